Context: an optimization exercise on an open-source flow, tuned for small area, a short achievable clock period and few clock cycles per item. The choices shown serve that exercise and are no tape-out recipe.
Only simulation tests tie the RTL to the original design; equivalence was not proved.
Order is by start time. A run may have started before the one above it ended, and the first run may already hold edits.
The series may have gaps, and a smaller design here may also do less where the tests do not look.
Power figures rest on the tool's default switching activity, not on a simulated workload.

==> flow/design.v <==
`default_nettype none
package sfd_pkg;
	localparam int HIST_LEN = 11;
	localparam logic [7:0] BYTE_START = 8'h41;
	localparam logic [7:0] BYTE_END   = 8'h40;
	localparam logic [16:0] FACTOR_RESET = 17'd19661;
	localparam logic [16:0] FACTOR_ONE   = 17'd65536;
	localparam logic [12:0] ANGLE_WHOLE = 13'd5761;
	localparam logic [5:0]  ANGLE_FRAC  = 6'd37;
	localparam logic [21:0] ANGLE_BIAS  = 22'd45;
	localparam logic [22:0] ANGLE_RECIP = 23'd5899681;
	localparam int          RECIP_SHIFT = 29;
	typedef struct packed {
		logic [15:0] count;
		logic [31:0] speed_bits;
		logic [31:0] angle_bits;
	} frame_t;
endpackage
`default_nettype wire
`default_nettype none
import sfd_pkg::*;
module sfd_front (
	input  wire logic      clk,
	input  wire logic      arst_n,
	input  wire logic      rx_valid,
	output logic           rx_ready,
	input  wire logic [7:0] rx_byte,
	output logic [79:0]    push_data,
	output logic           push_valid,
	input  wire logic      push_ready
);
	logic [7:0] hist_q [HIST_LEN];
	logic       match;
	assign rx_ready  = push_ready;
	assign match     = (rx_byte == BYTE_END) && (hist_q[HIST_LEN-1] == BYTE_START);
	assign push_valid = rx_valid && match;
	assign push_data = {hist_q[9], hist_q[8], hist_q[7], hist_q[6], hist_q[5], hist_q[4],
		hist_q[3], hist_q[2], hist_q[1], hist_q[0]};
	always_ff @(posedge clk or negedge arst_n) begin
		if (!arst_n) begin
			for (int i = 0; i < HIST_LEN; i++) begin
				hist_q[i] <= 8'h00;
			end
		end else if (rx_valid && rx_ready) begin
			for (int i = HIST_LEN - 1; i > 0; i--) begin
				hist_q[i] <= hist_q[i-1];
			end
			hist_q[0] <= rx_byte;
		end
	end
endmodule
`default_nettype wire
`default_nettype none
import sfd_pkg::*;
module sfd_queue (
	input  wire logic   clk,
	input  wire logic   arst_n,
	input  wire logic [79:0] push_data,
	input  wire logic   push_valid,
	output logic        push_ready,
	output logic [79:0]    pop_data,
	output logic        pop_valid,
	input  wire logic   pop_ready
);
	localparam int DEPTH = 2;
	localparam int PW    = $clog2(DEPTH);
	logic [79:0]     mem [DEPTH];
	logic [PW-1:0]   wr_ptr_q;
	logic [PW-1:0]   rd_ptr_q;
	logic [PW:0]     fill_q;
	logic            do_push;
	logic            do_pop;
	assign push_ready = (fill_q != (PW+1)'(DEPTH));
	assign pop_valid  = (fill_q != '0);
	assign pop_data   = mem[rd_ptr_q];
	assign do_push    = push_valid && push_ready;
	assign do_pop     = pop_valid && pop_ready;
	always_ff @(posedge clk) begin
		if (do_push) begin
			mem[wr_ptr_q] <= push_data;
		end
	end
	always_ff @(posedge clk or negedge arst_n) begin
		if (!arst_n) begin
			wr_ptr_q <= '0;
			rd_ptr_q <= '0;
			fill_q   <= '0;
		end else begin
			if (do_push) begin
				wr_ptr_q <= wr_ptr_q + PW'(1);
			end
			if (do_pop) begin
				rd_ptr_q <= rd_ptr_q + PW'(1);
			end
			if (do_push && !do_pop) begin
				fill_q <= fill_q + (PW+1)'(1);
			end else if (do_pop && !do_push) begin
				fill_q <= fill_q - (PW+1)'(1);
			end
		end
	end
endmodule
`default_nettype wire
`default_nettype none
import sfd_pkg::*;
module sfd_back (
	input  wire logic         clk,
	input  wire logic         arst_n,
	input  wire logic [16:0]  factor,
	input  wire logic [79:0]  pop_data,
	input  wire logic         pop_valid,
	output logic              pop_ready,
	output logic              res_valid,
	input  wire logic         res_ready,
	output logic [28:0]       res_encoder_angle_avg,
	output logic [31:0]       res_wind_speed_avg,
	output logic [31:0]       res_wind_angle_avg,
	output logic [15:0]       res_raw_count,
	output logic              res_float_saturated
);
	localparam logic [2:0] ST_IDLE  = 3'd0;
	localparam logic [2:0] ST_FRAC  = 3'd1;
	localparam logic [2:0] ST_SCALE = 3'd2;
	localparam logic [2:0] ST_MUL   = 3'd3;
	localparam logic [2:0] ST_ADD   = 3'd4;
	localparam logic [2:0] ST_OUT   = 3'd5;
	typedef struct packed {
		logic [31:0] value;
		logic        sat;
	} conv_t;
	function automatic conv_t to_q16(input logic [31:0] bits);
		logic        neg;
		logic [7:0]  ex;
		logic [23:0] sig;
		logic [32:0] mag;
		logic [7:0]  k;
		conv_t       r;
		begin
			neg = bits[31];
			ex  = bits[30:23];
			sig = {1'b1, bits[22:0]};
			r   = '0;
			mag = '0;
			k   = '0;
			if (ex == 8'hFF) begin
				r.sat = 1'b1;
				if (bits[22:0] != '0) begin
					r.value = 32'h0000_0000;
				end else begin
					r.value = neg ? 32'h8000_0000 : 32'h7FFF_FFFF;
				end
			end else begin
				if (ex == 8'h00) begin
					mag = '0;
				end else if (ex >= 8'd134) begin
					k = ex - 8'd134;
					if (k > 8'd8) begin
						mag = 33'h1_0000_0000;
					end else begin
						mag = {9'b0, sig} << k[3:0];
					end
				end else begin
					k = 8'd134 - ex;
					if (k >= 8'd24) begin
						mag = '0;
					end else begin
						mag = {9'b0, sig} >> k[4:0];
					end
				end
				if (neg) begin
					if (mag > 33'h0_8000_0000) begin
						r.sat   = 1'b1;
						r.value = 32'h8000_0000;
					end else begin
						r.value = (~mag[31:0]) + 32'd1;
					end
				end else begin
					if (mag > 33'h0_7FFF_FFFF) begin
						r.sat   = 1'b1;
						r.value = 32'h7FFF_FFFF;
					end else begin
						r.value = mag[31:0];
					end
				end
			end
			to_q16 = r;
		end
	endfunction
	logic [2:0]            state_q;
	logic [1:0]            lane_q;
	logic [21:0]           frac_q;
	logic [28:0]           enc_smp_q;
	logic [15:0]           count_q;
	logic [31:0]           spd_q;
	logic [31:0]           ang_q;
	logic                  sat_q;
	logic [31:0]           enc_state_q;
	logic [31:0]           spd_state_q;
	logic [31:0]           ang_state_q;
	logic signed [51:0]    prod_q;
	logic                  out_valid_q;
	logic [28:0]           out_enc_q;
	logic [31:0]           out_spd_q;
	logic [31:0]           out_ang_q;
	logic [15:0]           out_cnt_q;
	logic                  out_sat_q;
	conv_t                 spd_conv;
	conv_t                 ang_conv;
	logic [21:0]           frac_sum;
	logic [44:0]           recip_prod;
	logic [15:0]           frac_quot;
	logic [28:0]           enc_sample;
	logic [16:0]           fac_clamped;
	logic signed [33:0]    x_sel;
	logic signed [33:0]    s_sel;
	logic signed [33:0]    diff;
	logic [31:0]           s_new;
	logic                  out_load;
	assign spd_conv = to_q16(pop_data[63:32]);
	assign ang_conv = to_q16(pop_data[31:0]);
	assign frac_sum   = ({6'd0, count_q} * 22'(ANGLE_FRAC)) + ANGLE_BIAS;
	assign recip_prod = {23'd0, frac_q} * {22'd0, ANGLE_RECIP};
	assign frac_quot  = recip_prod[RECIP_SHIFT +: 16];
	assign enc_sample = ({13'd0, count_q} * {16'd0, ANGLE_WHOLE}) + {13'd0, frac_quot};
	assign fac_clamped = (factor > FACTOR_ONE) ? FACTOR_ONE : factor;
	always_comb begin
		case (lane_q)
			2'd0: begin
				x_sel = {5'b0, enc_smp_q};
				s_sel = {2'b0, enc_state_q};
			end
			2'd1: begin
				x_sel = {{2{spd_q[31]}}, spd_q};
				s_sel = {{2{spd_state_q[31]}}, spd_state_q};
			end
			default: begin
				x_sel = {{2{ang_q[31]}}, ang_q};
				s_sel = {{2{ang_state_q[31]}}, ang_state_q};
			end
		endcase
	end
	assign diff  = x_sel - s_sel;
	assign s_new = s_sel[31:0] + prod_q[47:16];
	assign pop_ready = (state_q == ST_IDLE);
	assign out_load  = (state_q == ST_OUT) && (!out_valid_q || res_ready);
	assign res_valid             = out_valid_q;
	assign res_encoder_angle_avg = out_enc_q;
	assign res_wind_speed_avg    = out_spd_q;
	assign res_wind_angle_avg    = out_ang_q;
	assign res_raw_count         = out_cnt_q;
	assign res_float_saturated   = out_sat_q;
	always_ff @(posedge clk) begin
		unique case (state_q)
			ST_IDLE: begin
				count_q <= pop_data[79:64];
				spd_q   <= spd_conv.value;
				ang_q   <= ang_conv.value;
				sat_q   <= spd_conv.sat | ang_conv.sat;
			end
			ST_FRAC: begin
				frac_q <= frac_sum;
			end
			ST_SCALE: begin
				enc_smp_q <= enc_sample;
			end
			ST_MUL: begin
				prod_q <= diff * $signed({1'b0, fac_clamped});
			end
			ST_ADD, ST_OUT: begin
			end
			default: begin
			end
		endcase
		if (out_load) begin
			out_enc_q <= enc_state_q[28:0];
			out_spd_q <= spd_state_q;
			out_ang_q <= ang_state_q;
			out_cnt_q <= count_q;
			out_sat_q <= sat_q;
		end
	end
	always_ff @(posedge clk or negedge arst_n) begin
		if (!arst_n) begin
			state_q     <= ST_IDLE;
			lane_q      <= '0;
			enc_state_q <= '0;
			spd_state_q <= '0;
			ang_state_q <= '0;
			out_valid_q <= 1'b0;
		end else begin
			if (out_load) begin
				out_valid_q <= 1'b1;
			end else if (out_valid_q && res_ready) begin
				out_valid_q <= 1'b0;
			end
			unique case (state_q)
				ST_IDLE: begin
					if (pop_valid) begin
						state_q <= ST_FRAC;
					end
				end
				ST_FRAC: begin
					state_q <= ST_SCALE;
				end
				ST_SCALE: begin
					lane_q  <= '0;
					state_q <= ST_MUL;
				end
				ST_MUL: begin
					state_q <= ST_ADD;
				end
				ST_ADD: begin
					case (lane_q)
						2'd0:    enc_state_q <= s_new;
						2'd1:    spd_state_q <= s_new;
						default: ang_state_q <= s_new;
					endcase
					if (lane_q == 2'd2) begin
						state_q <= ST_OUT;
					end else begin
						lane_q  <= lane_q + 2'd1;
						state_q <= ST_MUL;
					end
				end
				ST_OUT: begin
					if (out_load) begin
						state_q <= ST_IDLE;
					end
				end
				default: begin
					state_q <= ST_IDLE;
				end
			endcase
		end
	end
endmodule
`default_nettype wire
`default_nettype none
import sfd_pkg::*;
module sensor_frame_deframer_smoother (
	input  wire logic         clk,
	input  wire logic         arst_n,
	input  wire logic         rx_valid,
	output logic              rx_ready,
	input  wire logic [7:0]   rx_byte,
	output logic              result_valid,
	input  wire logic         result_ready,
	output logic [28:0]       encoder_angle_avg,
	output logic [31:0]       wind_speed_avg,
	output logic [31:0]       wind_angle_avg,
	output logic [15:0]       raw_count,
	output logic              float_saturated,
	input  wire logic         cfg_we,
	input  wire logic [16:0]  cfg_wdata
);
	logic [16:0] factor_q;
	logic [79:0] push_data;
	logic        push_valid;
	logic        push_ready;
	logic [79:0] pop_data;
	logic        pop_valid;
	logic        pop_ready;
	always_ff @(posedge clk or negedge arst_n) begin
		if (!arst_n) begin
			factor_q <= FACTOR_RESET;
		end else if (cfg_we) begin
			factor_q <= cfg_wdata;
		end
	end
	sfd_front u_front (
		.clk        (clk),
		.arst_n     (arst_n),
		.rx_valid   (rx_valid),
		.rx_ready   (rx_ready),
		.rx_byte    (rx_byte),
		.push_data  (push_data),
		.push_valid (push_valid),
		.push_ready (push_ready)
	);
	sfd_queue u_queue (
		.clk        (clk),
		.arst_n     (arst_n),
		.push_data  (push_data),
		.push_valid (push_valid),
		.push_ready (push_ready),
		.pop_data   (pop_data),
		.pop_valid  (pop_valid),
		.pop_ready  (pop_ready)
	);
	sfd_back u_back (
		.clk       (clk),
		.arst_n    (arst_n),
		.factor    (factor_q),
		.pop_data  (pop_data),
		.pop_valid (pop_valid),
		.pop_ready (pop_ready),
		.res_valid             (result_valid),
		.res_ready             (result_ready),
		.res_encoder_angle_avg (encoder_angle_avg),
		.res_wind_speed_avg    (wind_speed_avg),
		.res_wind_angle_avg    (wind_angle_avg),
		.res_raw_count         (raw_count),
		.res_float_saturated   (float_saturated)
	);
endmodule
`default_nettype wire
==> flow/run.sh <==
#!/bin/bash
# synth_recipe.tcl (not shown) runs the flow's synth.tcl, then flattens the netlist and writes it again
# the make line also repeats each setting of config.mk as NAME=value (left out here)
make -C /OpenROAD-flow-scripts/flow DESIGN_CONFIG=/design/flow/config.mk WORK_HOME=/design/flow/orfs CLKGATE_MAP_FILE= SYNTH_SCRIPT=/design/flow/synth_recipe.tcl finish
==> flow/config.mk <==
export PLATFORM = sky130hd
export DESIGN_NAME = sensor_frame_deframer_smoother
export DESIGN_NICKNAME = sensor_frame_deframer_smoother
export VERILOG_FILES = /design/flow/design.v
export SDC_FILE = /design/flow/constraint.sdc
export NUM_CORES = 4
export LEC_CHECK = 0
export CAP_MARGIN = 20
export CORE_MARGIN = 2
export CORE_UTILIZATION = 40
export PLACE_DENSITY = 0.6
export SLEW_MARGIN = 20
==> flow/constraint.sdc <==
create_clock -name core_clock -period 11.0 [get_ports {clk}]
set_input_delay 2.2000 -clock core_clock [delete_from_list [all_inputs] [get_ports {clk}]]
set_output_delay 2.2000 -clock core_clock [all_outputs]
set_load 0.01 [all_outputs]
==> reports/qor.csv, run 1 <==
metric,value,unit
outcome,finished clean,
relative slew slack,20.4,%
gr usage total,22.8,%
fillers,14900,
WL final,185000,µm
Slowest Stage Delay on Critical Path,530,ps
Async SR Flop Fraction,32.7,%
"Reg clk slew, reported paths",60,ps
worst slew pin tran,1190,ps
Vias/cell,5.49,
gr busiest metal,met2,
diode count,0,
total number of vias,46600,
gr ovfl total,0,
CP Max Fanout,6,
"Slew Viols, Final",0,
vias in the first global route,47400,
HP Class,reg -> reg,
final hold violation count,0,
clk_skew,49.1,ps
Hold Crit Start,u_back.spd_state_q[0]$_DFFE_PN0P_,
DP HPWL,147000,µm
die height,404,µm
Post-synth top cells,"996 x inv_1, 672 x fa_1, 595 x nand2_1",
sequential standard cell area,0.0183,mm²
Synth area leaders,"fa_1 21%, edfxtp_1 20%, ha_1 11%",
initial core utilization,40.4,%
"Req. time, crit path",11510,ps
most frequent cell after synthesis,inv_1,
IO Port Bufs,141,
CP max-delay cell,fa_1,
synth unique cells,105,
clock latency on the worst-skew pair,700,ps
# rows,146,
CP Launch Point,u_back.lane_q[0]$_DFFE_PN0P_,
Max Fclk,96.5,MHz
Avg Inst Size Synth,10.2,µm²
"flops & latches, synth",645,
first-pass iteration count of the detailed router,6,
CTS root buf,clkbuf_16,
Mapped Nets,7492,
"Area growth, synth to finish",10.7,%
Final period util,94.2,%
Synth Flop Type,edfxtp_1,
final non-filler cell total,8495,
top cell type's share of synthesized area,21.0,%
Wirelength per Cell,21.7,µm
die width,404,µm
TritonCTS clock tree,built,
Mapped Cells,6252,
I/O pin count,142,
"area leader, netlist",fa_1,
Multi-input gate area,0.0410,mm²
Critical Path Source Type,register,
"Net count, final",7601,
Max-Cap Viols,0,
CTS max path bufs,3,
global-route wire length before repair,286000,µm
Core Region,0.159,mm²
number of H-tree levels,3,
met3 Use GR,3.17,%
DRC Markers,0,
Yosys warnings,5,
CP endpoint kind,register,
pre-CTS setup slack,-53.4,ps
Die ar.,0.163,mm²
initial antenna violation count,2,
met1 usage,30.8,%
met2 usage in global routing,37.7,%
fin area,0.0709,mm²
CTS Hold Bufs,0,
Final setup viols,0,
Num CTS Buffers,74,
pin count of the biggest net entering global routing,145,
Setup Crit Path Kind,reg -> reg,
CP Data Arrival Time,10870,ps
final worst slack,639,ps
"EDFF count, synth",434,
Antenna Nets Post-Route,0,
Worst R2R Start,u_back.lane_q[0]$_DFFE_PN0P_,
global placer's final weighted congestion,0.931,
minimum clock period after layout,10360,ps
# clock sinks,645,
Cells after DPL,8354,
Post-Synthesis Cell Area,0.0640,mm²
DP Area,0.0681,mm²
register area share after synthesis,28.6,%
DRT iter0 DRCs,4024,
proportion of layout cells with a drive suffix above 1,9.76,%
==> sequential cells by signal (all words and copies together) (netlist names), 3 cells and up <==
name,count
u_queue.mem,160
u_front.hist_q,88
u_back.ang_q,32
u_back.ang_state_q,32
u_back.enc_state_q,32
u_back.out_ang_q,32
u_back.out_spd_q,32
u_back.prod_q,32
u_back.spd_q,32
u_back.spd_state_q,32
u_back.enc_smp_q,29
u_back.out_enc_q,29
u_back.frac_q,22
factor_q,17
u_back.count_q,16
u_back.out_cnt_q,16
u_back.state_q,3
==> path summary, 6_finish.rpt <==
| check | end | slack [ps] | cells past startpoint |
|---|---|---|---|
| worst max-delay path | u_back.prod_q[38]$_DFFE_PN_ | 640 | 42 |
| worst min register to register | u_back.out_spd_q[0]$_DFFE_PP_ | 480 | 0 |
| max in group asynchronous | u_back.out_valid_q$_DFFE_PN0P_ | 8040 | 2 |
| worst min-delay path | u_back.out_spd_q[0]$_DFFE_PP_ | 480 | 0 |
| min in group asynchronous | u_front.hist_q[9][6]$_DFFE_PN0P_ | 1500 | 1 |
| worst max register to register | u_back.prod_q[38]$_DFFE_PN_ | 640 | 42 |
==> logic make-up after synthesis <==
logic type,Yosys count,share of synthesized area (%)
AO/OA/AOI/OAI,946,9.88
buffers and inverters,1248,7.57
XOR/XNOR,221,3.04
AND/OR/NAND/NOR,1542,10.8
adder cells (fa/ha/maj),1211,31.6
multiplexers,439,8.52
flip-flops,645,28.6
==> per-layer routing <==
layer | share of wire, % | vias to the layer above | wire (µm)
met5 | 0.011 | - | 20
met4 | 3.8 | 2 | 6980
met3 | 6.3 | 340 | 11700
met2 | 47 | 1597 | 87300
met1 | 43 | 23400 | 78600
li1 | - | 21300 | -
==> layout make-up <==
type / instances / share of cell area [%]
Sequential cell: 645 / 25.9
Clock inverter: 47 / 0.844
Tap cell: 2072 / 3.66
Clock buffer: 91 / 2.87
Inverter: 1005 / 5.32
Timing Repair Buffer: 276 / 3.52
Multi-Input combinational cell: 4359 / 57.9
==> critical path, delay by kind of cell, from the launching register on <==
| kind | cells | cell delay, ps |
|---|---|---|
| AOI/OAI and AO/OA | 14 | 3080 |
| adders and majority gates | 10 | 4170 |
| xor gates and xnor gates | 1 | 260 |
| DFF | 1 | 420 |
| and+or+nand+nor | 10 | 1640 |
| buffers and inverters | 7 | 610 |
==> cell usage in the layout, fill, tap and decap left out, types with 13 or more instances in the layout <==
cell type | Yosys | final
inv_1 | 996 | 996
fa_1 | 672 | 671
nand2_1 | 595 | 591
ha_1 | 538 | 536
nor2_1 | 483 | 480
edfxtp_1 | 434 | 434
o21ai_0 | 225 | 224
dfrtp_1 | 203 | 202
a21oi_1 | 193 | 192
mux2_2 | 189 | 189
mux2i_1 | 179 | 178
xnor2_1 | 151 | 147
clkdlybuf4s50_1 | 0 | 140
buf_4 | 10 | 126
a21o_1 | 85 | 85
nor3_1 | 80 | 79
clkbuf_16 | 0 | 78
nand3_1 | 67 | 67
xor2_1 | 69 | 67
mux4_2 | 61 | 61
and2_1 | 46 | 45
and3_1 | 40 | 40
o21a_1 | 38 | 38
nand2b_1 | 38 | 38
a22oi_1 | 38 | 38
a22o_1 | 36 | 36
o21bai_1 | 33 | 33
o211ai_1 | 31 | 31
nand4_1 | 30 | 30
or3_1 | 29 | 29
a211oi_1 | 32 | 29
nor2b_1 | 30 | 28
a31oi_1 | 28 | 27
or2_2 | 23 | 23
o31ai_1 | 20 | 20
nor4_1 | 21 | 20
o221ai_1 | 15 | 15
o21ai_1 | 13 | 13
==> timing repair <==
item / 4_1_cts / 5_1_grt
setup buffers: 0 / 2
pin swaps: 0 / 6
cloned: 0 / 0
setup endpoints to repair: 2 / 17
resized for setup: 1 / 23
==> stage by stage <==
| stage | utilization, % | setup TNS [ps] | hold WS, ps |
|---|---|---|---|
| CTS | 44.6 | 0 | 469 |
| global route | 44.7 | -7.19 | 483 |
| detailed placement | 42.9 | -86.2 | 456 |
| floorplan | - | 0 | 400 |
| global placement | 42.9 | 0 | 455 |
| finish | 44.7 | 0 | 476 |
Testbench counts, summed over its fixed seeds: cycles 14,488, items 1,200.
Power of run 1 is not shown: default switching activity piles up to over one toggle a cycle in this logic, so the estimate is an artifact.
==> run 2, diff against run 1 <==
==> flow/design.v (replaced) <==
`default_nettype none
package sfd_pkg;
	localparam logic [7:0] BYTE_START = 8'h41;
	localparam logic [7:0] BYTE_END   = 8'h40;
	localparam logic [16:0] FACTOR_RESET = 17'd19661;
	localparam logic [16:0] FACTOR_ONE   = 17'd65536;
endpackage
`default_nettype wire
`default_nettype none
import sfd_pkg::*;
module sensor_frame_deframer_smoother (
	input  wire logic         clk,
	input  wire logic         arst_n,
	input  wire logic         rx_valid,
	output logic              rx_ready,
	input  wire logic [7:0]   rx_byte,
	output logic              result_valid,
	input  wire logic         result_ready,
	output logic [28:0]       encoder_angle_avg,
	output logic [31:0]       wind_speed_avg,
	output logic [31:0]       wind_angle_avg,
	output logic [15:0]       raw_count,
	output logic              float_saturated,
	input  wire logic         cfg_we,
	input  wire logic [16:0]  cfg_wdata
);
	function automatic logic [32:0] to_q16(input logic [31:0] bits);
		logic        s;
		logic [7:0]  e;
		logic [7:0]  sh;
		logic [31:0] mag;
		logic        inr;
		logic        big;
		logic [31:0] v;
		logic        sat;
		begin
			s   = bits[31];
			e   = bits[30:23];
			sh  = 8'd142 - e;
			mag = {1'b1, bits[22:0], 8'b0} >> sh[4:0];
			inr = (e >= 8'd111) && (e <= 8'd141);
			big = (e >= 8'd142);
			sat = big && !(s && (e == 8'd142) && (bits[22:0] == 23'd0));
			if (inr) begin
				v = s ? (~mag + 32'd1) : mag;
			end else if (big && !((e == 8'hFF) && (bits[22:0] != 23'd0))) begin
				v = s ? 32'h8000_0000 : 32'h7FFF_FFFF;
			end else begin
				v = 32'd0;
			end
			to_q16 = {sat, v};
		end
	endfunction
	logic [7:0]  hist_q [11];
	logic [3:0]  fill_q;
	logic        start_q;
	logic        pend_q;
	logic        run_q;
	logic        valid_q;
	logic        xfer;
	logic        snap;
	assign rx_ready = !(pend_q && (run_q || valid_q));
	assign xfer     = rx_valid && rx_ready;
	assign snap     = pend_q && !(run_q || valid_q);
	always_ff @(posedge clk) begin
		if (xfer) begin
			hist_q[0] <= rx_byte;
			for (int i = 1; i < 11; i++) begin
				hist_q[i] <= hist_q[i-1];
			end
		end
	end
	always_ff @(posedge clk or negedge arst_n) begin
		if (!arst_n) begin
			fill_q  <= '0;
			start_q <= 1'b0;
			pend_q  <= 1'b0;
		end else begin
			if (xfer) begin
				if (fill_q != 4'd10) begin
					fill_q <= fill_q + 4'd1;
				end
				start_q <= (fill_q == 4'd10) && (hist_q[9] == BYTE_START);
			end
			pend_q <= (xfer && start_q && (rx_byte == BYTE_END)) || (pend_q && !snap);
		end
	end
	logic [15:0] cnt_q;
	logic        sat_q;
	logic [31:0] xs_q;
	logic [31:0] xd_q;
	logic [32:0] spd_conv;
	logic [32:0] dir_conv;
	logic [15:0] frame_cnt;
	logic [21:0] cnt45;
	logic [45:0] ang_z;
	logic [28:0] enc_smp;
	assign frame_cnt = {hist_q[10], hist_q[9]};
	assign spd_conv  = to_q16({hist_q[8], hist_q[7], hist_q[6], hist_q[5]});
	assign dir_conv  = to_q16({hist_q[4], hist_q[3], hist_q[2], hist_q[1]});
	assign cnt45     = ({6'd0, frame_cnt} << 5) + ({6'd0, frame_cnt} << 3)
		+ ({6'd0, frame_cnt} << 2) + {6'd0, frame_cnt};
	assign ang_z     = (({24'd0, cnt45} << 24) | {24'd0, cnt45}) + ({24'd0, cnt45} << 12)
		+ 46'h1_0000;
	assign enc_smp   = ang_z[45:17];
	always_ff @(posedge clk) begin
		if (snap) begin
			cnt_q <= frame_cnt;
			sat_q <= spd_conv[32] | dir_conv[32];
			xs_q  <= spd_conv[31:0];
			xd_q  <= dir_conv[31:0];
		end
	end
	logic [16:0] g_q;
	logic [3:0]  ph_q;
	logic [32:0] d_q;
	logic [33:0] acc_q;
	logic [31:0] p0_q;
	logic [31:0] p1_q;
	logic [31:0] p2_q;
	logic        ph_sub;
	logic        ph_last;
	logic [1:0]  step;
	logic [31:0] xin;
	logic [31:0] ain;
	logic [32:0] diff;
	logic        dig8;
	logic [2:0]  bw [8];
	logic [2:0]  ca;
	logic [2:0]  cb;
	logic [2:0]  cc;
	logic [34:0] row_a;
	logic [34:0] row_b;
	logic [34:0] row_c;
	logic        neg_a;
	logic        neg_b;
	logic        neg_c;
	logic [39:0] op_c;
	logic [39:0] op_d;
	logic [39:0] sum;
	function automatic logic [2:0] booth(input logic b2, input logic b1, input logic b0);
		booth = {b2 & !(b1 & b0), (b2 & !b1 & !b0) | (!b2 & b1 & b0), b1 ^ b0};
	endfunction
	function automatic logic [34:0] brow(input logic [2:0] c, input logic [32:0] x);
		logic [34:0] m;
		begin
			m = c[0] ? {{2{x[32]}}, x} : (c[1] ? {x[32], x, 1'b0} : 35'd0);
			brow = m ^ {35{c[2]}};
		end
	endfunction
	always_comb begin
		for (int j = 0; j < 8; j++) begin
			bw[j] = booth(g_q[2*j+1], g_q[2*j], (j == 0) ? 1'b0 : g_q[2*j-1]);
		end
	end
	assign dig8 = g_q[16] | g_q[15];
	assign ph_sub  = (ph_q == 4'd0) || (ph_q == 4'd3) || (ph_q == 4'd6);
	assign ph_last = (ph_q == 4'd3) || (ph_q == 4'd6) || (ph_q == 4'd9);
	assign step    = (ph_q == 4'd1 || ph_q == 4'd4 || ph_q == 4'd7) ? 2'd0 :
		((ph_q == 4'd2 || ph_q == 4'd5 || ph_q == 4'd8) ? 2'd1 : 2'd2);
	assign xin  = (ph_q == 4'd0) ? d_q[31:0] : ((ph_q == 4'd3) ? xs_q : xd_q);
	assign ain  = (ph_q == 4'd0) ? p0_q : p1_q;
	assign diff = {xin[31], xin} - {ain[31], ain};
	always_comb begin
		case (step)
			2'd0:    begin ca = bw[0]; cb = bw[1]; cc = bw[2]; end
			2'd1:    begin ca = bw[3]; cb = bw[4]; cc = bw[5]; end
			default: begin ca = bw[6]; cb = bw[7]; cc = 3'd0;  end
		endcase
	end
	assign row_a = brow(ca, d_q);
	assign row_b = brow(cb, d_q);
	assign row_c = brow(cc, d_q);
	assign neg_a = ca[2];
	assign neg_b = cb[2];
	assign neg_c = cc[2];
	assign op_c  = (step == 2'd2) ? ({{8{p0_q[31]}}, p0_q} << 4) : ({{5{row_c[34]}}, row_c} << 4);
	assign op_d  = (step == 2'd0) ? 40'd0 : {{6{acc_q[33]}}, acc_q};
	assign sum   = {{5{row_a[34]}}, row_a} + ({{5{row_b[34]}}, row_b} << 2) + op_c + op_d
		+ {39'd0, neg_a} + {37'd0, neg_b, 2'd0} + {35'd0, neg_c, 4'd0};
	always_ff @(posedge clk) begin
		acc_q <= sum[39:6];
		if (snap) begin
			d_q <= {4'd0, enc_smp};
		end else if (run_q && ph_sub) begin
			d_q <= diff;
		end
	end
	always_ff @(posedge clk or negedge arst_n) begin
		if (!arst_n) begin
			g_q     <= FACTOR_RESET;
			run_q   <= 1'b0;
			valid_q <= 1'b0;
			ph_q    <= '0;
			p0_q    <= '0;
			p1_q    <= '0;
			p2_q    <= '0;
		end else begin
			if (cfg_we) begin
				g_q <= (cfg_wdata > FACTOR_ONE) ? FACTOR_ONE : cfg_wdata;
			end
			if (snap) begin
				run_q <= 1'b1;
				ph_q  <= '0;
			end else if (run_q) begin
				ph_q <= ph_q + 4'd1;
				if (ph_q == 4'd9) begin
					run_q   <= 1'b0;
					valid_q <= 1'b1;
				end
			end
			if (valid_q && result_ready) begin
				valid_q <= 1'b0;
			end
			if (run_q && ph_last) begin
				p0_q <= (dig8 && ph_q != 4'd9) ? xin : p1_q;
				p1_q <= p2_q;
				p2_q <= sum[35:4];
			end else if (run_q && ph_q == 4'd0 && dig8) begin
				p0_q <= xin;
			end
		end
	end
	assign result_valid      = valid_q;
	assign encoder_angle_avg = p0_q[28:0];
	assign wind_speed_avg    = p1_q;
	assign wind_angle_avg    = p2_q;
	assign raw_count         = cnt_q;
	assign float_saturated   = sat_q;
endmodule
`default_nettype wire
==> run 2 against run 1 <==
  * First-iteration DRC count decreased by 50%
  * Non-clock buffer count down 89
  * Cell count shrank 49%
  * Critical path depth fell by 10
  * Critical endpoint is now acc_q[33]$_DFF_P_
==> reports/qor.csv, run 2 <==
metric,value,unit
outcome,finished clean,
DP HPWL,69300,µm
gr ovfl total,0,
CTS Hold Bufs,0,
Worst R2R Start,ph_q[1]$_DFFE_PN0P_,
Mapped Nets,3582,
die width,281,µm
synth unique cells,95,
vias in the first global route,24000,
final worst slack,1600,ps
initial core utilization,40.5,%
final hold violation count,0,
global placer's final weighted congestion,0.926,
top flop regs,"hist_q x88, acc_q x34, d_q x33",
initial antenna violation count,0,
global-route wire length before repair,142000,µm
postcts setup bufs,0,
hold path endpoint,hist_q[1][6]$_DFFE_PP_,
WL final,91600,µm
number of H-tree levels,2,
Synth Flop Type,edfxtp_1,
DRC Markers,0,
Reg with most FFs,hist_q,
most frequent cell after synthesis,nand2_1,
Setup Crit Path Kind,reg -> reg,
R2R depth,32,
flop2flop setup slack,1600,ps
Synth area leaders,"edfxtp_1 19%, dfrtp_1 9.5%, ha_1 8.7%",
Critical Path Source Type,register,
Post-Synthesis Cell Area,0.0308,mm²
total number of vias,24900,
IO Port Bufs,141,
"Slew Viols, Final",0,
"Req. time, crit path",11500,ps
CP Data Arrival Time,9890,ps
Die ar.,0.0792,mm²
clk_skew,19.7,ps
worst slew pin tran,1080,ps
RSZ-0062 raised after global routing,false,
Vias/cell,5.69,
"Area growth, synth to finish",12.2,%
DRT iter0 DRCs,2011,
HP Class,reg -> reg,
I/O pin count,142,
CTS root buf,clkbuf_16,
Mapped Cells,3273,
CP Max Fanout,35,
post-cts sizing count,0,
relative slew slack,26.0,%
first-pass iteration count of the detailed router,6,
"commonest cells after routing, fill and taps aside","348 x nand2_1, 214 x ha_1, 207 x nor2_1, 207 x o21ai_0, 204 x a21oi_1",
minimum clock period after layout,9400,ps
fin area,0.0345,mm²
register area share after synthesis,32.0,%
Wirelength per Cell,21.0,µm
Max-Cap Viols,0,
Final period util,85.4,%
# rows,101,
"area leader, netlist",edfxtp_1,
worst hold slack,417,ps
reg-to-reg critical path endpoint,acc_q[33]$_DFF_P_,
Antenna Nets Post-Route,0,
pre-CTS setup slack,1740,ps
"flops & latches, synth",361,
DP Area,0.0331,mm²
Core Region,0.0761,mm²
# clock sinks,361,
Max Fclk,106,MHz
Avg Inst Size Synth,9.40,µm²
clock latency on the worst-skew pair,610,ps
diode count,0,
top cell type's share of synthesized area,19.3,%
CTS max path bufs,3,
Hold Crit Start,hist_q[0][6]$_DFFE_PP_,
CP endpoint kind,register,
die height,281,µm
"Reg clk slew, reported paths",70,ps
TritonCTS clock tree,built,
Final setup viols,0,
Post-synth top cells,"349 x nand2_1, 214 x ha_1, 212 x nor2_1",
"Net count, final",3612,
Slowest Stage Delay on Critical Path,1020,ps
max reg flops,88,
Async SR Flop Fraction,34.6,%
post-route setup TNS,0,ps
Yosys warnings,3,
Num CTS Buffers,45,
pin count of the biggest net entering global routing,87,
gr usage total,23.0,%
worst hold path stage count,0,
"EDFF count, synth",198,
CP max-delay cell,a2111oi_0,
"commonest non-fill, non-tap cell in the layout",nand2_1,
Buffers & Inverters on Critical Path,3,
cell family with most CP delay,compound AO/OA/AOI/OAI gates,
proportion of layout cells with a drive suffix above 1,10.1,%
## run 2: per-layer routing
metal | GRT usage, % | routed length [µm] | part of all wire, % | vias up
li1 | - | - | - | 12100
met1 | 30.7 | 40200 | 44 | 12000
met2 | 37.8 | 43200 | 47 | 642
met3 | 3.29 | 4670 | 5.1 | 145
met4 | 8.58 | 3480 | 3.8 | 0
met5 | 0 | 0 | 0 | -
## run 2: through the flow
step                      cells  util, %
final                      4370     45.4
after detailed placement   4286     43.5
after floorplan            3273        -
after global routing       4370     45.4
after CTS                  4370     45.4
after global placement     4286     43.5
## run 2: area by class of cell
| type | instances | area [µm²] |
|---|---|---|
| Clock buffer | 63 | 1290 |
| Clock inverter | 21 | 148 |
| Fill cell | 7467 | 41600 |
| Inverter | 103 | 389 |
| Multi-Input combinational cell | 2605 | 19800 |
| Sequential cell | 361 | 9840 |
| Tap cell | 1030 | 1290 |
| Timing Repair Buffer | 187 | 1760 |
## run 2: worst max-delay path by stage
stage                         from                end  slack (ps)  cells past startpoint
6_report       ph_q[1]$_DFFE_PN0P_  acc_q[33]$_DFF_P_        1600                     32
5_1_grt        ph_q[1]$_DFFE_PN0P_  acc_q[33]$_DFF_P_        1030                     32
4_1_cts        ph_q[1]$_DFFE_PN0P_  acc_q[33]$_DFF_P_        1710                     32
3_5_place_dp   ph_q[1]$_DFFE_PN0P_  acc_q[33]$_DFF_P_        1740                     32
3_3_place_gp   ph_q[1]$_DFFE_PN0P_  acc_q[33]$_DFF_P_        1930                     34
2_1_floorplan  ph_q[3]$_DFFE_PN0P_  acc_q[33]$_DFF_P_        3160                     35
## run 2: logic make-up (layout without fill, tap and decap cells)
group / count (synthesis) / count (layout) / share of synthesized area [%]
and+or+nand+nor: 957 / 957 / 14.8
AOI/OAI and AO/OA: 834 / 834 / 17.1
DFF: 361 / 361 / 32.0
buffers and inverters: 307 / 374 / 4.33
muxes: 305 / 305 / 12.3
adders and majority gates: 279 / 279 / 12.9
xor gates and xnor gates: 230 / 230 / 6.57
## run 2: worst reg2reg max path, delay by kind of cell (launching register included)
family                   cells  cell delay, ps
multiplexers                 1             320
AO/OA/AOI/OAI               14            3950
adder cells (fa/ha/maj)      5            1800
XOR/XNOR                     3             500
buffers and inverters        3             700
flip-flops                   1             420
AND/OR/NAND/NOR              6            1610
Testbench counts for the RTL of run 2, summed over its fixed seeds: cycles 14,496, items 1,200.
Power of run 2 is left out for the same reason.
==> run 3, diff against run 2 <==
--- a/flow/config.mk
+++ b/flow/config.mk
@@ -6,7 +6,9 @@
 export NUM_CORES = 4
 export LEC_CHECK = 0
+export ABC_CLOCK_PERIOD_IN_PS = 3000
 export CAP_MARGIN = 20
 export CORE_MARGIN = 2
 export CORE_UTILIZATION = 40
 export PLACE_DENSITY = 0.6
+export SETUP_SLACK_MARGIN = 5
 export SLEW_MARGIN = 20
==> run 3 against run 2 <==
  * Register-to-register slack better by 2100 ps
  * Fmax up 30%
  * Routed wire length rose by 8.0%
  * Setup slack better by 2100 ps
  * Design area up 13%
  * Sequential cell count is the same
  * Non-clock buffer count increased by 198
  * Die area unchanged
  * Worst hold slack hardly changed
  * Global-route usage grew 1.3 points
  * Count of clock-buffer cells in the layout is 2 lower
  * Critical endpoint is now p2_q[29]$_DFFE_PN0P_
==> reports/qor.csv, run 3 <==
metric,value,unit
outcome,finished clean,
CP Data Arrival Time,7710,ps
global placer's final weighted congestion,0.934,
Post-synth top cells,"349 x nand2_1, 214 x ha_1, 212 x nor2_1",
CTS Hold Bufs,0,
"Req. time, crit path",11470,ps
max reg flops,88,
Avg Inst Size Synth,9.40,µm²
Num CTS Buffers,45,
"area leader, netlist",edfxtp_1,
global-route wire length before repair,150000,µm
"Area growth, synth to finish",26.2,%
Post-Synthesis Cell Area,0.0308,mm²
pin count of the biggest net entering global routing,86,
Worst R2R Start,ph_q[0]$_DFFE_PN0P_,
I/O pin count,142,
minimum clock period after layout,7250,ps
Final period util,65.9,%
R2R depth,37,
sequential standard cell area,0.00985,mm²
Simple-Gate Fraction of Synth Area,14.8,%
Reg with most FFs,hist_q,
gr usage total,24.3,%
worst hold path stage count,0,
register area share after synthesis,32.0,%
Max-Cap Viols,0,
largest family of logic cells by synthesized area,compound AO/OA/AOI/OAI gates,
worst slew pin tran,1090,ps
WL final,98900,µm
vias in the first global route,25300,
reg-to-reg critical path endpoint,p2_q[29]$_DFFE_PN0P_,
Synth Flop Type,edfxtp_1,
# rows,101,
"commonest cells after routing, fill and taps aside","339 x nand2_1, 198 x edfxtp_1, 197 x buf_4, 190 x nor2_1, 177 x o21ai_0",
CTS root buf,clkbuf_16,
IO Port Bufs,141,
Multi-input gate area,0.0222,mm²
first-pass iteration count of the detailed router,6,
relative slew slack,26.1,%
hold path endpoint,hist_q[1][4]$_DFFE_PP_,
Wirelength per Cell,21.6,µm
Antenna Nets Post-Route,0,
area share of fa/ha/maj cells after synthesis,12.9,%
post-route setup TNS,0,ps
die width,281,µm
CP endpoint kind,register,
top flop regs,"hist_q x88, acc_q x34, d_q x33",
Setup Crit Path Kind,reg -> reg,
Vias/cell,5.74,
HP Class,reg -> reg,
fillers,6894,
total number of vias,26300,
gr ovfl total,0,
top cell type's share of synthesized area,19.3,%
Critical Path Source Type,register,
"Slew Viols, Final",0,
Slowest Stage Delay on Critical Path,450,ps
final hold violation count,0,
RSZ-0062 raised after global routing,true,
TritonCTS clock tree,built,
Max Fclk,138,MHz
"Net count, final",3811,
XOR/XNOR Fraction of Synth Area,6.57,%
clk_skew,17.4,ps
proportion of layout cells with a drive suffix above 1,23.5,%
Core Region,0.0761,mm²
die height,281,µm
Async SR Flop Fraction,34.6,%
post-synthesis mux area share,12.3,%
initial antenna violation count,1,
CTS max path bufs,3,
clock latency on the worst-skew pair,590,ps
"commonest non-fill, non-tap cell in the layout",nand2_1,
"Reg clk slew, reported paths",60,ps
Mapped Nets,3582,
CP Max Fanout,5,
number of H-tree levels,2,
initial core utilization,40.5,%
synth unique cells,95,
DRT iter0 DRCs,2048,
Synth area leaders,"edfxtp_1 19%, dfrtp_1 9.5%, ha_1 8.7%",
flop2flop setup slack,3750,ps
Die ar.,0.0792,mm²
DP HPWL,70400,µm
Mapped Cells,3273,
"flops & latches, synth",361,
Yosys warnings,3,
"EDFF count, synth",198,
cell mode on critical path,buf_4,
Final setup viols,0,
CP max-delay cell,dfrtp_2,
# clock sinks,361,
Hold Crit Start,hist_q[0][4]$_DFFE_PP_,
compound-gate portion of the synthesized area,17.1,%
DRC Markers,0,
most frequent cell after synthesis,nand2_1,
[run 3: stage by stage]
step | hold WS, ps | utilization, % | setup slack (ps) | std cells | area, µm²
final | 417 | 51.1 | 3750 | 4570 | 38800
after global routing | 426 | 51.1 | 3460 | 4569 | 38800
after CTS | 419 | 49.1 | 3830 | 4500 | 37300
after detailed placement | 405 | 44.1 | 2190 | 4286 | 33600
after global placement | 403 | 44.1 | 2280 | 4286 | 33600
after floorplan | 400 | - | 4160 | 3273 | 31300
[run 3: cells by family (layout without fill, tap and decap cells)]
logic type | after synthesis | after routing
AOI/OAI and AO/OA | 834 | 834
xor gates and xnor gates | 230 | 230
buffers and inverters | 307 | 572
other | 0 | 1
DFF | 361 | 361
and+or+nand+nor | 957 | 958
adders and majority gates | 279 | 279
muxes | 305 | 305
[run 3: worst max path at each step]
stage / start / endpoint / slack, ps / cells past startpoint
floorplan: ph_q[3]$_DFFE_PN0P_ / p2_q[29]$_DFFE_PN0P_ / 4160 / 36
global placement: ph_q[1]$_DFFE_PN0P_ / acc_q[33]$_DFF_P_ / 2280 / 35
detailed placement: ph_q[1]$_DFFE_PN0P_ / acc_q[33]$_DFF_P_ / 2190 / 34
CTS: ph_q[1]$_DFFE_PN0P_ / acc_q[33]$_DFF_P_ / 3830 / 38
global route: ph_q[0]$_DFFE_PN0P_ / acc_q[31]$_DFF_P_ / 3460 / 38
finish: ph_q[0]$_DFFE_PN0P_ / p2_q[29]$_DFFE_PN0P_ / 3750 / 37
[run 3: area by class of cell]
type | count | share of cell area (%)
diodes | 1 | 0.00644
clock inverters | 23 | 0.622
inverters | 103 | 1.01
clock buffers | 61 | 3.32
well taps | 1030 | 3.32
repair buffers | 385 | 9.29
multi-input cells | 2606 | 57.1
flip-flops and latches | 361 | 25.4
[run 3: timing repair]
action                     CTS  global route
setup endpoints to repair   92            88
pin swaps                  129           153
gates resized for setup    201           187
setup buffers              125            68
gates cloned                 5             1
[run 3: routing by layer]
layer	wire length (µm)	GRT usage (%)
met3	5090	3.22
met1	41600	31.2
met4	4360	9.83
met2	47900	41.3
met5	0	0
[run 3: critical path: cells and delay by family (launching register included)]
kind / cells / cell delay [ps]
compound gates: 14 / 2290
xor+xnor: 3 / 390
fa+ha+maj: 5 / 1510
buf+inv: 7 / 980
flops: 1 / 450
mux: 1 / 270
simple gates: 7 / 1220
Power of run 3 is left out for the same reason.
==> run 4, diff against run 3 <==
--- a/flow/design.v
+++ b/flow/design.v
@@ -56,11 +56,10 @@
 	logic        start_q;
 	logic        pend_q;
-	logic        run_q;
 	logic        valid_q;
 	logic        xfer;
 	logic        snap;
-	assign rx_ready = !(pend_q && (run_q || valid_q));
+	assign rx_ready = !(pend_q && (run || valid_q));
 	assign xfer     = rx_valid && rx_ready;
-	assign snap     = pend_q && !(run_q || valid_q);
+	assign snap     = pend_q && !(run || valid_q);
 	always_ff @(posedge clk) begin
 		if (xfer) begin
@@ -90,13 +89,17 @@
 	logic [31:0] xs_q;
 	logic [31:0] xd_q;
-	logic [32:0] spd_conv;
-	logic [32:0] dir_conv;
 	logic [15:0] frame_cnt;
 	logic [21:0] cnt45;
 	logic [45:0] ang_z;
 	logic [28:0] enc_smp;
+	logic        shf_q;
+	logic [31:0] conv_in;
+	logic [32:0] conv;
+	logic [9:0]  ph_q;
 	assign frame_cnt = {hist_q[10], hist_q[9]};
-	assign spd_conv  = to_q16({hist_q[8], hist_q[7], hist_q[6], hist_q[5]});
-	assign dir_conv  = to_q16({hist_q[4], hist_q[3], hist_q[2], hist_q[1]});
+	assign conv_in   = snap ? {hist_q[8], hist_q[7], hist_q[6], hist_q[5]} :
+		(shf_q ? {hist_q[5], hist_q[4], hist_q[3], hist_q[2]}
+		       : {hist_q[4], hist_q[3], hist_q[2], hist_q[1]});
+	assign conv      = to_q16(conv_in);
 	assign cnt45     = ({6'd0, frame_cnt} << 5) + ({6'd0, frame_cnt} << 3)
 		+ ({6'd0, frame_cnt} << 2) + {6'd0, frame_cnt};
@@ -105,13 +108,20 @@
 	assign enc_smp   = ang_z[45:17];
 	always_ff @(posedge clk) begin
+		shf_q <= xfer;
 		if (snap) begin
 			cnt_q <= frame_cnt;
-			sat_q <= spd_conv[32] | dir_conv[32];
-			xs_q  <= spd_conv[31:0];
-			xd_q  <= dir_conv[31:0];
+			sat_q <= conv[32];
+			xs_q  <= conv[31:0];
+		end else if (ph_q[0]) begin
+			sat_q <= sat_q | conv[32];
+			xd_q  <= conv[31:0];
 		end
 	end
 	logic [16:0] g_q;
-	logic [3:0]  ph_q;
+	logic [2:0]  ca_q;
+	logic [2:0]  cb_q;
+	logic [2:0]  cc_q;
+	logic        run;
+	logic        step0;
 	logic [32:0] d_q;
 	logic [33:0] acc_q;
@@ -121,5 +131,4 @@
 	logic        ph_sub;
 	logic        ph_last;
-	logic [1:0]  step;
 	logic [31:0] xin;
 	logic [31:0] ain;
@@ -127,7 +136,4 @@
 	logic        dig8;
 	logic [2:0]  bw [8];
-	logic [2:0]  ca;
-	logic [2:0]  cb;
-	logic [2:0]  cc;
 	logic [34:0] row_a;
 	logic [34:0] row_b;
@@ -155,26 +161,28 @@
 	end
 	assign dig8 = g_q[16] | g_q[15];
-	assign ph_sub  = (ph_q == 4'd0) || (ph_q == 4'd3) || (ph_q == 4'd6);
-	assign ph_last = (ph_q == 4'd3) || (ph_q == 4'd6) || (ph_q == 4'd9);
-	assign step    = (ph_q == 4'd1 || ph_q == 4'd4 || ph_q == 4'd7) ? 2'd0 :
-		((ph_q == 4'd2 || ph_q == 4'd5 || ph_q == 4'd8) ? 2'd1 : 2'd2);
-	assign xin  = (ph_q == 4'd0) ? d_q[31:0] : ((ph_q == 4'd3) ? xs_q : xd_q);
-	assign ain  = (ph_q == 4'd0) ? p0_q : p1_q;
+	assign run     = |ph_q;
+	assign ph_sub  = ph_q[0] | ph_q[3] | ph_q[6];
+	assign step0   = ph_q[1] | ph_q[4] | ph_q[7];
+	assign ph_last = ph_q[3] | ph_q[6] | ph_q[9];
+	assign xin  = ph_q[0] ? d_q[31:0] : (ph_q[3] ? xs_q : xd_q);
+	assign ain  = ph_q[0] ? p0_q : p1_q;
 	assign diff = {xin[31], xin} - {ain[31], ain};
-	always_comb begin
-		case (step)
-			2'd0:    begin ca = bw[0]; cb = bw[1]; cc = bw[2]; end
-			2'd1:    begin ca = bw[3]; cb = bw[4]; cc = bw[5]; end
-			default: begin ca = bw[6]; cb = bw[7]; cc = 3'd0;  end
-		endcase
-	end
-	assign row_a = brow(ca, d_q);
-	assign row_b = brow(cb, d_q);
-	assign row_c = brow(cc, d_q);
-	assign neg_a = ca[2];
-	assign neg_b = cb[2];
-	assign neg_c = cc[2];
-	assign op_c  = (step == 2'd2) ? ({{8{p0_q[31]}}, p0_q} << 4) : ({{5{row_c[34]}}, row_c} << 4);
-	assign op_d  = (step == 2'd0) ? 40'd0 : {{6{acc_q[33]}}, acc_q};
+	always_ff @(posedge clk) begin
+		if (ph_sub) begin
+			ca_q <= bw[0]; cb_q <= bw[1]; cc_q <= bw[2];
+		end else if (step0) begin
+			ca_q <= bw[3]; cb_q <= bw[4]; cc_q <= bw[5];
+		end else begin
+			ca_q <= bw[6]; cb_q <= bw[7]; cc_q <= 3'd0;
+		end
+	end
+	assign row_a = brow(ca_q, d_q);
+	assign row_b = brow(cb_q, d_q);
+	assign row_c = brow(cc_q, d_q);
+	assign neg_a = ca_q[2];
+	assign neg_b = cb_q[2];
+	assign neg_c = cc_q[2];
+	assign op_c  = ph_last ? ({{8{p0_q[31]}}, p0_q} << 4) : ({{5{row_c[34]}}, row_c} << 4);
+	assign op_d  = step0 ? 40'd0 : {{6{acc_q[33]}}, acc_q};
 	assign sum   = {{5{row_a[34]}}, row_a} + ({{5{row_b[34]}}, row_b} << 2) + op_c + op_d
 		+ {39'd0, neg_a} + {37'd0, neg_b, 2'd0} + {35'd0, neg_c, 4'd0};
@@ -183,5 +191,5 @@
 		if (snap) begin
 			d_q <= {4'd0, enc_smp};
-		end else if (run_q && ph_sub) begin
+		end else if (ph_sub) begin
 			d_q <= diff;
 		end
@@ -190,5 +198,4 @@
 		if (!arst_n) begin
 			g_q     <= FACTOR_RESET;
-			run_q   <= 1'b0;
 			valid_q <= 1'b0;
 			ph_q    <= '0;
@@ -201,21 +208,19 @@
 			end
 			if (snap) begin
-				run_q <= 1'b1;
-				ph_q  <= '0;
-			end else if (run_q) begin
-				ph_q <= ph_q + 4'd1;
-				if (ph_q == 4'd9) begin
-					run_q   <= 1'b0;
-					valid_q <= 1'b1;
-				end
+				ph_q <= 10'd1;
+			end else begin
+				ph_q <= {ph_q[8:0], 1'b0};
+			end
+			if (ph_q[9]) begin
+				valid_q <= 1'b1;
 			end
 			if (valid_q && result_ready) begin
 				valid_q <= 1'b0;
 			end
-			if (run_q && ph_last) begin
-				p0_q <= (dig8 && ph_q != 4'd9) ? xin : p1_q;
+			if (ph_last) begin
+				p0_q <= (dig8 && !ph_q[9]) ? xin : p1_q;
 				p1_q <= p2_q;
 				p2_q <= sum[35:4];
-			end else if (run_q && ph_q == 4'd0 && dig8) begin
+			end else if (ph_q[0] && dig8) begin
 				p0_q <= xin;
 			end
--- a/flow/config.mk
+++ b/flow/config.mk
@@ -6,5 +6,4 @@
 export NUM_CORES = 4
 export LEC_CHECK = 0
-export ABC_CLOCK_PERIOD_IN_PS = 3000
 export CAP_MARGIN = 20
 export CORE_MARGIN = 2
==> run 4 against run 3 <==
  * Still clean on timing, DRC and antenna
  * Area after synthesis down 4.9%
  * Sequential share of layout area up 3.4 points
  * Fmax up 16%
  * Synthesized cell count down 2.9%
  * Critical path type unchanged
==> reports/qor.csv, run 4 <==
metric,value,unit
outcome,finished clean,
Vias/cell,5.53,
final core utilization,48.7,%
"EDFF count, synth",198,
Synth area leaders,"edfxtp_1 20%, dfrtp_1 10%, ha_1 8.6%",
IO Port Bufs,141,
Wirelength per Cell,19.6,µm
I/O pin count,142,
"Slew Viols, Final",0,
"commonest non-fill, non-tap cell in the layout",nand2_1,
clk_skew,40.4,ps
# rows,99,
Static Leak,0.0140,µW
NetSw,4610,µW
CP endpoint kind,register,
CP Max Fanout,5,
Async SR Flop Fraction,34.6,%
Die ar.,0.0753,mm²
Setup Crit Path Kind,reg -> reg,
Max-Cap Viols,0,
clock latency on the worst-skew pair,610,ps
TritonCTS clock tree,built,
worst slew pin tran,1080,ps
vias in the first global route,23400,
# clock sinks,376,
gr ovfl total,0,
Post-Synthesis Cell Area,0.0293,mm²
register area share after synthesis,34.8,%
pin count of the biggest net entering global routing,82,
switching share of power,43.2,%
"flops & latches, synth",376,
Avg Inst Size Synth,9.20,µm²
DRC Markers,0,
top flop regs,"hist_q x88, acc_q x34, d_q x33",
Post-synth top cells,"469 x nand2_1, 234 x o21ai_0, 221 x mux2i_1",
final hold violation count,0,
sequential power share,20.9,%
"area leader, netlist",edfxtp_1,
clock network power share,15.4,%
proportion of layout cells with a drive suffix above 1,15.4,%
die height,274,µm
WL final,84800,µm
Critical Path Source Type,register,
Final period util,56.9,%
fillers,6752,
RSZ-0062 raised after global routing,true,
diode count,0,
"Reg clk slew, reported paths",60,ps
Final setup viols,0,
Antenna Nets Post-Route,0,
gr usage total,22.3,%
die width,274,µm
Reg with most FFs,hist_q,
Mapped Cells,3179,
Num CTS Buffers,46,
number of H-tree levels,2,
total number of vias,23900,
Pint,6060,µW
CP max-delay cell,fa_1,
cell mode on critical path,buf_12,
initial core utilization,40.2,%
Yosys warnings,3,
Slowest Stage Delay on Critical Path,540,ps
top cell type's share of synthesized area,20.3,%
Comb pwr share,63.7,%
CP Data Arrival Time,6740,ps
relative slew slack,28.3,%
DP HPWL,61200,µm
"Area growth, synth to finish",21.0,%
"commonest cells after routing, fill and taps aside","467 x nand2_1, 221 x mux2i_1, 212 x o21ai_0, 198 x edfxtp_1, 194 x nor2_1",
global-route wire length before repair,133000,µm
"Req. time, crit path",11490,ps
most frequent cell after synthesis,nand2_1,
Max Fclk,160,MHz
DRT iter0 DRCs,1906,
first-pass iteration count of the detailed router,6,
"Net count, final",3629,
Synth Flop Type,edfxtp_1,
HP Class,reg -> reg,
VDD IR-drop max,0.000242,V
Core Region,0.0727,mm²
post-route setup TNS,0,ps
Mapped Nets,3476,
synth unique cells,95,
max reg flops,88,
global placer's final weighted congestion,0.903,
minimum clock period after layout,6260,ps
CTS root buf,clkbuf_16,
CTS max path bufs,3,
initial antenna violation count,0,
power per cell area,302,mW/mm²
## run 4: kinds of logic (layout without fill, tap and decap cells)
| logic type | Yosys count | after routing | synth area share, % |
|---|---|---|---|
| XOR/XNOR | 238 | 238 | 7.15 |
| buffers and inverters | 319 | 508 | 4.54 |
| multiplexers | 276 | 276 | 9.80 |
| adder cells (fa/ha/maj) | 267 | 267 | 13.1 |
| flip-flops | 376 | 376 | 34.8 |
| AND/OR/NAND/NOR | 992 | 992 | 15.5 |
| AO/OA/AOI/OAI | 711 | 712 | 15.1 |
## run 4: area by class of cell
type | instances | area, µm² | area share [%]
Timing Repair Buffer | 302 | 2860 | 8.09
Sequential cell | 376 | 10200 | 28.8
Inverter | 120 | 458 | 1.29
Tap cell | 959 | 1200 | 3.39
Clock inverter | 23 | 323 | 0.912
Clock buffer | 62 | 1370 | 3.86
Timing Repair inverter | 1 | 7.51 | 0.0212
Multi-Input combinational cell | 2485 | 19000 | 53.6
## run 4: metal layers
layer | track usage, % | routed length [µm]
met1 | 29.9 | 38000
met3 | 1.99 | 3280
met5 | 0 | 0
met4 | 7.27 | 2820
met2 | 37.7 | 40700
## run 4: power by group through the flow
stage	clock network (µW)	registers, µW	logic, µW
2_1_floorplan	0	2110	4110
3_3_place_gp	0	2250	5600
3_5_place_dp	0	2250	5600
4_1_cts	1680	2220	6230
5_1_grt	1740	2260	7440
6_report	1650	2230	6800
## run 4: final timing paths
path,from,endpoint,slack [ps],depth (start not counted)
max,cb_q[0]$_DFF_P_,acc_q[33]$_DFF_P_,4740,29
min,hist_q[0][2]$_DFFE_PP_,hist_q[1][2]$_DFFE_PP_,420,0
max reg2reg,cb_q[0]$_DFF_P_,acc_q[33]$_DFF_P_,4740,29
min reg2reg,hist_q[0][2]$_DFFE_PP_,hist_q[1][2]$_DFFE_PP_,420,0
max in group asynchronous,arst_n,ph_q[0]$_DFF_PN0_,7940,2
min in group asynchronous,arst_n,p1_q[15]$_DFFE_PN0N_,1590,1
## run 4: per-stage QoR
stage               hold slack (ps)  instances  total power, µW  setup slack (ps)  area [µm²]
floorplan                       400       3179             6220              4940       29600
global placement                403       4117             7840              3990       31600
detailed placement              405       4117             7850              3940       31600
CTS                             423       4285            10100              4800       34600
global route                    433       4328            11400              4510       35400
finish                          420       4328            10700              4740       35400
## run 4: critical path: cells and delay by family (launching register included)
kind | cells | cell delay, ps
AOI/OAI and AO/OA | 14 | 2440
and+or+nand+nor | 6 | 1250
xor gates and xnor gates | 2 | 320
buffers and inverters | 3 | 440
DFF | 1 | 350
adders and majority gates | 4 | 1340
## run 4: timing repair
action | CTS | global route
hold buffers | 0 | 0
setup buffers | 77 | 43
resized for setup | 108 | 111
pin swaps | 95 | 106
setup endpoints to repair | 111 | 93
cloned | 6 | 0
Testbench counts for the RTL of run 4, summed over its fixed seeds: cycles 14,496, items 1,200.
==> run 5, diff against run 4 <==
--- a/flow/config.mk
+++ b/flow/config.mk
@@ -10,4 +10,3 @@
 export CORE_UTILIZATION = 40
 export PLACE_DENSITY = 0.6
-export SETUP_SLACK_MARGIN = 5
 export SLEW_MARGIN = 20
==> run 5 against run 4 <==
  * Largest power group unchanged
  * Fmax down 20%
  * Area after synthesis unchanged
  * Sequential share of layout area up 2.2 points
  * Sequential power about the same
  * Die area unchanged
  * Setup slack worse by 1500 ps
  * Core utilization down 3.5 points
  * Via count down 3.9%
  * Clock power down 8%
  * Critical endpoint is now d_q[27]$_DFFE_PP_
  * Highest routed layer unchanged
  * Still clean
  * Sequential cell count unchanged
  * Global-route usage down 1.3 points
  * Combinational power down about 20%
==> reports/qor.csv, run 5 <==
metric,value,unit
outcome,finished clean,
first-pass iteration count of the detailed router,6,
CTS Hold Bufs,0,
top flop regs,"hist_q x88, acc_q x34, d_q x33",
initial antenna violation count,0,
Synth Flop Type,edfxtp_1,
power per cell area,279,mW/mm²
CTS root buf,clkbuf_16,
"Area growth, synth to finish",12.3,%
Final period util,70.7,%
Reg with most FFs,hist_q,
cell family with most CP delay,compound AO/OA/AOI/OAI gates,
Critical Path Source Type,register,
Yosys warnings,3,
postcts setup bufs,0,
Wirelength per Cell,18.9,µm
post-cts sizing count,0,
Max Fclk,129,MHz
Post-synth top cells,"469 x nand2_1, 234 x o21ai_0, 221 x mux2i_1",
Async SR Flop Fraction,34.6,%
HP Class,reg -> reg,
worst slew pin tran,1090,ps
Vias/cell,5.48,
Synth area leaders,"edfxtp_1 20%, dfrtp_1 10%, ha_1 8.6%",
register area share after synthesis,34.8,%
DRT iter0 DRCs,1686,
relative slew slack,27.1,%
initial core utilization,40.2,%
"commonest non-fill, non-tap cell in the layout",nand2_1,
post-route setup TNS,0,ps
Post-Synthesis Cell Area,0.0293,mm²
Num CTS Buffers,45,
RSZ-0062 raised after global routing,false,
DRC Markers,0,
CP max-delay cell,a21oi_1,
Mapped Nets,3476,
global-route wire length before repair,126000,µm
IO Port Bufs,141,
VDD IR-drop max,0.000214,V
flop2flop setup slack,3230,ps
Cells after DPL,4115,
total number of vias,23000,
Avg Inst Size Synth,9.20,µm²
die height,274,µm
Final setup viols,0,
proportion of layout cells with a drive suffix above 1,6.67,%
Core Region,0.0727,mm²
Buffers & Inverters on Critical Path,2,
number of H-tree levels,2,
worst-path cell chain,"inv_1, fa_1, inv_1, fa_1, ha_1, a21o_1, a21oi_1, o21ai_0, o211ai_1, a21oi_1, o41ai_1, xnor2_1, xnor2_1, ha_1, a21o_1, nor2_1, nand2_1, or3b_2, a31oi_1, o21ai_1, a21oi_1, and4b_1, xnor2_1, o21ai_0",
synth unique cells,95,
Die ar.,0.0753,mm²
clk_skew,31.5,ps
pin count of the biggest net entering global routing,83,
I/O pin count,142,
"area leader, netlist",edfxtp_1,
"Slew Viols, Final",0,
minimum clock period after layout,7770,ps
worst hold slack,417,ps
# rows,99,
final non-filler cell total,4199,
CP Data Arrival Time,8100,ps
max reg flops,88,
"commonest cells after routing, fill and taps aside","467 x nand2_1, 234 x o21ai_0, 221 x mux2i_1, 207 x nor2_1, 202 x ha_1",
"flops & latches, synth",376,
final hold violation count,0,
"Net count, final",3500,
CP endpoint kind,register,
vias in the first global route,22000,
most frequent cell after synthesis,nand2_1,
Static Leak,0.0131,µW
WL final,79300,µm
Antenna Nets Post-Route,0,
final core utilization,45.2,%
"Reg clk slew, reported paths",60,ps
gr usage total,21.0,%
# clock sinks,376,
clock latency on the worst-skew pair,610,ps
die width,274,µm
gr ovfl total,0,
"Req. time, crit path",11330,ps
"EDFF count, synth",198,
Max-Cap Viols,0,
CP Max Fanout,10,
CTS max path bufs,3,
top cell type's share of synthesized area,20.3,%
DP HPWL,60700,µm
global placer's final weighted congestion,0.882,
Mapped Cells,3179,
Setup Crit Path Kind,reg -> reg,
Slowest Stage Delay on Critical Path,690,ps
TritonCTS clock tree,built,
## run 5: changes by cell type in the layout (fill, tap and decap cells not counted), sizes merged
cell / previous run / this run
a21oi: 163 / 162
clkinv: 12 / 18
diode: 0 / 1
buf: 159 / 36
bufinv: 5 / 3
clkbuf: 62 / 56
bufbuf: 3 / 0
clkinvlp: 7 / 4
inv: 120 / 122
## run 5: cell families (layout without fill, tap and decap cells)
| logic type | count (synthesis) | in the layout | synth area share (%) |
|---|---|---|---|
| and+or+nand+nor | 992 | 992 | 15.5 |
| muxes | 276 | 276 | 9.80 |
| AOI/OAI and AO/OA | 711 | 711 | 15.1 |
| DFF | 376 | 376 | 34.8 |
| xor gates and xnor gates | 238 | 238 | 7.15 |
| buffers and inverters | 319 | 379 | 4.54 |
| adders and majority gates | 267 | 267 | 13.1 |
| other | 0 | 1 | 0 |
## run 5: where the power goes
group / internal, µW / switching, µW / leakage [µW]
Sequential: 1860 / 363 / 0.00384
Clock: 878 / 637 / 0.000736
Combinational: 2340 / 3100 / 0.00852
Total: 5080 / 4100 / 0.0131
## run 5: worst paths after layout
kind	endpoint	cells past startpoint	startpoint
setup reg to reg	d_q[27]$_DFFE_PP_	24	hist_q[9][3]$_DFFE_PP_
min in group asynchronous	g_q[4]$_DFFE_PN0P_	1	arst_n
setup / recovery	d_q[27]$_DFFE_PP_	24	hist_q[9][3]$_DFFE_PP_
max in group asynchronous	p1_q[4]$_DFFE_PN0N_	2	arst_n
hold / removal	hist_q[1][3]$_DFFE_PP_	0	hist_q[0][3]$_DFFE_PP_
hold reg to reg	hist_q[1][3]$_DFFE_PP_	0	hist_q[0][3]$_DFFE_PP_
## run 5: through the flow
stage | setup slack [ps] | power [µW] | instance area, µm²
after global placement | 3490 | 7640 | 31300
after floorplan | 4160 | 6010 | 29300
after global routing | 2660 | 9920 | 32800
after detailed placement | 3370 | 7650 | 31300
after CTS | 3350 | 9220 | 32800
final | 3230 | 9180 | 32800
## run 5: cell type report
class | instances | area [µm²]
fillers | 7018 | 39900
flip-flops and latches | 376 | 10200
clock inverters | 27 | 287
repair buffers | 176 | 1680
clock buffers | 56 | 1230
diodes | 1 | 2.50
multi-input cells | 2484 | 17800
well taps | 959 | 1200
inverters | 120 | 452
## run 5: layer usage
layer  GRT usage, %  vias up  routed length, µm
met5              0        -                  0
met4           4.96        0               1600
met3           2.06       92               2840
met2           35.3      455              37700
met1           29.0    11100              37200
li1               -    11300                  -
==> run 6, diff against run 5 <==
--- a/flow/design.v
+++ b/flow/design.v
@@ -59,7 +59,11 @@
 	logic        xfer;
 	logic        snap;
-	assign rx_ready = !(pend_q && (run || valid_q));
+	logic        snapped_q;
+	logic        busy_d;
+	logic        ph0;
+	assign busy_d   = snapped_q || run;
+	assign rx_ready = !(pend_q && busy_d);
 	assign xfer     = rx_valid && rx_ready;
-	assign snap     = pend_q && !(run || valid_q);
+	assign snap     = pend_q && !busy_d;
 	always_ff @(posedge clk) begin
 		if (xfer) begin
@@ -85,6 +89,9 @@
 		end
 	end
+	logic [32:0] d_q;
 	logic [15:0] cnt_q;
 	logic        sat_q;
+	logic [15:0] cnt_out_q;
+	logic        sat_out_q;
 	logic [31:0] xs_q;
 	logic [31:0] xd_q;
@@ -96,5 +103,6 @@
 	logic [31:0] conv_in;
 	logic [32:0] conv;
-	logic [9:0]  ph_q;
+	logic [10:1] ph_q;
+	logic        s1_q;
 	assign frame_cnt = {hist_q[10], hist_q[9]};
 	assign conv_in   = snap ? {hist_q[8], hist_q[7], hist_q[6], hist_q[5]} :
@@ -104,14 +112,19 @@
 	assign cnt45     = ({6'd0, frame_cnt} << 5) + ({6'd0, frame_cnt} << 3)
 		+ ({6'd0, frame_cnt} << 2) + {6'd0, frame_cnt};
-	assign ang_z     = (({24'd0, cnt45} << 24) | {24'd0, cnt45}) + ({24'd0, cnt45} << 12)
-		+ 46'h1_0000;
+	assign ang_z     = (({24'd0, d_q[21:0]} << 24) | {24'd0, d_q[21:0]})
+		+ ({24'd0, d_q[21:0]} << 12) + 46'h1_0000;
 	assign enc_smp   = ang_z[45:17];
 	always_ff @(posedge clk) begin
 		shf_q <= xfer;
+		s1_q  <= snap;
+		if (ph_q[10]) begin
+			cnt_out_q <= cnt_q;
+			sat_out_q <= sat_q;
+		end
 		if (snap) begin
 			cnt_q <= frame_cnt;
 			sat_q <= conv[32];
 			xs_q  <= conv[31:0];
-		end else if (ph_q[0]) begin
+		end else if (s1_q) begin
 			sat_q <= sat_q | conv[32];
 			xd_q  <= conv[31:0];
@@ -124,5 +137,4 @@
 	logic        run;
 	logic        step0;
-	logic [32:0] d_q;
 	logic [33:0] acc_q;
 	logic [31:0] p0_q;
@@ -162,9 +174,10 @@
 	assign dig8 = g_q[16] | g_q[15];
 	assign run     = |ph_q;
-	assign ph_sub  = ph_q[0] | ph_q[3] | ph_q[6];
-	assign step0   = ph_q[1] | ph_q[4] | ph_q[7];
-	assign ph_last = ph_q[3] | ph_q[6] | ph_q[9];
-	assign xin  = ph_q[0] ? d_q[31:0] : (ph_q[3] ? xs_q : xd_q);
-	assign ain  = ph_q[0] ? p0_q : p1_q;
+	assign ph0     = snapped_q && !valid_q && !run;
+	assign ph_sub  = ph_q[1] | ph_q[4] | ph_q[7];
+	assign step0   = ph_q[2] | ph_q[5] | ph_q[8];
+	assign ph_last = ph_q[4] | ph_q[7] | ph_q[10];
+	assign xin  = ph_q[1] ? d_q[31:0] : (ph_q[4] ? xs_q : xd_q);
+	assign ain  = ph_q[1] ? p0_q : p1_q;
 	assign diff = {xin[31], xin} - {ain[31], ain};
 	always_ff @(posedge clk) begin
@@ -190,4 +203,6 @@
 		acc_q <= sum[39:6];
 		if (snap) begin
+			d_q <= {11'd0, cnt45};
+		end else if (ph0) begin
 			d_q <= {4'd0, enc_smp};
 		end else if (ph_sub) begin
@@ -199,4 +214,5 @@
 			g_q     <= FACTOR_RESET;
 			valid_q <= 1'b0;
+			snapped_q <= 1'b0;
 			ph_q    <= '0;
 			p0_q    <= '0;
@@ -208,9 +224,10 @@
 			end
 			if (snap) begin
-				ph_q <= 10'd1;
-			end else begin
-				ph_q <= {ph_q[8:0], 1'b0};
-			end
-			if (ph_q[9]) begin
+				snapped_q <= 1'b1;
+			end else if (ph0) begin
+				snapped_q <= 1'b0;
+			end
+			ph_q <= {ph_q[9:1], ph0};
+			if (ph_q[10]) begin
 				valid_q <= 1'b1;
 			end
@@ -219,8 +236,8 @@
 			end
 			if (ph_last) begin
-				p0_q <= (dig8 && !ph_q[9]) ? xin : p1_q;
+				p0_q <= (dig8 && !ph_q[10]) ? xin : p1_q;
 				p1_q <= p2_q;
 				p2_q <= sum[35:4];
-			end else if (ph_q[0] && dig8) begin
+			end else if (ph_q[1] && dig8) begin
 				p0_q <= xin;
 			end
@@ -231,6 +248,6 @@
 	assign wind_speed_avg    = p1_q;
 	assign wind_angle_avg    = p2_q;
-	assign raw_count         = cnt_q;
-	assign float_saturated   = sat_q;
+	assign raw_count         = cnt_out_q;
+	assign float_saturated   = sat_out_q;
 endmodule
 `default_nettype wire
--- a/flow/config.mk
+++ b/flow/config.mk
@@ -10,3 +10,4 @@
 export CORE_UTILIZATION = 40
 export PLACE_DENSITY = 0.6
+export SETUP_SLACK_MARGIN = 5
 export SLEW_MARGIN = 20
==> run 6 against run 5 <==
  * Sequential share of layout area decreased by 0.76 points
  * First-iteration DRC count increased by 21%
  * Design area rose by 7.6%
  * Fmax grew 21%
  * Count of clock-buffer cells in the layout is 14 higher
  * Core utilization increased by 2.2 points
  * Sequential cell count rose by 19
  * Routed wire length increased by 20%
  * Register-to-register slack improved by 1400 ps
  * Worst hold slack worse by 23 ps
  * Setup slack improved by 1400 ps
  * Still clean on timing, DRC and antenna
  * Critical path depth up 3
==> reports/qor.csv, run 6 <==
metric,value,unit
outcome,finished clean,
Final period util,58.2,%
hold path endpoint,cnt_out_q[14]$_DFFE_PP_,
Yosys warnings,3,
Antenna Nets Post-Route,0,
fillers,6995,
global-route wire length before repair,144000,µm
gr ovfl total,0,
"Area growth, synth to finish",17.0,%
number of H-tree levels,2,
first-pass iteration count of the detailed router,5,
Hold Crit Start,cnt_q[14]$_DFFE_PP_,
final hold violation count,0,
CP max-delay cell,fa_1,
DP HPWL,67700,µm
initial antenna violation count,1,
die width,279,µm
clk_skew,30.2,ps
HP Class,reg -> reg,
minimum clock period after layout,6400,ps
DRC Markers,0,
DRT iter0 DRCs,2046,
Avg Inst Size Synth,9.42,µm²
Max Fclk,156,MHz
"Net count, final",3590,
register area share after synthesis,35.3,%
global placer's final weighted congestion,0.944,
Num CTS Buffers,47,
Vias/cell,5.76,
Mapped Nets,3506,
cell family with most CP delay,compound AO/OA/AOI/OAI gates,
total number of vias,24800,
Wirelength per Cell,22.1,µm
Post-synth top cells,"461 x nand2_1, 225 x o21ai_0, 208 x edfxtp_1",
sequential standard cell area,0.0107,mm²
proportion of layout cells with a drive suffix above 1,12.7,%
# clock sinks,395,
pin count of the biggest net entering global routing,82,
Final setup viols,0,
IO Port Bufs,141,
synth unique cells,111,
Synth Flop Type,edfxtp_1,
Mapped Cells,3207,
vias in the first global route,23800,
critical path depth,27,
CTS Hold Bufs,0,
"flops & latches, synth",395,
Die ar.,0.0777,mm²
"commonest cells after routing, fill and taps aside","456 x nand2_1, 218 x o21ai_0, 208 x edfxtp_1, 194 x mux2i_1, 180 x ha_1",
"EDFF count, synth",208,
"area leader, netlist",edfxtp_1,
# rows,100,
CTS max path bufs,3,
gr usage total,23.9,%
Cells after DPL,4133,
TritonCTS clock tree,built,
Multi-input gate area,0.0190,mm²
flop2flop setup slack,4600,ps
Max-Cap Viols,0,
clock latency on the worst-skew pair,620,ps
I/O pin count,142,
Post-Synthesis Cell Area,0.0302,mm²
"Reg clk slew, reported paths",60,ps
top flop regs,"hist_q x88, acc_q x34, d_q x33",
Critical Path Source Type,register,
relative slew slack,32.3,%
Synth area leaders,"edfxtp_1 21%, dfrtp_1 10%, ha_1 8.5%",
die height,279,µm
R2R depth,27,
post-route setup TNS,0,ps
Slowest Stage Delay on Critical Path,440,ps
most frequent cell after synthesis,nand2_1,
Buffers & Inverters on Critical Path,3,
Async SR Flop Fraction,33.2,%
RSZ-0062 raised after global routing,true,
worst hold path stage count,0,
"Slew Viols, Final",0,
reg-to-reg critical path endpoint,acc_q[32]$_DFF_P_,
CP Data Arrival Time,6910,ps
"Req. time, crit path",11510,ps
"commonest non-fill, non-tap cell in the layout",nand2_1,
max reg flops,88,
final non-filler cell total,4300,
Worst R2R Start,ca_q[0]$_DFF_P_,
Core Region,0.0746,mm²
Setup Crit Path Kind,reg -> reg,
Reg with most FFs,hist_q,
CTS root buf,clkbuf_16,
top cell type's share of synthesized area,20.7,%
CP endpoint kind,register,
CP Max Fanout,7,
worst slew pin tran,1010,ps
WL final,94900,µm
initial core utilization,40.5,%
-- run 6: worst max path at each step --
stage	startpoint	to
after floorplan	ca_q[0]$_DFF_P_	acc_q[32]$_DFF_P_
final	ca_q[0]$_DFF_P_	acc_q[32]$_DFF_P_
after global placement	ca_q[1]$_DFF_P_	acc_q[32]$_DFF_P_
after CTS	ca_q[0]$_DFF_P_	acc_q[32]$_DFF_P_
after global routing	ca_q[0]$_DFF_P_	acc_q[33]$_DFF_P_
after detailed placement	ca_q[1]$_DFF_P_	acc_q[32]$_DFF_P_
-- run 6: worst register-to-register path, delay by kind of cell, from the launching register on --
kind                     cells  cell delay, ps
AO/OA/AOI/OAI               15            3050
adder cells (fa/ha/maj)      4            1310
flip-flops                   1             350
buffers and inverters        3             430
AND/OR/NAND/NOR              3             770
XOR/XNOR                     2             390
-- run 6: cell families (layout without fill, tap and decap cells) --
group,count (synthesis),after routing,synth area share [%]
buffers and inverters,298,418,4.57
AO/OA/AOI/OAI,775,775,16.2
XOR/XNOR,228,228,6.61
adder cells (fa/ha/maj),269,269,12.8
flip-flops,395,395,35.3
AND/OR/NAND/NOR,983,986,15.2
multiplexers,259,259,9.38
other,0,1,0
-- run 6: metal layers --
metal	track usage [%]	wire, µm	vias to the layer above
met5	0	0	-
met2	40.5	45400	684
met1	31.8	41200	12100
li1	-	-	11800
met3	2.17	4520	187
met4	8.84	3770	0
-- run 6: area by class of cell --
type                            count  share of cell area, %
Clock buffer                       70                   3.95
Timing Repair inverter              1                 0.0213
Sequential cell                   395                   30.2
Clock inverter                     18                  0.963
Antenna cell                        1                0.00708
Tap cell                          969                   3.43
Multi-Input combinational cell   2517                   53.7
Timing Repair Buffer              248                   6.80
Inverter                           81                  0.875
-- run 6: repair_timing --
item	4_1_cts	5_1_grt
gates resized for setup	67	81
endpoints found under the setup margin	103	70
cloned	7	2
setup buffers	39	30
pin swaps	54	67
-- run 6: through the flow --
step	instance area (µm²)	setup WS [ps]	hold slack, ps	util (%)
2_1_floorplan	30300	4940	355	-
3_3_place_gp	32100	3830	385	43.1
3_5_place_dp	32100	3760	383	43.1
4_1_cts	34600	4520	392	46.4
5_1_grt	35300	4380	398	47.4
6_report	35300	4600	393	47.4
Testbench counts for the RTL of run 6, summed over its fixed seeds: cycles 14,504, items 1,200.
Power of run 6 is left out: the tool's default activity adds up to more than one toggle a clock period on the data nets, which glitch-free logic cannot reach.
==> run 7, diff against run 6 <==
--- a/flow/design.v
+++ b/flow/design.v
@@ -52,18 +52,32 @@
 		end
 	endfunction
+	function automatic logic [2:0] booth(input logic b2, input logic b1, input logic b0);
+		booth = {b2 & !(b1 & b0), (b2 & !b1 & !b0) | (!b2 & b1 & b0), b1 ^ b0};
+	endfunction
+	function automatic logic [34:0] brow(input logic [2:0] c, input logic [32:0] x);
+		logic [34:0] m;
+		begin
+			m = c[0] ? {{2{x[32]}}, x} : (c[1] ? {x[32], x, 1'b0} : 35'd0);
+			brow = m ^ {35{c[2]}};
+		end
+	endfunction
 	logic [7:0]  hist_q [11];
 	logic [3:0]  fill_q;
 	logic        start_q;
 	logic        pend_q;
+	logic        snapped_q;
 	logic        valid_q;
+	logic [10:1] ph_q;
+	logic        run;
+	logic        busy_d;
 	logic        xfer;
 	logic        snap;
-	logic        snapped_q;
-	logic        busy_d;
 	logic        ph0;
+	assign run      = |ph_q;
 	assign busy_d   = snapped_q || run;
 	assign rx_ready = !(pend_q && busy_d);
 	assign xfer     = rx_valid && rx_ready;
 	assign snap     = pend_q && !busy_d;
+	assign ph0      = snapped_q && !valid_q && !run;
 	always_ff @(posedge clk) begin
 		if (xfer) begin
@@ -96,13 +110,10 @@
 	logic [31:0] xs_q;
 	logic [31:0] xd_q;
+	logic        shf_q;
+	logic        s1_q;
 	logic [15:0] frame_cnt;
 	logic [21:0] cnt45;
-	logic [45:0] ang_z;
-	logic [28:0] enc_smp;
-	logic        shf_q;
 	logic [31:0] conv_in;
 	logic [32:0] conv;
-	logic [10:1] ph_q;
-	logic        s1_q;
 	assign frame_cnt = {hist_q[10], hist_q[9]};
 	assign conv_in   = snap ? {hist_q[8], hist_q[7], hist_q[6], hist_q[5]} :
@@ -112,14 +123,7 @@
 	assign cnt45     = ({6'd0, frame_cnt} << 5) + ({6'd0, frame_cnt} << 3)
 		+ ({6'd0, frame_cnt} << 2) + {6'd0, frame_cnt};
-	assign ang_z     = (({24'd0, d_q[21:0]} << 24) | {24'd0, d_q[21:0]})
-		+ ({24'd0, d_q[21:0]} << 12) + 46'h1_0000;
-	assign enc_smp   = ang_z[45:17];
 	always_ff @(posedge clk) begin
 		shf_q <= xfer;
 		s1_q  <= snap;
-		if (ph_q[10]) begin
-			cnt_out_q <= cnt_q;
-			sat_out_q <= sat_q;
-		end
 		if (snap) begin
 			cnt_q <= frame_cnt;
@@ -130,62 +134,69 @@
 			xd_q  <= conv[31:0];
 		end
+		if (ph_q[10]) begin
+			cnt_out_q <= cnt_q;
+			sat_out_q <= sat_q;
+		end
 	end
 	logic [16:0] g_q;
+	logic [31:0] p0_q;
+	logic [31:0] p1_q;
+	logic [31:0] p2_q;
 	logic [2:0]  ca_q;
 	logic [2:0]  cb_q;
 	logic [2:0]  cc_q;
-	logic        run;
+	logic [43:0] accs_q;
+	logic [43:0] accc_q;
+	logic        cin_q;
+	logic        ph_sub;
 	logic        step0;
-	logic [33:0] acc_q;
-	logic [31:0] p0_q;
-	logic [31:0] p1_q;
-	logic [31:0] p2_q;
-	logic        ph_sub;
-	logic        ph_last;
+	logic        step1;
+	logic        step2;
+	logic [2:0]  bw [9];
+	logic [49:0] ang_t;
 	logic [31:0] xin;
-	logic [31:0] ain;
 	logic [32:0] diff;
-	logic        dig8;
-	logic [2:0]  bw [8];
 	logic [34:0] row_a;
 	logic [34:0] row_b;
 	logic [34:0] row_c;
-	logic        neg_a;
-	logic        neg_b;
-	logic        neg_c;
-	logic [39:0] op_c;
-	logic [39:0] op_d;
-	logic [39:0] sum;
-	function automatic logic [2:0] booth(input logic b2, input logic b1, input logic b0);
-		booth = {b2 & !(b1 & b0), (b2 & !b1 & !b0) | (!b2 & b1 & b0), b1 ^ b0};
-	endfunction
-	function automatic logic [34:0] brow(input logic [2:0] c, input logic [32:0] x);
-		logic [34:0] m;
-		begin
-			m = c[0] ? {{2{x[32]}}, x} : (c[1] ? {x[32], x, 1'b0} : 35'd0);
-			brow = m ^ {35{c[2]}};
-		end
-	endfunction
+	logic [49:0] in0;
+	logic [49:0] in1;
+	logic [49:0] in2;
+	logic [49:0] in3;
+	logic [49:0] in4;
+	logic [49:0] in5;
+	logic [49:0] s1;
+	logic [49:0] c1;
+	logic [49:0] s2;
+	logic [49:0] c2;
+	logic [49:0] s3;
+	logic [49:0] c3;
+	logic [49:0] cs_s;
+	logic [49:0] cs_c;
+	logic [6:0]  low;
+	logic [31:0] a_new;
 	always_comb begin
 		for (int j = 0; j < 8; j++) begin
 			bw[j] = booth(g_q[2*j+1], g_q[2*j], (j == 0) ? 1'b0 : g_q[2*j-1]);
 		end
-	end
-	assign dig8 = g_q[16] | g_q[15];
-	assign run     = |ph_q;
-	assign ph0     = snapped_q && !valid_q && !run;
-	assign ph_sub  = ph_q[1] | ph_q[4] | ph_q[7];
-	assign step0   = ph_q[2] | ph_q[5] | ph_q[8];
-	assign ph_last = ph_q[4] | ph_q[7] | ph_q[10];
-	assign xin  = ph_q[1] ? d_q[31:0] : (ph_q[4] ? xs_q : xd_q);
-	assign ain  = ph_q[1] ? p0_q : p1_q;
-	assign diff = {xin[31], xin} - {ain[31], ain};
-	always_ff @(posedge clk) begin
-		if (ph_sub) begin
+		bw[8] = {2'b00, g_q[16] | g_q[15]};
+	end
+	assign ph_sub = ph_q[3] | ph_q[6];
+	assign step0  = ph_q[1] | ph_q[4] | ph_q[7];
+	assign step1  = ph_q[2] | ph_q[5] | ph_q[8];
+	assign step2  = ph_q[3] | ph_q[6] | ph_q[9];
+	assign ang_t = {4'd0, ({24'd0, d_q[21:0]} << 24) | {24'd0, d_q[21:0]}}
+		+ ({28'd0, d_q[21:0]} << 12)
+		+ {~{p0_q[31], p0_q}, 17'd0}
+		+ 50'h3_0000;
+	assign xin  = ph_q[3] ? xs_q : xd_q;
+	assign diff = {xin[31], xin} - {p1_q[31], p1_q};
+	always_ff @(posedge clk) begin
+		if (step0) begin
+			ca_q <= bw[3]; cb_q <= bw[4]; cc_q <= bw[5];
+		end else if (step1) begin
+			ca_q <= bw[6]; cb_q <= bw[7]; cc_q <= bw[8];
+		end else begin
 			ca_q <= bw[0]; cb_q <= bw[1]; cc_q <= bw[2];
-		end else if (step0) begin
-			ca_q <= bw[3]; cb_q <= bw[4]; cc_q <= bw[5];
-		end else begin
-			ca_q <= bw[6]; cb_q <= bw[7]; cc_q <= 3'd0;
 		end
 	end
@@ -193,17 +204,28 @@
 	assign row_b = brow(cb_q, d_q);
 	assign row_c = brow(cc_q, d_q);
-	assign neg_a = ca_q[2];
-	assign neg_b = cb_q[2];
-	assign neg_c = cc_q[2];
-	assign op_c  = ph_last ? ({{8{p0_q[31]}}, p0_q} << 4) : ({{5{row_c[34]}}, row_c} << 4);
-	assign op_d  = step0 ? 40'd0 : {{6{acc_q[33]}}, acc_q};
-	assign sum   = {{5{row_a[34]}}, row_a} + ({{5{row_b[34]}}, row_b} << 2) + op_c + op_d
-		+ {39'd0, neg_a} + {37'd0, neg_b, 2'd0} + {35'd0, neg_c, 4'd0};
-	always_ff @(posedge clk) begin
-		acc_q <= sum[39:6];
+	assign in0 = {{13{row_a[34]}}, row_a, 2'd0};
+	assign in1 = {{11{row_b[34]}}, row_b, 4'd0};
+	assign in2 = {{9{row_c[34]}}, row_c, 6'd0};
+	assign in3 = step0 ? {p0_q, 18'd0} : {6'd0, accs_q};
+	assign in4 = step0 ? 50'd0 : {6'd0, accc_q};
+	assign in5 = {43'd0, cc_q[2], 1'b0, cb_q[2], 1'b0, ca_q[2], 1'b0, cin_q & !step0};
+	assign s1   = in0 ^ in1 ^ in2;
+	assign c1   = ((in0 & in1) | (in0 & in2) | (in1 & in2)) << 1;
+	assign s2   = in3 ^ in4 ^ in5;
+	assign c2   = ((in3 & in4) | (in3 & in5) | (in4 & in5)) << 1;
+	assign s3   = s1 ^ c1 ^ s2;
+	assign c3   = ((s1 & c1) | (s1 & s2) | (c1 & s2)) << 1;
+	assign cs_s = s3 ^ c3 ^ c2;
+	assign cs_c = ((s3 & c3) | (s3 & c2) | (c3 & c2)) << 1;
+	assign low  = {1'b0, cs_s[5:0]} + {1'b0, cs_c[5:0]};
+	assign a_new = accs_q[31:0] + accc_q[31:0] + {31'd0, cin_q};
+	always_ff @(posedge clk) begin
+		accs_q <= cs_s[49:6];
+		accc_q <= cs_c[49:6];
+		cin_q  <= low[6];
 		if (snap) begin
 			d_q <= {11'd0, cnt45};
 		end else if (ph0) begin
-			d_q <= {4'd0, enc_smp};
+			d_q <= ang_t[49:17];
 		end else if (ph_sub) begin
 			d_q <= diff;
@@ -212,11 +234,11 @@
 	always_ff @(posedge clk or negedge arst_n) begin
 		if (!arst_n) begin
-			g_q     <= FACTOR_RESET;
-			valid_q <= 1'b0;
+			g_q       <= FACTOR_RESET;
+			valid_q   <= 1'b0;
 			snapped_q <= 1'b0;
-			ph_q    <= '0;
-			p0_q    <= '0;
-			p1_q    <= '0;
-			p2_q    <= '0;
+			ph_q      <= '0;
+			p0_q      <= '0;
+			p1_q      <= '0;
+			p2_q      <= '0;
 		end else begin
 			if (cfg_we) begin
@@ -231,14 +253,13 @@
 			if (ph_q[10]) begin
 				valid_q <= 1'b1;
-			end
-			if (valid_q && result_ready) begin
+			end else if (valid_q && result_ready) begin
 				valid_q <= 1'b0;
 			end
-			if (ph_last) begin
-				p0_q <= (dig8 && !ph_q[10]) ? xin : p1_q;
+			if (step2) begin
+				p0_q <= p1_q;
 				p1_q <= p2_q;
-				p2_q <= sum[35:4];
-			end else if (ph_q[1] && dig8) begin
-				p0_q <= xin;
+			end
+			if (ph_q[4] || ph_q[7] || ph_q[10]) begin
+				p2_q <= a_new;
 			end
 		end
==> run 7 against run 6 <==
  * Still clean on timing, DRC and antenna
  * Non-clock buffer count shrank 56
  * Global-route usage shrank 0.99 points
  * Critical path depth decreased by 9
  * Area after synthesis rose by 6.8%
  * Via count decreased by 1.7%
  * Die area up 6.7%
  * Cell count grew 1.5%
==> reports/qor.csv, run 7 <==
metric,value,unit
outcome,finished clean,
number of H-tree levels,2,
pin count of the biggest net entering global routing,82,
hold path endpoint,cnt_out_q[15]$_DFFE_PP_,
Avg Inst Size Synth,10.1,µm²
"EDFF count, synth",208,
# rows,104,
CP Max Fanout,72,
Yosys warnings,3,
"Reg clk slew, reported paths",60,ps
Worst R2R Start,ph_q[6]$_DFF_PN0_,
minimum clock period after layout,5660,ps
I/O pin count,142,
DP Area,0.0345,mm²
Reg with most FFs,hist_q,
most frequent cell after synthesis,nand2_1,
WL final,94900,µm
worst slew pin tran,1030,ps
"Area growth, synth to finish",12.8,%
Slowest Stage Delay on Critical Path,670,ps
synth unique cells,96,
"area leader, netlist",edfxtp_1,
# clock sinks,450,
Critical Path Source Type,register,
Async SR Flop Fraction,29.1,%
DRT iter0 DRCs,1986,
TritonCTS clock tree,built,
Num CTS Buffers,54,
Max Fclk,177,MHz
top cell type's share of synthesized area,19.4,%
Post-Synthesis Cell Area,0.0323,mm²
global-route wire length before repair,146000,µm
"Req. time, crit path",11340,ps
worst-path cell chain,"nor3_4, buf_12, nand4_1, buf_4, mux2_2, ha_2, clkinvlp_4, buf_4, mux4_2, nor3_1, a21oi_1, a211o_1, or2_2, or4_1, nor3_4, nand2_2, nor4b_2, nor3_1",
Vias/cell,5.58,
Mapped Nets,3632,
gr ovfl total,0,
"Slew Viols, Final",0,
Synth area leaders,"edfxtp_1 19%, fa_1 10%, dfrtp_1 9.5%",
RSZ-0062 raised after global routing,false,
final hold violation count,0,
worst hold slack,418,ps
worst hold path stage count,0,
CTS root buf,clkbuf_16,
die width,288,µm
Static Leak,0.0152,µW
Antenna Nets Post-Route,0,
reg-to-reg critical path endpoint,xs_q[31]$_DFFE_PP_,
gr usage total,22.9,%
CTS max path bufs,3,
DP HPWL,71000,µm
register area share after synthesis,36.4,%
flop2flop setup slack,5340,ps
DRC Markers,0,
vias in the first global route,24000,
R2R depth,18,
Die ar.,0.0830,mm²
CP max-delay cell,or4_1,
HP Class,reg -> reg,
clk_skew,48.7,ps
final core utilization,45.4,%
total number of vias,24300,
fillers,7665,
cell family with most CP delay,simple AND/OR/NAND/NOR gates,
die height,288,µm
IO Port Bufs,141,
initial antenna violation count,1,
fin area,0.0364,mm²
power per cell area,254,mW/mm²
top flop regs,"hist_q x88, accc_q x44, accs_q x44",
Final setup viols,0,
CP endpoint kind,register,
"flops & latches, synth",450,
Wirelength per Cell,21.7,µm
proportion of layout cells with a drive suffix above 1,8.80,%
CP Data Arrival Time,6000,ps
initial core utilization,40.3,%
Synth Flop Type,edfxtp_1,
Max-Cap Viols,0,
relative slew slack,31.1,%
Hold Crit Start,cnt_q[15]$_DFFE_PP_,
"commonest cells after routing, fill and taps aside","355 x nand2_1, 242 x o21ai_0, 236 x ha_1, 208 x edfxtp_1, 189 x inv_1",
first-pass iteration count of the detailed router,5,
max reg flops,88,
Core Region,0.0802,mm²
total design power,9260,µW
Final period util,51.5,%
post-route setup TNS,0,ps
Post-synth top cells,"355 x nand2_1, 243 x o21ai_0, 237 x ha_1",
Setup Crit Path Kind,reg -> reg,
VDD IR-drop max,0.000121,V
global placer's final weighted congestion,0.908,
"commonest non-fill, non-tap cell in the layout",nand2_1,
Buffers & Inverters on Critical Path,4,
Mapped Cells,3197,
"Net count, final",3696,
clock latency on the worst-skew pair,640,ps
-- run 7: cell families (layout without fill, tap and decap cells) --
| kind of cell | count (synthesis) | count (layout) | share of synthesized area, % |
|---|---|---|---|
| other cells | 0 | 1 | 0 |
| fa+ha+maj | 405 | 405 | 19.6 |
| xor+xnor | 191 | 191 | 5.18 |
| simple gates | 849 | 850 | 12.5 |
| buf+inv | 378 | 485 | 5.03 |
| compound gates | 729 | 729 | 14.1 |
| mux | 195 | 195 | 7.14 |
| flops | 450 | 450 | 36.4 |
-- run 7: area by class of cell --
| cell class | count | area [µm²] | area share [%] |
|---|---|---|---|
| antenna | 1 | 2.50 | 0.00687 |
| clock buffer | 67 | 1470 | 4.04 |
| clock inverter | 33 | 329 | 0.904 |
| inverter | 193 | 728 | 2.00 |
| multi-input combinational | 2370 | 19000 | 52.1 |
| sequential | 450 | 11800 | 32.3 |
| tap | 1060 | 1330 | 3.64 |
| timing repair buffer | 192 | 1820 | 5.00 |
-- run 7: worst max-delay path by stage --
stage / start / end / cells past startpoint
6_report: ph_q[6]$_DFF_PN0_ / xs_q[31]$_DFFE_PP_ / 18
5_1_grt: ph_q[6]$_DFF_PN0_ / xs_q[31]$_DFFE_PP_ / 19
4_1_cts: ph_q[6]$_DFF_PN0_ / xs_q[31]$_DFFE_PP_ / 19
3_5_place_dp: ph_q[2]$_DFF_PN0_ / xs_q[31]$_DFFE_PP_ / 15
3_3_place_gp: ph_q[2]$_DFF_PN0_ / xd_q[31]$_DFFE_PP_ / 17
2_1_floorplan: rx_valid / fill_q[1]$_DFFE_PN0P_ / 5
-- run 7: layer usage --
metal | vias to the layer above | share of wire (%) | global-route usage [%]
met5 | - | 0.014 | 0
li1 | 11500 | - | -
met4 | 2 | 3.7 | 8.26
met2 | 685 | 47 | 37.9
met1 | 12000 | 43 | 30.8
met3 | 140 | 5.5 | 2.84
-- run 7: report_power, final --
group	total, µW	internal, µW	leakage, µW	switching, µW
sequential	2610	2200	0.00443	411
clock	1820	1050	0.000893	765
combinational	4820	2110	0.00987	2710
-- run 7: stage by stage --
stage / instances / setup WS (ps)
after detailed placement: 4253 / 3780
final: 4366 / 5340
after floorplan: 3197 / 5430
after global routing: 4365 / 5010
after CTS: 4362 / 5070
after global placement: 4253 / 3900
-- run 7: repair_timing --
item / 4_1_cts / 5_1_grt
setup endpoints to repair: 64 / 40
resized for setup: 6 / 7
hold buffers: 0 / 0
endpoints found under the hold margin: 0 / 0
gates cloned: 1 / 0
setup buffers: 8 / 2
pin swaps: 4 / 0
Testbench counts for the RTL of run 7, summed over its fixed seeds: cycles 14,504, items 1,200.
==> run 8, diff against run 7 <==
--- a/flow/design.v
+++ b/flow/design.v
@@ -25,5 +25,5 @@
 	input  wire logic [16:0]  cfg_wdata
 );
-	function automatic logic [32:0] to_q16(input logic [31:0] bits);
+	function automatic logic [33:0] to_q16(input logic [31:0] bits);
 		logic        s;
 		logic [7:0]  e;
@@ -43,5 +43,5 @@
 			sat = big && !(s && (e == 8'd142) && (bits[22:0] == 23'd0));
 			if (inr) begin
-				v = s ? (~mag + 32'd1) : mag;
+				v = s ? ~mag : mag;
 			end else if (big && !((e == 8'hFF) && (bits[22:0] != 23'd0))) begin
 				v = s ? 32'h8000_0000 : 32'h7FFF_FFFF;
@@ -49,5 +49,5 @@
 				v = 32'd0;
 			end
-			to_q16 = {sat, v};
+			to_q16 = {sat, inr & s, v};
 		end
 	endfunction
@@ -70,14 +70,20 @@
 	logic [10:1] ph_q;
 	logic        run;
-	logic        busy_d;
 	logic        xfer;
 	logic        snap;
 	logic        ph0;
-	assign run      = |ph_q;
-	assign busy_d   = snapped_q || run;
-	assign rx_ready = !(pend_q && busy_d);
-	assign xfer     = rx_valid && rx_ready;
-	assign snap     = pend_q && !busy_d;
-	assign ph0      = snapped_q && !valid_q && !run;
+	logic        busy_q;
+	logic        rdy_q;
+	logic        pend_n;
+	logic        snapped_n;
+	logic        busy_n;
+	assign run       = |ph_q;
+	assign rx_ready  = rdy_q;
+	assign xfer      = rx_valid && rdy_q;
+	assign snap      = pend_q && !busy_q;
+	assign ph0       = snapped_q && !valid_q && !run;
+	assign pend_n    = (xfer && start_q && (rx_byte == BYTE_END)) || (pend_q && !snap);
+	assign snapped_n = snap || (snapped_q && !ph0);
+	assign busy_n    = snapped_n || ph0 || (|ph_q[9:1]);
 	always_ff @(posedge clk) begin
 		if (xfer) begin
@@ -93,5 +99,9 @@
 			start_q <= 1'b0;
 			pend_q  <= 1'b0;
+			busy_q  <= 1'b0;
+			rdy_q   <= 1'b1;
 		end else begin
+			busy_q <= busy_n;
+			rdy_q  <= !(pend_n && busy_n);
 			if (xfer) begin
 				if (fill_q != 4'd10) begin
@@ -100,5 +110,5 @@
 				start_q <= (fill_q == 4'd10) && (hist_q[9] == BYTE_START);
 			end
-			pend_q <= (xfer && start_q && (rx_byte == BYTE_END)) || (pend_q && !snap);
+			pend_q <= pend_n;
 		end
 	end
@@ -108,6 +118,6 @@
 	logic [15:0] cnt_out_q;
 	logic        sat_out_q;
-	logic [31:0] xs_q;
-	logic [31:0] xd_q;
+	logic [32:0] xs_q;
+	logic [32:0] xd_q;
 	logic        shf_q;
 	logic        s1_q;
@@ -115,5 +125,5 @@
 	logic [21:0] cnt45;
 	logic [31:0] conv_in;
-	logic [32:0] conv;
+	logic [33:0] conv;
 	assign frame_cnt = {hist_q[10], hist_q[9]};
 	assign conv_in   = snap ? {hist_q[8], hist_q[7], hist_q[6], hist_q[5]} :
@@ -128,9 +138,9 @@
 		if (snap) begin
 			cnt_q <= frame_cnt;
-			sat_q <= conv[32];
-			xs_q  <= conv[31:0];
+			sat_q <= conv[33];
+			xs_q  <= conv[32:0];
 		end else if (s1_q) begin
-			sat_q <= sat_q | conv[32];
-			xd_q  <= conv[31:0];
+			sat_q <= sat_q | conv[33];
+			xd_q  <= conv[32:0];
 		end
 		if (ph_q[10]) begin
@@ -155,5 +165,5 @@
 	logic [2:0]  bw [9];
 	logic [49:0] ang_t;
-	logic [31:0] xin;
+	logic [32:0] xin;
 	logic [32:0] diff;
 	logic [34:0] row_a;
@@ -191,5 +201,5 @@
 		+ 50'h3_0000;
 	assign xin  = ph_q[3] ? xs_q : xd_q;
-	assign diff = {xin[31], xin} - {p1_q[31], p1_q};
+	assign diff = {xin[31], xin[31:0]} + {~p1_q[31], ~p1_q} + {31'd0, xin[32], !xin[32]};
 	always_ff @(posedge clk) begin
 		if (step0) begin
@@ -245,9 +255,5 @@
 				g_q <= (cfg_wdata > FACTOR_ONE) ? FACTOR_ONE : cfg_wdata;
 			end
-			if (snap) begin
-				snapped_q <= 1'b1;
-			end else if (ph0) begin
-				snapped_q <= 1'b0;
-			end
+			snapped_q <= snapped_n;
 			ph_q <= {ph_q[9:1], ph0};
 			if (ph_q[10]) begin
==> run 8 against run 7 <==
  * Global-route usage down 1.1 points
  * Clock power up 8%
  * Critical endpoint is now d_q[31]$_SDFFE_PP0P_
  * Count of clock-buffer cells in the layout unchanged
  * Core utilization is 0.29 points higher
==> reports/qor.csv, run 8 <==
metric,value,unit
outcome,finished clean,
gr ovfl total,0,
post-synthesis mux area share,7.61,%
Vias/cell,5.34,
IO Port Bufs,141,
Hold Crit Start,ph_q[2]$_DFF_PN0_,
VDD IR-drop max,0.000135,V
DRT iter0 DRCs,1501,
cell family with most CP delay,compound AO/OA/AOI/OAI gates,
Avg Inst Size Synth,10.3,µm²
"flops & latches, synth",454,
HP Class,reg -> reg,
WL final,89500,µm
flop2flop setup slack,6020,ps
"Slew Viols, Final",0,
# rows,103,
Mapped Cells,3093,
Final period util,45.3,%
initial core utilization,40.4,%
"commonest cells after routing, fill and taps aside","327 x nand2_1, 269 x ha_1, 241 x o21ai_0, 210 x edfxtp_1, 199 x inv_1",
pre-CTS setup slack,6080,ps
Critical Path Source Type,register,
worst hold path stage count,0,
compound-gate portion of the synthesized area,12.8,%
most frequent cell after synthesis,nand2_1,
global-route wire length before repair,137000,µm
"Reg clk slew, reported paths",70,ps
DRC Markers,0,
"EDFF count, synth",210,
Core Region,0.0791,mm²
number of H-tree levels,2,
initial antenna violation count,1,
CTS root buf,clkbuf_16,
clk_skew,49.1,ps
gr usage total,21.8,%
largest family of logic cells by synthesized area,adder cells,
Final setup viols,0,
total number of vias,22700,
register area share after synthesis,37.1,%
hold path endpoint,ph_q[3]$_DFF_PN0_,
CP max-delay cell,fa_1,
final hold violation count,0,
CP Data Arrival Time,5480,ps
Synth Flop Type,edfxtp_1,
Yosys warnings,3,
clock latency on the worst-skew pair,640,ps
Setup Crit Path Kind,reg -> reg,
power per cell area,282,mW/mm²
top cell type's share of synthesized area,19.7,%
Simple-Gate Fraction of Synth Area,10.8,%
I/O pin count,142,
relative slew slack,27.3,%
global placer's final weighted congestion,0.931,
area share of fa/ha/maj cells after synthesis,21.2,%
DP HPWL,68800,µm
"commonest non-fill, non-tap cell in the layout",nand2_1,
Max-Cap Viols,0,
Slowest Stage Delay on Critical Path,530,ps
"Area growth, synth to finish",13.1,%
Post-synth top cells,"327 x nand2_1, 269 x ha_1, 241 x o21ai_0",
Wirelength per Cell,21.0,µm
"area leader, netlist",edfxtp_1,
Buffers & Inverters on Critical Path,2,
XOR/XNOR Fraction of Synth Area,5.72,%
die height,287,µm
Static Leak,0.0156,µW
Worst R2R Start,ph_q[3]$_DFF_PN0_,
Mapped Nets,3562,
minimum clock period after layout,4980,ps
CP Max Fanout,34,
Die ar.,0.0822,mm²
first-pass iteration count of the detailed router,5,
top flop regs,"hist_q x88, accc_q x44, accs_q x44",
"Req. time, crit path",11490,ps
RSZ-0062 raised after global routing,false,
diode count,0,
Max Fclk,201,MHz
"Net count, final",3630,
worst-path cell chain,"buf_4, mux2i_1, fa_1, inv_1, ha_1, fa_1, a211oi_1, o211ai_1, a41oi_1, o21bai_1, a211oi_1, mux2_2, o221ai_1, o311a_1, a21oi_1",
postcts setup bufs,0,
worst slew pin tran,1090,ps
Async SR Flop Fraction,29.3,%
CTS Hold Bufs,0,
final worst slack,6020,ps
Post-Synthesis Cell Area,0.0320,mm²
TritonCTS clock tree,built,
Num CTS Buffers,54,
CP endpoint kind,register,
post-route setup TNS,0,ps
Synth area leaders,"edfxtp_1 20%, fa_1 11%, ha_1 11%",
final core utilization,45.7,%
critical path depth,15,
CTS max path bufs,3,
# clock sinks,454,
die width,287,µm
max reg flops,88,
CP Launch Point,ph_q[3]$_DFF_PN0_,
R2R depth,15,
reg-to-reg critical path endpoint,d_q[31]$_SDFFE_PP0P_,
pin count of the biggest net entering global routing,73,
synth unique cells,86,
vias in the first global route,22800,
proportion of layout cells with a drive suffix above 1,8.54,%
Antenna Nets Post-Route,0,
post-cts sizing count,0,
Reg with most FFs,hist_q,
[run 8: cell count changes after synthesis, sizes merged, moves of 18 or more]
| cell | before | now |
|---|---|---|
| nor3 | 76 | 38 |
| ha | 237 | 269 |
| mux2 | 72 | 102 |
| nand2 | 358 | 328 |
| a22oi | 64 | 37 |
| clkbuf | 115 | 94 |
| nand3 | 52 | 31 |
| a21o | 38 | 58 |
| nor4 | 27 | 7 |
| o22ai | 27 | 8 |
| xor2 | 52 | 70 |
[run 8: worst max path at each step]
stage / to
finish: d_q[31]$_SDFFE_PP0P_
global route: d_q[29]$_SDFFE_PP0P_
CTS: d_q[31]$_SDFFE_PP0P_
detailed placement: d_q[31]$_SDFFE_PP0P_
global placement: d_q[31]$_SDFFE_PP0P_
floorplan: rdy_q$_DFF_PN1_
[run 8: where the power goes]
part / switching [µW] / internal [µW]
sequential: 333 / 2240
clock: 790 / 1170
combinational: 3230 / 2430
[run 8: area by class of cell]
cell class                      instances  area [µm²]
Fill cell                            7493       43000
Multi-Input combinational cell       2272       18600
Sequential cell                       454       11900
Timing Repair Buffer                  175        1670
Clock buffer                           67        1460
Tap cell                             1050        1310
Inverter                              204         768
Clock inverter                         35         500
[run 8: cell families after synthesis]
kind of cell / after synthesis
adders and majority gates: 439
AOI/OAI and AO/OA: 669
and+or+nand+nor: 736
xor gates and xnor gates: 208
muxes: 220
DFF: 454
buffers and inverters: 367
[run 8: metrics by stage]
stage | cells | hold slack, ps | total power (µW) | area (µm²)
2_1_floorplan | 3093 | 352 | 6340 | 32000
3_3_place_gp | 4155 | 379 | 8200 | 34200
3_5_place_dp | 4155 | 381 | 8200 | 34200
4_1_cts | 4257 | 391 | 10300 | 36200
5_1_grt | 4257 | 397 | 11000 | 36200
6_report | 4257 | 386 | 10200 | 36200
[run 8: routing by layer]
| layer | vias to the layer above | track usage (%) | share of wire [%] |
|---|---|---|---|
| met5 | - | 0 | 0 |
| met4 | 0 | 6.54 | 3.0 |
| met3 | 114 | 4.47 | 6.2 |
| met2 | 584 | 34.8 | 46 |
| met1 | 11000 | 29.7 | 45 |
| li1 | 11000 | - | - |
Testbench counts for the RTL of run 8, summed over its fixed seeds: cycles 14,504, items 1,200.
==> run 9, diff against run 8 <==
--- a/flow/design.v
+++ b/flow/design.v
@@ -8,4 +8,39 @@
 `default_nettype wire
 `default_nettype none
+module sfd_add #(
+	parameter int W = 32
+) (
+	input  wire logic [W-1:0] a,
+	input  wire logic [W-1:0] b,
+	input  wire logic         cin,
+	output logic [W-1:0]      s,
+	output logic              cout
+);
+	localparam int L = $clog2(W);
+	logic [W-1:0] p;
+	logic [W-1:0] gg [L+1];
+	logic [W-1:0] pp [L+1];
+	logic [W:0]   c;
+	assign p     = a ^ b;
+	assign gg[0] = (a & b) | {{(W-1){1'b0}}, p[0] & cin};
+	assign pp[0] = p;
+	for (genvar l = 0; l < L; l++) begin : g_lvl
+		for (genvar i = 0; i < W; i++) begin : g_bit
+			if (((i >> l) & 1) == 1) begin : g_op
+				localparam int J = ((i >> l) << l) - 1;
+				assign gg[l+1][i] = gg[l][i] | (pp[l][i] & gg[l][J]);
+				assign pp[l+1][i] = pp[l][i] & pp[l][J];
+			end else begin : g_pass
+				assign gg[l+1][i] = gg[l][i];
+				assign pp[l+1][i] = pp[l][i];
+			end
+		end
+	end
+	assign c    = {gg[L], cin};
+	assign s    = p ^ c[W-1:0];
+	assign cout = c[W];
+endmodule
+`default_nettype wire
+`default_nettype none
 import sfd_pkg::*;
 module sensor_frame_deframer_smoother (
@@ -131,6 +166,23 @@
 		       : {hist_q[4], hist_q[3], hist_q[2], hist_q[1]});
 	assign conv      = to_q16(conv_in);
-	assign cnt45     = ({6'd0, frame_cnt} << 5) + ({6'd0, frame_cnt} << 3)
-		+ ({6'd0, frame_cnt} << 2) + {6'd0, frame_cnt};
+	logic [21:0] m45_s1;
+	logic [21:0] m45_c1;
+	logic [21:0] m45_s2;
+	logic [21:0] m45_c2;
+	logic        m45_co;
+	assign m45_s1 = ({6'd0, frame_cnt} << 5) ^ ({6'd0, frame_cnt} << 3) ^ ({6'd0, frame_cnt} << 2);
+	assign m45_c1 = ((({6'd0, frame_cnt} << 5) & ({6'd0, frame_cnt} << 3))
+		| (({6'd0, frame_cnt} << 5) & ({6'd0, frame_cnt} << 2))
+		| (({6'd0, frame_cnt} << 3) & ({6'd0, frame_cnt} << 2))) << 1;
+	assign m45_s2 = m45_s1 ^ m45_c1 ^ {6'd0, frame_cnt};
+	assign m45_c2 = ((m45_s1 & m45_c1) | (m45_s1 & {6'd0, frame_cnt})
+		| (m45_c1 & {6'd0, frame_cnt})) << 1;
+	sfd_add #(.W(22)) u_add45 (
+		.a    (m45_s2),
+		.b    (m45_c2),
+		.cin  (1'b0),
+		.s    (cnt45),
+		.cout (m45_co)
+	);
 	always_ff @(posedge clk) begin
 		shf_q <= xfer;
@@ -196,10 +248,31 @@
 	assign step1  = ph_q[2] | ph_q[5] | ph_q[8];
 	assign step2  = ph_q[3] | ph_q[6] | ph_q[9];
-	assign ang_t = {4'd0, ({24'd0, d_q[21:0]} << 24) | {24'd0, d_q[21:0]}}
-		+ ({28'd0, d_q[21:0]} << 12)
-		+ {~{p0_q[31], p0_q}, 17'd0}
-		+ 50'h3_0000;
+	logic [49:0] ang_a1;
+	logic [49:0] ang_a2;
+	logic [49:0] ang_a3;
+	logic [49:0] ang_s;
+	logic [49:0] ang_c;
+	logic        ang_co;
+	logic        diff_co;
+	assign ang_a1 = {4'd0, ({24'd0, d_q[21:0]} << 24) | {24'd0, d_q[21:0]}};
+	assign ang_a2 = {28'd0, d_q[21:0]} << 12;
+	assign ang_a3 = {~{p0_q[31], p0_q}, 17'h1_0000};
+	assign ang_s  = ang_a1 ^ ang_a2 ^ ang_a3;
+	assign ang_c  = ((ang_a1 & ang_a2) | (ang_a1 & ang_a3) | (ang_a2 & ang_a3)) << 1;
+	sfd_add #(.W(50)) u_add_ang (
+		.a    (ang_s),
+		.b    (ang_c),
+		.cin  (1'b0),
+		.s    (ang_t),
+		.cout (ang_co)
+	);
 	assign xin  = ph_q[3] ? xs_q : xd_q;
-	assign diff = {xin[31], xin[31:0]} + {~p1_q[31], ~p1_q} + {31'd0, xin[32], !xin[32]};
+	sfd_add #(.W(33)) u_add_diff (
+		.a    ({xin[31], xin[31:0]}),
+		.b    (~{p1_q[31], p1_q}),
+		.cin  (xin[32]),
+		.s    (diff),
+		.cout (diff_co)
+	);
 	always_ff @(posedge clk) begin
 		if (step0) begin
@@ -218,5 +291,5 @@
 	assign in2 = {{9{row_c[34]}}, row_c, 6'd0};
 	assign in3 = step0 ? {p0_q, 18'd0} : {6'd0, accs_q};
-	assign in4 = step0 ? 50'd0 : {6'd0, accc_q};
+	assign in4 = step0 ? {31'd0, g_q, 2'd0} : {6'd0, accc_q};
 	assign in5 = {43'd0, cc_q[2], 1'b0, cb_q[2], 1'b0, ca_q[2], 1'b0, cin_q & !step0};
 	assign s1   = in0 ^ in1 ^ in2;
@@ -228,6 +301,19 @@
 	assign cs_s = s3 ^ c3 ^ c2;
 	assign cs_c = ((s3 & c3) | (s3 & c2) | (c3 & c2)) << 1;
-	assign low  = {1'b0, cs_s[5:0]} + {1'b0, cs_c[5:0]};
-	assign a_new = accs_q[31:0] + accc_q[31:0] + {31'd0, cin_q};
+	logic        anew_co;
+	sfd_add #(.W(6)) u_add_low (
+		.a    (cs_s[5:0]),
+		.b    (cs_c[5:0]),
+		.cin  (1'b0),
+		.s    (low[5:0]),
+		.cout (low[6])
+	);
+	sfd_add #(.W(32)) u_add_new (
+		.a    (accs_q[31:0]),
+		.b    (accc_q[31:0]),
+		.cin  (cin_q),
+		.s    (a_new),
+		.cout (anew_co)
+	);
 	always_ff @(posedge clk) begin
 		accs_q <= cs_s[49:6];
==> run 9 against run 8 <==
  * Count of clock-buffer cells in the layout grew 6
  * Sequential power is 2% higher
  * Clock power fell by 12%
  * Via count is 5.5% lower
  * First-iteration DRC count rose by 41%
  * Fmax rose by 12%
  * Global-route usage grew 1.4 points
  * Critical endpoint is now d_q[30]$_SDFFE_PP0P_
  * Largest cell class unchanged
  * Largest power group unchanged
==> reports/qor.csv, run 9 <==
metric,value,unit
# rows,100,
Pint,5260,µW
Synth Flop Type,edfxtp_1,
proportion of layout cells with a drive suffix above 1,9.69,%
Final setup viols,0,
top cell type's share of synthesized area,21.0,%
"commonest cells after routing, fill and taps aside","309 x nand2_1, 210 x edfxtp_1, 208 x ha_1, 193 x inv_1, 179 x fa_1",
routed wl met2,39300,µm
Post-Synthesis Cell Area,0.0300,mm²
Post-synth top cells,"309 x nand2_1, 210 x edfxtp_1, 208 x ha_1",
max reg flops,88,
die width,278,µm
Avg Inst Size Synth,10.8,µm²
NetSw,3940,µW
CTS root buf,clkbuf_16,
# clock sinks,454,
final hold violation count,0,
"EDFF count, synth",210,
DP HPWL,69400,µm
Setup Crit Path Kind,reg -> reg,
DRC Markers,0,
RSZ-0062 raised after global routing,false,
final core utilization,45.7,%
sequential power share,28.5,%
Comb pwr share,52.7,%
TritonCTS clock tree,built,
initial antenna violation count,3,
clk_skew,41.0,ps
Buffers & Inverters on Critical Path,2,
XOR/XNOR Fraction of Synth Area,5.80,%
CP Max Fanout,28,
R2R depth,14,
CTS Hold Bufs,0,
CTS max path bufs,3,
DRT iter0 DRCs,2119,
Final period util,40.4,%
area share of fa/ha/maj cells after synthesis,20.6,%
minimum clock period after layout,4440,ps
"commonest non-fill, non-tap cell in the layout",nand2_1,
Async SR Flop Fraction,29.3,%
post-synthesis mux area share,7.85,%
gr ovfl total,0,
CP max-delay cell,dfrtp_1,
pin count of the biggest net entering global routing,96,
post-cts sizing count,0,
"Area growth, synth to finish",13.0,%
WL final,89300,µm
CP Data Arrival Time,4930,ps
register area share after synthesis,39.5,%
synth unique cells,84,
Met1 Wirelength,40900,µm
"Net count, final",3273,
power per cell area,271,mW/mm²
Max Fclk,225,MHz
"flops & latches, synth",454,
relative slew slack,25.9,%
Synth area leaders,"edfxtp_1 21%, fa_1 12%, dfrtp_1 10%",
Slowest Stage Delay on Critical Path,570,ps
Reg with most FFs,hist_q,
Die ar.,0.0773,mm²
global-route wire length before repair,137000,µm
IO Port Bufs,141,
Static Leak,0.0144,µW
Mapped Cells,2778,
Num CTS Buffers,52,
worst-path cell chain,"buf_4, mux2i_1, fa_1, fa_1, nand2b_1, a21oi_1, o211a_1, o21ai_0, buf_4, a211oi_1, a21oi_1, xnor2_1, o21ai_0, a311oi_1",
"Req. time, crit path",11490,ps
"Reg clk slew, reported paths",60,ps
CP endpoint kind,register,
Vias/cell,5.55,
first-pass iteration count of the detailed router,6,
gr usage total,23.2,%
HP Class,reg -> reg,
clock network power share,18.7,%
Mapped Nets,3195,
cell family with most CP delay,compound AO/OA/AOI/OAI gates,
die height,278,µm
VDD IR-drop max,0.000141,V
worst slew pin tran,1110,ps
critical path depth,14,
Max-Cap Viols,0,
top flop regs,"hist_q x88, accc_q x44, accs_q x44",
met3 WL,6280,µm
I/O pin count,142,
postcts setup bufs,0,
compound-gate portion of the synthesized area,11.5,%
initial core utilization,40.4,%
Antenna Nets Post-Route,0,
largest family of logic cells by synthesized area,adder cells,
worst hold path stage count,0,
Simple-Gate Fraction of Synth Area,9.72,%
switching share of power,42.9,%
vias in the first global route,21700,
Critical Path Source Type,register,
DR top layer,met4,
post-route setup TNS,0,ps
global placer's final weighted congestion,0.976,
total number of vias,21500,
clock latency on the worst-skew pair,620,ps
"Slew Viols, Final",0,
most frequent cell after synthesis,nand2_1,
Core Region,0.0743,mm²
Wirelength per Cell,23.1,µm
"area leader, netlist",edfxtp_1,
Yosys warnings,18,
total design power,9200,µW
number of H-tree levels,2,
outcome,finished clean,
[run 9: cell types whose count changed after synthesis, moves of 24 or more]
cell	previous run	this run
ha_1	269	208
xnor2_1	137	162
mux2i_1	109	83
a211oi_1	36	12
nor2_1	140	106
a21oi_1	147	111
o21ai_0	241	177
a22oi_1	37	68
xor2_1	70	30
[run 9: stage by stage]
| stage | cell area (µm²) | setup WS [ps] | std cells | hold slack (ps) |
|---|---|---|---|---|
| 6_report | 33900 | 6560 | 3869 | 403 |
| 5_1_grt | 33900 | 6290 | 3868 | 415 |
| 4_1_cts | 33900 | 6590 | 3867 | 400 |
| 3_5_place_dp | 32200 | 6530 | 3770 | 383 |
| 3_3_place_gp | 32200 | 6580 | 3769 | 379 |
| 2_1_floorplan | 30000 | 6260 | 2778 | 352 |
[run 9: layer usage]
layer,up-vias,GRT usage [%]
met5,-,0
met4,0,7.07
met3,121,3.89
met2,799,35.3
met1,10700,33.8
li1,9869,-
[run 9: logic make-up after synthesis]
group | Yosys count
and+or+nand+nor | 636
AOI/OAI and AO/OA | 550
DFF | 454
adders and majority gates | 387
buffers and inverters | 349
muxes | 207
xor gates and xnor gates | 195
[run 9: final cells by class]
class | count | area (µm²)
diodes | 1 | 2.50
multi-input cells | 1975 | 16700
fillers | 6847 | 40400
inverters | 197 | 743
flip-flops and latches | 454 | 11900
well taps | 969 | 1210
clock buffers | 73 | 1440
clock inverters | 24 | 256
repair buffers | 176 | 1720
[run 9: worst paths after layout]
kind                                         from                   end  slack [ps]
worst max-delay path            ph_q[3]$_DFF_PN0_  d_q[30]$_SDFFE_PP0P_        6560
max in group asynchronous                  arst_n    ph_q[10]$_DFF_PN0_        7890
worst min-delay path            ph_q[8]$_DFF_PN0_     ph_q[9]$_DFF_PN0_         400
min in group asynchronous                  arst_n   g_q[16]$_DFFE_PN0P_        1610
worst max register to register  ph_q[3]$_DFF_PN0_  d_q[30]$_SDFFE_PP0P_        6560
worst min register to register  ph_q[8]$_DFF_PN0_     ph_q[9]$_DFF_PN0_         400
[run 9: power by group through the flow]
stage	clock, µW	combinational [µW]	sequential (µW)
detailed placement	0	4780	2650
global placement	0	4690	2640
finish	1720	4850	2620
CTS	1770	4820	2620
global route	1830	5370	2670
floorplan	0	3010	2520
Testbench counts for the RTL of run 9, summed over its fixed seeds: cycles 14,504, items 1,200.
==> run 10, diff against run 9 <==
--- a/flow/design.v
+++ b/flow/design.v
@@ -63,5 +63,5 @@
 		logic        s;
 		logic [7:0]  e;
-		logic [7:0]  sh;
+		logic [62:0] y;
 		logic [31:0] mag;
 		logic        inr;
@@ -72,6 +72,6 @@
 			s   = bits[31];
 			e   = bits[30:23];
-			sh  = 8'd142 - e;
-			mag = {1'b1, bits[22:0], 8'b0} >> sh[4:0];
+			y   = {31'd0, 1'b1, bits[22:0], 8'b0} << e[4:0];
+			mag = e[7] ? y[45:14] : {15'd0, y[62:46]};
 			inr = (e >= 8'd111) && (e <= 8'd141);
 			big = (e >= 8'd142);
@@ -155,6 +155,7 @@
 	logic [32:0] xs_q;
 	logic [32:0] xd_q;
-	logic        shf_q;
 	logic        s1_q;
+	logic        dsel0_q;
+	logic        dsel1_q;
 	logic [15:0] frame_cnt;
 	logic [21:0] cnt45;
@@ -162,7 +163,7 @@
 	logic [33:0] conv;
 	assign frame_cnt = {hist_q[10], hist_q[9]};
-	assign conv_in   = snap ? {hist_q[8], hist_q[7], hist_q[6], hist_q[5]} :
-		(shf_q ? {hist_q[5], hist_q[4], hist_q[3], hist_q[2]}
-		       : {hist_q[4], hist_q[3], hist_q[2], hist_q[1]});
+	assign conv_in   = ({32{snap}} & {hist_q[8], hist_q[7], hist_q[6], hist_q[5]})
+		| ({32{dsel1_q}} & {hist_q[5], hist_q[4], hist_q[3], hist_q[2]})
+		| ({32{dsel0_q}} & {hist_q[4], hist_q[3], hist_q[2], hist_q[1]});
 	assign conv      = to_q16(conv_in);
 	logic [21:0] m45_s1;
@@ -186,6 +187,7 @@
 	);
 	always_ff @(posedge clk) begin
-		shf_q <= xfer;
-		s1_q  <= snap;
+		s1_q    <= snap;
+		dsel0_q <= snap && !xfer;
+		dsel1_q <= snap && xfer;
 		if (snap) begin
 			cnt_q <= frame_cnt;
@@ -205,4 +207,5 @@
 	logic [31:0] p1_q;
 	logic [31:0] p2_q;
+	logic        selx_q;
 	logic [2:0]  ca_q;
 	logic [2:0]  cb_q;
@@ -267,5 +270,5 @@
 		.cout (ang_co)
 	);
-	assign xin  = ph_q[3] ? xs_q : xd_q;
+	assign xin  = selx_q ? xs_q : xd_q;
 	sfd_add #(.W(33)) u_add_diff (
 		.a    ({xin[31], xin[31:0]}),
@@ -276,4 +279,9 @@
 	);
 	always_ff @(posedge clk) begin
+		if (ph_q[2]) begin
+			selx_q <= 1'b1;
+		end else if (ph_q[5]) begin
+			selx_q <= 1'b0;
+		end
 		if (step0) begin
 			ca_q <= bw[3]; cb_q <= bw[4]; cc_q <= bw[5];
==> run 10 against run 9 <==
  * Register-to-register slack worse by 1000 ps
  * Clock power is 9% higher
  * Global-route usage is 0.23 points higher
  * Cell count is 0.44% higher
  * Routed wire length is 1.1% higher
  * Critical path depth is 2 lower
  * Power is 2.7% lower
  * Area after synthesis hardly changed
  * Still clean
  * Via count is 2.2% higher
  * Synthesized cell count is 1.0% higher
  * First-iteration DRC count is 4.1% higher
==> reports/qor.csv, run 10 <==
metric,value,unit
Avg Inst Size Synth,10.7,µm²
final hold violation count,0,
DP HPWL,69000,µm
final core utilization,45.7,%
Wirelength per Cell,23.2,µm
outcome,finished clean,
power per cell area,263,mW/mm²
worst hold path stage count,0,
R2R depth,12,
global-route wire length before repair,138000,µm
CTS Hold Bufs,0,
Final period util,49.9,%
global placer's final weighted congestion,0.944,
Max-Cap Viols,0,
worst hold slack,396,ps
TritonCTS clock tree,built,
"commonest non-fill, non-tap cell in the layout",nand2_1,
die height,278,µm
HP Class,reg -> reg,
Post-synth top cells,"283 x nand2_1, 222 x o21ai_0, 210 x edfxtp_1",
Num CTS Buffers,52,
Die ar.,0.0773,mm²
CTS max path bufs,3,
# clock sinks,456,
Hold Crit Start,ph_q[6]$_DFF_PN0_,
# rows,100,
Worst R2R Start,pend_q$_DFF_PN0_,
relative slew slack,32.3,%
Max Fclk,182,MHz
first-pass iteration count of the detailed router,6,
Mapped Cells,2806,
proportion of layout cells with a drive suffix above 1,8.30,%
pin count of the biggest net entering global routing,91,
NetSw,3670,µW
VDD IR-drop max,0.000137,V
Yosys warnings,18,
flop2flop setup slack,5510,ps
die width,278,µm
"Area growth, synth to finish",13.2,%
top cell type's share of synthesized area,21.0,%
"flops & latches, synth",456,
"Net count, final",3287,
register area share after synthesis,39.7,%
Comb pwr share,50.1,%
most frequent cell after synthesis,nand2_1,
IO Port Bufs,141,
post-cts sizing count,0,
WL final,90300,µm
Post-Synthesis Cell Area,0.0300,mm²
Vias/cell,5.64,
top flop regs,"hist_q x88, accc_q x44, accs_q x44",
postcts setup bufs,0,
vias in the first global route,22400,
clock network power share,20.9,%
total number of vias,21900,
Final setup viols,0,
RSZ-0062 raised after global routing,false,
clock latency on the worst-skew pair,620,ps
CTS root buf,clkbuf_16,
max reg flops,88,
"EDFF count, synth",210,
"commonest cells after routing, fill and taps aside","280 x nand2_1, 222 x o21ai_0, 210 x edfxtp_1, 202 x ha_1, 201 x inv_1",
hold path endpoint,ph_q[7]$_DFF_PN0_,
Pint,5280,µW
Setup Crit Path Kind,reg -> reg,
Mapped Nets,3217,
"Req. time, crit path",11280,ps
Static Leak,0.0139,µW
fillers,6842,
total design power,8950,µW
Core Region,0.0744,mm²
switching share of power,41.0,%
reg-to-reg critical path endpoint,xs_q[21]$_DFFE_PP_,
gr usage total,23.4,%
synth unique cells,79,
gr ovfl total,0,
post-route setup TNS,0,ps
DRC Markers,0,
Critical Path Source Type,register,
Antenna Nets Post-Route,0,
Synth Flop Type,edfxtp_1,
Synth area leaders,"edfxtp_1 21%, fa_1 12%, dfrtp_1 10%",
CP Max Fanout,73,
worst slew pin tran,1020,ps
CP Data Arrival Time,5770,ps
"area leader, netlist",edfxtp_1,
DRT iter0 DRCs,2205,
I/O pin count,142,
"Slew Viols, Final",0,
Async SR Flop Fraction,29.2,%
CP endpoint kind,register,
minimum clock period after layout,5490,ps
"Reg clk slew, reported paths",60,ps
clk_skew,42.3,ps
met2 usage in global routing,38.3,%
sequential power share,29.1,%
initial core utilization,40.3,%
Reg with most FFs,hist_q,
initial antenna violation count,6,
number of H-tree levels,2,
met3 Use GR,3.62,%
diode count,0,
gr busiest metal,met2,
met1 usage,32.0,%
run 10: kinds of logic (layout without fill, tap and decap cells):
group	after synthesis	in the layout	share of synthesized area, %
simple gates	613	613	9.48
flops	456	456	39.7
fa+ha+maj	381	381	20.3
compound gates	616	616	13.1
buf+inv	363	474	5.18
mux	181	181	6.48
xor+xnor	196	196	5.72
run 10: final cells by class:
cell class                      instances  area (µm²)  share of cell area [%]
Sequential cell                       456       11900                    35.0
Timing Repair Buffer                  174        1660                    4.89
Clock buffer                           72        1500                    4.41
Clock inverter                         23         347                    1.02
Inverter                              205         772                    2.27
Multi-Input combinational cell       1987       16600                    48.8
Tap cell                              969        1210                    3.57
run 10: layer usage:
metal	vias to the layer above	wire length, µm
met4	2	2930
met5	-	58
met2	818	42600
met1	10900	39100
met3	136	5670
li1	10000	-
run 10: stage by stage:
stage          setup WS [ps]  std cells  area [µm²]
2_1_floorplan           6210       2806       30000
3_3_place_gp            5400       3791       32100
3_5_place_dp            5240       3791       32100
4_1_cts                 5210       3886       34000
5_1_grt                 5010       3886       34000
6_report                5510       3886       34000
run 10: worst max-delay path, stage by stage, from the launching register on:
cell and delay (ps):
dfrtp_1 390, nand2b_2 70, buf_4 520, clkinv_2 650
buf_4 580, a21oi_1 850, nor4_1 230, o21ai_1 240
nand2_1 90, nand2_2 480, nor2_1 250, a21boi_1 440
o311ai_0 290
run 10: worst max path at each step:
stage	from	cells after the start	endpoint	slack, ps
floorplan	rx_valid	5	rdy_q$_DFF_PN1_	6210
global placement	pend_q$_DFF_PN0_	12	xd_q[20]$_DFFE_PP_	5400
detailed placement	pend_q$_DFF_PN0_	12	xs_q[22]$_DFFE_PP_	5240
CTS	pend_q$_DFF_PN0_	12	xs_q[22]$_DFFE_PP_	5210
global route	pend_q$_DFF_PN0_	12	xd_q[23]$_DFFE_PP_	5010
finish	pend_q$_DFF_PN0_	12	xs_q[21]$_DFFE_PP_	5510
run 10: power by group through the flow:
stage	logic [µW]	registers [µW]	clock network, µW
finish	4480	2600	1870
global route	4980	2650	1970
CTS	4480	2600	1900
detailed placement	4430	2630	0
global placement	4350	2620	0
floorplan	2830	2510	0
Testbench counts for the RTL of run 10, summed over its fixed seeds: cycles 14,504, items 1,200.
==> run 11, diff against run 10 <==
--- a/flow/design.v
+++ b/flow/design.v
@@ -110,4 +110,5 @@
 	logic        busy_q;
 	logic        rdy_q;
+	logic        snap_q;
 	logic        pend_n;
 	logic        snapped_n;
@@ -116,5 +117,5 @@
 	assign rx_ready  = rdy_q;
 	assign xfer      = rx_valid && rdy_q;
-	assign snap      = pend_q && !busy_q;
+	assign snap      = snap_q;
 	assign ph0       = snapped_q && !valid_q && !run;
 	assign pend_n    = (xfer && start_q && (rx_byte == BYTE_END)) || (pend_q && !snap);
@@ -136,5 +137,7 @@
 			busy_q  <= 1'b0;
 			rdy_q   <= 1'b1;
+			snap_q  <= 1'b0;
 		end else begin
+			snap_q <= pend_n && !busy_n;
 			busy_q <= busy_n;
 			rdy_q  <= !(pend_n && busy_n);
@@ -295,10 +298,11 @@
 	assign row_b = brow(cb_q, d_q);
 	assign row_c = brow(cc_q, d_q);
-	assign in0 = {{13{row_a[34]}}, row_a, 2'd0};
-	assign in1 = {{11{row_b[34]}}, row_b, 4'd0};
-	assign in2 = {{9{row_c[34]}}, row_c, 6'd0};
+	assign in0 = {13'd0, !row_a[34], row_a[33:0], 2'd0};
+	assign in1 = {11'd0, !row_b[34], row_b[33:0], 4'd0};
+	assign in2 = {9'd0, !row_c[34], row_c[33:0], 6'd0};
 	assign in3 = step0 ? {p0_q, 18'd0} : {6'd0, accs_q};
 	assign in4 = step0 ? {31'd0, g_q, 2'd0} : {6'd0, accc_q};
-	assign in5 = {43'd0, cc_q[2], 1'b0, cb_q[2], 1'b0, ca_q[2], 1'b0, cin_q & !step0};
+	assign in5 = 50'h3_feb0_0000_0000
+		| {43'd0, cc_q[2], 1'b0, cb_q[2], 1'b0, ca_q[2], 1'b0, cin_q & !step0};
 	assign s1   = in0 ^ in1 ^ in2;
 	assign c1   = ((in0 & in1) | (in0 & in2) | (in1 & in2)) << 1;
==> run 11 against run 10 <==
  * Die area decreased by 1.7%
  * Register-to-register slack improved by 1100 ps
  * Largest power group unchanged
  * Worst hold slack improved by 0.91 ps
  * Highest routed layer is now met4
  * Still clean on timing, DRC and antenna
  * Via count decreased by 3.0%
  * Core utilization increased by 0.13 points
==> reports/qor.csv, run 11 <==
metric,value,unit
Wirelength per Cell,21.4,µm
minimum clock period after layout,4370,ps
Die ar.,0.0759,mm²
"commonest non-fill, non-tap cell in the layout",nand2_1,
register area share after synthesis,40.4,%
top cell type's share of synthesized area,21.4,%
clk_skew,31.6,ps
power per cell area,182,mW/mm²
CTS root buf,clkbuf_16,
Synth Flop Type,edfxtp_1,
CP Max Fanout,7,
synth unique cells,83,
"commonest cells after routing, fill and taps aside","305 x nand2_1, 210 x edfxtp_1, 207 x ha_1, 203 x inv_1, 184 x o21ai_0",
Post-Synthesis Cell Area,0.0295,mm²
DRC Markers,0,
VDD IR-drop max,0.000114,V
global-route wire length before repair,126000,µm
Post-synth top cells,"305 x nand2_1, 210 x edfxtp_1, 207 x ha_1",
Final setup viols,0,
initial antenna violation count,0,
"area leader, netlist",edfxtp_1,
"Area growth, synth to finish",13.3,%
most frequent cell after synthesis,nand2_1,
max reg flops,88,
gr ovfl total,0,
Synth area leaders,"edfxtp_1 21%, fa_1 11%, dfrtp_1 11%",
Static Leak,0.0130,µW
Critical Path Source Type,register,
relative slew slack,29.6,%
number of H-tree levels,2,
CTS max path bufs,3,
postcts setup bufs,0,
proportion of layout cells with a drive suffix above 1,8.88,%
Num CTS Buffers,52,
Async SR Flop Fraction,29.2,%
vias in the first global route,21300,
Yosys warnings,18,
clock latency on the worst-skew pair,610,ps
CP max-delay cell,edfxtp_1,
cell mode on critical path,fa_1,
Reg with most FFs,hist_q,
CTS Hold Bufs,0,
Max Fclk,229,MHz
I/O pin count,142,
"flops & latches, synth",456,
WL final,82400,µm
HP Class,reg -> reg,
Mapped Cells,2783,
pin count of the biggest net entering global routing,78,
final non-filler cell total,3855,
gr usage total,21.6,%
DP HPWL,63100,µm
CP endpoint kind,register,
outcome,finished clean,
"Reg clk slew, reported paths",60,ps
total number of vias,21300,
TritonCTS clock tree,built,
Core Region,0.0730,mm²
Final period util,39.8,%
RSZ-0062 raised after global routing,false,
Mapped Nets,3184,
Max-Cap Viols,0,
Avg Inst Size Synth,10.6,µm²
"EDFF count, synth",210,
DRT iter0 DRCs,1869,
"Req. time, crit path",11320,ps
Setup Crit Path Kind,reg -> reg,
die height,276,µm
first-pass iteration count of the detailed router,7,
IO Port Bufs,141,
global placer's final weighted congestion,0.922,
Slowest Stage Delay on Critical Path,550,ps
"Slew Viols, Final",0,
# clock sinks,456,
fillers,6729,
# rows,99,
Antenna Nets Post-Route,0,
Cells after DPL,3756,
initial core utilization,40.4,%
Vias/cell,5.52,
CP Data Arrival Time,4700,ps
"Net count, final",3252,
top flop regs,"hist_q x88, accc_q x44, accs_q x44",
post-cts sizing count,0,
worst-path cell chain,"fa_1, fa_1, ha_1, o21ai_0, o211a_1, o31ai_1, o221a_2, a21oi_1, o21bai_1, fa_1, nand2_1, o21ai_0",
die width,276,µm
worst slew pin tran,1060,ps
final hold violation count,0,
post-route setup TNS,0,ps
## run 11: worst paths after layout
kind	endpoint	slack, ps	startpoint	depth (start not counted)
max in group asynchronous	ph_q[9]$_DFF_PN0_	7940	arst_n	2
min	ph_q[7]$_DFF_PN0_	400	ph_q[6]$_DFF_PN0_	0
min in group asynchronous	p0_q[1]$_DFFE_PN0P_	1620	arst_n	1
min reg2reg	ph_q[7]$_DFF_PN0_	400	ph_q[6]$_DFF_PN0_	0
max	d_q[16]$_DFFE_PP_	6630	hist_q[9][2]$_DFFE_PP_	12
max reg2reg	d_q[16]$_DFFE_PP_	6630	hist_q[9][2]$_DFFE_PP_	12
## run 11: cell type report
cell class / instances / area, µm² / share of cell area, %
clock buffers: 77 / 1460 / 4.36
repair buffers: 177 / 1700 / 5.10
clock inverters: 21 / 278 / 0.831
multi-input cells: 1956 / 16100 / 48.1
inverters: 208 / 782 / 2.34
flip-flops and latches: 456 / 11900 / 35.6
well taps: 959 / 1200 / 3.59
diodes: 1 / 2.50 / 0.00749
## run 11: layer usage
| metal | part of all wire [%] | vias up | GRT usage (%) | routed length (µm) |
|---|---|---|---|---|
| li1 | - | 9942 | - | - |
| met1 | 43 | 10600 | 28.4 | 35600 |
| met2 | 49 | 625 | 37.5 | 40500 |
| met3 | 4.6 | 132 | 2.37 | 3830 |
| met4 | 3.0 | 0 | 6.59 | 2470 |
| met5 | 0 | - | 0 | 0 |
## run 11: power by group
group | leakage (µW) | total, µW | internal (µW) | switching (µW)
combinational | 0.00767 | 2210 | 970 | 1240
sequential | 0.00450 | 2120 | 1990 | 134
clock | 0.000850 | 1770 | 1040 | 727
total | 0.0130 | 6100 | 4000 | 2100
## run 11: metrics by stage
step                setup slack [ps]  power (µW)  cell area, µm²  hold WS (ps)  utilization (%)
finish                          6630        6100           33400           397             45.8
detailed placement              6310        4390           31700           388             43.4
floorplan                       6220        3690           29500           354                -
global placement                6420        4310           31600           375             43.4
global route                    6340        6550           33400           411             45.8
CTS                             6620        6180           33400           403             45.8
## run 11: cells by family after synthesis
| group | Yosys count | share of synthesized area (%) |
|---|---|---|
| multiplexers | 164 | 5.96 |
| flip-flops | 456 | 40.4 |
| XOR/XNOR | 192 | 5.70 |
| AO/OA/AOI/OAI | 599 | 13.2 |
| buffers and inverters | 371 | 5.23 |
| adder cells (fa/ha/maj) | 371 | 19.9 |
| AND/OR/NAND/NOR | 630 | 9.69 |
## run 11: critical path: cells and delay by family, from the launching register on
family | cells | cell delay, ps
adders and majority gates | 4 | 1870
and+or+nand+nor | 1 | 90
AOI/OAI and AO/OA | 7 | 1590
DFF | 1 | 550
Testbench counts for the RTL of run 11, summed over its fixed seeds: cycles 14,504, items 1,200.
==> run 12, diff against run 11 <==
--- a/flow/design.v
+++ b/flow/design.v
@@ -217,4 +217,5 @@
 	logic [43:0] accc_q;
 	logic        cin_q;
+	logic        negc_q;
 	logic        ph_sub;
 	logic        step0;
@@ -233,11 +234,8 @@
 	logic [49:0] in3;
 	logic [49:0] in4;
-	logic [49:0] in5;
 	logic [49:0] s1;
 	logic [49:0] c1;
 	logic [49:0] s2;
 	logic [49:0] c2;
-	logic [49:0] s3;
-	logic [49:0] c3;
 	logic [49:0] cs_s;
 	logic [49:0] cs_c;
@@ -298,19 +296,15 @@
 	assign row_b = brow(cb_q, d_q);
 	assign row_c = brow(cc_q, d_q);
-	assign in0 = {13'd0, !row_a[34], row_a[33:0], 2'd0};
-	assign in1 = {11'd0, !row_b[34], row_b[33:0], 4'd0};
-	assign in2 = {9'd0, !row_c[34], row_c[33:0], 6'd0};
+	assign in0 = {11'd0, !row_a[34], row_a[34], row_a[34], row_a[33:0], 1'b0, cin_q & !step0};
+	assign in1 = {10'd0, 1'b1, !row_b[34], row_b[33:0], 1'b0, ca_q[2], 1'b0, negc_q};
+	assign in2 = {9'h1FF, !row_c[34], row_c[33:0], 1'b0, cb_q[2], 4'd0};
 	assign in3 = step0 ? {p0_q, 18'd0} : {6'd0, accs_q};
 	assign in4 = step0 ? {31'd0, g_q, 2'd0} : {6'd0, accc_q};
-	assign in5 = 50'h3_feb0_0000_0000
-		| {43'd0, cc_q[2], 1'b0, cb_q[2], 1'b0, ca_q[2], 1'b0, cin_q & !step0};
 	assign s1   = in0 ^ in1 ^ in2;
 	assign c1   = ((in0 & in1) | (in0 & in2) | (in1 & in2)) << 1;
-	assign s2   = in3 ^ in4 ^ in5;
-	assign c2   = ((in3 & in4) | (in3 & in5) | (in4 & in5)) << 1;
-	assign s3   = s1 ^ c1 ^ s2;
-	assign c3   = ((s1 & c1) | (s1 & s2) | (c1 & s2)) << 1;
-	assign cs_s = s3 ^ c3 ^ c2;
-	assign cs_c = ((s3 & c3) | (s3 & c2) | (c3 & c2)) << 1;
+	assign s2   = s1 ^ c1 ^ in3;
+	assign c2   = ((s1 & c1) | (s1 & in3) | (c1 & in3)) << 1;
+	assign cs_s = s2 ^ c2 ^ in4;
+	assign cs_c = ((s2 & c2) | (s2 & in4) | (c2 & in4)) << 1;
 	logic        anew_co;
 	sfd_add #(.W(6)) u_add_low (
@@ -332,4 +326,5 @@
 		accc_q <= cs_c[49:6];
 		cin_q  <= low[6];
+		negc_q <= cc_q[2];
 		if (snap) begin
 			d_q <= {11'd0, cnt45};
==> run 12 against run 11 <==
  * Non-clock buffer count down 7
  * Sequential power up 24%
  * Area after synthesis down 2.3%
  * Register-to-register slack better by 30 ps
  * Routed wire length down 1.2%
  * Critical path type unchanged
  * Critical endpoint is now d_q[17]$_DFFE_PP_
  * Largest cell class unchanged
  * Largest power group unchanged
==> reports/qor.csv, run 12 <==
metric,value,unit
outcome,finished clean,
Mapped Cells,2727,
DP Area,0.0309,mm²
Hold Crit Start,ph_q[3]$_DFF_PN0_,
reg-to-reg critical path endpoint,d_q[17]$_DFFE_PP_,
Avg Inst Size Synth,10.6,µm²
clock latency on the worst-skew pair,600,ps
initial core utilization,40.4,%
RSZ-0062 raised after global routing,false,
"commonest non-fill, non-tap cell in the layout",nand2_1,
global placer's final weighted congestion,0.894,
Wirelength per Cell,21.5,µm
I/O pin count,142,
Reg with most FFs,hist_q,
number of H-tree levels,2,
Vias/cell,5.49,
Core Region,0.0714,mm²
hold path endpoint,ph_q[4]$_DFF_PN0_,
Num CTS Buffers,52,
minimum clock period after layout,4340,ps
Worst R2R Start,hist_q[9][4]$_DFFE_PP_,
gr ovfl total,0,
Post-synth top cells,"330 x nand2_1, 232 x inv_1, 210 x edfxtp_1",
max reg flops,88,
power per cell area,247,mW/mm²
Pint,4840,µW
"Req. time, crit path",11320,ps
post-route setup TNS,0,ps
initial antenna violation count,0,
CP Max Fanout,7,
CTS max path bufs,3,
CP Data Arrival Time,4670,ps
Post-Synthesis Cell Area,0.0288,mm²
most frequent cell after synthesis,nand2_1,
Async SR Flop Fraction,29.1,%
CTS root buf,clkbuf_16,
relative slew slack,32.1,%
first-pass iteration count of the detailed router,7,
Static Leak,0.0138,µW
"Slew Viols, Final",0,
R2R depth,13,
gr usage total,21.8,%
diode count,0,
"Net count, final",3151,
die height,272,µm
TritonCTS clock tree,built,
Yosys warnings,18,
proportion of layout cells with a drive suffix above 1,8.30,%
"area leader, netlist",edfxtp_1,
top cell type's share of synthesized area,21.9,%
Synth area leaders,"edfxtp_1 22%, fa_1 12%, dfrtp_1 11%",
WL final,81300,µm
sequential power share,32.6,%
pin count of the biggest net entering global routing,71,
Max-Cap Viols,0,
CP Launch Point,hist_q[9][4]$_DFFE_PP_,
# rows,98,
IO Port Bufs,141,
# clock sinks,457,
die width,272,µm
Antenna Nets Post-Route,0,
NetSw,3190,µW
CTS Hold Bufs,0,
Comb pwr share,46.3,%
"commonest cells after routing, fill and taps aside","330 x nand2_1, 231 x inv_1, 210 x edfxtp_1, 198 x o21ai_0, 168 x fa_1",
Die ar.,0.0742,mm²
Max Fclk,230,MHz
top flop regs,"hist_q x88, accc_q x44, accs_q x44",
global-route wire length before repair,125000,µm
"Area growth, synth to finish",12.9,%
Synth Flop Type,edfxtp_1,
fin area,0.0325,mm²
DRT iter0 DRCs,1991,
Mapped Nets,3088,
synth unique cells,80,
vias in the first global route,20700,
register area share after synthesis,41.4,%
"flops & latches, synth",457,
clock network power share,21.1,%
total number of vias,20700,
Final period util,39.5,%
worst hold path stage count,0,
HP Class,reg -> reg,
post-cts sizing count,0,
final hold violation count,0,
VDD IR-drop max,0.000137,V
total design power,8030,µW
"Reg clk slew, reported paths",60,ps
"EDFF count, synth",210,
postcts setup bufs,0,
CP endpoint kind,register,
flop2flop setup slack,6660,ps
switching share of power,39.8,%
Final setup viols,0,
clk_skew,13.0,ps
DRC Markers,0,
Setup Crit Path Kind,reg -> reg,
Critical Path Source Type,register,
DP HPWL,61400,µm
worst slew pin tran,1020,ps
[run 12: kinds of logic after synthesis]
| logic type | Yosys count | share of synthesized area (%) |
|---|---|---|
| adders and majority gates | 331 | 18.7 |
| DFF | 457 | 41.4 |
| and+or+nand+nor | 623 | 9.66 |
| AOI/OAI and AO/OA | 596 | 13.5 |
| xor gates and xnor gates | 179 | 5.44 |
| muxes | 147 | 5.46 |
| buffers and inverters | 394 | 5.78 |
[run 12: worst max-delay path by stage]
| stage | depth (start not counted) | to | slack (ps) |
|---|---|---|---|
| 3_3_place_gp | 7 | snap_q$_DFF_PN0_ | 6210 |
| 3_5_place_dp | 7 | snap_q$_DFF_PN0_ | 6190 |
| 4_1_cts | 13 | d_q[17]$_DFFE_PP_ | 6660 |
| 5_1_grt | 13 | d_q[17]$_DFFE_PP_ | 6370 |
| 6_report | 13 | d_q[17]$_DFFE_PP_ | 6660 |
| 2_1_floorplan | 5 | snap_q$_DFF_PN0_ | 6140 |
[run 12: through the flow]
| step | instances | worst slack (ps) | util [%] | hold WS (ps) |
|---|---|---|---|---|
| 3_5_place_dp | 3684 | 6190 | 43.2 | 381 |
| 5_1_grt | 3780 | 6370 | 45.6 | 400 |
| 6_report | 3780 | 6660 | 45.6 | 394 |
| 3_3_place_gp | 3684 | 6210 | 43.2 | 374 |
| 4_1_cts | 3778 | 6660 | 45.5 | 394 |
| 2_1_floorplan | 2727 | 6140 | - | 329 |
[run 12: area by class of cell]
cell class	instances	area (µm²)
Sequential cell	457	11900
Multi-Input combinational cell	1876	15200
Clock buffer	71	1460
Fill cell	6641	38800
Timing Repair Buffer	170	1660
Clock inverter	23	185
Inverter	233	877
Tap cell	950	1190
[run 12: worst max-delay path, stage by stage, from the launching register on]
cell      delay [ps]
edfxtp_1         570
fa_1             550
fa_1             490
ha_1             350
o21a_1           200
o21a_1           190
a311oi_2         400
a211oi_1         190
or2_2            340
fa_1             380
xnor2_1          180
nand2_1           70
o31ai_1          100
a21oi_1           60
[run 12: layer usage]
layer	share of wire (%)	GRT usage [%]	up-vias
li1	-	-	9598
met1	45	30.3	10400
met2	47	35.5	619
met3	4.7	2.58	112
met4	3.3	7.37	0
met5	0	0	-
[run 12: power groups by stage]
| stage | combinational [µW] | sequential [µW] | clock [µW] |
|---|---|---|---|
| 2_1_floorplan | 2520 | 2490 | 0 |
| 3_3_place_gp | 3630 | 2650 | 0 |
| 3_5_place_dp | 3710 | 2650 | 0 |
| 4_1_cts | 3740 | 2620 | 1730 |
| 5_1_grt | 4200 | 2660 | 1810 |
| 6_report | 3720 | 2620 | 1690 |
Testbench counts for the RTL of run 12, summed over its fixed seeds: cycles 14,504, items 1,200.
==> run 13, diff against run 12 <==
--- a/flow/design.v
+++ b/flow/design.v
@@ -217,5 +217,4 @@
 	logic [43:0] accc_q;
 	logic        cin_q;
-	logic        negc_q;
 	logic        ph_sub;
 	logic        step0;
@@ -234,8 +233,11 @@
 	logic [49:0] in3;
 	logic [49:0] in4;
+	logic [49:0] in5;
 	logic [49:0] s1;
 	logic [49:0] c1;
 	logic [49:0] s2;
 	logic [49:0] c2;
+	logic [49:0] s3;
+	logic [49:0] c3;
 	logic [49:0] cs_s;
 	logic [49:0] cs_c;
@@ -296,15 +298,19 @@
 	assign row_b = brow(cb_q, d_q);
 	assign row_c = brow(cc_q, d_q);
-	assign in0 = {11'd0, !row_a[34], row_a[34], row_a[34], row_a[33:0], 1'b0, cin_q & !step0};
-	assign in1 = {10'd0, 1'b1, !row_b[34], row_b[33:0], 1'b0, ca_q[2], 1'b0, negc_q};
-	assign in2 = {9'h1FF, !row_c[34], row_c[33:0], 1'b0, cb_q[2], 4'd0};
+	assign in0 = {13'd0, !row_a[34], row_a[33:0], 2'd0};
+	assign in1 = {11'd0, !row_b[34], row_b[33:0], 4'd0};
+	assign in2 = {9'd0, !row_c[34], row_c[33:0], 6'd0};
 	assign in3 = step0 ? {p0_q, 18'd0} : {6'd0, accs_q};
 	assign in4 = step0 ? {31'd0, g_q, 2'd0} : {6'd0, accc_q};
+	assign in5 = 50'h3_feb0_0000_0000
+		| {43'd0, cc_q[2], 1'b0, cb_q[2], 1'b0, ca_q[2], 1'b0, cin_q & !step0};
 	assign s1   = in0 ^ in1 ^ in2;
 	assign c1   = ((in0 & in1) | (in0 & in2) | (in1 & in2)) << 1;
-	assign s2   = s1 ^ c1 ^ in3;
-	assign c2   = ((s1 & c1) | (s1 & in3) | (c1 & in3)) << 1;
-	assign cs_s = s2 ^ c2 ^ in4;
-	assign cs_c = ((s2 & c2) | (s2 & in4) | (c2 & in4)) << 1;
+	assign s2   = in3 ^ in4 ^ in5;
+	assign c2   = ((in3 & in4) | (in3 & in5) | (in4 & in5)) << 1;
+	assign s3   = s1 ^ c1 ^ s2;
+	assign c3   = ((s1 & c1) | (s1 & s2) | (c1 & s2)) << 1;
+	assign cs_s = s3 ^ c3 ^ c2;
+	assign cs_c = ((s3 & c3) | (s3 & c2) | (c3 & c2)) << 1;
 	logic        anew_co;
 	sfd_add #(.W(6)) u_add_low (
@@ -326,5 +332,4 @@
 		accc_q <= cs_c[49:6];
 		cin_q  <= low[6];
-		negc_q <= cc_q[2];
 		if (snap) begin
 			d_q <= {11'd0, cnt45};
--- a/flow/config.mk
+++ b/flow/config.mk
@@ -8,6 +8,6 @@
 export CAP_MARGIN = 20
 export CORE_MARGIN = 2
-export CORE_UTILIZATION = 40
-export PLACE_DENSITY = 0.6
+export CORE_UTILIZATION = 55
+export PLACE_DENSITY = 0.7
 export SETUP_SLACK_MARGIN = 5
 export SLEW_MARGIN = 20
==> run 13 against run 12 <==
  * Still clean
  * Design area grew 1.2%
  * Sequential cell count down 1
  * First-iteration DRC count increased by 9.8%
  * Sequential power decreased by 19%
  * Critical path depth fell by 3
  * Routed wire length down 2.3%
  * Power is 26% lower
  * Cell count is 5.3% lower
  * Global-route usage up 6.9 points
  * Combinational power decreased by 41%
  * Register-to-register slack got worse by 370 ps
  * Highest routed layer unchanged
==> reports/qor.csv, run 13 <==
metric,value,unit
Yosys warnings,18,
critical path capture point,xs_q[4]$_DFFE_PP_,
CTS Hold Bufs,0,
Setup Crit Path Kind,reg -> reg,
"commonest non-fill, non-tap cell in the layout",nand2_1,
IO Port Bufs,141,
Num CTS Buffers,50,
"Reg clk slew, reported paths",60,ps
outcome,finished clean,
CTS max path bufs,3,
Max Fclk,212,MHz
total number of vias,21500,
DRT iter0 DRCs,2187,
flop2flop setup slack,6280,ps
"EDFF count, synth",210,
global-route wire length before repair,123000,µm
Final period util,42.9,%
CP endpoint kind,register,
initial antenna violation count,1,
final hold violation count,0,
gr ovfl total,0,
CP Data Arrival Time,5000,ps
Post-synth top cells,"305 x nand2_1, 210 x edfxtp_1, 207 x ha_1",
HP Class,reg -> reg,
Async SR Flop Fraction,29.2,%
pin count of the biggest net entering global routing,116,
register area share after synthesis,40.4,%
number of H-tree levels,2,
Wirelength per Cell,22.2,µm
power per cell area,182,mW/mm²
top cell type's share of synthesized area,21.4,%
total design power,5980,µW
worst hold path stage count,0,
post-route setup TNS,0,ps
die width,236,µm
diode count,0,
VDD IR-drop max,0.000141,V
Cells after DPL,3484,
"flops & latches, synth",456,
Max-Cap Viols,0,
Synth area leaders,"edfxtp_1 21%, fa_1 11%, dfrtp_1 11%",
first-pass iteration count of the detailed router,10,
R2R depth,10,
synth unique cells,83,
worst slew pin tran,989,ps
Mapped Cells,2783,
Die ar.,0.0555,mm²
clock latency on the worst-skew pair,610,ps
top flop regs,"hist_q x88, accc_q x44, accs_q x44",
vias in the first global route,21400,
clk_skew,31.8,ps
"area leader, netlist",edfxtp_1,
post-cts sizing count,0,
"Req. time, crit path",11280,ps
max reg flops,88,
Antenna Nets Post-Route,0,
Final setup viols,0,
most frequent cell after synthesis,nand2_1,
DP HPWL,60500,µm
CP Launch Point,snap_q$_DFF_PN0_,
WL final,79500,µm
Static Leak,0.0130,µW
"commonest cells after routing, fill and taps aside","305 x nand2_1, 210 x edfxtp_1, 207 x ha_1, 203 x inv_1, 184 x o21ai_0",
minimum clock period after layout,4720,ps
gr usage total,28.7,%
relative slew slack,34.1,%
"Net count, final",3249,
die height,236,µm
postcts setup bufs,0,
CTS root buf,clkbuf_16,
DRC Markers,0,
final non-filler cell total,3578,
CP Max Fanout,77,
# rows,84,
reg-to-reg critical path endpoint,xs_q[4]$_DFFE_PP_,
RSZ-0062 raised after global routing,false,
global placer's final weighted congestion,0.980,
Reg with most FFs,hist_q,
Synth Flop Type,edfxtp_1,
"Slew Viols, Final",0,
Core Region,0.0528,mm²
initial core utilization,55.9,%
TritonCTS clock tree,built,
Mapped Nets,3184,
Worst R2R Start,snap_q$_DFF_PN0_,
# clock sinks,456,
Critical Path Source Type,register,
I/O pin count,142,
"Area growth, synth to finish",11.6,%
Post-Synthesis Cell Area,0.0295,mm²
Avg Inst Size Synth,10.6,µm²
proportion of layout cells with a drive suffix above 1,8.75,%
Vias/cell,6.00,
run 13: cell count changes in the layout (fill, tap and decap cells not counted), sizes merged, moves of 12 or more:
cell	change
a21oi	+15
ha	+44
xnor2	+40
xor2	-27
inv	-25
mux2	+12
nand3	+14
o21ai	-26
nor2	+15
o22ai	+12
nand2	-25
run 13: logic make-up after synthesis:
kind of cell    count (synthesis)  share of synthesized area [%]
compound gates                599                           13.2
xor+xnor                      192                           5.70
fa+ha+maj                     371                           19.9
buf+inv                       371                           5.23
flops                         456                           40.4
mux                           164                           5.96
simple gates                  630                           9.69
run 13: worst max-delay path: stages, from the launching register on:
cell	delay (ps)
dfrtp_4	840
buf_4	810
a222oi_1	260
buf_4	310
or4_1	600
nor2_1	150
a31oi_1	170
o21ai_2	710
nor2_2	160
a21oi_1	200
o221ai_1	160
run 13: area by class of cell:
class / count / area (µm²)
clock buffers: 80 / 1520
flip-flops and latches: 456 / 11900
clock inverters: 14 / 98.8
fillers: 4275 / 19800
repair buffers: 176 / 1690
multi-input cells: 1956 / 16100
well taps: 688 / 861
inverters: 208 / 782
run 13: stage by stage:
stage               worst slack [ps]  cell area [µm²]  util, %  hold WS, ps
floorplan                       6220            29500        -          354
finish                          6280            32900     62.4          403
global placement                6390            31300     59.4          374
CTS                             6310            32900     62.4          403
detailed placement              6330            31300     59.4          381
global route                    5940            32900     62.4          412
run 13: worst min-delay path by stage:
stage	start	to	slack, ps
after floorplan	ph_q[9]$_DFF_PN0_	ph_q[10]$_DFF_PN0_	350
after global placement	ph_q[3]$_DFF_PN0_	ph_q[4]$_DFF_PN0_	370
after detailed placement	ph_q[3]$_DFF_PN0_	ph_q[4]$_DFF_PN0_	380
after CTS	ph_q[3]$_DFF_PN0_	ph_q[4]$_DFF_PN0_	400
after global routing	ph_q[8]$_DFF_PN0_	ph_q[9]$_DFF_PN0_	410
final	ph_q[3]$_DFF_PN0_	ph_q[4]$_DFF_PN0_	400
run 13: routing by layer:
layer	routed length, µm	part of all wire (%)	GRT usage [%]
met2	37000	47	46.3
met4	3540	4.4	12.7
met5	0	0	0
met1	33600	42	38.2
met3	5290	6.7	4.95
run 13: report_power, final:
group          total (µW)  switching, µW  internal (µW)
logic                2210           1230            974
clock network        1650            702            950
registers            2120            134           1990
Testbench counts for the RTL of run 13, summed over its fixed seeds: cycles 14,504, items 1,200.
==> run 14, diff against run 13 <==
--- a/flow/design.v
+++ b/flow/design.v
@@ -217,4 +217,5 @@
 	logic [43:0] accc_q;
 	logic        cin_q;
+	logic        negc_q;
 	logic        ph_sub;
 	logic        step0;
@@ -233,11 +234,8 @@
 	logic [49:0] in3;
 	logic [49:0] in4;
-	logic [49:0] in5;
 	logic [49:0] s1;
 	logic [49:0] c1;
 	logic [49:0] s2;
 	logic [49:0] c2;
-	logic [49:0] s3;
-	logic [49:0] c3;
 	logic [49:0] cs_s;
 	logic [49:0] cs_c;
@@ -298,19 +296,15 @@
 	assign row_b = brow(cb_q, d_q);
 	assign row_c = brow(cc_q, d_q);
-	assign in0 = {13'd0, !row_a[34], row_a[33:0], 2'd0};
-	assign in1 = {11'd0, !row_b[34], row_b[33:0], 4'd0};
-	assign in2 = {9'd0, !row_c[34], row_c[33:0], 6'd0};
+	assign in0 = {11'd0, !row_a[34], row_a[34], row_a[34], row_a[33:0], 1'b0, cin_q & !step0};
+	assign in1 = {10'd0, 1'b1, !row_b[34], row_b[33:0], 1'b0, ca_q[2], 1'b0, negc_q};
+	assign in2 = {9'h1FF, !row_c[34], row_c[33:0], 1'b0, cb_q[2], 4'd0};
 	assign in3 = step0 ? {p0_q, 18'd0} : {6'd0, accs_q};
 	assign in4 = step0 ? {31'd0, g_q, 2'd0} : {6'd0, accc_q};
-	assign in5 = 50'h3_feb0_0000_0000
-		| {43'd0, cc_q[2], 1'b0, cb_q[2], 1'b0, ca_q[2], 1'b0, cin_q & !step0};
 	assign s1   = in0 ^ in1 ^ in2;
 	assign c1   = ((in0 & in1) | (in0 & in2) | (in1 & in2)) << 1;
-	assign s2   = in3 ^ in4 ^ in5;
-	assign c2   = ((in3 & in4) | (in3 & in5) | (in4 & in5)) << 1;
-	assign s3   = s1 ^ c1 ^ s2;
-	assign c3   = ((s1 & c1) | (s1 & s2) | (c1 & s2)) << 1;
-	assign cs_s = s3 ^ c3 ^ c2;
-	assign cs_c = ((s3 & c3) | (s3 & c2) | (c3 & c2)) << 1;
+	assign s2   = s1 ^ c1 ^ in3;
+	assign c2   = ((s1 & c1) | (s1 & in3) | (c1 & in3)) << 1;
+	assign cs_s = s2 ^ c2 ^ in4;
+	assign cs_c = ((s2 & c2) | (s2 & in4) | (c2 & in4)) << 1;
 	logic        anew_co;
 	sfd_add #(.W(6)) u_add_low (
@@ -332,4 +326,5 @@
 		accc_q <= cs_c[49:6];
 		cin_q  <= low[6];
+		negc_q <= cc_q[2];
 		if (snap) begin
 			d_q <= {11'd0, cnt45};
--- a/flow/config.mk
+++ b/flow/config.mk
@@ -8,6 +8,7 @@
 export CAP_MARGIN = 20
 export CORE_MARGIN = 2
-export CORE_UTILIZATION = 55
-export PLACE_DENSITY = 0.7
+export CORE_UTILIZATION = 40
+export CTS_BUF_LIST = sky130_fd_sc_hd__clkbuf_8
+export PLACE_DENSITY = 0.6
 export SETUP_SLACK_MARGIN = 5
 export SLEW_MARGIN = 20
==> run 14 against run 13 <==
  * Still clean
  * Design area decreased by 1.3%
  * First-iteration DRC count decreased by 7.6%
  * Synthesized cell count decreased by 2.0%
  * Critical path depth increased by 3
  * Critical endpoint is now d_q[17]$_DFFE_PP_
  * Highest routed layer is now met5
==> reports/qor.csv, run 14 <==
metric,value,unit
outcome,finished clean,
DP HPWL,61400,µm
Avg Inst Size Synth,10.6,µm²
XOR/XNOR Fraction of Synth Area,5.44,%
Critical Path Source Type,register,
Post-Synthesis Cell Area,0.0288,mm²
IO Port Bufs,141,
# rows,98,
register area share after synthesis,41.4,%
Max-Cap Viols,0,
CP endpoint kind,register,
proportion of layout cells with a drive suffix above 1,9.22,%
Reg with most FFs,hist_q,
top cell type's share of synthesized area,21.9,%
Final setup viols,0,
top flop regs,"hist_q x88, accc_q x44, accs_q x44",
Antenna Nets Post-Route,0,
Mapped Nets,3088,
Hold Crit Start,ph_q[3]$_DFF_PN0_,
postcts setup bufs,0,
Vias/cell,5.45,
initial antenna violation count,5,
area share of fa/ha/maj cells after synthesis,18.7,%
post-synthesis mux area share,5.46,%
"Net count, final",3179,
clk_skew,26.1,ps
vias in the first global route,21000,
DRT iter0 DRCs,2021,
VDD IR-drop max,0.000124,V
Mapped Cells,2727,
number of H-tree levels,3,
"Slew Viols, Final",0,
"area leader, netlist",edfxtp_1,
pin count of the biggest net entering global routing,71,
Core Region,0.0714,mm²
total number of vias,20900,
WL final,81600,µm
largest family of logic cells by synthesized area,adder cells,
"EDFF count, synth",210,
total design power,7890,µW
Max Fclk,232,MHz
Static Leak,0.0139,µW
worst-path cell chain,"fa_1, fa_1, ha_1, o21a_1, o21a_1, a311oi_2, a211oi_1, or2_2, fa_1, xnor2_1, nand2_1, o31ai_1, a21oi_1",
worst hold slack,396,ps
initial core utilization,40.4,%
Worst R2R Start,hist_q[9][4]$_DFFE_PP_,
Wirelength per Cell,21.3,µm
"Area growth, synth to finish",12.8,%
worst slew pin tran,1040,ps
post-route setup TNS,0,ps
global placer's final weighted congestion,0.894,
CTS max path bufs,3,
most frequent cell after synthesis,nand2_1,
compound-gate portion of the synthesized area,13.5,%
cell family with most CP delay,adder cells,
DRC Markers,0,
# clock sinks,457,
Die ar.,0.0742,mm²
"commonest non-fill, non-tap cell in the layout",nand2_1,
first-pass iteration count of the detailed router,9,
TritonCTS clock tree,built,
power per cell area,243,mW/mm²
final non-filler cell total,3837,
Synth area leaders,"edfxtp_1 22%, fa_1 12%, dfrtp_1 11%",
final worst slack,6700,ps
Cells after DPL,3684,
die height,272,µm
RSZ-0062 raised after global routing,false,
pre-CTS setup slack,6190,ps
Setup Crit Path Kind,reg -> reg,
Async SR Flop Fraction,29.1,%
cell mode on critical path,fa_1,
HP Class,reg -> reg,
Synth Flop Type,edfxtp_1,
Yosys warnings,18,
CTS Hold Bufs,0,
Slowest Stage Delay on Critical Path,570,ps
gr usage total,22.0,%
Num CTS Buffers,80,
CP Data Arrival Time,4740,ps
post-cts sizing count,0,
I/O pin count,142,
Final period util,39.1,%
Simple-Gate Fraction of Synth Area,9.66,%
CTS root buf,clkbuf_8,
CP Launch Point,hist_q[9][4]$_DFFE_PP_,
gr ovfl total,0,
max reg flops,88,
Post-synth top cells,"330 x nand2_1, 232 x inv_1, 210 x edfxtp_1",
final hold violation count,0,
clock latency on the worst-skew pair,700,ps
CP Max Fanout,7,
synth unique cells,80,
"Reg clk slew, reported paths",70,ps
die width,272,µm
"commonest cells after routing, fill and taps aside","330 x nand2_1, 263 x inv_1, 210 x edfxtp_1, 198 x o21ai_0, 168 x fa_1",
"Req. time, crit path",11440,ps
"flops & latches, synth",457,
CP max-delay cell,edfxtp_1,
minimum clock period after layout,4300,ps
Buffers & Inverters on Critical Path,0,
global-route wire length before repair,125000,µm
relative slew slack,30.5,%
[run 14: worst paths after layout]
| check | depth (start not counted) | end | slack (ps) |
|---|---|---|---|
| max | 13 | d_q[17]$_DFFE_PP_ | 6700 |
| min | 0 | ph_q[4]$_DFF_PN0_ | 400 |
| max reg2reg | 13 | d_q[17]$_DFFE_PP_ | 6700 |
| min reg2reg | 0 | ph_q[4]$_DFF_PN0_ | 400 |
| max in group asynchronous | 2 | g_q[9]$_DFFE_PN0P_ | 8050 |
| min in group asynchronous | 1 | p0_q[3]$_DFFE_PN0P_ | 1550 |
[run 14: kinds of logic after synthesis]
kind of cell    Yosys count
compound gates          596
xor+xnor                179
fa+ha+maj               331
buf+inv                 394
flops                   457
mux                     147
simple gates            623
[run 14: area by class of cell]
cell class | instances | area, µm²
flip-flops and latches | 457 | 11900
multi-input cells | 1876 | 15200
fillers | 6662 | 38900
well taps | 950 | 1190
clock buffers | 91 | 1250
diodes | 3 | 7.51
repair buffers | 170 | 1660
inverters | 233 | 877
clock inverters | 57 | 332
[run 14: per-layer routing]
metal | vias to the layer above | share of wire [%] | GRT usage [%]
met3 | 131 | 6.0 | 3.40
met4 | 4 | 3.2 | 8.01
li1 | 9682 | - | -
met1 | 10400 | 44 | 30.2
met2 | 712 | 46 | 35.4
met5 | - | 0.028 | 0
[run 14: per-stage QoR]
step / utilization, % / cell area (µm²)
CTS: 45.5 / 32400
finish: 45.5 / 32500
detailed placement: 43.2 / 30900
floorplan: - / 28800
global route: 45.5 / 32500
global placement: 43.2 / 30900
[run 14: report_power, final]
group / switching, µW / leakage [µW] / total [µW] / internal, µW
clock network: 745 / 0.000934 / 1560 / 813
logic: 2050 / 0.00851 / 3720 / 1670
registers: 423 / 0.00451 / 2610 / 2190
Testbench counts for the RTL of run 14, summed over its fixed seeds: cycles 14,504, items 1,200.
==> run 15, diff against run 14 <==
--- a/flow/design.v
+++ b/flow/design.v
@@ -225,5 +225,4 @@
 	logic [49:0] ang_t;
 	logic [32:0] xin;
-	logic [32:0] diff;
 	logic [34:0] row_a;
 	logic [34:0] row_b;
@@ -258,5 +257,4 @@
 	logic [49:0] ang_c;
 	logic        ang_co;
-	logic        diff_co;
 	assign ang_a1 = {4'd0, ({24'd0, d_q[21:0]} << 24) | {24'd0, d_q[21:0]}};
 	assign ang_a2 = {28'd0, d_q[21:0]} << 12;
@@ -264,19 +262,12 @@
 	assign ang_s  = ang_a1 ^ ang_a2 ^ ang_a3;
 	assign ang_c  = ((ang_a1 & ang_a2) | (ang_a1 & ang_a3) | (ang_a2 & ang_a3)) << 1;
+	assign xin = selx_q ? xs_q : xd_q;
 	sfd_add #(.W(50)) u_add_ang (
-		.a    (ang_s),
-		.b    (ang_c),
+		.a    (ph0 ? ang_s : {xin[31], xin[31:0], 17'h1_FFFF}),
+		.b    (ph0 ? ang_c : {~{p1_q[31], p1_q}, 16'd0, xin[32]}),
 		.cin  (1'b0),
 		.s    (ang_t),
 		.cout (ang_co)
 	);
-	assign xin  = selx_q ? xs_q : xd_q;
-	sfd_add #(.W(33)) u_add_diff (
-		.a    ({xin[31], xin[31:0]}),
-		.b    (~{p1_q[31], p1_q}),
-		.cin  (xin[32]),
-		.s    (diff),
-		.cout (diff_co)
-	);
 	always_ff @(posedge clk) begin
 		if (ph_q[2]) begin
@@ -329,8 +320,6 @@
 		if (snap) begin
 			d_q <= {11'd0, cnt45};
-		end else if (ph0) begin
+		end else if (ph0 || ph_sub) begin
 			d_q <= ang_t[49:17];
-		end else if (ph_sub) begin
-			d_q <= diff;
 		end
 	end
--- a/flow/config.mk
+++ b/flow/config.mk
@@ -9,5 +9,4 @@
 export CORE_MARGIN = 2
 export CORE_UTILIZATION = 40
-export CTS_BUF_LIST = sky130_fd_sc_hd__clkbuf_8
 export PLACE_DENSITY = 0.6
 export SETUP_SLACK_MARGIN = 5
==> run 15 against run 14 <==
  * Area after synthesis decreased by 1.7%
  * Sequential share of layout area rose by 0.38 points
  * Non-clock buffer count shrank 4
  * Via count down 4.9%
  * Still clean on timing, DRC and antenna
  * Highest routed layer unchanged
  * First-iteration DRC count down 14%
  * Routed wire length fell by 7.3%
  * Fmax down 9.3%
  * Count of clock-buffer cells in the layout is 21 lower
  * Critical path depth rose by 4
  * Critical path type unchanged
  * Clock power rose by 17%
==> reports/qor.csv, run 15 <==
metric,value,unit
outcome,finished clean,
CP endpoint kind,register,
Antenna Nets Post-Route,0,
fillers,6495,
most frequent cell after synthesis,nand2_1,
gr usage total,20.6,%
initial core utilization,40.4,%
Wirelength per Cell,20.5,µm
"Net count, final",3037,
sequential standard cell area,0.0119,mm²
Core Region,0.0700,mm²
Die ar.,0.0729,mm²
TritonCTS clock tree,built,
Post-synth top cells,"334 x nand2_1, 210 x edfxtp_1, 174 x inv_1",
"Area growth, synth to finish",13.6,%
Yosys warnings,15,
vias in the first global route,19800,
CTS max path bufs,3,
total number of vias,19900,
first-pass iteration count of the detailed router,5,
switching share of power,33.0,%
top cell type's share of synthesized area,22.3,%
WL final,75600,µm
Avg Inst Size Synth,10.7,µm²
final core utilization,45.9,%
DP HPWL,57100,µm
Synth Flop Type,edfxtp_1,
total design power,5850,µW
cell mode on critical path,a21oi_1,
top flop regs,"hist_q x88, accc_q x44, accs_q x44",
CP Data Arrival Time,5240,ps
Setup Crit Path Kind,reg -> reg,
clk_skew,24.2,ps
Final period util,43.2,%
CTS root buf,clkbuf_16,
Final setup viols,0,
gr ovfl total,0,
"commonest non-fill, non-tap cell in the layout",nand2_1,
minimum clock period after layout,4750,ps
Multi-input gate area,0.0149,mm²
Vias/cell,5.38,
CP Max Fanout,40,
post-cts sizing count,0,
Synth area leaders,"edfxtp_1 22%, fa_1 11%, dfrtp_1 11%",
power per cell area,182,mW/mm²
cell family with most CP delay,compound AO/OA/AOI/OAI gates,
global placer's final weighted congestion,0.882,
CP max-delay cell,nor3_4,
# clock sinks,457,
Pint,3920,µW
HP Class,reg -> reg,
"flops & latches, synth",457,
I/O pin count,142,
register area share after synthesis,42.1,%
proportion of layout cells with a drive suffix above 1,8.90,%
worst slew pin tran,1100,ps
Max Fclk,211,MHz
IO Port Bufs,141,
VDD IR-drop max,0.000124,V
postcts setup bufs,0,
clock latency on the worst-skew pair,620,ps
number of H-tree levels,2,
Async SR Flop Fraction,29.1,%
clock network power share,31.3,%
CTS Hold Bufs,0,
"EDFF count, synth",210,
Slowest Stage Delay on Critical Path,680,ps
Mapped Cells,2659,
Post-Synthesis Cell Area,0.0283,mm²
pin count of the biggest net entering global routing,101,
worst hold slack,418,ps
"Slew Viols, Final",0,
Max-Cap Viols,0,
die width,270,µm
"Reg clk slew, reported paths",60,ps
# rows,97,
DRT iter0 DRCs,1731,
relative slew slack,26.6,%
"Req. time, crit path",11490,ps
final hold violation count,0,
max reg flops,88,
RSZ-0062 raised after global routing,false,
Reg with most FFs,hist_q,
die height,270,µm
Static Leak,0.0133,µW
sequential power share,36.3,%
Critical Path Source Type,register,
synth unique cells,83,
initial antenna violation count,3,
global-route wire length before repair,118000,µm
NetSw,1930,µW
pre-CTS setup slack,6090,ps
worst-path cell chain,"nor3_4, nand2_1, nor3_2, buf_4, a211oi_1, a21oi_1, ha_1, a211oi_1, o21ai_0, a21oi_1, a21oi_1, nand3_2, o22ai_2, nand4_2, a31oi_2, nor3b_1, o221a_1",
Buffers & Inverters on Critical Path,1,
post-route setup TNS,0,ps
final worst slack,6250,ps
"area leader, netlist",edfxtp_1,
Num CTS Buffers,52,
DRC Markers,0,
Mapped Nets,2987,
Comb pwr share,32.4,%
"commonest cells after routing, fill and taps aside","334 x nand2_1, 210 x edfxtp_1, 173 x inv_1, 162 x fa_1, 144 x o21ai_0",
[run 15: cell types whose count changed after synthesis, moves of 10 or more]
| cell | previous run | this run |
|---|---|---|
| ha_1 | 163 | 136 |
| inv_1 | 232 | 174 |
| nand2b_1 | 15 | 5 |
| nor2_1 | 98 | 128 |
| a22oi_1 | 73 | 63 |
| xor2_1 | 69 | 80 |
| a21oi_1 | 103 | 136 |
| nor3_1 | 38 | 23 |
| o21ai_0 | 198 | 144 |
| o21ai_1 | 14 | 35 |
| o21a_1 | 18 | 3 |
| mux2i_1 | 66 | 93 |
| nor2b_1 | 11 | 33 |
| a211oi_1 | 11 | 34 |
[run 15: worst paths after layout]
path	start	end	slack, ps	depth (start not counted)
setup / recovery	ph_q[7]$_DFF_PN0_	d_q[32]$_SDFFE_PP0P_	6250	17
hold / removal	hist_q[0][1]$_DFFE_PP_	hist_q[1][1]$_DFFE_PP_	420	0
setup reg to reg	ph_q[7]$_DFF_PN0_	d_q[32]$_SDFFE_PP0P_	6250	17
hold reg to reg	hist_q[0][1]$_DFFE_PP_	hist_q[1][1]$_DFFE_PP_	420	0
max in group asynchronous	arst_n	p0_q[28]$_DFFE_PN0P_	8060	2
min in group asynchronous	arst_n	p2_q[0]$_DFFE_PN0P_	1610	1
[run 15: logic make-up (layout without fill, tap and decap cells)]
| kind of cell | Yosys count | count (layout) | synth area share (%) |
|---|---|---|---|
| simple gates | 642 | 642 | 10.2 |
| compound gates | 552 | 552 | 12.4 |
| flops | 457 | 457 | 42.1 |
| buf+inv | 344 | 437 | 5.27 |
| fa+ha+maj | 298 | 298 | 17.5 |
| mux | 184 | 184 | 6.91 |
| xor+xnor | 182 | 182 | 5.63 |
| other cells | 0 | 1 | 0 |
[run 15: power groups by stage]
stage | combinational [µW] | clock (µW) | sequential, µW
after floorplan | 1440 | 0 | 2100
after global placement | 1860 | 0 | 2150
after detailed placement | 1910 | 0 | 2160
after CTS | 1930 | 1870 | 2120
after global routing | 2210 | 1940 | 2140
final | 1900 | 1830 | 2120
[run 15: cell type report]
type / count / area share (%)
clock buffers: 70 / 4.51
inverters: 174 / 2.03
clock inverters: 27 / 1.21
diodes: 1 / 0.00778
flip-flops and latches: 457 / 37.1
multi-input cells: 1858 / 46.4
well taps: 940 / 3.66
repair buffers: 166 / 5.04
[run 15: stage by stage]
| step | area [µm²] | cells |
|---|---|---|
| after floorplan | 28300 | 2659 |
| after global placement | 30300 | 3594 |
| after detailed placement | 30300 | 3594 |
| after CTS | 32100 | 3691 |
| after global routing | 32200 | 3692 |
| final | 32200 | 3693 |
[run 15: per-layer routing]
| layer | share of wire (%) | global-route usage [%] | wire length, µm |
|---|---|---|---|
| met5 | 0.017 | 0 | 13 |
| met4 | 3.0 | 6.23 | 2270 |
| met3 | 4.8 | 2.53 | 3630 |
| met2 | 49 | 35.0 | 36900 |
| met1 | 43 | 27.6 | 32700 |
Testbench counts for the RTL of run 15, summed over its fixed seeds: cycles 14,504, items 1,200.
==> run 16, diff against run 15 <==
--- a/flow/design.v
+++ b/flow/design.v
@@ -264,6 +264,8 @@
 	assign xin = selx_q ? xs_q : xd_q;
 	sfd_add #(.W(50)) u_add_ang (
-		.a    (ph0 ? ang_s : {xin[31], xin[31:0], 17'h1_FFFF}),
-		.b    (ph0 ? ang_c : {~{p1_q[31], p1_q}, 16'd0, xin[32]}),
+		.a    (ph0 ? ang_s : (ph_sub ? {xin[31], xin[31:0], 17'h1_FFFF}
+		                            : {1'b0, accs_q[31:0], 17'h1_FFFF})),
+		.b    (ph0 ? ang_c : (ph_sub ? {~{p1_q[31], p1_q}, 16'd0, xin[32]}
+		                            : {1'b0, accc_q[31:0], 16'd0, cin_q})),
 		.cin  (1'b0),
 		.s    (ang_t),
@@ -298,5 +300,4 @@
 	assign cs_s = s2 ^ c2 ^ in4;
 	assign cs_c = ((s2 & c2) | (s2 & in4) | (c2 & in4)) << 1;
-	logic        anew_co;
 	sfd_add #(.W(6)) u_add_low (
 		.a    (cs_s[5:0]),
@@ -306,11 +307,5 @@
 		.cout (low[6])
 	);
-	sfd_add #(.W(32)) u_add_new (
-		.a    (accs_q[31:0]),
-		.b    (accc_q[31:0]),
-		.cin  (cin_q),
-		.s    (a_new),
-		.cout (anew_co)
-	);
+	assign a_new = ang_t[48:17];
 	always_ff @(posedge clk) begin
 		accs_q <= cs_s[49:6];
==> run 16 against run 15 <==
  * Power increased by 31%
  * Sequential share of layout area grew 1.1 points
  * Design area is 3.0% lower
  * Critical endpoint is now d_q[21]$_DFFE_PP_
==> reports/qor.csv, run 16 <==
metric,value,unit
# clock sinks,457,
top cell type's share of synthesized area,23.0,%
Setup Crit Path Kind,reg -> reg,
max reg flops,88,
Mapped Cells,2601,
worst-path cell chain,"nor3b_1, nand4_1, buf_6, inv_2, nand2_1, o21ai_0, ha_1, a21oi_1, o21ai_1, a221o_1, o2bb2ai_2, o31ai_2, nand2b_1, a21o_1, a21oi_1, xnor2_1, mux2_1",
number of H-tree levels,2,
I/O pin count,142,
Synth area leaders,"edfxtp_1 23%, fa_1 11%, dfrtp_1 11%",
DRC Markers,0,
CP Max Fanout,103,
"Reg clk slew, reported paths",60,ps
CP max-delay cell,dfrtp_1,
Synth Flop Type,edfxtp_1,
Yosys warnings,12,
die width,266,µm
"Req. time, crit path",11360,ps
Reg with most FFs,hist_q,
sequential power share,36.1,%
"Area growth, synth to finish",13.7,%
Max-Cap Viols,0,
cell mode on critical path,a21oi_1,
Antenna Nets Post-Route,0,
"Slew Viols, Final",0,
Cells after DPL,3472,
hold path endpoint,hist_q[1][3]$_DFFE_PP_,
CTS max path bufs,3,
Pint,4740,µW
CP endpoint kind,register,
Worst R2R Start,ph_q[10]$_DFF_PN0_,
Post-Synthesis Cell Area,0.0274,mm²
vias in the first global route,20000,
Die ar.,0.0707,mm²
Mapped Nets,2894,
Comb pwr share,40.0,%
CP Launch Point,ph_q[10]$_DFF_PN0_,
most frequent cell after synthesis,nand2_1,
Critical Path Source Type,register,
CTS root buf,clkbuf_16,
diode count,0,
TritonCTS clock tree,built,
register area share after synthesis,43.5,%
clock latency on the worst-skew pair,630,ps
worst hold slack,417,ps
final non-filler cell total,3570,
R2R depth,17,
Num CTS Buffers,52,
relative slew slack,26.8,%
post-route setup TNS,0,ps
final hold violation count,0,
power per cell area,246,mW/mm²
global placer's final weighted congestion,0.926,
RSZ-0062 raised after global routing,false,
clk_skew,19.9,ps
DP HPWL,61400,µm
"EDFF count, synth",210,
Multi-input gate area,0.0141,mm²
outcome,finished clean,
global-route wire length before repair,127000,µm
Final period util,48.8,%
total number of vias,20100,
# rows,96,
Static Leak,0.0125,µW
"area leader, netlist",edfxtp_1,
initial antenna violation count,0,
WL final,82800,µm
DRT iter0 DRCs,1755,
proportion of layout cells with a drive suffix above 1,9.11,%
HP Class,reg -> reg,
"Net count, final",2937,
Slowest Stage Delay on Critical Path,850,ps
Max Fclk,186,MHz
worst hold path stage count,0,
NetSw,2920,µW
synth unique cells,69,
gr usage total,23.6,%
Async SR Flop Fraction,29.1,%
pin count of the biggest net entering global routing,104,
"commonest cells after routing, fill and taps aside","369 x nand2_1, 210 x edfxtp_1, 203 x o21ai_0, 159 x inv_1, 156 x fa_1",
minimum clock period after layout,5370,ps
sequential standard cell area,0.0119,mm²
Wirelength per Cell,23.2,µm
CP Data Arrival Time,5730,ps
Avg Inst Size Synth,10.5,µm²
reg-to-reg critical path endpoint,d_q[21]$_DFFE_PP_,
Hold Crit Start,hist_q[0][3]$_DFFE_PP_,
worst slew pin tran,1100,ps
VDD IR-drop max,0.000138,V
postcts setup bufs,0,
IO Port Bufs,141,
"flops & latches, synth",457,
Vias/cell,5.62,
"commonest non-fill, non-tap cell in the layout",nand2_1,
Post-synth top cells,"369 x nand2_1, 210 x edfxtp_1, 203 x o21ai_0",
first-pass iteration count of the detailed router,8,
Final setup viols,0,
top flop regs,"hist_q x88, accc_q x44, accs_q x44",
die height,266,µm
switching share of power,38.1,%
fillers,6269,
gr ovfl total,0,
clock network power share,23.9,%
initial core utilization,40.2,%
Core Region,0.0682,mm²
flop2flop setup slack,5630,ps
## run 16: per-layer routing
metal | GRT usage [%] | part of all wire (%)
met5 | 0 | 0
met4 | 7.85 | 3.4
met2 | 38.1 | 47
met3 | 3.75 | 7.1
met1 | 32.5 | 42
## run 16: how the worst max path moves through the flow
stage	to	cells after the start
after global placement	d_q[21]$_DFFE_PP_	16
after global routing	d_q[21]$_DFFE_PP_	17
after CTS	d_q[21]$_DFFE_PP_	16
after floorplan	fill_q[1]$_DFFE_PN0P_	5
after detailed placement	d_q[21]$_DFFE_PP_	16
final	d_q[21]$_DFFE_PP_	17
## run 16: repair_timing
item	4_1_cts	5_1_grt
gates resized for setup	0	2
hold buffers	0	0
endpoints found under the setup margin	0	1
## run 16: worst max-delay path, delay by kind of cell, from the launching register on
family	cells	cell delay, ps
AOI/OAI and AO/OA	8	1720
DFF	1	850
muxes	1	290
xor gates and xnor gates	1	110
adders and majority gates	1	390
and+or+nand+nor	4	630
buffers and inverters	2	1000
## run 16: area by class of cell
| class | instances | area share (%) |
|---|---|---|
| inverter | 161 | 1.94 |
| clock buffer | 74 | 4.86 |
| clock inverter | 24 | 0.995 |
| multi-input combinational | 1803 | 45.2 |
| sequential | 457 | 38.3 |
| timing repair buffer | 169 | 5.21 |
| tap | 882 | 3.54 |
## run 16: cell families after synthesis
family,synth area share [%]
adder cells (fa/ha/maj),16.3
AO/OA/AOI/OAI,12.8
AND/OR/NAND/NOR,9.96
flip-flops,43.5
XOR/XNOR,5.46
buffers and inverters,5.29
multiplexers,6.73
## run 16: power by group through the flow
stage / sequential (µW) / clock [µW] / combinational [µW]
final: 2770 / 1840 / 3070
after CTS: 2750 / 1860 / 3080
after detailed placement: 2780 / 0 / 3050
after global routing: 2790 / 1930 / 3450
after floorplan: 2510 / 0 / 2040
after global placement: 2780 / 0 / 2990
## run 16: stage by stage
step	util [%]	worst slack, ps	cell area (µm²)	total power (µW)
finish	45.7	5630	31200	7670
global route	45.7	5250	31200	8180
CTS	45.7	5020	31200	7700
detailed placement	43.0	5070	29400	5830
global placement	43.0	5260	29400	5770
floorplan	-	6020	27400	4550
Testbench counts for the RTL of run 16, summed over its fixed seeds: cycles 14,504, items 1,200.
==> run 17, diff against run 16 <==
--- a/flow/design.v
+++ b/flow/design.v
@@ -108,5 +108,7 @@
 	logic        snap;
 	logic        ph0;
-	logic        busy_q;
+	logic        ph0_q;
+	logic        valid_n;
+	logic        run_n;
 	logic        rdy_q;
 	logic        snap_q;
@@ -118,5 +120,7 @@
 	assign xfer      = rx_valid && rdy_q;
 	assign snap      = snap_q;
-	assign ph0       = snapped_q && !valid_q && !run;
+	assign ph0       = ph0_q;
+	assign valid_n   = ph_q[10] || (valid_q && !result_ready);
+	assign run_n     = ph0 || (|ph_q[9:1]);
 	assign pend_n    = (xfer && start_q && (rx_byte == BYTE_END)) || (pend_q && !snap);
 	assign snapped_n = snap || (snapped_q && !ph0);
@@ -135,10 +139,8 @@
 			start_q <= 1'b0;
 			pend_q  <= 1'b0;
-			busy_q  <= 1'b0;
 			rdy_q   <= 1'b1;
 			snap_q  <= 1'b0;
 		end else begin
 			snap_q <= pend_n && !busy_n;
-			busy_q <= busy_n;
 			rdy_q  <= !(pend_n && busy_n);
 			if (xfer) begin
@@ -264,8 +266,6 @@
 	assign xin = selx_q ? xs_q : xd_q;
 	sfd_add #(.W(50)) u_add_ang (
-		.a    (ph0 ? ang_s : (ph_sub ? {xin[31], xin[31:0], 17'h1_FFFF}
-		                            : {1'b0, accs_q[31:0], 17'h1_FFFF})),
-		.b    (ph0 ? ang_c : (ph_sub ? {~{p1_q[31], p1_q}, 16'd0, xin[32]}
-		                            : {1'b0, accc_q[31:0], 16'd0, cin_q})),
+		.a    (ph0 ? ang_s : {xin[31], xin[31:0], 17'h1_FFFF}),
+		.b    (ph0 ? ang_c : {~{p1_q[31], p1_q}, 16'd0, xin[32]}),
 		.cin  (1'b0),
 		.s    (ang_t),
@@ -300,4 +300,5 @@
 	assign cs_s = s2 ^ c2 ^ in4;
 	assign cs_c = ((s2 & c2) | (s2 & in4) | (c2 & in4)) << 1;
+	logic        anew_co;
 	sfd_add #(.W(6)) u_add_low (
 		.a    (cs_s[5:0]),
@@ -307,5 +308,11 @@
 		.cout (low[6])
 	);
-	assign a_new = ang_t[48:17];
+	sfd_add #(.W(32)) u_add_new (
+		.a    (accs_q[31:0]),
+		.b    (accc_q[31:0]),
+		.cin  (cin_q),
+		.s    (a_new),
+		.cout (anew_co)
+	);
 	always_ff @(posedge clk) begin
 		accs_q <= cs_s[49:6];
@@ -324,4 +331,5 @@
 			valid_q   <= 1'b0;
 			snapped_q <= 1'b0;
+			ph0_q     <= 1'b0;
 			ph_q      <= '0;
 			p0_q      <= '0;
@@ -333,10 +341,7 @@
 			end
 			snapped_q <= snapped_n;
+			ph0_q     <= snapped_n && !valid_n && !run_n;
 			ph_q <= {ph_q[9:1], ph0};
-			if (ph_q[10]) begin
-				valid_q <= 1'b1;
-			end else if (valid_q && result_ready) begin
-				valid_q <= 1'b0;
-			end
+			valid_q <= valid_n;
 			if (step2) begin
 				p0_q <= p1_q;
==> run 17 against run 16 <==
  * Fmax rose by 19%
  * Cell count rose by 1.1%
  * Clock skew fell by 2.3 ps
  * Core utilization rose by 0.20 points
  * Sequential share of layout area fell by 0.40 points
  * Sequential cell count rose by 1
  * Design area rose by 1.3%
  * Non-clock buffer count rose by 3
  * Global-route usage fell by 2.0 points
  * Critical path depth fell by 4
  * First-iteration DRC count rose by 3.2%
  * Worst hold slack got worse by 17 ps
==> reports/qor.csv, run 17 <==
metric,value,unit
initial core utilization,40.6,%
I/O pin count,142,
worst slew pin tran,1160,ps
Yosys warnings,15,
Reg with most FFs,hist_q,
"Reg clk slew, reported paths",60,ps
CTS root buf,clkbuf_16,
CTS max path bufs,3,
final hold violation count,0,
minimum clock period after layout,4500,ps
worst hold path stage count,0,
vias in the first global route,19900,
total number of vias,19700,
met3 Use GR,3.45,%
cell mode on critical path,a21oi_1,
DP HPWL,58100,µm
XOR/XNOR Fraction of Synth Area,4.83,%
Critical Path Source Type,register,
diode count,0,
IO Port Bufs,141,
met1 usage,29.5,%
Avg Inst Size Synth,10.9,µm²
initial antenna violation count,2,
Final setup viols,0,
Slowest Stage Delay on Critical Path,950,ps
Post-Synthesis Cell Area,0.0279,mm²
gr usage total,21.6,%
Vias/cell,5.45,
postcts setup bufs,0,
largest family of logic cells by synthesized area,adder cells,
Mapped Nets,2902,
CP endpoint kind,register,
DRT iter0 DRCs,1812,
"Net count, final",2963,
most frequent cell after synthesis,nand2_1,
Mapped Cells,2574,
clk_skew,17.7,ps
"commonest non-fill, non-tap cell in the layout",nand2_1,
WL final,77200,µm
# rows,96,
Post-synth top cells,"326 x nand2_1, 210 x edfxtp_1, 184 x o21ai_0",
Core Region,0.0688,mm²
top cell type's share of synthesized area,22.6,%
"flops & latches, synth",458,
"Area growth, synth to finish",13.2,%
global-route wire length before repair,119000,µm
number of H-tree levels,2,
die height,268,µm
proportion of layout cells with a drive suffix above 1,8.22,%
clock latency on the worst-skew pair,600,ps
die width,268,µm
first-pass iteration count of the detailed router,8,
"commonest cells after routing, fill and taps aside","326 x nand2_1, 210 x edfxtp_1, 184 x o21ai_0, 165 x inv_1, 162 x fa_1",
gr busiest metal,met2,
"area leader, netlist",edfxtp_1,
R2R depth,13,
gr ovfl total,0,
Async SR Flop Fraction,29.3,%
worst-path cell chain,"inv_1, nor2_1, a21oi_1, ha_1, a21oi_1, a211oi_1, a211o_1, a32oi_2, o31ai_1, a31o_2, a31oi_1, mux2i_1, nand3_1",
Wirelength per Cell,21.4,µm
pin count of the biggest net entering global routing,87,
synth unique cells,76,
Synth Flop Type,edfxtp_1,
global placer's final weighted congestion,0.942,
"Req. time, crit path",11470,ps
outcome,finished clean,
Synth area leaders,"edfxtp_1 23%, fa_1 12%, dfrtp_1 11%",
Die ar.,0.0720,mm²
max reg flops,88,
"Slew Viols, Final",0,
CP max-delay cell,dfrtp_4,
"EDFF count, synth",210,
Final period util,40.9,%
CTS Hold Bufs,0,
Antenna Nets Post-Route,0,
HP Class,reg -> reg,
area share of fa/ha/maj cells after synthesis,17.7,%
CP Data Arrival Time,4970,ps
DRC Markers,0,
Num CTS Buffers,50,
met2 usage in global routing,35.4,%
CP Max Fanout,73,
Setup Crit Path Kind,reg -> reg,
relative slew slack,22.1,%
post-cts sizing count,0,
compound-gate portion of the synthesized area,12.6,%
Simple-Gate Fraction of Synth Area,9.58,%
post-route setup TNS,0,ps
Max Fclk,222,MHz
RSZ-0062 raised after global routing,false,
Max-Cap Viols,0,
# clock sinks,458,
post-synthesis mux area share,7.38,%
top flop regs,"hist_q x88, accc_q x44, accs_q x44",
TritonCTS clock tree,built,
register area share after synthesis,42.8,%
## run 17: path summary, 6_finish.rpt
path	start	endpoint	slack [ps]
min reg2reg	ph_q[8]$_DFF_PN0_	ph_q[9]$_DFF_PN0_	400
max	ph0_q$_DFF_PN0_	d_q[25]$_SDFFE_PP0P_	6500
min	ph_q[8]$_DFF_PN0_	ph_q[9]$_DFF_PN0_	400
max in group asynchronous	arst_n	p0_q[25]$_DFFE_PN0P_	7990
min in group asynchronous	arst_n	fill_q[1]$_DFFE_PN0P_	1650
max reg2reg	ph0_q$_DFF_PN0_	d_q[25]$_SDFFE_PP0P_	6500
## run 17: stage by stage
step                utilization [%]  std cells  setup slack, ps  hold slack [ps]  area [µm²]
finish                         45.9       3608             6500              400       31600
global route                   45.9       3608             6240              403       31600
CTS                            45.9       3608             6600              398       31600
detailed placement             43.6       3514             6140              386       30000
global placement               43.6       3513             6240              380       30000
floorplan                         -       2574             6140              329       27900
## run 17: cell type report
cell class | instances | area, µm²
tap | 931 | 1160
sequential | 458 | 12000
timing repair buffer | 172 | 1660
fill | 6425 | 37200
inverter | 167 | 628
clock buffer | 75 | 1440
clock inverter | 19 | 181
multi-input combinational | 1786 | 14600
## run 17: kinds of logic (layout without fill, tap and decap cells)
family / after synthesis / count (layout)
adder cells (fa/ha/maj): 298 / 298
XOR/XNOR: 154 / 154
buffers and inverters: 330 / 433
AO/OA/AOI/OAI: 547 / 547
AND/OR/NAND/NOR: 591 / 591
flip-flops: 458 / 458
multiplexers: 196 / 196
## run 17: critical path: cells and delay by family, from the launching register on
kind,cells,cell delay (ps)
buffers and inverters,1,620
and+or+nand+nor,2,340
adders and majority gates,1,410
DFF,1,950
muxes,1,250
AOI/OAI and AO/OA,8,1790
## run 17: routing by layer
metal | wire (µm) | up-vias
li1 | - | 9152
met1 | 34000 | 9818
met2 | 36400 | 585
met3 | 4400 | 122
met4 | 2330 | 4
met5 | 26 | -
Testbench counts for the RTL of run 17, summed over its fixed seeds: cycles 14,504, items 1,200.
Power of run 17 is not shown: the default activity estimate is doubtful for this run.
==> run 18, diff against run 17 <==
--- a/flow/design.v
+++ b/flow/design.v
@@ -266,6 +266,8 @@
 	assign xin = selx_q ? xs_q : xd_q;
 	sfd_add #(.W(50)) u_add_ang (
-		.a    (ph0 ? ang_s : {xin[31], xin[31:0], 17'h1_FFFF}),
-		.b    (ph0 ? ang_c : {~{p1_q[31], p1_q}, 16'd0, xin[32]}),
+		.a    (ph0 ? ang_s : (ph_sub ? {xin[31], xin[31:0], 17'h1_FFFF}
+		                            : {1'b0, accs_q[31:0], 17'h1_FFFF})),
+		.b    (ph0 ? ang_c : (ph_sub ? {~{p1_q[31], p1_q}, 16'd0, xin[32]}
+		                            : {1'b0, accc_q[31:0], 16'd0, cin_q})),
 		.cin  (1'b0),
 		.s    (ang_t),
@@ -300,5 +302,4 @@
 	assign cs_s = s2 ^ c2 ^ in4;
 	assign cs_c = ((s2 & c2) | (s2 & in4) | (c2 & in4)) << 1;
-	logic        anew_co;
 	sfd_add #(.W(6)) u_add_low (
 		.a    (cs_s[5:0]),
@@ -308,11 +309,5 @@
 		.cout (low[6])
 	);
-	sfd_add #(.W(32)) u_add_new (
-		.a    (accs_q[31:0]),
-		.b    (accc_q[31:0]),
-		.cin  (cin_q),
-		.s    (a_new),
-		.cout (anew_co)
-	);
+	assign a_new = ang_t[48:17];
 	always_ff @(posedge clk) begin
 		accs_q <= cs_s[49:6];
==> run 18 against run 17 <==
  * Highest routed layer is now met4
  * Via count is 3.8% higher
  * Fmax hardly changed
  * Still clean
  * Clock skew rose by 24 ps
  * Global-route usage is 2.2 points higher
  * Core utilization is essentially flat
==> reports/qor.csv, run 18 <==
metric,value,unit
outcome,finished clean,
I/O pin count,142,
Synth area leaders,"edfxtp_1 23%, dfrtp_1 11%, fa_1 11%",
"commonest non-fill, non-tap cell in the layout",nand2_1,
CP Max Fanout,87,
Reg with most FFs,hist_q,
HP Class,reg -> reg,
top cell type's share of synthesized area,22.8,%
CTS root buf,clkbuf_16,
fillers,6439,
Core Region,0.0686,mm²
max reg flops,88,
DP HPWL,62700,µm
relative slew slack,25.5,%
total number of vias,20400,
Max Fclk,222,MHz
Synth Flop Type,edfxtp_1,
total design power,6300,µW
post-route setup TNS,0,ps
CTS max path bufs,3,
"Net count, final",2964,
Max-Cap Viols,0,
Die ar.,0.0713,mm²
proportion of layout cells with a drive suffix above 1,9.35,%
Yosys warnings,12,
TritonCTS clock tree,built,
Static Leak,0.0127,µW
gr ovfl total,0,
"commonest cells after routing, fill and taps aside","347 x nand2_1, 214 x o21ai_0, 210 x edfxtp_1, 156 x fa_1, 154 x inv_1",
pin count of the biggest net entering global routing,95,
initial core utilization,40.3,%
worst slew pin tran,1120,ps
final hold violation count,0,
post-cts sizing count,0,
Mapped Nets,2914,
IO Port Bufs,141,
Critical Path Source Type,register,
die width,267,µm
number of H-tree levels,2,
# rows,96,
WL final,85000,µm
Avg Inst Size Synth,10.6,µm²
CP max-delay cell,buf_4,
CP Data Arrival Time,4870,ps
CP endpoint kind,register,
clock latency on the worst-skew pair,640,ps
Setup Crit Path Kind,reg -> reg,
Final setup viols,0,
Post-synth top cells,"347 x nand2_1, 214 x o21ai_0, 210 x edfxtp_1",
initial antenna violation count,1,
diode count,0,
Num CTS Buffers,53,
Async SR Flop Fraction,29.3,%
VDD IR-drop max,0.000126,V
most frequent cell after synthesis,nand2_1,
top flop regs,"hist_q x88, accc_q x44, accs_q x44",
gr usage total,23.8,%
minimum clock period after layout,4500,ps
Mapped Cells,2621,
cell mode on critical path,a21oi_1,
# clock sinks,458,
register area share after synthesis,43.2,%
RSZ-0062 raised after global routing,false,
Post-Synthesis Cell Area,0.0277,mm²
Antenna Nets Post-Route,0,
vias in the first global route,20400,
Final period util,40.9,%
Wirelength per Cell,23.3,µm
first-pass iteration count of the detailed router,10,
"Reg clk slew, reported paths",60,ps
"area leader, netlist",edfxtp_1,
die height,267,µm
CTS Hold Bufs,0,
Vias/cell,5.60,
global-route wire length before repair,128000,µm
clk_skew,41.9,ps
power per cell area,200,mW/mm²
"flops & latches, synth",458,
"EDFF count, synth",210,
postcts setup bufs,0,
DRC Markers,0,
"Area growth, synth to finish",13.8,%
worst-path cell chain,"or2_2, buf_4, nor2_1, a21oi_1, nor2_1, a21oi_1, ha_1, and2_1, a221o_1, a21oi_1, and3_1, nand2_1, fa_1, xor2_1, mux2_2",
"Slew Viols, Final",0,
synth unique cells,73,
"Req. time, crit path",11370,ps
global placer's final weighted congestion,0.944,
Slowest Stage Delay on Critical Path,680,ps
DRT iter0 DRCs,2387,
run 18: final timing paths:
| check | start | end | slack, ps | depth (start not counted) |
|---|---|---|---|---|
| min in group asynchronous | arst_n | p2_q[0]$_DFFE_PN0P_ | 1610 | 1 |
| hold / removal | ph_q[8]$_DFF_PN0_ | ph_q[9]$_DFF_PN0_ | 390 | 0 |
| setup reg to reg | ph_q[3]$_DFF_PN0_ | d_q[16]$_DFFE_PP_ | 6500 | 15 |
| hold reg to reg | ph_q[8]$_DFF_PN0_ | ph_q[9]$_DFF_PN0_ | 390 | 0 |
| setup / recovery | ph_q[3]$_DFF_PN0_ | d_q[16]$_DFFE_PP_ | 6500 | 15 |
| max in group asynchronous | arst_n | p2_q[28]$_DFFE_PN0P_ | 7920 | 2 |
run 18: cell families after synthesis:
| family | after synthesis | synth area share, % |
|---|---|---|
| xor+xnor | 130 | 4.12 |
| compound gates | 580 | 13.1 |
| flops | 458 | 43.2 |
| simple gates | 657 | 10.6 |
| mux | 200 | 7.67 |
| fa+ha+maj | 263 | 16.1 |
| buf+inv | 333 | 5.15 |
run 18: stage by stage:
stage          cell area, µm²  instances  setup slack (ps)  hold WS, ps  util [%]
5_1_grt                 31500       3647              6210          396      45.9
6_report                31500       3647              6500          389      45.9
4_1_cts                 31500       3647              6490          370      45.9
3_5_place_dp            29700       3547              6420          393      43.3
2_1_floorplan           27700       2621              6000          329         -
3_3_place_gp            29700       3547              6490          365      43.3
run 18: layout make-up:
cell class	count	area [µm²]	area share, %
Clock buffer	76	1550	4.91
Clock inverter	24	254	0.807
Inverter	156	587	1.86
Multi-Input combinational cell	1830	14300	45.5
Sequential cell	458	12000	38.0
Tap cell	931	1160	3.70
Timing Repair Buffer	172	1650	5.24
run 18: critical path, delay by kind of cell (launching register included):
kind | cells | cell delay, ps
simple gates | 6 | 940
compound gates | 4 | 970
buf+inv | 1 | 680
flops | 1 | 430
xor+xnor | 1 | 170
fa+ha+maj | 2 | 760
mux | 1 | 270
run 18: routing by layer:
| layer | track usage, % | part of all wire [%] |
|---|---|---|
| met3 | 3.46 | 6.5 |
| met5 | 0 | 0 |
| met2 | 38.3 | 47 |
| met4 | 7.44 | 2.9 |
| met1 | 33.1 | 44 |
run 18: power breakdown:
part,total (µW),leakage [µW],internal [µW],switching (µW)
clock,1790,0.000882,1040,757
sequential,2230,0.00489,2030,200
combinational,2270,0.00689,938,1340
Testbench counts for the RTL of run 18, summed over its fixed seeds: cycles 14,504, items 1,200.
==> run 19, diff against run 18 <==
--- a/flow/design.v
+++ b/flow/design.v
@@ -213,4 +213,6 @@
 	logic [31:0] p2_q;
 	logic        selx_q;
+	logic        sel_sub_q;
+	logic        sel_res_q;
 	logic [2:0]  ca_q;
 	logic [2:0]  cb_q;
@@ -266,8 +268,10 @@
 	assign xin = selx_q ? xs_q : xd_q;
 	sfd_add #(.W(50)) u_add_ang (
-		.a    (ph0 ? ang_s : (ph_sub ? {xin[31], xin[31:0], 17'h1_FFFF}
-		                            : {1'b0, accs_q[31:0], 17'h1_FFFF})),
-		.b    (ph0 ? ang_c : (ph_sub ? {~{p1_q[31], p1_q}, 16'd0, xin[32]}
-		                            : {1'b0, accc_q[31:0], 16'd0, cin_q})),
+		.a    (({50{ph0}} & ang_s)
+		     | ({50{sel_sub_q}} & {xin[31], xin[31:0], 17'h1_FFFF})
+		     | ({50{sel_res_q}} & {1'b0, accs_q[31:0], 17'h1_FFFF})),
+		.b    (({50{ph0}} & ang_c)
+		     | ({50{sel_sub_q}} & {~{p1_q[31], p1_q}, 16'd0, xin[32]})
+		     | ({50{sel_res_q}} & {1'b0, accc_q[31:0], 16'd0, cin_q})),
 		.cin  (1'b0),
 		.s    (ang_t),
@@ -275,4 +279,6 @@
 	);
 	always_ff @(posedge clk) begin
+		sel_sub_q <= ph_q[2] | ph_q[5];
+		sel_res_q <= ph_q[3] | ph_q[6] | ph_q[9];
 		if (ph_q[2]) begin
 			selx_q <= 1'b1;
==> run 19 against run 18 <==
  * Synthesized cell count rose by 1.7%
  * Non-clock buffer count is 3 higher
  * Fmax is 5.7% higher
  * Routed wire length barely moved
  * Global-route usage grew 0.072 points
  * Die area fell by 0.18%
  * Still clean on timing, DRC and antenna
  * Largest cell class unchanged
  * Worst hold slack improved by 6.7 ps
==> reports/qor.csv, run 19 <==
metric,value,unit
outcome,finished clean,
# rows,96,
Final period util,38.7,%
"commonest cells after routing, fill and taps aside","560 x nand2_1, 220 x o21ai_0, 210 x edfxtp_1, 164 x inv_1, 156 x fa_1",
clock network power share,26.9,%
worst slew pin tran,1180,ps
Antenna Nets Post-Route,0,
"Area growth, synth to finish",12.9,%
global placer's final weighted congestion,0.921,
post-route setup TNS,0,ps
Post-Synthesis Cell Area,0.0276,mm²
DRT iter0 DRCs,2256,
"Req. time, crit path",11490,ps
top flop regs,"hist_q x88, accc_q x44, accs_q x44",
DRC Markers,0,
Static Leak,0.0131,µW
fillers,6365,
I/O pin count,142,
postcts setup bufs,0,
die width,267,µm
Synth Flop Type,edfxtp_1,
top cell type's share of synthesized area,22.8,%
initial antenna violation count,0,
Mapped Nets,2958,
Comb pwr share,31.6,%
die height,267,µm
# clock sinks,460,
proportion of layout cells with a drive suffix above 1,7.36,%
gr ovfl total,0,
TritonCTS clock tree,built,
"Slew Viols, Final",0,
Multi-input gate area,0.0140,mm²
switching share of power,36.1,%
Critical Path Source Type,register,
synth unique cells,81,
Avg Inst Size Synth,10.4,µm²
clk_skew,32.7,ps
met1 usage,34.2,%
Async SR Flop Fraction,29.1,%
met3 Use GR,2.61,%
"Reg clk slew, reported paths",60,ps
Mapped Cells,2665,
number of H-tree levels,2,
pin count of the biggest net entering global routing,101,
global-route wire length before repair,128000,µm
first-pass iteration count of the detailed router,9,
CTS root buf,clkbuf_16,
Pint,4200,µW
flop2flop setup slack,6740,ps
clock latency on the worst-skew pair,620,ps
"commonest non-fill, non-tap cell in the layout",nand2_1,
Post-synth top cells,"560 x nand2_1, 220 x o21ai_0, 210 x edfxtp_1",
gr busiest metal,met2,
DP HPWL,63300,µm
CTS Hold Bufs,0,
Max Fclk,235,MHz
sequential standard cell area,0.0120,mm²
post-cts sizing count,0,
"area leader, netlist",edfxtp_1,
power per cell area,210,mW/mm²
total number of vias,20200,
VDD IR-drop max,0.000146,V
register area share after synthesis,43.4,%
final non-filler cell total,3628,
diode count,0,
Die ar.,0.0712,mm²
NetSw,2370,µW
Synth area leaders,"edfxtp_1 23%, dfrtp_1 11%, fa_1 11%",
total design power,6560,µW
"flops & latches, synth",460,
DP Area,0.0294,mm²
final core utilization,45.5,%
relative slew slack,21.4,%
most frequent cell after synthesis,nand2_1,
Setup Crit Path Kind,reg -> reg,
final hold violation count,0,
vias in the first global route,20100,
Core Region,0.0685,mm²
initial core utilization,40.3,%
fin area,0.0312,mm²
Final setup viols,0,
CP endpoint kind,register,
met2 usage in global routing,38.8,%
max reg flops,88,
CP Max Fanout,9,
CTS max path bufs,3,
RSZ-0062 raised after global routing,false,
Max-Cap Viols,0,
Wirelength per Cell,23.4,µm
"Net count, final",2996,
HP Class,reg -> reg,
minimum clock period after layout,4260,ps
Reg with most FFs,hist_q,
Num CTS Buffers,52,
Cells after DPL,3530,
gr usage total,23.9,%
Yosys warnings,12,
Vias/cell,5.57,
WL final,84900,µm
"EDFF count, synth",210,
CP Data Arrival Time,4740,ps
IO Port Bufs,141,
sequential power share,41.5,%
run 19: cell types whose count changed in the layout (fill, tap and decap cells not counted), sizes merged, moves of 15 or more:
cell | previous run | this run
xor2 | 45 | 77
o31ai | 22 | 7
nand2 | 348 | 561
nor2 | 112 | 61
a222oi | 28 | 44
o221ai | 3 | 37
a21o | 8 | 25
mux2 | 96 | 34
a21oi | 116 | 53
xnor2 | 85 | 68
a22oi | 76 | 48
run 19: stage by stage:
step                hold WS (ps)  setup WS, ps
floorplan                    329          6220
CTS                          395          6730
finish                       396          6740
global placement             386          6500
detailed placement           382          6690
global route                 408          6350
run 19: final timing paths:
path                                   start                    to  cells after the start
min in group asynchronous             arst_n  p0_q[19]$_DFFE_PN0P_                      1
max                        d_q[13]$_DFFE_PP_  d_q[25]$_SDFFE_PP0P_                     13
max reg2reg                d_q[13]$_DFFE_PP_  d_q[25]$_SDFFE_PP0P_                     13
min                        ph_q[9]$_DFF_PN0_    ph_q[10]$_DFF_PN0_                      0
min reg2reg                ph_q[9]$_DFF_PN0_    ph_q[10]$_DFF_PN0_                      0
max in group asynchronous             arst_n      snap_q$_DFF_PN0_                      2
run 19: layout make-up:
class,instances,area share [%]
clock buffers,67,4.42
clock inverters,30,1.08
inverters,167,2.01
multi-input cells,1847,45.0
flip-flops and latches,460,38.5
well taps,882,3.54
repair buffers,175,5.43
run 19: metal layers:
metal | wire length [µm] | up-vias
li1 | - | 9285
met1 | 37800 | 10100
met2 | 40300 | 728
met3 | 5120 | 95
met4 | 1720 | 0
met5 | 0 | -
run 19: kinds of logic after synthesis:
logic type | Yosys count | share of synthesized area, %
AO/OA/AOI/OAI | 525 | 12.9
XOR/XNOR | 145 | 4.60
adder cells (fa/ha/maj) | 263 | 16.2
buffers and inverters | 358 | 5.83
flip-flops | 460 | 43.4
multiplexers | 138 | 5.17
AND/OR/NAND/NOR | 776 | 11.9
run 19: power groups by stage:
stage	clock, µW	sequential [µW]	combinational, µW
5_1_grt	1870	2740	2370
3_3_place_gp	0	2740	2000
6_report	1760	2720	2070
3_5_place_dp	0	2740	2070
4_1_cts	1800	2710	2100
2_1_floorplan	0	2490	1260
run 19: worst max-delay path: stages (launching register included):
cell and delay, ps:
edfxtp_1 740, inv_1 120, fa_1 510, o221ai_1 150, ha_1 410, a21o_1 180, a21o_1 170, a21oi_1 240
o32ai_1 150, a31o_4 260, a21o_1 310, a31oi_4 250, mux2_1 340, a311o_1 310
Testbench counts for the RTL of run 19, summed over its fixed seeds: cycles 14,504, items 1,200.
==> run 20, diff against run 19 <==
--- a/flow/design.v
+++ b/flow/design.v
@@ -213,6 +213,10 @@
 	logic [31:0] p2_q;
 	logic        selx_q;
-	logic        sel_sub_q;
-	logic        sel_res_q;
+	logic        sela_ang_q;
+	logic        sela_sub_q;
+	logic        sela_res_q;
+	logic        selb_ang_q;
+	logic        selb_sub_q;
+	logic        selb_res_q;
 	logic [2:0]  ca_q;
 	logic [2:0]  cb_q;
@@ -268,10 +272,10 @@
 	assign xin = selx_q ? xs_q : xd_q;
 	sfd_add #(.W(50)) u_add_ang (
-		.a    (({50{ph0}} & ang_s)
-		     | ({50{sel_sub_q}} & {xin[31], xin[31:0], 17'h1_FFFF})
-		     | ({50{sel_res_q}} & {1'b0, accs_q[31:0], 17'h1_FFFF})),
-		.b    (({50{ph0}} & ang_c)
-		     | ({50{sel_sub_q}} & {~{p1_q[31], p1_q}, 16'd0, xin[32]})
-		     | ({50{sel_res_q}} & {1'b0, accc_q[31:0], 16'd0, cin_q})),
+		.a    (({50{sela_ang_q}} & ang_s)
+		     | ({50{sela_sub_q}} & {xin[31], xin[31:0], 17'h1_FFFF})
+		     | ({50{sela_res_q}} & {1'b0, accs_q[31:0], 17'h1_FFFF})),
+		.b    (({50{selb_ang_q}} & ang_c)
+		     | ({50{selb_sub_q}} & {~{p1_q[31], p1_q}, 16'd0, xin[32]})
+		     | ({50{selb_res_q}} & {1'b0, accc_q[31:0], 16'd0, cin_q})),
 		.cin  (1'b0),
 		.s    (ang_t),
@@ -279,6 +283,7 @@
 	);
 	always_ff @(posedge clk) begin
-		sel_sub_q <= ph_q[2] | ph_q[5];
-		sel_res_q <= ph_q[3] | ph_q[6] | ph_q[9];
+		selb_ang_q <= snapped_n && !valid_n && !run_n;
+		selb_sub_q <= ph_q[2] | ph_q[5];
+		selb_res_q <= ph_q[3] | ph_q[6] | ph_q[9];
 		if (ph_q[2]) begin
 			selx_q <= 1'b1;
@@ -333,4 +338,7 @@
 			snapped_q <= 1'b0;
 			ph0_q     <= 1'b0;
+			sela_ang_q <= 1'b0;
+			sela_sub_q <= 1'b0;
+			sela_res_q <= 1'b0;
 			ph_q      <= '0;
 			p0_q      <= '0;
@@ -343,4 +351,7 @@
 			snapped_q <= snapped_n;
 			ph0_q     <= snapped_n && !valid_n && !run_n;
+			sela_ang_q <= snapped_n && !valid_n && !run_n;
+			sela_sub_q <= ph_q[2] | ph_q[5];
+			sela_res_q <= ph_q[3] | ph_q[6] | ph_q[9];
 			ph_q <= {ph_q[9:1], ph0};
 			valid_q <= valid_n;
==> run 20 against run 19 <==
  * Highest routed layer unchanged
  * Cell count rose by 0.11%
  * Area after synthesis fell by 1.0%
  * Register-to-register slack got worse by 350 ps
  * Count of clock-buffer cells in the layout fell by 2
  * Power fell by 0.97%
  * Clock skew rose by 7.7 ps
==> reports/qor.csv, run 20 <==
metric,value,unit
Mapped Nets,2970,
"commonest cells after routing, fill and taps aside","554 x nand2_1, 226 x o21ai_0, 210 x edfxtp_1, 166 x inv_1, 156 x fa_1",
proportion of layout cells with a drive suffix above 1,6.78,%
Max Fclk,217,MHz
# rows,95,
minimum clock period after layout,4600,ps
vias in the first global route,20600,
"Net count, final",3010,
Slowest Stage Delay on Critical Path,820,ps
Core Region,0.0674,mm²
"Req. time, crit path",11420,ps
VDD IR-drop max,0.000130,V
Synth Flop Type,edfxtp_1,
CTS max path bufs,3,
IO Port Bufs,141,
relative slew slack,24.1,%
postcts setup bufs,0,
"flops & latches, synth",463,
HP Class,reg -> reg,
top flop regs,"hist_q x88, accc_q x44, accs_q x44",
initial antenna violation count,0,
TritonCTS clock tree,built,
cell family with most CP delay,compound AO/OA/AOI/OAI gates,
top cell type's share of synthesized area,23.1,%
Max-Cap Viols,0,
Post-synth top cells,"554 x nand2_1, 226 x o21ai_0, 210 x edfxtp_1",
global placer's final weighted congestion,0.939,
first-pass iteration count of the detailed router,8,
number of H-tree levels,2,
RSZ-0062 raised after global routing,false,
most frequent cell after synthesis,nand2_1,
CP Data Arrival Time,5030,ps
Setup Crit Path Kind,reg -> reg,
power per cell area,210,mW/mm²
global-route wire length before repair,130000,µm
Critical Path Source Type,register,
cell mode on critical path,and3_1,
die height,265,µm
total number of vias,20400,
Static Leak,0.0128,µW
Vias/cell,5.63,
outcome,finished clean,
Yosys warnings,12,
gr usage total,24.4,%
Buffers & Inverters on Critical Path,1,
"Slew Viols, Final",0,
Mapped Cells,2677,
DP HPWL,64500,µm
initial core utilization,40.6,%
# clock sinks,463,
I/O pin count,142,
Antenna Nets Post-Route,0,
Reg with most FFs,hist_q,
Synth area leaders,"edfxtp_1 23%, dfrtp_1 12%, fa_1 11%",
Die ar.,0.0705,mm²
max reg flops,88,
final non-filler cell total,3632,
"commonest non-fill, non-tap cell in the layout",nand2_1,
Wirelength per Cell,23.6,µm
CTS Hold Bufs,0,
CP max-delay cell,dfrtp_1,
"EDFF count, synth",210,
worst-path cell chain,"clkinv_1, o221ai_1, ha_1, and3_1, and3_1, a22oi_1, o31ai_4, a311oi_2, o21ba_2, o21ai_2, xor2_1, nor2_1, a31oi_1",
register area share after synthesis,44.1,%
Async SR Flop Fraction,29.4,%
pin count of the biggest net entering global routing,100,
Final period util,41.8,%
diode count,0,
"Reg clk slew, reported paths",60,ps
gr ovfl total,0,
synth unique cells,73,
Final setup viols,0,
DRT iter0 DRCs,2295,
DRC Markers,0,
clock latency on the worst-skew pair,620,ps
die width,265,µm
post-route setup TNS,0,ps
post-cts sizing count,0,
Avg Inst Size Synth,10.2,µm²
"area leader, netlist",edfxtp_1,
CP Max Fanout,18,
CP endpoint kind,register,
worst slew pin tran,1140,ps
Cells after DPL,3538,
WL final,85800,µm
clk_skew,40.4,ps
Num CTS Buffers,50,
final hold violation count,0,
flop2flop setup slack,6400,ps
CTS root buf,clkbuf_16,
"Area growth, synth to finish",13.2,%
Post-Synthesis Cell Area,0.0273,mm²
==> run 20: cell types whose count changed in the layout (fill, tap and decap cells not counted), sizes merged, moves of 5 or more <==
cell / delta
nor2: +24
mux2i: -23
a21oi: +18
a21o: -15
xnor2: -11
nor2b: +7
xor2: +7
a22o: +6
clkinv: +6
nand2: -6
o21a: +6
a22oi: +5
mux2: +5
==> run 20: report_power, final <==
part,switching [µW],internal [µW],total [µW]
combinational,1090,980,2070
sequential,552,2200,2750
clock,721,959,1680
==> run 20: cell type report <==
cell class	count	area (µm²)
Tap cell	873	1090
Sequential cell	463	12100
Timing Repair Buffer	173	1660
Clock buffer	65	1380
Multi-Input combinational cell	1859	13800
Fill cell	6199	36500
Inverter	170	639
Clock inverter	29	255
==> run 20: logic make-up after synthesis <==
group	share of synthesized area, %
buffers and inverters	5.35
adders and majority gates	16.3
xor gates and xnor gates	4.52
DFF	44.1
muxes	4.57
AOI/OAI and AO/OA	12.7
and+or+nand+nor	12.4
==> run 20: through the flow <==
stage               hold slack [ps]  util (%)  total power (µW)  setup WS, ps  cell area [µm²]
floorplan                       329         -              3760          6220            27300
global placement                380      43.5              4770          6510            29300
detailed placement              384      43.5              4810          6540            29300
CTS                             397      45.9              6540          6490            30900
global route                    416      45.9              6910          6060            30900
finish                          400      45.9              6500          6400            30900
==> run 20: routing by layer <==
metal  vias up  GRT usage, %  routed length (µm)
met4         0          8.38                3080
li1       9294             -                   -
met3       151          3.89                6040
met5         -             0                   0
met2       846          39.7               40100
met1     10200          33.1               36600
==> run 20: worst register-to-register path, cell delays in order, from the launching register on <==
cell,delay [ps]
dfrtp_1,820
clkinv_1,720
o221ai_1,400
ha_1,340
and3_1,220
and3_1,200
a22oi_1,290
o31ai_4,190
a311oi_2,340
o21ba_2,240
o21ai_2,90
xor2_1,300
nor2_1,80
a31oi_1,190
==> run 20: worst paths after layout <==
kind | startpoint | to | cells after the start
worst max register to register | sela_sub_q$_DFF_PN0_ | d_q[21]$_DFFE_PP_ | 13
worst max-delay path | sela_sub_q$_DFF_PN0_ | d_q[21]$_DFFE_PP_ | 13
min in group asynchronous | arst_n | p0_q[29]$_DFFE_PN0P_ | 1
worst min register to register | ph_q[5]$_DFF_PN0_ | ph_q[6]$_DFF_PN0_ | 0
worst min-delay path | ph_q[5]$_DFF_PN0_ | ph_q[6]$_DFF_PN0_ | 0
max in group asynchronous | arst_n | snap_q$_DFF_PN0_ | 2
Testbench counts for the RTL of run 20, summed over its fixed seeds: cycles 14,504, items 1,200.
==> run 21, diff against run 20 <==
--- a/flow/design.v
+++ b/flow/design.v
@@ -213,10 +213,5 @@
 	logic [31:0] p2_q;
 	logic        selx_q;
-	logic        sela_ang_q;
-	logic        sela_sub_q;
-	logic        sela_res_q;
 	logic        selb_ang_q;
-	logic        selb_sub_q;
-	logic        selb_res_q;
 	logic [2:0]  ca_q;
 	logic [2:0]  cb_q;
@@ -272,10 +267,6 @@
 	assign xin = selx_q ? xs_q : xd_q;
 	sfd_add #(.W(50)) u_add_ang (
-		.a    (({50{sela_ang_q}} & ang_s)
-		     | ({50{sela_sub_q}} & {xin[31], xin[31:0], 17'h1_FFFF})
-		     | ({50{sela_res_q}} & {1'b0, accs_q[31:0], 17'h1_FFFF})),
-		.b    (({50{selb_ang_q}} & ang_c)
-		     | ({50{selb_sub_q}} & {~{p1_q[31], p1_q}, 16'd0, xin[32]})
-		     | ({50{selb_res_q}} & {1'b0, accc_q[31:0], 16'd0, cin_q})),
+		.a    (ph0 ? ang_s : {xin[31], xin[31:0], 17'h1_FFFF}),
+		.b    (selb_ang_q ? ang_c : {~{p1_q[31], p1_q}, 16'd0, xin[32]}),
 		.cin  (1'b0),
 		.s    (ang_t),
@@ -284,6 +275,4 @@
 	always_ff @(posedge clk) begin
 		selb_ang_q <= snapped_n && !valid_n && !run_n;
-		selb_sub_q <= ph_q[2] | ph_q[5];
-		selb_res_q <= ph_q[3] | ph_q[6] | ph_q[9];
 		if (ph_q[2]) begin
 			selx_q <= 1'b1;
@@ -313,4 +302,5 @@
 	assign cs_s = s2 ^ c2 ^ in4;
 	assign cs_c = ((s2 & c2) | (s2 & in4) | (c2 & in4)) << 1;
+	logic        anew_co;
 	sfd_add #(.W(6)) u_add_low (
 		.a    (cs_s[5:0]),
@@ -320,5 +310,11 @@
 		.cout (low[6])
 	);
-	assign a_new = ang_t[48:17];
+	sfd_add #(.W(32)) u_add_new (
+		.a    (accs_q[31:0]),
+		.b    (accc_q[31:0]),
+		.cin  (cin_q),
+		.s    (a_new),
+		.cout (anew_co)
+	);
 	always_ff @(posedge clk) begin
 		accs_q <= cs_s[49:6];
@@ -338,7 +334,4 @@
 			snapped_q <= 1'b0;
 			ph0_q     <= 1'b0;
-			sela_ang_q <= 1'b0;
-			sela_sub_q <= 1'b0;
-			sela_res_q <= 1'b0;
 			ph_q      <= '0;
 			p0_q      <= '0;
@@ -351,7 +344,4 @@
 			snapped_q <= snapped_n;
 			ph0_q     <= snapped_n && !valid_n && !run_n;
-			sela_ang_q <= snapped_n && !valid_n && !run_n;
-			sela_sub_q <= ph_q[2] | ph_q[5];
-			sela_res_q <= ph_q[3] | ph_q[6] | ph_q[9];
 			ph_q <= {ph_q[9:1], ph0};
 			valid_q <= valid_n;
==> run 21 against run 20 <==
  * Still clean
  * Core utilization barely moved
  * Routed wire length fell by 6.9%
  * Global-route usage fell by 2.1 points
  * Setup slack improved by 280 ps
  * Critical path type unchanged
  * Critical endpoint is now d_q[17]$_DFFE_PP_
  * Largest cell class unchanged
  * Highest routed layer is now met5
==> reports/qor.csv, run 21 <==
metric,value,unit
gr usage total,22.3,%
clock latency on the worst-skew pair,610,ps
TritonCTS clock tree,built,
Antenna Nets Post-Route,0,
initial antenna violation count,5,
RSZ-0062 raised after global routing,false,
"Slew Viols, Final",0,
WL final,79900,µm
worst hold path stage count,0,
CP Data Arrival Time,4660,ps
CP endpoint kind,register,
Die ar.,0.0723,mm²
top cell type's share of synthesized area,22.5,%
most frequent cell after synthesis,nand2_1,
hold path endpoint,ph_q[9]$_DFF_PN0_,
minimum clock period after layout,4320,ps
flop2flop setup slack,6680,ps
Avg Inst Size Synth,10.7,µm²
Final setup viols,0,
proportion of layout cells with a drive suffix above 1,8.80,%
"area leader, netlist",edfxtp_1,
met2 usage in global routing,35.3,%
vias in the first global route,20100,
reg-to-reg critical path endpoint,d_q[17]$_DFFE_PP_,
Max-Cap Viols,0,
number of H-tree levels,2,
met1 usage,31.4,%
CTS root buf,clkbuf_16,
HP Class,reg -> reg,
global placer's final weighted congestion,0.902,
"Net count, final",2989,
total number of vias,19900,
"flops & latches, synth",459,
Max Fclk,231,MHz
postcts setup bufs,0,
die height,269,µm
clk_skew,36.6,ps
IO Port Bufs,141,
Num CTS Buffers,51,
Wirelength per Cell,21.9,µm
Mapped Cells,2614,
outcome,finished clean,
Yosys warnings,15,
global-route wire length before repair,122000,µm
# clock sinks,459,
Post-Synthesis Cell Area,0.0280,mm²
DRC Markers,0,
register area share after synthesis,42.7,%
met3 Use GR,3.48,%
gr ovfl total,0,
initial core utilization,40.3,%
die width,269,µm
max reg flops,88,
relative slew slack,30.1,%
"EDFF count, synth",210,
Synth Flop Type,edfxtp_1,
"commonest non-fill, non-tap cell in the layout",nand2_1,
Mapped Nets,2942,
Synth area leaders,"edfxtp_1 22%, fa_1 12%, dfrtp_1 11%",
R2R depth,13,
Worst R2R Start,hist_q[9][5]$_DFFE_PP_,
pin count of the biggest net entering global routing,90,
worst slew pin tran,1040,ps
DRT iter0 DRCs,1905,
post-route setup TNS,0,ps
gr busiest metal,met2,
Setup Crit Path Kind,reg -> reg,
Final period util,39.3,%
Reg with most FFs,hist_q,
post-cts sizing count,0,
"Area growth, synth to finish",13.9,%
I/O pin count,142,
synth unique cells,77,
Critical Path Source Type,register,
"commonest cells after routing, fill and taps aside","339 x nand2_1, 210 x edfxtp_1, 186 x o21ai_0, 176 x inv_1, 162 x fa_1",
# rows,97,
final hold violation count,0,
"Reg clk slew, reported paths",60,ps
first-pass iteration count of the detailed router,9,
Hold Crit Start,ph_q[8]$_DFF_PN0_,
Post-synth top cells,"339 x nand2_1, 210 x edfxtp_1, 186 x o21ai_0",
Core Region,0.0697,mm²
CP Max Fanout,7,
top flop regs,"hist_q x88, accc_q x44, accs_q x44",
"Req. time, crit path",11330,ps
fillers,6525,
diode count,0,
DP HPWL,59800,µm
CTS Hold Bufs,0,
Vias/cell,5.47,
CTS max path bufs,3,
Async SR Flop Fraction,29.2,%
[run 21: layer usage]
metal | part of all wire [%] | routed length, µm
met1 | 45 | 36000
met2 | 46 | 36800
met3 | 5.8 | 4650
met4 | 3.0 | 2410
met5 | 0.051 | 41
[run 21: cell type report]
class	count	area, µm²	area share [%]
Inverter	177	666	2.08
Tap cell	940	1180	3.68
Multi-Input combinational cell	1802	14600	45.8
Clock inverter	34	432	1.35
Timing Repair Buffer	170	1650	5.18
Sequential cell	459	12000	37.5
Clock buffer	62	1390	4.36
[run 21: kinds of logic (layout without fill, tap and decap cells)]
family | after synthesis | in the layout | synth area share (%)
AO/OA/AOI/OAI | 533 | 533 | 12.3
adder cells (fa/ha/maj) | 298 | 298 | 17.6
AND/OR/NAND/NOR | 622 | 622 | 10.1
flip-flops | 459 | 459 | 42.7
multiplexers | 195 | 195 | 7.28
buffers and inverters | 353 | 443 | 5.26
XOR/XNOR | 154 | 154 | 4.81
[run 21: worst max-delay path: stages, from the launching register on]
cell and delay, ps:
edfxtp_1 580, fa_1 520, fa_1 490, ha_1 350
o21a_1 190, o21ai_0 210, a21oi_1 120, a221oi_1 540
o221a_2 320, inv_1 50, fa_1 370, xor2_1 170
nand2_1 60, o21ai_0 80
[run 21: how the worst max path moves through the flow]
stage / to / startpoint / depth (start not counted)
floorplan: snap_q$_DFF_PN0_ / rx_valid / 5
global placement: snap_q$_DFF_PN0_ / rx_valid / 7
detailed placement: snap_q$_DFF_PN0_ / rx_valid / 7
CTS: d_q[17]$_DFFE_PP_ / hist_q[9][4]$_DFFE_PP_ / 13
global route: xd_q[1]$_DFFE_PP_ / snap_q$_DFF_PN0_ / 9
finish: d_q[17]$_DFFE_PP_ / hist_q[9][5]$_DFFE_PP_ / 13
[run 21: stage by stage]
step	area, µm²	std cells	hold WS, ps	utilization (%)	setup slack, ps
2_1_floorplan	28000	2614	329	-	6140
3_3_place_gp	30100	3547	377	43.2	6440
3_5_place_dp	30100	3547	383	43.2	6280
4_1_cts	31900	3643	385	45.8	6700
5_1_grt	32000	3644	395	45.9	6230
6_report	32000	3644	385	45.9	6680
Testbench counts for the RTL of run 21, summed over its fixed seeds: cycles 14,504, items 1,200.
Power of run 21 is not shown: the default activity estimate is doubtful for this run.
==> run 22, diff against run 21 <==
--- a/flow/design.v
+++ b/flow/design.v
@@ -213,5 +213,59 @@
 	logic [31:0] p2_q;
 	logic        selx_q;
-	logic        selb_ang_q;
+	logic        selang1_q;
+	logic        selang2_n_q;
+	logic        selang3_n_q;
+	logic        selsub0_q;
+	logic        selsub1_q;
+	logic        selsub2_n_q;
+	logic        selsub3_n_q;
+	logic        selres0_q;
+	logic        selres1_q;
+	logic        selres2_n_q;
+	logic        selres3_n_q;
+	logic [24:0] m_ang [4];
+	logic [24:0] m_sub [4];
+	logic [24:0] m_res [4];
+	logic        ph0_n;
+	logic        sub_n;
+	logic        res_n;
+	assign ph0_n = snapped_n && !valid_n && !run_n;
+	assign sub_n = ph_q[2] | ph_q[5];
+	assign res_n = ph_q[3] | ph_q[6] | ph_q[9];
+	assign m_ang[0] = {25{ph0_q}};
+	assign m_ang[1] = {25{selang1_q}};
+	assign m_ang[2] = {25{!selang2_n_q}};
+	assign m_ang[3] = {25{!selang3_n_q}};
+	assign m_sub[0] = {25{selsub0_q}};
+	assign m_sub[1] = {25{selsub1_q}};
+	assign m_sub[2] = {25{!selsub2_n_q}};
+	assign m_sub[3] = {25{!selsub3_n_q}};
+	assign m_res[0] = {25{selres0_q}};
+	assign m_res[1] = {25{selres1_q}};
+	assign m_res[2] = {25{!selres2_n_q}};
+	assign m_res[3] = {25{!selres3_n_q}};
+	always_ff @(posedge clk) begin
+		selang1_q   <= ph0_n;
+		selang3_n_q <= !ph0_n;
+		selsub1_q   <= sub_n;
+		selsub3_n_q <= !sub_n;
+		selres1_q   <= res_n;
+		selres3_n_q <= !res_n;
+	end
+	always_ff @(posedge clk or negedge arst_n) begin
+		if (!arst_n) begin
+			selang2_n_q <= 1'b1;
+			selsub0_q   <= 1'b0;
+			selsub2_n_q <= 1'b1;
+			selres0_q   <= 1'b0;
+			selres2_n_q <= 1'b1;
+		end else begin
+			selang2_n_q <= !ph0_n;
+			selsub0_q   <= sub_n;
+			selsub2_n_q <= !sub_n;
+			selres0_q   <= res_n;
+			selres2_n_q <= !res_n;
+		end
+	end
 	logic [2:0]  ca_q;
 	logic [2:0]  cb_q;
@@ -267,6 +321,10 @@
 	assign xin = selx_q ? xs_q : xd_q;
 	sfd_add #(.W(50)) u_add_ang (
-		.a    (ph0 ? ang_s : {xin[31], xin[31:0], 17'h1_FFFF}),
-		.b    (selb_ang_q ? ang_c : {~{p1_q[31], p1_q}, 16'd0, xin[32]}),
+		.a    (({m_ang[1], m_ang[0]} & ang_s)
+		     | ({m_sub[1], m_sub[0]} & {xin[31], xin[31:0], 17'h1_FFFF})
+		     | ({m_res[1], m_res[0]} & {1'b0, accs_q[31:0], 17'h1_FFFF})),
+		.b    (({m_ang[3], m_ang[2]} & ang_c)
+		     | ({m_sub[3], m_sub[2]} & {~{p1_q[31], p1_q}, 16'd0, xin[32]})
+		     | ({m_res[3], m_res[2]} & {1'b0, accc_q[31:0], 16'd0, cin_q})),
 		.cin  (1'b0),
 		.s    (ang_t),
@@ -274,5 +332,4 @@
 	);
 	always_ff @(posedge clk) begin
-		selb_ang_q <= snapped_n && !valid_n && !run_n;
 		if (ph_q[2]) begin
 			selx_q <= 1'b1;
@@ -302,5 +359,4 @@
 	assign cs_s = s2 ^ c2 ^ in4;
 	assign cs_c = ((s2 & c2) | (s2 & in4) | (c2 & in4)) << 1;
-	logic        anew_co;
 	sfd_add #(.W(6)) u_add_low (
 		.a    (cs_s[5:0]),
@@ -310,11 +366,5 @@
 		.cout (low[6])
 	);
-	sfd_add #(.W(32)) u_add_new (
-		.a    (accs_q[31:0]),
-		.b    (accc_q[31:0]),
-		.cin  (cin_q),
-		.s    (a_new),
-		.cout (anew_co)
-	);
+	assign a_new = ang_t[48:17];
 	always_ff @(posedge clk) begin
 		accs_q <= cs_s[49:6];
==> run 22 against run 21 <==
  * Die area fell by 0.26%
  * Synthesized cell count increased by 4.7%
  * Area after synthesis is 0.27% lower
  * Count of clock-buffer cells in the layout grew 11
  * Setup slack worse by 360 ps
  * Critical path depth up 1
  * Critical path type unchanged
==> reports/qor.csv, run 22 <==
metric,value,unit
die height,268,µm
Wirelength per Cell,23.4,µm
TritonCTS clock tree,built,
power per cell area,209,mW/mm²
Avg Inst Size Synth,10.2,µm²
worst hold slack,376,ps
Max Fclk,214,MHz
pin count of the biggest net entering global routing,90,
pre-CTS setup slack,6440,ps
initial antenna violation count,2,
register area share after synthesis,43.6,%
CP Max Fanout,8,
Num CTS Buffers,53,
max reg flops,88,
global placer's final weighted congestion,0.953,
"EDFF count, synth",210,
DRC Markers,0,
worst-path cell chain,"inv_1, fa_1, nor2b_1, a221o_1, ha_1, and2_1, a221o_1, a221oi_1, inv_1, a31oi_1, o211ai_1, a21oi_1, xor2_1, o21ai_0",
IO Port Bufs,141,
"area leader, netlist",edfxtp_1,
Slowest Stage Delay on Critical Path,660,ps
die width,268,µm
total number of vias,21000,
Synth area leaders,"edfxtp_1 23%, dfrtp_1 11%, fa_1 11%",
final hold violation count,0,
most frequent cell after synthesis,nand2_1,
Post-Synthesis Cell Area,0.0280,mm²
"Slew Viols, Final",0,
CTS root buf,clkbuf_16,
diode count,0,
Setup Crit Path Kind,reg -> reg,
fillers,6508,
relative slew slack,32.4,%
Synth Flop Type,edfxtp_1,
VDD IR-drop max,0.000138,V
global-route wire length before repair,132000,µm
DP HPWL,65300,µm
"commonest non-fill, non-tap cell in the layout",nand2_1,
vias in the first global route,20700,
gr ovfl total,0,
outcome,finished clean,
postcts setup bufs,0,
number of H-tree levels,2,
post-cts sizing count,0,
CTS Hold Bufs,0,
RSZ-0062 raised after global routing,false,
WL final,87800,µm
I/O pin count,142,
Mapped Nets,3030,
Async SR Flop Fraction,29.6,%
minimum clock period after layout,4680,ps
first-pass iteration count of the detailed router,9,
"Net count, final",3073,
Mapped Cells,2737,
# clock sinks,469,
final worst slack,6320,ps
Critical Path Source Type,register,
final core utilization,46.1,%
Yosys warnings,15,
HP Class,reg -> reg,
CP max-delay cell,edfxtp_1,
Post-synth top cells,"529 x nand2_1, 224 x o21ai_0, 210 x edfxtp_1",
CTS max path bufs,3,
"Area growth, synth to finish",13.7,%
Buffers & Inverters on Critical Path,2,
Final period util,42.5,%
Die ar.,0.0721,mm²
proportion of layout cells with a drive suffix above 1,8.07,%
Vias/cell,5.60,
synth unique cells,76,
clock latency on the worst-skew pair,620,ps
CP endpoint kind,register,
# rows,96,
top cell type's share of synthesized area,22.5,%
CP Data Arrival Time,4990,ps
top flop regs,"hist_q x88, accc_q x44, accs_q x44",
"flops & latches, synth",469,
Antenna Nets Post-Route,0,
Reg with most FFs,hist_q,
worst slew pin tran,1010,ps
Max-Cap Viols,0,
"commonest cells after routing, fill and taps aside","528 x nand2_1, 224 x o21ai_0, 210 x edfxtp_1, 178 x inv_1, 156 x fa_1",
Static Leak,0.0134,µW
post-route setup TNS,0,ps
Core Region,0.0689,mm²
clk_skew,32.7,ps
DRT iter0 DRCs,2514,
Final setup viols,0,
"Reg clk slew, reported paths",60,ps
cell family with most CP delay,compound AO/OA/AOI/OAI gates,
initial core utilization,40.6,%
gr usage total,24.4,%
"Req. time, crit path",11310,ps
[run 22: cell type report]
class / count / area [µm²] / share of cell area [%]
repair buffers: 174 / 1660 / 5.23
clock buffers: 73 / 1550 / 4.86
well taps: 931 / 1160 / 3.66
multi-input cells: 1900 / 14200 / 44.7
inverters: 182 / 686 / 2.16
flip-flops and latches: 469 / 12200 / 38.4
clock inverters: 27 / 298 / 0.937
[run 22: metal layers]
metal	share of wire, %	GRT usage [%]
met1	43	34.7
met4	3.2	7.90
met3	7.5	3.63
met5	0	0
met2	46	38.5
[run 22: cell families (layout without fill, tap and decap cells)]
kind of cell	after synthesis	in the layout	share of synthesized area [%]
simple gates	809	809	12.3
fa+ha+maj	263	263	16.0
mux	140	140	5.29
flops	469	469	43.6
buf+inv	368	456	5.60
xor+xnor	155	155	4.85
compound gates	533	533	12.4
[run 22: worst paths after layout]
path,startpoint,endpoint,slack [ps],depth (start not counted)
min in group asynchronous,arst_n,p0_q[1]$_DFFE_PN0N_,1440,1
hold reg to reg,ph_q[9]$_DFF_PN0_,ph_q[10]$_DFF_PN0_,380,0
hold / removal,ph_q[9]$_DFF_PN0_,ph_q[10]$_DFF_PN0_,380,0
setup / recovery,d_q[17]$_DFFE_PP_,d_q[20]$_DFFE_PP_,6320,14
max in group asynchronous,arst_n,snap_q$_DFF_PN0_,8390,2
setup reg to reg,d_q[17]$_DFFE_PP_,d_q[20]$_DFFE_PP_,6320,14
[run 22: per-stage QoR]
| stage | area, µm² | cells | total power (µW) |
|---|---|---|---|
| 3_5_place_dp | 29900 | 3656 | 4780 |
| 5_1_grt | 31800 | 3756 | 7030 |
| 4_1_cts | 31800 | 3756 | 6670 |
| 3_3_place_gp | 29900 | 3656 | 4730 |
| 6_report | 31800 | 3756 | 6630 |
| 2_1_floorplan | 28000 | 2737 | 3720 |
[run 22: where the power goes]
| part | internal [µW] | switching (µW) |
|---|---|---|
| clock network | 1100 | 755 |
| registers | 2210 | 564 |
| logic | 938 | 1060 |
Testbench counts for the RTL of run 22, summed over its fixed seeds: cycles 14,504, items 1,200.
==> run 23, diff against run 22 <==
--- a/flow/design.v
+++ b/flow/design.v
@@ -113,4 +113,5 @@
 	logic        rdy_q;
 	logic        snap_q;
+	logic        snapc_q;
 	logic        pend_n;
 	logic        snapped_n;
@@ -168,5 +169,5 @@
 	logic [33:0] conv;
 	assign frame_cnt = {hist_q[10], hist_q[9]};
-	assign conv_in   = ({32{snap}} & {hist_q[8], hist_q[7], hist_q[6], hist_q[5]})
+	assign conv_in   = ({32{snapc_q}} & {hist_q[8], hist_q[7], hist_q[6], hist_q[5]})
 		| ({32{dsel1_q}} & {hist_q[5], hist_q[4], hist_q[3], hist_q[2]})
 		| ({32{dsel0_q}} & {hist_q[4], hist_q[3], hist_q[2], hist_q[1]});
@@ -193,4 +194,5 @@
 	always_ff @(posedge clk) begin
 		s1_q    <= snap;
+		snapc_q <= pend_n && !busy_n;
 		dsel0_q <= snap && !xfer;
 		dsel1_q <= snap && xfer;
@@ -213,4 +215,5 @@
 	logic [31:0] p2_q;
 	logic        selx_q;
+	logic        selx_n_q;
 	logic        selang1_q;
 	logic        selang2_n_q;
@@ -319,5 +322,5 @@
 	assign ang_s  = ang_a1 ^ ang_a2 ^ ang_a3;
 	assign ang_c  = ((ang_a1 & ang_a2) | (ang_a1 & ang_a3) | (ang_a2 & ang_a3)) << 1;
-	assign xin = selx_q ? xs_q : xd_q;
+	assign xin = {selx_q ? xs_q[32:16] : xd_q[32:16], selx_n_q ? xd_q[15:0] : xs_q[15:0]};
 	sfd_add #(.W(50)) u_add_ang (
 		.a    (({m_ang[1], m_ang[0]} & ang_s)
@@ -333,7 +336,9 @@
 	always_ff @(posedge clk) begin
 		if (ph_q[2]) begin
-			selx_q <= 1'b1;
+			selx_q   <= 1'b1;
+			selx_n_q <= 1'b0;
 		end else if (ph_q[5]) begin
-			selx_q <= 1'b0;
+			selx_q   <= 1'b0;
+			selx_n_q <= 1'b1;
 		end
 		if (step0) begin
==> run 23 against run 22 <==
  * Still clean
  * Synthesized cell count increased by 0.84%
  * Combinational power about the same
  * Power increased by 1.2%
  * Cell count increased by 0.75%
  * Clock skew about the same
  * Core utilization decreased by 0.24 points
  * Fmax decreased by 1.1%
  * Worst hold slack improved by 15 ps
  * Sequential share of layout area decreased by 0.13 points
  * First-iteration DRC count decreased by 10%
  * Global-route usage increased by 0.82 points
  * Sequential power about the same
  * Critical path type unchanged
  * Largest cell class unchanged
==> reports/qor.csv, run 23 <==
metric,value,unit
initial core utilization,40.3,%
most frequent cell after synthesis,nand2_1,
total number of vias,21300,
"Area growth, synth to finish",13.9,%
diode count,0,
DRC Markers,0,
Vias/cell,5.63,
global placer's final weighted congestion,0.935,
"commonest cells after routing, fill and taps aside","547 x nand2_1, 210 x edfxtp_1, 208 x o21ai_0, 180 x inv_1, 156 x fa_1",
gr usage total,25.3,%
fillers,6519,
"Req. time, crit path",11370,ps
clock latency on the worst-skew pair,640,ps
pre-CTS setup slack,6340,ps
Wirelength per Cell,23.8,µm
global-route wire length before repair,136000,µm
Critical Path Source Type,register,
# rows,97,
die height,269,µm
CP Data Arrival Time,5100,ps
CP endpoint kind,register,
CTS root buf,clkbuf_16,
Setup Crit Path Kind,reg -> reg,
Core Region,0.0698,mm²
RSZ-0062 raised after global routing,false,
minimum clock period after layout,4730,ps
gr ovfl total,0,
CP Max Fanout,17,
clk_skew,32.5,ps
number of H-tree levels,2,
Final setup viols,0,
Reg with most FFs,hist_q,
Async SR Flop Fraction,29.5,%
TritonCTS clock tree,built,
Static Leak,0.0135,µW
Post-Synthesis Cell Area,0.0281,mm²
Multi-input gate area,0.0143,mm²
Num CTS Buffers,55,
Die ar.,0.0724,mm²
final hold violation count,0,
first-pass iteration count of the detailed router,8,
Mapped Nets,3053,
Synth area leaders,"edfxtp_1 22%, dfrtp_1 11%, fa_1 11%",
top cell type's share of synthesized area,22.4,%
pin count of the biggest net entering global routing,90,
postcts setup bufs,0,
Max Fclk,211,MHz
Synth Flop Type,edfxtp_1,
Antenna Nets Post-Route,0,
"Net count, final",3090,
Avg Inst Size Synth,10.2,µm²
top flop regs,"hist_q x88, accc_q x44, accs_q x44",
"Slew Viols, Final",0,
final non-filler cell total,3784,
"Reg clk slew, reported paths",60,ps
initial antenna violation count,1,
"commonest non-fill, non-tap cell in the layout",nand2_1,
power per cell area,210,mW/mm²
outcome,finished clean,
Final period util,43.0,%
final worst slack,6270,ps
proportion of layout cells with a drive suffix above 1,7.70,%
DP HPWL,67800,µm
Max-Cap Viols,0,
Yosys warnings,15,
"area leader, netlist",edfxtp_1,
Cells after DPL,3680,
# clock sinks,471,
post-route setup TNS,0,ps
relative slew slack,31.8,%
"flops & latches, synth",471,
die width,269,µm
sequential standard cell area,0.0122,mm²
vias in the first global route,21300,
CTS max path bufs,3,
I/O pin count,142,
post-cts sizing count,0,
"EDFF count, synth",210,
IO Port Bufs,141,
max reg flops,88,
CTS Hold Bufs,0,
final core utilization,45.9,%
Mapped Cells,2760,
worst slew pin tran,1020,ps
WL final,90100,µm
synth unique cells,79,
VDD IR-drop max,0.000147,V
Post-synth top cells,"549 x nand2_1, 210 x edfxtp_1, 208 x o21ai_0",
DRT iter0 DRCs,2261,
HP Class,reg -> reg,
register area share after synthesis,43.6,%
==> run 23: worst paths after layout <==
kind	start	endpoint	slack [ps]	depth (start not counted)
max	selx_n_q$_SDFFE_PP0P_	d_q[16]$_DFFE_PP_	6270	13
min	ph_q[9]$_DFF_PN0_	ph_q[10]$_DFF_PN0_	390	0
max reg2reg	selx_n_q$_SDFFE_PP0P_	d_q[16]$_DFFE_PP_	6270	13
min reg2reg	ph_q[9]$_DFF_PN0_	ph_q[10]$_DFF_PN0_	390	0
max in group asynchronous	arst_n	snap_q$_DFF_PN0_	7940	2
min in group asynchronous	arst_n	p0_q[5]$_DFFE_PN0N_	1620	1
==> run 23: logic make-up (layout without fill, tap and decap cells) <==
family / after synthesis / after routing / share of synthesized area, %
buf+inv: 375 / 459 / 5.56
simple gates: 836 / 836 / 12.7
compound gates: 541 / 541 / 12.9
flops: 471 / 471 / 43.6
fa+ha+maj: 263 / 263 / 15.9
xor+xnor: 149 / 149 / 4.64
mux: 125 / 125 / 4.68
==> run 23: critical path, cell delays in order, from the launching register on <==
cell and delay, ps:
dfxtp_1 900, mux2_2 430, a222oi_1 210, inv_1 80, ha_1 430, and3_1 270
nand2_1 90, o32ai_2 470, o211ai_1 210, a21boi_0 460, a41oi_1 220, fa_1 420
xor2_1 170, o21ai_0 90
==> run 23: power breakdown <==
part           switching (µW)  internal, µW  total (µW)  leakage (µW)
clock                     786          1110        1900      0.000916
sequential                594          2220        2810       0.00465
combinational            1060           938        2000       0.00789
==> run 23: per-stage QoR <==
step                instance area, µm²  total power, µW  hold slack (ps)
floorplan                        28100             3740              329
global placement                 30100             4750              369
detailed placement               30100             4840              362
CTS                              32000             6750              388
global route                     32000             7140              405
finish                           32000             6710              391
==> run 23: metal layers <==
metal	part of all wire [%]	track usage [%]
met3	7.5	3.54
met2	46	40.0
met1	44	35.9
met5	0	0
met4	3.1	7.69
==> run 23: area by class of cell <==
type | instances | share of cell area (%)
flip-flops and latches | 471 | 38.3
inverters | 182 | 2.14
clock buffers | 71 | 4.64
well taps | 940 | 3.67
repair buffers | 173 | 5.18
clock inverters | 33 | 1.33
multi-input cells | 1914 | 44.8
Testbench counts for the RTL of run 23, summed over its fixed seeds: cycles 14,504, items 1,200.
==> run 24, diff against run 23 <==
==> flow/design.v: back to that of run 19 <==
--- a/flow/config.mk
+++ b/flow/config.mk
@@ -9,5 +9,6 @@
 export CORE_MARGIN = 2
 export CORE_UTILIZATION = 40
-export PLACE_DENSITY = 0.6
+export CTS_BUF_LIST = sky130_fd_sc_hd__clkbuf_8
+export PLACE_DENSITY = 0.5
 export SETUP_SLACK_MARGIN = 5
 export SLEW_MARGIN = 20
==> run 24 against run 23 <==
  * Still clean
  * Largest power group unchanged
  * Non-clock buffer count is 4 higher
  * Critical path type unchanged
  * Highest routed layer is now met5
  * Sequential share of layout area increased by 0.13 points
  * Global-route usage grew 0.36 points
  * Combinational power rose by 3%
==> reports/qor.csv, run 24 <==
metric,value,unit
final hold violation count,0,
Pint,4120,µW
XOR/XNOR Fraction of Synth Area,4.60,%
Post-Synthesis Cell Area,0.0276,mm²
most frequent cell after synthesis,nand2_1,
"flops & latches, synth",460,
Post-synth top cells,"560 x nand2_1, 220 x o21ai_0, 210 x edfxtp_1",
CP endpoint kind,register,
global placer's final weighted congestion,0.916,
postcts setup bufs,0,
global-route wire length before repair,134000,µm
sequential power share,41.9,%
"Net count, final",3033,
CTS Hold Bufs,0,
Max Fclk,211,MHz
total number of vias,20500,
DRT iter0 DRCs,1750,
Wirelength per Cell,24.3,µm
gr ovfl total,0,
initial core utilization,40.3,%
synth unique cells,81,
clock latency on the worst-skew pair,700,ps
# clock sinks,460,
Vias/cell,5.55,
max reg flops,88,
gr usage total,25.6,%
worst hold slack,418,ps
Final setup viols,0,
"Area growth, synth to finish",13.2,%
RSZ-0062 raised after global routing,false,
Yosys warnings,12,
initial antenna violation count,4,
first-pass iteration count of the detailed router,5,
number of H-tree levels,3,
vias in the first global route,20800,
pin count of the biggest net entering global routing,97,
fin area,0.0313,mm²
NetSw,2400,µW
area share of fa/ha/maj cells after synthesis,16.2,%
register area share after synthesis,43.4,%
clock network power share,26.6,%
Antenna Nets Post-Route,0,
IO Port Bufs,141,
Mapped Cells,2665,
VDD IR-drop max,0.0000935,V
outcome,finished clean,
clk_skew,37.2,ps
worst slew pin tran,1120,ps
CTS max path bufs,3,
Async SR Flop Fraction,29.1,%
CTS root buf,clkbuf_8,
DP HPWL,66900,µm
relative slew slack,25.5,%
largest family of logic cells by synthesized area,adder cells,
Cells after DPL,3533,
DRC Markers,0,
HP Class,reg -> reg,
Max-Cap Viols,0,
CP Max Fanout,33,
Synth area leaders,"edfxtp_1 23%, dfrtp_1 11%, fa_1 11%",
Multi-input gate area,0.0140,mm²
sequential standard cell area,0.0120,mm²
post-synthesis mux area share,5.17,%
I/O pin count,142,
Avg Inst Size Synth,10.4,µm²
die height,267,µm
proportion of layout cells with a drive suffix above 1,8.82,%
Core Region,0.0685,mm²
power per cell area,209,mW/mm²
Simple-Gate Fraction of Synth Area,11.9,%
fillers,6477,
"commonest cells after routing, fill and taps aside","560 x nand2_1, 220 x o21ai_0, 210 x edfxtp_1, 195 x inv_1, 156 x fa_1",
total design power,6520,µW
Reg with most FFs,hist_q,
top flop regs,"hist_q x88, accc_q x44, accs_q x44",
Num CTS Buffers,87,
minimum clock period after layout,4740,ps
"area leader, netlist",edfxtp_1,
switching share of power,36.8,%
Static Leak,0.0133,µW
"EDFF count, synth",210,
"commonest non-fill, non-tap cell in the layout",nand2_1,
post-route setup TNS,0,ps
"Req. time, crit path",11380,ps
Comb pwr share,31.5,%
compound-gate portion of the synthesized area,12.9,%
post-cts sizing count,0,
final non-filler cell total,3696,
TritonCTS clock tree,built,
Critical Path Source Type,register,
# rows,96,
Setup Crit Path Kind,reg -> reg,
top cell type's share of synthesized area,22.8,%
Mapped Nets,2958,
Synth Flop Type,edfxtp_1,
Final period util,43.1,%
Die ar.,0.0712,mm²
die width,267,µm
CP Data Arrival Time,5120,ps
DP Area,0.0295,mm²
"Reg clk slew, reported paths",60,ps
WL final,89800,µm
"Slew Viols, Final",0,
-- run 24: worst max-delay path, stage by stage, from the launching register on --
cell and delay, ps:
dfxtp_1 860, inv_1 440, buf_4 380, o221ai_1 230, ha_1 320, a21o_1 180
a21oi_1 220, o221a_2 230, o21ai_2 110, a21bo_2 250, a31o_2 260, a21o_1 190
a21oi_1 180, fa_1 220, xor2_1 220, o21ai_0 100
-- run 24: worst paths after layout --
check                                          to                    from  cells after the start  slack [ps]
setup / recovery                d_q[16]$_DFFE_PP_       sel_sub_q$_DFF_P_                     15        6260
hold / removal             hist_q[1][7]$_DFFE_PP_  hist_q[0][7]$_DFFE_PP_                      0         420
setup reg to reg                d_q[16]$_DFFE_PP_       sel_sub_q$_DFF_P_                     15        6260
hold reg to reg            hist_q[1][7]$_DFFE_PP_  hist_q[0][7]$_DFFE_PP_                      0         420
max in group asynchronous    p2_q[15]$_DFFE_PN0P_                  arst_n                      2        8100
min in group asynchronous    p0_q[19]$_DFFE_PN0P_                  arst_n                      1        1640
-- run 24: cell families (layout without fill, tap and decap cells) --
family	after synthesis	after routing
simple gates	776	776
xor+xnor	145	145
other cells	0	2
compound gates	525	525
buf+inv	358	505
mux	138	138
fa+ha+maj	263	263
flops	460	460
-- run 24: power groups by stage --
| stage | Sequential, µW | Combinational [µW] | Clock, µW |
|---|---|---|---|
| 2_1_floorplan | 2490 | 1260 | 0 |
| 3_3_place_gp | 2750 | 2030 | 0 |
| 3_5_place_dp | 2750 | 2050 | 0 |
| 4_1_cts | 2720 | 2090 | 1780 |
| 5_1_grt | 2760 | 2350 | 1860 |
| 6_report | 2730 | 2050 | 1740 |
-- run 24: area by class of cell --
cell class	instances	area share [%]
tap	882	3.53
inverter	167	2.01
sequential	460	38.4
clock inverter	67	1.64
clock buffer	94	4.14
multi-input combinational	1847	44.9
antenna	2	0.0160
timing repair buffer	177	5.38
-- run 24: metrics by stage --
step / util (%) / setup slack [ps]
floorplan: - / 6220
global placement: 43.0 / 6270
detailed placement: 43.0 / 6170
CTS: 45.7 / 6350
global route: 45.7 / 6000
finish: 45.7 / 6260
-- run 24: routing by layer --
layer / GRT usage, % / part of all wire (%) / vias up
met1: 36.1 / 45 / 10200
met2: 39.2 / 45 / 738
met4: 8.76 / 2.9 / 4
met5: 0 / 0.021 / -
li1: - / - / 9369
met3: 5.33 / 7.0 / 162
Testbench counts for the RTL of run 24, summed over its fixed seeds: cycles 14,504, items 1,200.
==> run 25, diff against run 24 <==
--- a/flow/design.v
+++ b/flow/design.v
@@ -154,4 +154,5 @@
 	end
 	logic [32:0] d_q;
+	logic [21:0] y_q;
 	logic [15:0] cnt_q;
 	logic        sat_q;
@@ -261,6 +262,6 @@
 	logic [49:0] ang_c;
 	logic        ang_co;
-	assign ang_a1 = {4'd0, ({24'd0, d_q[21:0]} << 24) | {24'd0, d_q[21:0]}};
-	assign ang_a2 = {28'd0, d_q[21:0]} << 12;
+	assign ang_a1 = {4'd0, ({24'd0, y_q} << 24) | {24'd0, y_q}};
+	assign ang_a2 = {28'd0, y_q} << 12;
 	assign ang_a3 = {~{p0_q[31], p0_q}, 17'h1_0000};
 	assign ang_s  = ang_a1 ^ ang_a2 ^ ang_a3;
@@ -322,6 +323,7 @@
 		negc_q <= cc_q[2];
 		if (snap) begin
-			d_q <= {11'd0, cnt45};
-		end else if (ph0 || ph_sub) begin
+			y_q <= cnt45;
+		end
+		if (ph0 || ph_sub) begin
 			d_q <= ang_t[49:17];
 		end
--- a/flow/config.mk
+++ b/flow/config.mk
@@ -9,6 +9,5 @@
 export CORE_MARGIN = 2
 export CORE_UTILIZATION = 40
-export CTS_BUF_LIST = sky130_fd_sc_hd__clkbuf_8
-export PLACE_DENSITY = 0.5
+export PLACE_DENSITY = 0.6
 export SETUP_SLACK_MARGIN = 5
 export SLEW_MARGIN = 20
==> run 25 against run 24 <==
  * Still clean
  * Fmax fell by 4.8%
  * Global-route usage decreased by 2.4 points
  * First-iteration DRC count grew 5.1%
  * Synthesized cell count fell by 5.6%
  * Via count fell by 3.8%
  * Non-clock buffer count fell by 8
  * Setup slack worse by 240 ps
  * Cell count down 5.1%
  * Clock skew is 20 ps higher
  * Count of clock-buffer cells in the layout down 25
  * Die area is essentially flat
==> reports/qor.csv, run 25 <==
metric,value,unit
Die ar.,0.0711,mm²
Synth area leaders,"edfxtp_1 26%, dfrtp_1 11%, fa_1 11%",
R2R depth,13,
worst hold slack,403,ps
clock latency on the worst-skew pair,650,ps
"commonest non-fill, non-tap cell in the layout",nand2_1,
"Net count, final",2870,
clk_skew,57.2,ps
Reg with most FFs,hist_q,
final hold violation count,0,
TritonCTS clock tree,built,
CTS root buf,clkbuf_16,
Vias/cell,5.63,
Post-synth top cells,"409 x nand2_1, 241 x edfxtp_1, 174 x inv_1",
DRT iter0 DRCs,1840,
I/O pin count,142,
total number of vias,19700,
Mapped Cells,2516,
"Area growth, synth to finish",14.0,%
outcome,finished clean,
DRC Markers,0,
Post-Synthesis Cell Area,0.0276,mm²
Slowest Stage Delay on Critical Path,770,ps
Async SR Flop Fraction,27.9,%
"EDFF count, synth",241,
Yosys warnings,12,
initial antenna violation count,0,
HP Class,reg -> reg,
Max-Cap Viols,0,
sequential standard cell area,0.0127,mm²
"area leader, netlist",edfxtp_1,
fillers,6348,
DP HPWL,61500,µm
Setup Crit Path Kind,reg -> reg,
initial core utilization,40.3,%
first-pass iteration count of the detailed router,7,
IO Port Bufs,141,
# clock sinks,480,
max reg flops,88,
number of H-tree levels,2,
Mapped Nets,2809,
global-route wire length before repair,124000,µm
post-route setup TNS,0,ps
most frequent cell after synthesis,nand2_1,
relative slew slack,22.7,%
worst hold path stage count,0,
Buffers & Inverters on Critical Path,2,
register area share after synthesis,46.0,%
"Reg clk slew, reported paths",60,ps
cell mode on critical path,o41ai_1,
CP Data Arrival Time,5360,ps
postcts setup bufs,0,
Max Fclk,201,MHz
Multi-input gate area,0.0134,mm²
minimum clock period after layout,4980,ps
gr usage total,23.2,%
post-cts sizing count,0,
CTS max path bufs,3,
global placer's final weighted congestion,0.952,
RSZ-0062 raised after global routing,false,
top flop regs,"hist_q x88, accc_q x44, accs_q x44",
"flops & latches, synth",480,
Critical Path Source Type,register,
critical path depth,13,
Antenna Nets Post-Route,0,
pin count of the biggest net entering global routing,105,
CP max-delay cell,dfxtp_1,
Num CTS Buffers,55,
synth unique cells,77,
Avg Inst Size Synth,11.0,µm²
CP Max Fanout,29,
CTS Hold Bufs,0,
worst slew pin tran,1160,ps
Final period util,45.3,%
"Req. time, crit path",11380,ps
Wirelength per Cell,23.4,µm
die height,267,µm
CP endpoint kind,register,
die width,267,µm
"commonest cells after routing, fill and taps aside","409 x nand2_1, 241 x edfxtp_1, 173 x inv_1, 156 x fa_1, 140 x clkdlybuf4s50_1",
gr ovfl total,0,
WL final,81900,µm
proportion of layout cells with a drive suffix above 1,8.04,%
Core Region,0.0685,mm²
# rows,96,
top cell type's share of synthesized area,26.2,%
worst-path cell chain,"inv_1, buf_4, o21ai_0, ha_1, a21oi_1, nor2_1, or3_1, o41ai_1, nand2_1, a21oi_2, o31ai_1, o41ai_1, xnor2_1",
vias in the first global route,19900,
Final setup viols,0,
cell family with most CP delay,compound AO/OA/AOI/OAI gates,
Synth Flop Type,edfxtp_1,
"Slew Viols, Final",0,
## run 25: cell types whose count changed after synthesis, sizes merged, moves of 7 or more
cell,before,now
buf,81,60
a22oi,48,111
edfxtp,210,241
inv,166,176
mux2i,104,61
xnor2,68,122
dfxtp,116,105
and3,10,3
nand2,561,409
nor2,61,85
o21ai,230,151
xor2,77,44
mux2,34,60
## run 25: final timing paths
kind                                   startpoint                   to  slack (ps)
worst max-delay path            sel_sub_q$_DFF_P_    d_q[32]$_DFFE_PP_        6020
worst min-delay path            ph_q[9]$_DFF_PN0_   ph_q[10]$_DFF_PN0_         400
worst max register to register  sel_sub_q$_DFF_P_    d_q[32]$_DFFE_PP_        6020
worst min register to register  ph_q[9]$_DFF_PN0_   ph_q[10]$_DFF_PN0_         400
max in group asynchronous                  arst_n     snap_q$_DFF_PN0_        8000
min in group asynchronous                  arst_n  p1_q[9]$_DFFE_PN0P_        1660
## run 25: final cells by class
class | count | share of cell area [%]
Antenna cell | 1 | 0.00795
Clock buffer | 69 | 4.70
Multi-Input combinational cell | 1694 | 42.7
Sequential cell | 480 | 40.4
Timing Repair Buffer | 169 | 5.16
Clock inverter | 35 | 1.36
Inverter | 177 | 2.12
Tap cell | 882 | 3.51
## run 25: logic make-up after synthesis
kind of cell    after synthesis  share of synthesized area [%]
compound gates              492                           12.3
xor+xnor                    166                           5.27
fa+ha+maj                   263                           16.2
buf+inv                     342                           5.34
flops                       480                           46.0
mux                         121                           4.71
simple gates                652                           10.2
## run 25: per-stage QoR
step                      std cells  util [%]  worst slack, ps  cell area (µm²)
final                          3507      46.0             6020            31500
after global routing           3506      46.0             5670            31500
after CTS                      3506      46.0             6100            31500
after detailed placement       3402      43.2             6110            29600
after global placement         3402      43.2             6190            29600
after floorplan                2516         -             6130            27600
## run 25: metal layers
| metal | GRT usage, % | wire length, µm |
|---|---|---|
| met1 | 31.5 | 34800 |
| met4 | 8.96 | 3310 |
| met2 | 37.1 | 38200 |
| met5 | 0 | 0 |
| met3 | 4.10 | 5620 |
Testbench counts for the RTL of run 25, summed over its fixed seeds: cycles 14,504, items 1,200.
Power of run 25 is not shown: the default activity estimate is doubtful for this run.

==> separate check: timing with driven ports <==
The flow's constraints put no driver on any port. The routed layouts listed below were extracted and timed again, unchanged, in two steps. Step 1, drivers: a clkbuf_16 drives clk and a buf_2 each remaining input, both assumed. Step 2 also shifts input and output timing later by t, the mid clock arrival at the registers, as if the neighbouring blocks saw the same clock. Three values: ideal ports, drivers, drivers and shift; two values: the first two.
run	t (ns)	slack for setup (ns)	worst setup path at the end	clock arrival spread, ns	pins driven straight from the clock port
run 1	0.758	0.639 / 0.639 / 0.639	register to register	0.052 / 0.051	1
run 2	0.657	1.605 / 1.605 / 1.605	register to register	0.025 / 0.025	1
run 3	0.644	3.753 / 3.753 / 3.753	register to register	0.018 / 0.018	1
run 4	0.652	4.745 / 4.745 / 4.745	register to register	0.041 / 0.040	1
run 5	0.655	3.227 / 3.227 / 3.227	register to register	0.031 / 0.032	1
run 6	0.676	4.599 / 4.599 / 4.599	register to register	0.031 / 0.031	1
run 7	0.680	5.337 / 5.337 / 5.337	register to register	0.049 / 0.048	1
run 8	0.688	6.015 / 6.015 / 6.015	register to register	0.049 / 0.050	1
run 9	0.676	6.558 / 6.558 / 6.558	register to register	0.041 / 0.042	1
run 10	0.671	5.512 / 5.512 / 5.512	register to register	0.045 / 0.045	1
run 11	0.665	6.627 / 6.627 / 6.331	input to register	0.032 / 0.032	1
run 12	0.649	6.657 / 6.657 / 6.136	input to register	0.013 / 0.013	1
run 13	0.659	6.283 / 6.283 / 6.283	register to register	0.033 / 0.033	1
run 14	0.744	6.696 / 6.696 / 6.139	input to register	0.033 / 0.033	1
run 15	0.661	6.253 / 6.253 / 6.253	register to register	0.025 / 0.025	1
run 16	0.678	5.628 / 5.628 / 5.628	register to register	0.023 / 0.023	1
run 17	0.657	6.500 / 6.500 / 6.091	input to register	0.020 / 0.021	1
run 18	0.682	6.502 / 6.502 / 6.502	register to register	0.042 / 0.042	1
run 19	0.671	6.744 / 6.744 / 6.744	register to register	0.033 / 0.033	1
run 20	0.655	6.398 / 6.398 / 6.398	register to register	0.041 / 0.041	1
run 21	0.659	6.678 / 6.678 / 6.523	input to register	0.038 / 0.038	1
run 22	0.663	6.321 / 6.321 / 6.321	register to register	0.033 / 0.033	1
run 23	0.686	6.267 / 6.267 / 6.267	register to register	0.033 / 0.033	1
run 24	0.740	6.259 / 6.259 / 6.229	input to register	0.039 / 0.039	1
run 25	0.681	6.021 / 6.021 / 6.021	register to register	0.057 / 0.058	1
After both steps setup and hold are still met in every run listed. The setup slack of run 14, which loses most, moves by 0.000 ns with the drivers and by -0.557 ns with both steps.
